This design comes from an exercise in tuning for small area and a short achievable clock period on the open sky130 flow, not from production work. Where RTL was checked, it was by simulation tests only, not by an equivalence proof against the original. The runs stand in the order in which they began. Some may have run side by side, so a run need not build on the results above it, and the first need not be the original design. The series may have gaps, and a smaller design here may also do less where the tests do not look. Only the layout flow was run in runs 3 to 7, 15 and 16; the RTL was not checked for function there. Power figures rest on the tool's default switching activity, not on a simulated workload.

$ cat flow/design.v
package systolic_pkg;
    localparam int ARRAY_SIZE = 4;
    localparam int OPERAND_W  = 8;
    localparam int PRODUCT_W  = 16;
    localparam int NUM_DIGITS = 3;
    localparam int DIGIT_W = 4;
    localparam int WORD_W = DIGIT_W * NUM_DIGITS;
    localparam int MULT_LATENCY = 3;
    localparam int DONE_CYCLES = 3 * ARRAY_SIZE + MULT_LATENCY + 2;
endpackage
`timescale 1ns/1ps
module booth_recoder (
    input  logic                               clk,
    input  logic                               rst,
    input  logic [systolic_pkg::OPERAND_W-1:0] a,
    output logic [systolic_pkg::WORD_W-1:0]    digits
);
    localparam int OPERAND_W  = systolic_pkg::OPERAND_W;
    localparam int NUM_DIGITS = systolic_pkg::NUM_DIGITS;
    localparam int DIGIT_W    = systolic_pkg::DIGIT_W;
    logic [OPERAND_W+1:0]            scan;
    logic [systolic_pkg::WORD_W-1:0] digits_next;
    function automatic logic [3:0] encode(input logic [3:0] grp);
        logic [2:0] mag;
        logic       neg;
        neg = grp[3] & ~(&grp[2:0]);
        case (grp)
            4'b0000, 4'b1111: mag = 3'd0;
            4'b0001, 4'b0010, 4'b1101, 4'b1110: mag = 3'd1;
            4'b0011, 4'b0100, 4'b1011, 4'b1100: mag = 3'd2;
            4'b0101, 4'b0110, 4'b1001, 4'b1010: mag = 3'd3;
            default: mag = 3'd4;
        endcase
        encode = {mag, neg};
    endfunction
    assign scan = {a[OPERAND_W-1], a, 1'b0};
    always_comb begin
        for (int k = 0; k < NUM_DIGITS; k++) begin
            digits_next[DIGIT_W*k +: DIGIT_W] = encode(scan[3*k +: 4]);
        end
    end
    always_ff @(posedge clk or negedge rst) begin
        if (!rst) begin
            digits <= '0;
        end else begin
            digits <= digits_next;
        end
    end
endmodule
`timescale 1ns/1ps
module booth_multiplier (
    input  logic                               clk,
    input  logic                               rst,
    input  logic [systolic_pkg::WORD_W-1:0]    digits,
    input  logic [systolic_pkg::OPERAND_W-1:0] y,
    output logic [systolic_pkg::PRODUCT_W-1:0] product
);
    localparam int OPERAND_W  = systolic_pkg::OPERAND_W;
    localparam int PRODUCT_W  = systolic_pkg::PRODUCT_W;
    localparam int NUM_DIGITS = systolic_pkg::NUM_DIGITS;
    localparam int DIGIT_W    = systolic_pkg::DIGIT_W;
    logic [systolic_pkg::WORD_W-1:0] digits_q;
    logic [OPERAND_W-1:0]            y_q;
    logic [OPERAND_W+1:0]            y3_q;
    logic [OPERAND_W+1:0]            y3;
    logic [PRODUCT_W-1:0] y_ext;
    logic [PRODUCT_W-1:0] y3_ext;
    logic [PRODUCT_W-1:0] pp0, pp1, pp2;
    logic [PRODUCT_W-1:0] cs_sum;
    logic [PRODUCT_W-1:0] cs_maj;
    logic [PRODUCT_W-1:0] sum_q;
    logic [PRODUCT_W-1:0] carry_q;
    logic [PRODUCT_W-1:0] cpa_sum;
    logic [PRODUCT_W:0]   ripple;
    function automatic logic [15:0] select_multiple(
        input logic [3:0]  dg,
        input logic [15:0] y1,
        input logic [15:0] y3m
    );
        logic [15:0] mult;
        case (dg[3:1])
            3'd1:    mult = y1;
            3'd2:    mult = y1 << 1;
            3'd3:    mult = y3m;
            3'd4:    mult = y1 << 2;
            default: mult = '0;
        endcase
        select_multiple = dg[0] ? -mult : mult;
    endfunction
    assign y3 = {y[OPERAND_W-1], y, 1'b0} + {{2{y[OPERAND_W-1]}}, y};
    always_ff @(posedge clk or negedge rst) begin
        if (!rst) begin
            digits_q <= '0;
            y_q      <= '0;
            y3_q     <= '0;
        end else begin
            digits_q <= digits;
            y_q      <= y;
            y3_q     <= y3;
        end
    end
    assign y_ext  = {{(PRODUCT_W-OPERAND_W){y_q[OPERAND_W-1]}}, y_q};
    assign y3_ext = {{(PRODUCT_W-OPERAND_W-2){y3_q[OPERAND_W+1]}}, y3_q};
    assign pp0 = select_multiple(digits_q[0 +: DIGIT_W], y_ext, y3_ext);
    assign pp1 = select_multiple(digits_q[DIGIT_W +: DIGIT_W], y_ext, y3_ext) << 3;
    assign pp2 = select_multiple(digits_q[2*DIGIT_W +: DIGIT_W], y_ext, y3_ext) << 6;
    assign cs_sum = pp0 ^ pp1 ^ pp2;
    assign cs_maj = (pp0 & pp1) | (pp0 & pp2) | (pp1 & pp2);
    always_ff @(posedge clk or negedge rst) begin
        if (!rst) begin
            sum_q   <= '0;
            carry_q <= '0;
        end else begin
            sum_q   <= cs_sum;
            carry_q <= {cs_maj[PRODUCT_W-2:0], 1'b0};
        end
    end
    always_comb begin
        ripple[0] = 1'b0;
        for (int k = 0; k < PRODUCT_W; k++) begin
            cpa_sum[k]    = sum_q[k] ^ carry_q[k] ^ ripple[k];
            ripple[k + 1] = (sum_q[k] & carry_q[k]) | (ripple[k] & (sum_q[k] ^ carry_q[k]));
        end
    end
    always_ff @(posedge clk or negedge rst) begin
        if (!rst) begin
            product <= '0;
        end else begin
            product <= cpa_sum;
        end
    end
endmodule
`timescale 1ns/1ps
module mac_cell (
    input  logic                                 clk,
    input  logic                                 rst,
    input  logic [systolic_pkg::WORD_W-1:0]      digits_in,
    input  logic [systolic_pkg::OPERAND_W-1:0]   y_in,
    output logic [systolic_pkg::WORD_W-1:0]      digits_out,
    output logic [systolic_pkg::OPERAND_W-1:0]   y_out,
    output logic [systolic_pkg::PRODUCT_W-1:0]   acc
);
    logic [systolic_pkg::PRODUCT_W-1:0] product;
    booth_multiplier u_mult (
        .clk     (clk),
        .rst     (rst),
        .digits  (digits_in),
        .y       (y_in),
        .product (product)
    );
    always_ff @(posedge clk or negedge rst) begin
        if (!rst) begin
            digits_out <= '0;
            y_out      <= '0;
        end else begin
            digits_out <= digits_in;
            y_out      <= y_in;
        end
    end
    always_ff @(posedge clk or negedge rst) begin
        if (!rst) begin
            acc <= '0;
        end else begin
            acc <= acc + product;
        end
    end
endmodule
`timescale 1ns/1ps
module array_ctrl (
    input  logic clk,
    input  logic rst,
    output logic capture,
    output logic done
);
    localparam int DONE_CYCLES = systolic_pkg::DONE_CYCLES;
    logic [$clog2(DONE_CYCLES+1)-1:0] count;
    always_ff @(posedge clk or negedge rst) begin
        if (!rst) begin
            count <= '0;
        end else if (count != DONE_CYCLES) begin
            count <= count + 1'b1;
        end
    end
    assign capture = (count >= DONE_CYCLES - 1);
    assign done    = (count == DONE_CYCLES);
endmodule
`timescale 1ns/1ps
module systolic_array (
    input  logic           clk,
    input  logic           rst,
    input  logic [31:0]    a_lanes,
    input  logic [31:0]    b_lanes,
    output logic [255:0]   c,
    output logic           done
);
    localparam int N  = systolic_pkg::ARRAY_SIZE;
    localparam int DW = systolic_pkg::WORD_W;
    localparam int OW = systolic_pkg::OPERAND_W;
    localparam int PW = systolic_pkg::PRODUCT_W;
    logic [N*(N+1)*DW-1:0] digit_net;
    logic [(N+1)*N*OW-1:0] b_net;
    logic [N*OW-1:0]       b_edge;
    logic [N*N*PW-1:0]     acc_grid;
    logic                  capture;
    always_ff @(posedge clk or negedge rst) begin
        if (!rst) begin
            b_edge <= '0;
        end else begin
            b_edge <= b_lanes;
        end
    end
    for (genvar i = 0; i < N; i++) begin : g_row
        booth_recoder u_recoder (
            .clk    (clk),
            .rst    (rst),
            .a      (a_lanes[i*OW +: OW]),
            .digits (digit_net[(i*(N+1))*DW +: DW])
        );
        assign b_net[i*OW +: OW] = b_edge[i*OW +: OW];
        for (genvar j = 0; j < N; j++) begin : g_col
            mac_cell u_cell (
                .clk        (clk),
                .rst        (rst),
                .digits_in  (digit_net[(i*(N+1)+j)*DW +: DW]),
                .y_in       (b_net[(i*N+j)*OW +: OW]),
                .digits_out (digit_net[(i*(N+1)+j+1)*DW +: DW]),
                .y_out      (b_net[((i+1)*N+j)*OW +: OW]),
                .acc        (acc_grid[(i*N+j)*PW +: PW])
            );
        end
    end
    array_ctrl u_ctrl (
        .clk     (clk),
        .rst     (rst),
        .capture (capture),
        .done    (done)
    );
    always_ff @(posedge clk or negedge rst) begin
        if (!rst) begin
            c <= '0;
        end else if (capture) begin
            c <= acc_grid;
        end
    end
endmodule
$ cat flow/run.sh
#!/bin/bash
# synth_recipe.tcl (not shown) runs the flow's synth.tcl, then flattens the netlist and writes it again
# the make line also repeats each setting of config.mk as NAME=value (left out here)
make -C /OpenROAD-flow-scripts/flow DESIGN_CONFIG=/design/flow/config.mk WORK_HOME=/design/flow/orfs CLKGATE_MAP_FILE= SYNTH_SCRIPT=/design/flow/synth_recipe.tcl finish
$ cat flow/config.mk
export PLATFORM = sky130hd
export DESIGN_NAME = systolic_array
export DESIGN_NICKNAME = systolic_array
export VERILOG_FILES = /design/flow/design.v
export SDC_FILE = /design/flow/constraint.sdc
export NUM_CORES = 4
export LEC_CHECK = 0
export CAP_MARGIN = 20
export CORE_MARGIN = 2
export CORE_UTILIZATION = 40
export SLEW_MARGIN = 20
$ cat flow/constraint.sdc
create_clock -name core_clock -period 5.5 [get_ports {clk}]
set_input_delay 1.1000 -clock core_clock [delete_from_list [all_inputs] [get_ports {clk}]]
set_output_delay 1.1000 -clock core_clock [all_outputs]
set_load 0.01 [all_outputs]
==> out/qor.yml, run 1 <==
ant_nets: 0
ys_seq_area_frac: 0.466
arrival_ps: 5570
wl_met2_mm: 98.7
synthesis.area_mm2: 0.0928
place.detailed.hpwl_mm: 156
finalNetCount: 9243
slowest_stage: "fa_1"
cts_max_level: 4
grt_pass1_wl_mm: 342
drv_slew: 0
criticalPathCategory: "reg2reg"
rsz0062_at_grt: "no"
die_h_um: 486
nFillCells: 20800
critPathLaunchType: "flip-flop"
required_ps: 6210
layout.cells.most_common: "dfrtp_1"
holdWs_ps: 157
post_cts_buffers: 0
cp-end-kind: "flip-flop"
cts_sinks: 1729
core_area_mm2: 0.230
clkTransAtPathRegs_ps: 60
start_util: 0.403
synth_cell_types: 96
drt_iter0_markers: 3490
grt_util_all_layers: 0.178
setup_violations: 0
num_vias: 60900
post-route-min-period_ps: 4860
synth_flop_cell: "dfrtp_1"
tightestPinTransition_ps: 1100
relSlewSlack: 0.268
wl_per_cell_um: 18.1
path_cells: "ha_1 -> fa_1 -> fa_1 -> fa_1 -> fa_1 -> fa_1 -> fa_1 -> fa_1 -> fa_1 -> fa_1 -> fa_1 -> xnor2_1"
p_per_area_mw_per_mm2: 522
worstSkewPairLatency_ps: 860
ff2ff_setup_slack_ps: 640
num_rows: 176
port-buffer-count: 322
drtPass1Iterations: 7
synth-edff-count: 0
yosysWarnings: 5
cts_buffers: 189
wl_met3_mm: 8.20
crit_fanout: 1
grt_pass1_vias: 62900
cts-resized-gates: 0
detail_route.vias_per_cell: 5.29
layout_common_cells: "dfrtp_1 (1728), nand2_1 (566), o21ai_0 (501)"
synth_seq_cells: 1729
gp_congestion: 0.892
r2r_start: "g_row[0].g_col[3].u_cell.u_mult.sum_q[4]$_DFF_PN0_"
grt-ovfl-total: 0
cts_hold_buf: 0
critPathMaxStageDelay_ps: 420
num_io_pins: 323
finClkSkew_ps: 69.6
status: "timing/DRC/antenna clean"
r2r-end: "g_row[0].g_col[3].u_cell.u_mult.product[15]$_DFF_PN0_"
final_area_mm2: 0.105
async_reset_ff_frac: 1.00
crit_top_cell: "fa_1"
clock-root-buffer: "clkbuf_16"
fin_setup_tns_ps: 0
design.die.area_mm2: 0.236
grt_max_degree: 166
drive_above_1_share: 0.0982
cts_max_path_buffers: 3
p_leak_nw: 46.1
syn_avg_cell_area_um2: 11.4
drt-total-wl_mm: 208
syn_nets: 9057
syn_inst: 8160
topRoutingLayerUsed: "met5"
antenna_found_initial: 6
post-route-period-util: 0.883
drv_cap: 0
tritoncts: "done"
peakVddDrop_v: 0.000300
max_freq_ghz: 0.206
m1WireLength_mm: 95.9
reg2regPathDepth: 12
drc: 0
hold_path.class: "in2async"
placed_cell_area_mm2: 0.0988
die_w_um: 486
hold_violations: 0
syn2layout_area_growth_pct: 13.5
metal layers:
layer / up-vias / global-route usage
met3: 343 / 0.0250
met4: 6 / 0.0554
met5: - / 0
li1: 28900 / -
met1: 30400 / 0.245
met2: 1246 / 0.291
cells by family after synthesis:
family	share of synthesized area
multiplexers	0.0736
adder cells (fa/ha/maj)	0.139
AND/OR/NAND/NOR	0.0960
XOR/XNOR	0.0748
AO/OA/AOI/OAI	0.120
flip-flops	0.466
buffers and inverters	0.0301
state kept, by name, summed over array words and instances (netlist names):
name / cells
g_row.u_recoder.digits: 44
c: 256
g_row.g_col.u_cell.u_mult.y_q: 32
b_edge: 32
g_row.g_col.u_cell.y_out: 96
g_row.g_col.u_cell.u_mult.digits_q: 66
g_row.g_col.u_cell.u_mult.product: 256
u_ctrl.count: 5
g_row.g_col.u_cell.u_mult.y3_q: 128
g_row.g_col.u_cell.u_mult.sum_q: 256
g_row.g_col.u_cell.u_mult.carry_q: 192
g_row.g_col.u_cell.digits_out: 110
g_row.g_col.u_cell.acc: 256
final cells by class:
class	count	area (µm²)	share of cell area
diodes	3	7.51	0.0000712
repair buffers	354	3630	0.0344
flip-flops and latches	1729	43300	0.411
clock inverters	89	1250	0.0119
inverters	366	1370	0.0130
multi-input cells	5706	46800	0.444
well taps	3026	3790	0.0359
clock buffers	248	5300	0.0502
power by group:
group	leakage, nW	switching, W	internal, W
logic	22.4	0.0106	0.0106
clock network	3.18	0.00539	0.00769
registers	20.5	0.00339	0.0174
total	46.1	0.0193	0.0357
critical path, delay by kind of cell, from the launching register on:
family	cells	cell delay [ps]
flip-flops	1	370
XOR/XNOR	1	140
adder cells (fa/ha/maj)	11	4250
how the worst max path moves through the flow:
stage	startpoint	to	cells after the start
after global routing	g_row[0].g_col[2].u_cell.u_mult.sum_q[4]$_DFF_PN0_	g_row[0].g_col[2].u_cell.u_mult.product[15]$_DFF_PN0_	12
after global placement	g_row[0].g_col[3].u_cell.u_mult.sum_q[4]$_DFF_PN0_	g_row[0].g_col[3].u_cell.u_mult.product[15]$_DFF_PN0_	12
final	g_row[0].g_col[3].u_cell.u_mult.sum_q[4]$_DFF_PN0_	g_row[0].g_col[3].u_cell.u_mult.product[15]$_DFF_PN0_	12
after detailed placement	g_row[2].g_col[2].u_cell.u_mult.sum_q[4]$_DFF_PN0_	g_row[2].g_col[2].u_cell.u_mult.product[15]$_DFF_PN0_	12
after CTS	g_row[2].g_col[3].u_cell.u_mult.carry_q[4]$_DFF_PN0_	g_row[2].g_col[3].u_cell.u_mult.product[15]$_DFF_PN0_	12
after floorplan	g_row[0].g_col[0].u_cell.u_mult.sum_q[4]$_DFF_PN0_	g_row[0].g_col[0].u_cell.u_mult.product[15]$_DFF_PN0_	12
stage by stage:
step | util | setup slack [ps] | power, W | cells
detailed placement | 0.429 | 713 | 0.0423 | 11200
floorplan | - | 928 | 0.0351 | 8160
global route | 0.458 | 461 | 0.0595 | 11500
CTS | 0.458 | 639 | 0.0559 | 11500
finish | 0.458 | 642 | 0.0550 | 11500
global placement | 0.429 | 742 | 0.0415 | 11200
synthesized netlist by cell type, types with 53 or more instances:
library cell / count / area share
nand3b_1: 68 / 0.0055
xor2_1: 263 / 0.025
o21ai_0: 501 / 0.027
inv_1: 366 / 0.015
mux2_2: 435 / 0.053
a22oi_1: 164 / 0.013
o21bai_1: 53 / 0.0043
o21a_1: 56 / 0.0045
nand2_1: 566 / 0.023
nor2_1: 330 / 0.013
fa_1: 336 / 0.072
mux2i_1: 188 / 0.020
xnor2_1: 499 / 0.047
a21o_1: 107 / 0.0087
ha_1: 495 / 0.067
nor3_1: 58 / 0.0031
a21oi_1: 330 / 0.018
clkbuf_1: 279 / 0.011
nand3_1: 141 / 0.0076
dfrtp_1: 1729 / 0.47
nor2b_1: 206 / 0.014
nand2b_1: 110 / 0.0074
==> run 2: changes to the inputs <==
==> flow/design.v (replaced) <==
package systolic_pkg;
    localparam int ARRAY_SIZE = 4;
    localparam int OPERAND_W  = 8;
    localparam int PRODUCT_W  = 16;
    localparam int DIGIT_W = 5;
    localparam logic [15:0] ACC_INIT = 16'h0AC0;
    localparam int DONE_AT = 16;    
endpackage
`timescale 1ns/1ps
module booth_recoder (
    input  logic       clk,
    input  logic       act,
    input  logic       hi,
    input  logic [7:0] b,
    output logic [4:0] dl,    
    output logic [4:0] dh     
);
    function automatic logic [4:0] encode(input logic [2:0] g, input logic en);
        logic one, two, neg;
        one = g[1] ^ g[0];
        two = (g[2] & ~g[1] & ~g[0]) | (~g[2] & g[1] & g[0]);
        neg = g[2];
        encode = en ? {~neg, one | two, neg, two, one} : 5'b0;
    endfunction
    logic [2:0] gl, gh;
    assign gh = hi ? b[7:5] : b[3:1];
    assign gl = hi ? b[5:3] : {b[1:0], 1'b0};
    always_ff @(posedge clk) begin
        dl <= encode(gl, act);
        dh <= encode(gh, act);
    end
endmodule
`timescale 1ns/1ps
module booth_multiplier (
    input  logic [7:0] a,
    input  logic [4:0] d,     
    output logic [8:0] row
);
    logic [8:0] a2;
    assign a2 = {a, 1'b0};
    for (genvar k = 0; k < 8; k++) begin : g_bit
        assign row[k] = ((d[0] & a[k]) | (d[1] & a2[k])) ^ d[2];
    end
    assign row[8] = (d[3] & a[7]) ^ d[4];
endmodule
`timescale 1ns/1ps
module mac_cell (
    input  logic        clk,
    input  logic        keep,
    input  logic        shift,
    input  logic        init,
    input  logic [7:0]  a,
    input  logic [4:0]  dl,
    input  logic [4:0]  dh,
    output logic [15:0] acc
);
    localparam logic [15:0] K = systolic_pkg::ACC_INIT;
    logic [8:0]  rl, rh;
    logic [15:0] f, s, c, sum;
    logic [19:0] acc_sh;
    logic [11:0] cy;       
    logic [3:0]  cs;       
    logic [3:0]  cin;
    logic [16:0] rip;
    logic [3:0]  cout;
    booth_multiplier u_rl (.a(a), .d(dl), .row(rl));
    booth_multiplier u_rh (.a(a), .d(dh), .row(rh));
    assign acc_sh = {acc, 4'b0};
    for (genvar k = 0; k < 16; k++) begin : g_fb
        assign f[k] = (keep & acc[k]) | (shift & acc_sh[k]) | (init & K[k]);
    end
    assign cin[0] = dl[2];
    assign cin[1] = keep & cs[1];
    assign cin[2] = (keep & cs[2]) | (shift & cs[1]);
    assign cin[3] = (keep & cs[3]) | (shift & cs[2]);
    assign s[1:0] = f[1:0];
    assign c[1:0] = rl[1:0];
    assign c[2]   = dh[2];
    assign cy[2:0] = '0;
    for (genvar k = 2; k <= 8; k++) begin : g_csa
        assign s[k]    = f[k] ^ rl[k] ^ rh[k-2];
        assign cy[k+1] = (f[k] & rl[k]) | (f[k] & rh[k-2]) | (rl[k] & rh[k-2]);
    end
    assign c[8:3] = cy[8:3];
    assign s[9]   = f[9] ^ rh[7] ^ cy[9];
    assign cy[10] = (f[9] & rh[7]) | (f[9] & cy[9]) | (rh[7] & cy[9]);
    assign s[10]  = f[10] ^ rh[8] ^ cy[10];
    assign cy[11] = (f[10] & rh[8]) | (f[10] & cy[10]) | (rh[8] & cy[10]);
    assign c[10:9] = '0;
    assign c[11]   = cy[11];
    assign c[15:12] = '0;
    assign s[15:11] = f[15:11];
    for (genvar k = 0; k < 16; k++) begin : g_cpa
        logic ci;
        if (k % 4 == 0) begin : g_first
            assign ci = cin[k/4];
        end else begin : g_next
            assign ci = rip[k];
        end
        assign sum[k]   = s[k] ^ c[k] ^ ci;
        assign rip[k+1] = (s[k] & c[k]) | (s[k] & ci) | (c[k] & ci);
    end
    assign rip[0] = 1'b0;
    assign cout = {rip[12], rip[8], rip[4], 1'b0};
    always_ff @(posedge clk) begin
        acc <= sum;
        cs  <= cout;
    end
endmodule
`timescale 1ns/1ps
module array_ctrl (
    input  logic       clk,
    input  logic       rst,
    output logic [3:0] load,       
    output logic       act_next,   
    output logic       hi_next,    
    output logic       keep,       
    output logic       shift,      
    output logic       init,       
    output logic       done
);
    logic [4:0] count;
    always_ff @(posedge clk or negedge rst) begin
        if (!rst) begin
            count <= '0;
            done  <= 1'b0;
        end else begin
            if (count != systolic_pkg::DONE_AT) count <= count + 1'b1;
            if (count == systolic_pkg::DONE_AT) done <= 1'b1;
        end
    end
    for (genvar n = 0; n < 4; n++) begin : g_load
        assign load[n] = (count <= n + 4);
    end
    assign act_next = (count >= 5) && (count <= 12);
    assign hi_next  = (count <= 8);
    always_ff @(posedge clk) begin
        init  <= (count == 5);
        shift <= (count == 9);
        keep  <= (count != 5) && (count != 9);
    end
endmodule
`timescale 1ns/1ps
module systolic_array (
    input  logic           clk,
    input  logic           rst,
    input  logic [31:0]    a_lanes,
    input  logic [31:0]    b_lanes,
    output logic [255:0]   c,
    output logic           done
);
    localparam int N = systolic_pkg::ARRAY_SIZE;
    logic [3:0]  load;
    logic        act_next, hi_next, keep, shift, init;
    logic [7:0]  ra [N][4];
    logic [7:0]  rb [N][4];
    logic [7:0]  a_tap [N];
    logic [4:0]  dl [N];
    logic [4:0]  dh [N];
    array_ctrl u_ctrl (
        .clk      (clk),
        .rst      (rst),
        .load     (load),
        .act_next (act_next),
        .hi_next  (hi_next),
        .keep     (keep),
        .shift    (shift),
        .init     (init),
        .done     (done)
    );
    for (genvar n = 0; n < N; n++) begin : g_lane
        always_ff @(posedge clk) begin
            ra[n][0] <= load[n] ? a_lanes[8*n +: 8] : ra[n][3];
            rb[n][0] <= load[n] ? b_lanes[8*n +: 8] : rb[n][3];
            for (int k = 1; k < 4; k++) begin
                ra[n][k] <= ra[n][k-1];
                rb[n][k] <= rb[n][k-1];
            end
        end
        assign a_tap[n] = ra[n][(4-n)%4];
        booth_recoder u_rec (
            .clk (clk),
            .act (act_next),
            .hi  (hi_next),
            .b   (rb[n][3-n]),
            .dl  (dl[n]),
            .dh  (dh[n])
        );
    end
    for (genvar i = 0; i < N; i++) begin : g_row
        for (genvar j = 0; j < N; j++) begin : g_col
            mac_cell u_cell (
                .clk   (clk),
                .keep  (keep),
                .shift (shift),
                .init  (init),
                .a     (a_tap[i]),
                .dl    (dl[j]),
                .dh    (dh[j]),
                .acc   (c[16*(4*i+j) +: 16])
            );
        end
    end
endmodule
==> out/qor.yml, run 2 <==
post-route-period-util: 0.734  # was 0.883
fin_setup_tns_ps: 0  # unchanged
detail_route.vias_per_cell: 5.33  # was 5.29
regMostFlops: "g_row.g_col.u_cell.acc"
place_ws_ps: 1440  # was 713 ps
post-route-min-period_ps: 4040  # was 4860 ps
post_cts_buffers: 0  # unchanged
grt-ovfl-total: 0  # unchanged
dp_cells: 3718  # was 11200
cts_max_level: 3  # was 4
grt_max_degree: 80  # was 166
syn_nets: 3037  # was 9057
criticalPathCategory: "reg2reg"  # unchanged
start_util: 0.403  # about the same
rsz0062_at_grt: "no"  # unchanged
num_rows: 100  # was 176
drive_above_1_share: 0.0904  # was 0.0982
die_h_um: 277  # was 486 µm
cts_sinks: 609  # was 1729
syn2layout_area_growth_pct: 21.1  # was 13.5%
synthesis.area_mm2: 0.0299  # was 0.0928 mm²
reg2regPathDepth: 10  # was 12
drt-total-wl_mm: 87.9  # was 208 mm
ys_seq_area_frac: 0.409  # was 0.466
layout_common_cells: "dfxtp_1 (595), clkdlybuf4s50_1 (322), fa_1 (288)"  # was dfrtp_1 (1728), nand2_1 (566), o21ai_0 (501)
yosys-top-cells-area: "dfxtp_1 (40%), fa_1 (19%), a22oi_1 (6.8%), xnor2_1 (6.4%), ha_1 (3.5%)"  # was dfrtp_1 (47%), fa_1 (7.2%), ha_1 (6.7%), mux2_2 (5.3%), xnor2_1 (4.7%)
layout.cells.most_common: "dfxtp_1"  # was dfrtp_1
tightestPinTransition_ps: 1160  # was 1100 ps
clock-root-buffer: "clkbuf_16"  # unchanged
synth_flop_cell: "dfxtp_1"  # was dfrtp_1
arrival_ps: 4530  # was 5570 ps
required_ps: 5990  # was 6210 ps
instances_no_fill: 3835  # was 11500
cts_max_path_buffers: 3  # unchanged
drt_iter0_markers: 1804  # was 3490
cp_top_family: "adder cells"  # unchanged
synth_cell_types: 47  # was 96
port-buffer-count: 322  # unchanged
grt_pass1_vias: 21300  # was 62900
die_w_um: 277  # was 486 µm
relSlewSlack: 0.227  # was 0.268
p_leak_nw: 15.3  # was 46.1 nW
synth_area_leader_cell: "dfxtp_1"  # was dfrtp_1
num_vias: 20400  # was 60900
antenna_found_initial: 2  # was 6
ant_nets: 0  # unchanged
peakVddDrop_v: 0.000219  # was 0.000300 V
place.detailed.hpwl_mm: 65.3  # was 156 mm
worstHoldPathCells: 0
setup_violations: 0  # unchanged
synth_seq_cells: 609  # was 1729
wl_per_cell_um: 22.9  # was 18.1 µm
slowest_stage: "clkinv_1"  # was fa_1
drv_cap: 0  # unchanged
cts_buffers: 68  # was 189
finClkSkew_ps: 28.4  # was 69.6 ps
gp_congestion: 0.878  # was 0.892
netlist_top_cells_count: "dfxtp_1 (603), fa_1 (288), a22oi_1 (272)"  # was dfrtp_1 (1729), nand2_1 (566), o21ai_0 (501)
nFillCells: 6647  # was 20800
yosysMostFrequentCell: "dfxtp_1"  # was dfrtp_1
final_area_mm2: 0.0362  # was 0.105 mm²
synth-edff-count: 0  # unchanged
finalNetCount: 3257  # was 9243
critPathLaunchType: "flip-flop"  # unchanged
hold_path.class: "reg2reg"  # was in2async
cp.depth: 10  # was 12
syn_avg_cell_area_um2: 11.5  # was 11.4 µm²
worst_slack_ps: 1460  # was 642 ps
clkTransAtPathRegs_ps: 60  # about the same
finish.utilization: 0.488  # was 0.458
num_io_pins: 323  # unchanged
max_freq_ghz: 0.248  # was 0.206 GHz
synth_top_area_share: 0.404  # was 0.466
path_cells: "buf_4 -> clkinv_1 -> buf_4 -> xnor2_1 -> fa_1 -> inv_1 -> fa_1 -> fa_1 -> fa_1 -> fa_1"  # was ha_1 -> fa_1 -> fa_1 -> fa_1 -> fa_1 -> fa_1 -> fa_1 -> fa_1 -> fa_1 -> fa_1 -> fa_1 -> xnor2_1
worstSkewPairLatency_ps: 630  # was 860 ps
async_reset_ff_frac: 0.00985  # was 1.00
largest_register_ff_count: 256
cts_hold_buf: 0  # unchanged
drtPass1Iterations: 8  # was 7
drv_slew: 0  # unchanged
yosysWarnings: 12  # was 5
placed_cell_area_mm2: 0.0339  # was 0.0988 mm²
cts-resized-gates: 0  # unchanged
top_regs: "g_row.g_col.u_cell.acc x256, ra x128, rb x128"
crit_fanout: 21  # was 1
critPathMaxStageDelay_ps: 520  # was 420 ps
syn_inst: 2599  # was 8160
crit_buf_inv: 4  # was 0
crit_top_cell: "fa_1"  # unchanged
grt_util_all_layers: 0.228  # was 0.178
grt_pass1_wl_mm: 134  # was 342 mm
cp-end-kind: "flip-flop"  # unchanged
hold_violations: 0  # unchanged
design.die.area_mm2: 0.0769  # was 0.236 mm²
drc: 0  # unchanged
tritoncts: "done"  # unchanged
core_area_mm2: 0.0742  # was 0.230 mm²
status: "timing/DRC/antenna clean"  # unchanged
p_per_area_mw_per_mm2: 447  # was 522 mW/mm²
run 2: cell type report:
type	instances	area (µm²)	area share
diodes	2	5.00	0.000138
clock buffers	91	1910	0.0527
clock inverters	24	423	0.0117
inverters	214	803	0.0222
multi-input cells	1543	15900	0.440
flip-flops and latches	609	12200	0.338
well taps	969	1210	0.0335
repair buffers	383	3710	0.102
run 2: metal layers:
layer / vias up / wire (µm) / global-route usage
li1: 9162 / - / -
met1: 10300 / 38000 / 0.309
met2: 844 / 40000 / 0.357
met3: 160 / 6590 / 0.0479
met4: 0 / 3320 / 0.0920
met5: - / 0 / 0
run 2: logic make-up after synthesis:
kind of cell,after synthesis,synth area share
AO/OA/AOI/OAI,498,0.136
XOR/XNOR,320,0.0937
adder cells (fa/ha/maj),372,0.228
buffers and inverters,447,0.0593
flip-flops,609,0.409
multiplexers,81,0.0298
AND/OR/NAND/NOR,272,0.0444
run 2: worst paths after layout:
path	endpoint	slack [ps]	start
setup / recovery	g_row[2].g_col[2].u_cell.acc[7]$_DFF_P_	1460	g_lane[2].u_rec.dh[2]$_SDFF_PN0_
setup reg to reg	g_row[2].g_col[2].u_cell.acc[7]$_DFF_P_	1460	g_lane[2].u_rec.dh[2]$_SDFF_PN0_
min in group asynchronous	u_ctrl.count[1]$_DFFE_PN0P_	750	rst
max in group asynchronous	u_ctrl.count[0]$_DFFE_PN0P_	4520	rst
hold reg to reg	rb[3][2]$_DFF_P_	310	rb[2][2]$_DFF_P_
hold / removal	rb[3][2]$_DFF_P_	310	rb[2][2]$_DFF_P_
run 2: worst register-to-register path, cell delays in order, from the launching register on:
cell	delay, ps
dfxtp_1	310
buf_4	330
clkinv_1	530
buf_4	370
xnor2_1	170
fa_1	500
inv_1	60
fa_1	430
fa_1	390
fa_1	390
fa_1	440
run 2: power by group:
group	switching [W]	total [W]	leakage, nW	internal, W
logic	0.00206	0.00471	8.99	0.00265
registers	0.00122	0.00672	5.13	0.00550
clock network	0.00190	0.00475	1.13	0.00284
total	0.00519	0.0162	15.3	0.0110
run 2: metrics by stage:
| stage | hold slack, ps | total power (W) |
|---|---|---|
| 6_report | 310 | 0.0162 |
| 2_1_floorplan | 310 | 0.00854 |
| 5_1_grt | 326 | 0.0171 |
| 4_1_cts | 316 | 0.0164 |
| 3_5_place_dp | 312 | 0.0116 |
| 3_3_place_gp | 310 | 0.0114 |
==> run 3: changes to the inputs <==
--- a/flow/design.v
+++ b/flow/design.v
@@ -90,15 +90,8 @@
     assign c[11]   = cy[11];
     assign c[15:12] = '0;
     assign s[15:11] = f[15:11];
-    for (genvar k = 0; k < 16; k++) begin : g_cpa
-        logic ci;
-        if (k % 4 == 0) begin : g_first
-            assign ci = cin[k/4];
-        end else begin : g_next
-            assign ci = rip[k];
-        end
-        assign sum[k]   = s[k] ^ c[k] ^ ci;
-        assign rip[k+1] = (s[k] & c[k]) | (s[k] & ci) | (c[k] & ci);
+    for (genvar b = 0; b < 4; b++) begin : g_cpa
+        assign {rip[4*b+4], sum[4*b +: 4]} = {1'b0, s[4*b +: 4]} + {1'b0, c[4*b +: 4]} + {4'b0, cin[b]};
     end
     assign rip[0] = 1'b0;
     assign cout = {rip[12], rip[8], rip[4], 1'b0};
@@ -132,12 +125,12 @@
     for (genvar n = 0; n < 4; n++) begin : g_load
         assign load[n] = (count <= n + 4);
     end
-    assign act_next = (count >= 5) && (count <= 12);
-    assign hi_next  = (count <= 8);
+    assign act_next = (count >= 4) && (count <= 11);
+    assign hi_next  = (count <= 7);
     always_ff @(posedge clk) begin
-        init  <= (count == 5);
-        shift <= (count == 9);
-        keep  <= (count != 5) && (count != 9);
+        init  <= (count == 4);
+        shift <= (count == 8);
+        keep  <= (count != 4) && (count != 8);
     end
 endmodule
 `timescale 1ns/1ps
@@ -153,7 +146,8 @@
     logic [3:0]  load;
     logic        act_next, hi_next, keep, shift, init;
     logic [7:0]  ra [N][4];
-    logic [7:0]  rb [N][4];
+    logic [3:0]  rb_lo [N][4];
+    logic [3:0]  rb_hi [N][3];
     logic [7:0]  a_tap [N];
     logic [4:0]  dl [N];
     logic [4:0]  dh [N];
@@ -171,18 +165,30 @@
     for (genvar n = 0; n < N; n++) begin : g_lane
         always_ff @(posedge clk) begin
             ra[n][0] <= load[n] ? a_lanes[8*n +: 8] : ra[n][3];
-            rb[n][0] <= load[n] ? b_lanes[8*n +: 8] : rb[n][3];
-            for (int k = 1; k < 4; k++) begin
-                ra[n][k] <= ra[n][k-1];
-                rb[n][k] <= rb[n][k-1];
+            for (int k = 1; k < 4; k++) ra[n][k] <= ra[n][k-1];
+        end
+        assign a_tap[n] = ra[n][3-n];
+        logic [3:0] lo_in;
+        logic [7:0] b_rd;
+        assign lo_in = load[n] ? b_lanes[8*n +: 4] : rb_lo[n][3];
+        always_ff @(posedge clk) begin
+            rb_lo[n][0] <= lo_in;
+            for (int k = 1; k < 4; k++) rb_lo[n][k] <= rb_lo[n][k-1];
+        end
+        if (n == 3) begin : g_rd_in
+            assign b_rd = {b_lanes[8*n+4 +: 4], lo_in};
+        end else begin : g_rd_ring
+            always_ff @(posedge clk) begin
+                rb_hi[n][0] <= b_lanes[8*n+4 +: 4];
+                for (int k = 1; k <= 2 - n; k++) rb_hi[n][k] <= rb_hi[n][k-1];
             end
-        end
-        assign a_tap[n] = ra[n][(4-n)%4];
+            assign b_rd = {rb_hi[n][2-n], rb_lo[n][2-n]};
+        end
         booth_recoder u_rec (
             .clk (clk),
             .act (act_next),
             .hi  (hi_next),
-            .b   (rb[n][3-n]),
+            .b   (b_rd),
             .dl  (dl[n]),
             .dh  (dh[n])
         );
==> out/qor.yml, run 3 <==
netlist_top_cells_count: "dfxtp_1 (563), a22oi_1 (303), inv_1 (276)"  # was dfxtp_1 (603), fa_1 (288), a22oi_1 (272)
grt_util_all_layers: 0.237  # was 0.228
peakVddDrop_v: 0.000251  # was 0.000219 V
cts_max_path_buffers: 3  # unchanged
clkTransAtPathRegs_ps: 60  # about the same
grt_pass1_wl_mm: 144  # was 134 mm
syn_inst: 2971  # was 2599
post-route-period-util: 0.674  # was 0.734
post_cts_buffers: 0  # unchanged
synth_area_leader_cell: "dfxtp_1"  # unchanged
layout.cells.most_common: "dfxtp_1"  # unchanged
drt_iter0_markers: 1937  # was 1804
hold_path.class: "reg2reg"  # unchanged
arrival_ps: 4210  # was 4530 ps
hold_violations: 0  # unchanged
synth_top_area_share: 0.365  # was 0.404
syn_avg_cell_area_um2: 10.4  # was 11.5 µm²
async_reset_ff_frac: 0.0105  # was 0.00985
grt-ovfl-total: 0  # unchanged
tightestPinTransition_ps: 1110  # was 1160 ps
num_rows: 101  # was 100
ys_seq_area_frac: 0.370  # was 0.409
cts_sinks: 569  # was 609
core_area_mm2: 0.0762  # was 0.0742 mm²
p_per_area_mw_per_mm2: 427  # was 447 mW/mm²
finClkSkew_ps: 16.9  # was 28.4 ps
worstSkewPairLatency_ps: 610  # was 630 ps
largest_register_ff_count: 256  # unchanged
cts-resized-gates: 0  # unchanged
clock-root-buffer: "clkbuf_16"  # unchanged
start_util: 0.405  # was 0.403
crit_start: "g_lane[2].u_rec.dl[2]$_SDFF_PN0_"  # was g_lane[2].u_rec.dh[2]$_SDFF_PN0_
port-buffer-count: 322  # unchanged
drive_above_1_share: 0.0748  # was 0.0904
synth_flop_cell: "dfxtp_1"  # unchanged
place.detailed.hpwl_mm: 70.6  # was 65.3 mm
cts_buffers: 66  # was 68
ff2ff_setup_slack_ps: 1790  # was 1460 ps
detail_route.vias_per_cell: 5.42  # was 5.33
num_io_pins: 323  # unchanged
post-route-min-period_ps: 3710  # was 4040 ps
grt_max_degree: 83  # was 80
num_vias: 23100  # was 20400
grt_pass1_vias: 23300  # was 21300
yosys-top-cells-area: "dfxtp_1 (36%), fa_1 (13%), a22oi_1 (7.4%), ha_1 (6.6%), xnor2_1 (6.4%)"  # was dfxtp_1 (40%), fa_1 (19%), a22oi_1 (6.8%), xnor2_1 (6.4%), ha_1 (3.5%)
crit_fanout: 20  # was 21
ant_nets: 0  # unchanged
criticalPathCategory: "reg2reg"  # unchanged
drc: 0  # unchanged
cp-end-kind: "flip-flop"  # unchanged
synth-edff-count: 0  # unchanged
required_ps: 6000  # was 5990 ps
fin_setup_tns_ps: 0  # unchanged
setup_violations: 0  # unchanged
yosysMostFrequentCell: "dfxtp_1"  # unchanged
synth_cell_types: 55  # was 47
drtPass1Iterations: 6  # was 8
r2r_start: "g_lane[2].u_rec.dl[2]$_SDFF_PN0_"  # was g_lane[2].u_rec.dh[2]$_SDFF_PN0_
die_w_um: 282  # was 277 µm
rsz0062_at_grt: "no"  # unchanged
r2r-end: "g_row[2].g_col[2].u_cell.cs[2]$_DFF_P_"  # was g_row[2].g_col[2].u_cell.acc[7]$_DFF_P_
yosysWarnings: 14  # was 12
top_regs: "g_row.g_col.u_cell.acc x256, ra x128, rb_lo x64"  # was g_row.g_col.u_cell.acc x256, ra x128, rb x128
reg2regPathDepth: 8  # was 10
regMostFlops: "g_row.g_col.u_cell.acc"  # unchanged
critPathLaunchType: "flip-flop"  # unchanged
diodes: 0  # was 2
wl_per_cell_um: 22.3  # was 22.9 µm
drv_cap: 0  # unchanged
synth_seq_cells: 569  # was 609
finalNetCount: 3631  # was 3257
gp_congestion: 0.872  # was 0.878
worst_slack_ps: 1790  # was 1460 ps
cts_hold_buf: 0  # unchanged
drt-total-wl_mm: 95.2  # was 87.9 mm
p_leak_nw: 16.2  # was 15.3 nW
place_ws_ps: 1780  # was 1440 ps
cts_max_level: 3  # unchanged
antenna_found_initial: 6  # was 2
tritoncts: "done"  # unchanged
drv_slew: 0  # unchanged
synthesis.area_mm2: 0.0309  # was 0.0299 mm²
finish.utilization: 0.488  # about the same
dp_cells: 4154  # was 3718
syn_nets: 3409  # was 3037
nFillCells: 6934  # was 6647
relSlewSlack: 0.260  # was 0.227
die_h_um: 282  # was 277 µm
status: "timing/DRC/antenna clean"  # unchanged
max_freq_ghz: 0.270  # was 0.248 GHz
critPathCapture: "g_row[2].g_col[2].u_cell.cs[2]$_DFF_P_"  # was g_row[2].g_col[2].u_cell.acc[7]$_DFF_P_
instances_no_fill: 4266  # was 3835
layout_common_cells: "dfxtp_1 (555), clkdlybuf4s50_1 (322), a22oi_1 (303)"  # was dfxtp_1 (595), clkdlybuf4s50_1 (322), fa_1 (288)
syn2layout_area_growth_pct: 20.4  # was 21.1%
design.die.area_mm2: 0.0795  # was 0.0769 mm²
## run 3: report_power, final
part / internal, W / switching, W / total, W
clock network: 0.00255 / 0.00184 / 0.00439
logic: 0.00284 / 0.00236 / 0.00520
registers: 0.00513 / 0.00115 / 0.00629
total: 0.0105 / 0.00535 / 0.0159
## run 3: final cells by class
cell class                      instances  area (µm²)  area share
Multi-Input combinational cell       1892       17500       0.470
Inverter                              276        1040      0.0279
Timing Repair Buffer                  388        3790       0.102
Sequential cell                       569       11400       0.308
Tap cell                             1030        1290      0.0347
Clock buffer                           85        1820      0.0491
Clock inverter                         26         328     0.00882
## run 3: routing by layer
layer | wire length, µm | track usage | vias to the layer above
li1 | - | - | 10700
met1 | 43500 | 0.339 | 11400
met2 | 40400 | 0.349 | 935
met3 | 8090 | 0.0547 | 149
met4 | 3130 | 0.0839 | 10
met5 | 57 | 0 | -
## run 3: metrics by stage
stage | area, µm² | hold WS [ps] | power (W)
floorplan | 30900 | 310 | 0.00860
global placement | 35000 | 310 | 0.0114
detailed placement | 35000 | 312 | 0.0116
CTS | 37200 | 322 | 0.0160
global route | 37200 | 326 | 0.0168
finish | 37200 | 323 | 0.0159
## run 3: critical path, cell delays in order (launching register included)
cell and delay [ps]:
dfxtp_1 790, inv_1 670, xnor2_1 340, fa_1 540, inv_1 50, fa_1 430, fa_1 420, a21o_1 180
a21o_1 180
## run 3: kinds of logic (layout without fill, tap and decap cells)
kind of cell,Yosys count,in the layout,synth area share
buf+inv,510,775,0.0647
xor+xnor,416,416,0.118
mux,54,54,0.0194
fa+ha+maj,372,372,0.201
flops,569,569,0.370
compound gates,640,640,0.161
simple gates,410,410,0.0663
## run 3: worst min path at each step
stage	start	endpoint	cells past startpoint
floorplan	ra[10][0]$_DFF_P_	ra[11][0]$_DFF_P_	0
global placement	rb_lo[14][2]$_DFF_P_	rb_lo[15][2]$_DFF_P_	0
detailed placement	ra[14][1]$_DFF_P_	ra[15][1]$_DFF_P_	0
CTS	rb_lo[10][0]$_DFF_P_	rb_lo[11][0]$_DFF_P_	0
global route	ra[4][1]$_DFF_P_	ra[5][1]$_DFF_P_	0
finish	rb_lo[4][0]$_DFF_P_	rb_lo[5][0]$_DFF_P_	0
==> run 4: changes to the inputs <==
--- a/flow/config.mk
+++ b/flow/config.mk
@@ -8,4 +8,5 @@
 export CAP_MARGIN = 20
 export CORE_MARGIN = 2
 export CORE_UTILIZATION = 40
+export SETUP_SLACK_MARGIN = 2.5
 export SLEW_MARGIN = 20
==> out/qor.yml, run 4 <==
min_from: "ra[8][3]$_DFF_P_"  # was rb_lo[4][0]$_DFF_P_
place.detailed.hpwl_mm: 70.1  # was 70.6 mm
status: "timing/DRC/antenna clean"  # unchanged
num_io_pins: 323  # unchanged
crit_fanout: 70  # was 20
layout_common_cells: "dfxtp_1 (515), clkdlybuf4s50_1 (322), a22oi_1 (303)"  # was dfxtp_1 (555), clkdlybuf4s50_1 (322), a22oi_1 (303)
post-route-period-util: 0.541  # was 0.674
cts_buffers: 67  # was 66
drive_above_1_share: 0.0994  # was 0.0748
num_rows: 101  # unchanged
drv_cap: 0  # unchanged
grt_max_degree: 71  # was 83
cts_sinks: 569  # unchanged
p_per_area_mw_per_mm2: 429  # was 427 mW/mm²
yosysWarnings: 14  # unchanged
grt_pass1_vias: 24000  # was 23300
cts_max_level: 3  # unchanged
core_area_mm2: 0.0762  # unchanged
rsz0062_at_grt: "yes"  # was no
synth_seq_cells: 569  # unchanged
detail_route.vias_per_cell: 5.50  # was 5.42
reg2regPathDepth: 8  # unchanged
holdWs_ps: 320  # was 323 ps
syn2layout_area_growth_pct: 22.9  # was 20.4%
yosysMostFrequentCell: "dfxtp_1"  # unchanged
critPathMaxStageDelay_ps: 550  # was 790 ps
slowest_stage: "fa_1"  # was dfxtp_1
fin_setup_tns_ps: 0  # unchanged
diodes: 0  # unchanged
hold_violations: 0  # unchanged
power.share.switching: 0.332  # was 0.337
drc: 0  # unchanged
synthesis.area_mm2: 0.0309  # unchanged
relSlewSlack: 0.444  # was 0.260
critPathLaunchType: "flip-flop"  # unchanged
synth_cell_types: 55  # unchanged
grt_pass1_wl_mm: 148  # was 144 mm
wl_per_cell_um: 22.9  # was 22.3 µm
regMostFlops: "g_row.g_col.u_cell.acc"  # unchanged
grt_util_all_layers: 0.244  # was 0.237
criticalPathCategory: "reg2reg"  # unchanged
tightestPinTransition_ps: 810  # was 1110 ps
clock-root-buffer: "clkbuf_16"  # unchanged
start_util: 0.405  # unchanged
cts_max_path_buffers: 3  # unchanged
r2r_start: "u_ctrl.shift$_DFF_P_"  # was g_lane[2].u_rec.dl[2]$_SDFF_PN0_
ant_nets: 0  # unchanged
synth_flop_cell: "dfxtp_1"  # unchanged
drtPass1Iterations: 6  # unchanged
p_leak_nw: 16.5  # was 16.2 nW
crit_top_cell: "fa_1"  # unchanged
cp_top_family: "adder cells"  # unchanged
holdPathEnd: "ra[9][3]$_DFF_P_"  # was rb_lo[5][0]$_DFF_P_
tritoncts: "done"  # unchanged
antenna_found_initial: 7  # was 6
crit_buf_inv: 2  # unchanged
gp_congestion: 0.878  # was 0.872
syn_avg_cell_area_um2: 10.4  # unchanged
yosys-top-cells-area: "dfxtp_1 (36%), fa_1 (13%), a22oi_1 (7.4%), ha_1 (6.6%), xnor2_1 (6.4%)"  # unchanged
port-buffer-count: 322  # unchanged
clkPwrFrac: 0.291  # was 0.277
drv_slew: 0  # unchanged
path_cells: "buf_16 -> a22oi_1 -> fa_1 -> inv_1 -> fa_1 -> fa_1 -> a21o_1 -> a21o_1"  # was inv_1 -> xnor2_1 -> fa_1 -> inv_1 -> fa_1 -> fa_1 -> a21o_1 -> a21o_1
max_freq_ghz: 0.336  # was 0.270 GHz
worstHoldPathCells: 0  # unchanged
finalNetCount: 3656  # was 3631
async_reset_ff_frac: 0.0105  # unchanged
ys_seq_area_frac: 0.370  # unchanged
cp-end-kind: "flip-flop"  # unchanged
num_vias: 23700  # was 23100
finClkSkew_ps: 19.1  # was 16.9 ps
largest_register_ff_count: 256  # unchanged
ff2ff_setup_slack_ps: 2530  # was 1790 ps
hold_path.class: "reg2reg"  # unchanged
arrival_ps: 3480  # was 4210 ps
drt_iter0_markers: 1974  # was 1937
post-route-min-period_ps: 2970  # was 3710 ps
worst_slack_ps: 2530  # was 1790 ps
place_ws_ps: 1840  # was 1780 ps
layout.cells.most_common: "dfxtp_1"  # unchanged
r2r-end: "g_row[1].g_col[3].u_cell.cs[2]$_DFF_P_"  # was g_row[2].g_col[2].u_cell.cs[2]$_DFF_P_
synth_top_area_share: 0.365  # unchanged
p_int_w: 0.0109  # was 0.0105 W
power.share.sequential: 0.389  # was 0.396
switchingPower_w: 0.00540  # was 0.00535 W
drt-total-wl_mm: 98.3  # was 95.2 mm
syn_nets: 3409  # unchanged
required_ps: 6010  # was 6000 ps
syn_inst: 2971  # unchanged
worstSkewPairLatency_ps: 610  # about the same
setup_violations: 0  # unchanged
design.die.area_mm2: 0.0795  # unchanged
combPwrFrac: 0.320  # was 0.328
clkTransAtPathRegs_ps: 60  # about the same
synth_area_leader_cell: "dfxtp_1"  # unchanged
top_regs: "g_row.g_col.u_cell.acc x256, ra x128, rb_lo x64"  # unchanged
synth-edff-count: 0  # unchanged
die_h_um: 282  # unchanged
netlist_top_cells_count: "dfxtp_1 (563), a22oi_1 (303), inv_1 (276)"  # unchanged
peakVddDrop_v: 0.000197  # was 0.000251 V
grt-ovfl-total: 0  # unchanged
die_w_um: 282  # unchanged
-- run 4: worst reg2reg max path: cells and delay by family, from the launching register on --
family	cells	cell delay (ps)
AO/OA/AOI/OAI	3	560
buffers and inverters	2	360
adder cells (fa/ha/maj)	3	1410
flip-flops	1	540
-- run 4: final cells by class --
class                   count  area [µm²]
fillers                  6855       38300
multi-input cells        1892       17500
flip-flops and latches    569       11600
repair buffers            410        4140
clock buffers              92        1960
well taps                1030        1290
inverters                 276        1050
clock inverters            30         407
repair inverters            2        15.0
-- run 4: routing by layer --
| metal | up-vias | wire length, µm | GRT usage | share of wire |
|---|---|---|---|---|
| met1 | 11800 | 43200 | 0.339 | 0.44 |
| li1 | 10700 | - | - | - |
| met4 | 12 | 3530 | 0.0937 | 0.036 |
| met5 | - | 82 | 0 | 0.00083 |
| met2 | 994 | 42500 | 0.365 | 0.43 |
| met3 | 181 | 9020 | 0.0611 | 0.092 |
-- run 4: power by group through the flow --
stage / clock network [W] / logic [W] / registers [W]
CTS: 0.00483 / 0.00525 / 0.00632
detailed placement: 0 / 0.00522 / 0.00640
global route: 0.00498 / 0.00576 / 0.00641
global placement: 0 / 0.00504 / 0.00638
floorplan: 0 / 0.00239 / 0.00622
finish: 0.00474 / 0.00521 / 0.00632
-- run 4: kinds of logic (layout without fill, tap and decap cells) --
kind of cell,count (synthesis),after routing,share of synthesized area
compound gates,640,640,0.161
xor+xnor,416,416,0.118
fa+ha+maj,372,372,0.201
buf+inv,510,810,0.0647
flops,569,569,0.370
mux,54,54,0.0194
simple gates,410,410,0.0663
-- run 4: how the worst max path moves through the flow --
stage,startpoint,end,cells after the start
after floorplan,g_lane[3].u_rec.dl[0]$_SDFF_PN0_,g_row[1].g_col[3].u_cell.cs[2]$_DFF_P_,10
after global placement,g_lane[2].u_rec.dl[2]$_SDFF_PN0_,g_row[2].g_col[2].u_cell.cs[2]$_DFF_P_,8
after detailed placement,g_lane[1].u_rec.dl[2]$_SDFF_PN0_,g_row[2].g_col[1].u_cell.cs[2]$_DFF_P_,8
after CTS,g_lane[1].u_rec.dl[2]$_SDFF_PN0_,g_row[2].g_col[1].u_cell.cs[2]$_DFF_P_,9
after global routing,g_lane[3].u_rec.dl[2]$_SDFF_PN0_,g_row[2].g_col[3].u_cell.acc[3]$_DFF_P_,10
final,u_ctrl.shift$_DFF_P_,g_row[1].g_col[3].u_cell.cs[2]$_DFF_P_,8
-- run 4: repair_timing --
action | 4_1_cts | 5_1_grt
setup endpoints to repair | 152 | 39
gates cloned | 3 | 0
gates resized for setup | 60 | 60
hold buffers | 0 | 0
setup buffers | 19 | 13
-- run 4: through the flow --
| step | cell area [µm²] | power [W] | util | instances |
|---|---|---|---|---|
| 5_1_grt | 38000 | 0.0172 | 0.498 | 4301 |
| 3_5_place_dp | 34900 | 0.0116 | 0.458 | 4144 |
| 2_1_floorplan | 30900 | 0.00860 | - | 2971 |
| 6_report | 38000 | 0.0163 | 0.498 | 4301 |
| 4_1_cts | 37700 | 0.0164 | 0.494 | 4288 |
| 3_3_place_gp | 34900 | 0.0114 | 0.458 | 4144 |
==> run 5: changes to the inputs <==
--- a/flow/config.mk
+++ b/flow/config.mk
@@ -8,5 +8,5 @@
 export CAP_MARGIN = 20
 export CORE_MARGIN = 2
 export CORE_UTILIZATION = 40
-export SETUP_SLACK_MARGIN = 2.5
+export SETUP_SLACK_MARGIN = 3.2
 export SLEW_MARGIN = 20
==> out/qor.yml, run 5 <==
layout.cells.most_common: "buf_4"  # was dfxtp_1
yosysWarnings: 14  # unchanged
die_w_um: 282  # unchanged
tightestPinTransition_ps: 847  # was 810 ps
hold_path.class: "reg2reg"  # unchanged
max_freq_ghz: 0.374  # was 0.336 GHz
synth_seq_cells: 569  # unchanged
antenna_found_initial: 5  # was 7
port-buffer-count: 322  # unchanged
holdWs_ps: 317  # was 320 ps
detail_route.vias_per_cell: 5.71  # was 5.50
crit_fanout: 14  # was 70
layout_common_cells: "buf_4 (352), dfxtp_1 (292), inv_1 (191)"  # was dfxtp_1 (515), clkdlybuf4s50_1 (322), a22oi_1 (303)
cts_buffers: 68  # was 67
grt_pass1_wl_mm: 175  # was 148 mm
syn_avg_cell_area_um2: 10.4  # unchanged
wl_per_cell_um: 26.3  # was 22.9 µm
core_area_mm2: 0.0762  # unchanged
p_int_w: 0.0112  # was 0.0109 W
syn_inst: 2971  # unchanged
syn_nets: 3409  # unchanged
drc: 0  # unchanged
finClkSkew_ps: 24.4  # was 19.1 ps
largest_register_ff_count: 256  # unchanged
drive_above_1_share: 0.491  # was 0.0994
design.die.area_mm2: 0.0795  # unchanged
start_util: 0.405  # unchanged
clkTransAtPathRegs_ps: 70  # was 60 ps
diodes: 0  # unchanged
synth-edff-count: 0  # unchanged
power.share.sequential: 0.377  # was 0.389
clkPwrFrac: 0.269  # was 0.291
cts_hold_buf: 0  # unchanged
drtPass1Iterations: 6  # unchanged
grt-ovfl-total: 0  # unchanged
setup_violations: 0  # unchanged
tritoncts: "done"  # unchanged
synth_flop_cell: "dfxtp_1"  # unchanged
synth_top_area_share: 0.365  # unchanged
gp_congestion: 0.899  # was 0.878
place.detailed.hpwl_mm: 72.0  # was 70.1 mm
drv_cap: 0  # unchanged
grt_util_all_layers: 0.297  # was 0.244
worstHoldPathCells: 0  # unchanged
arrival_ps: 3140  # was 3480 ps
die_h_um: 282  # unchanged
nFillCells: 5997  # was 6855
regMostFlops: "g_row.g_col.u_cell.acc"  # unchanged
synth_area_leader_cell: "dfxtp_1"  # unchanged
syn2layout_area_growth_pct: 47.9  # was 22.9%
num_vias: 27100  # was 23700
relSlewSlack: 0.435  # was 0.444
ys_seq_area_frac: 0.370  # unchanged
critPathLaunchType: "flip-flop"  # unchanged
cp-end-kind: "flip-flop"  # unchanged
top_regs: "g_row.g_col.u_cell.acc x256, ra x128, rb_lo x64"  # unchanged
cts_sinks: 569  # unchanged
clock-root-buffer: "clkbuf_16"  # unchanged
yosys-top-cells-area: "dfxtp_1 (36%), fa_1 (13%), a22oi_1 (7.4%), ha_1 (6.6%), xnor2_1 (6.4%)"  # unchanged
cts_max_path_buffers: 3  # unchanged
drt-total-wl_mm: 125  # was 98.3 mm
num_io_pins: 323  # unchanged
ff2ff_setup_slack_ps: 2830  # was 2530 ps
fin_setup_tns_ps: 0  # unchanged
status: "timing/DRC/antenna clean"  # unchanged
yosysMostFrequentCell: "dfxtp_1"  # unchanged
worstSkewPairLatency_ps: 620  # was 610 ps
drv_slew: 0  # unchanged
power.share.switching: 0.354  # was 0.332
finalNetCount: 4101  # was 3656
peakVddDrop_v: 0.000196  # was 0.000197 V
ant_nets: 0  # unchanged
grt_pass1_vias: 27000  # was 24000
rsz0062_at_grt: "yes"  # unchanged
post-route-period-util: 0.486  # was 0.541
combPwrFrac: 0.354  # was 0.320
num_rows: 101  # unchanged
netlist_top_cells_count: "dfxtp_1 (563), a22oi_1 (303), inv_1 (276)"  # unchanged
p_per_area_mw_per_mm2: 381  # was 429 mW/mm²
synthesis.area_mm2: 0.0309  # unchanged
async_reset_ff_frac: 0.0105  # unchanged
cts_max_level: 3  # unchanged
post-route-min-period_ps: 2670  # was 2970 ps
hold_violations: 0  # unchanged
reg2regPathDepth: 9  # was 8
finalPower_w: 0.0174  # was 0.0163 W
criticalPathCategory: "reg2reg"  # unchanged
grt_max_degree: 57  # was 71
required_ps: 5970  # was 6010 ps
switchingPower_w: 0.00615  # was 0.00540 W
drt_iter0_markers: 2623  # was 1974
p_leak_nw: 19.5  # was 16.5 nW
synth_cell_types: 55  # unchanged
==> run 5: cell counts after synthesis <==
Identical to the previous run, type by type.
==> run 5: routing by layer <==
layer  GRT usage  routed length (µm)  up-vias
li1            -                   -    11600
met1       0.399               50100    13500
met2       0.439               53100     1566
met3      0.0808               13900      399
met4       0.145                7540        2
met5           0                  62        -
==> run 5: power by group through the flow <==
stage                     sequential, W  clock, W  combinational [W]
after floorplan                 0.00625         0            0.00260
after global placement          0.00647         0            0.00526
after detailed placement        0.00650         0            0.00547
after CTS                       0.00649   0.00475            0.00582
after global routing            0.00664   0.00492            0.00670
final                           0.00656   0.00468            0.00616
==> run 5: metrics by stage <==
stage / cells / area [µm²] / utilization / setup slack (ps)
CTS: 4648 / 43400 / 0.570 / 2920
finish: 4746 / 45700 / 0.599 / 2830
floorplan: 2971 / 32300 / - / 2810
global route: 4746 / 45700 / 0.599 / 2770
detailed placement: 4149 / 35900 / 0.471 / 1810
global placement: 4149 / 35900 / 0.471 / 2030
==> run 5: what timing repair did <==
item                                     CTS  global route
cloned                                    27            10
hold endpoints to repair                   0             0
endpoints found under the setup margin   519           204
pin swaps                                215           234
setup buffers                            349            88
gates resized for setup                 1783           281
==> run 5: critical path: stages (launching register included) <==
cell        delay [ps]
dfxtp_4            380
buf_12             160
buf_16             160
and2_1             170
fa_1               530
ha_4               320
clkinvlp_4         110
and3_4             170
a2111oi_4          340
o311ai_2           180
==> run 5: layout make-up <==
cell class | instances | area (µm²) | area share
Clock buffer | 92 | 1970 | 0.0432
Clock inverter | 31 | 332 | 0.00726
Multi-Input combinational cell | 1893 | 20500 | 0.449
Tap cell | 1030 | 1290 | 0.0282
Inverter | 276 | 1070 | 0.0234
Timing Repair inverter | 2 | 15.0 | 0.000329
Timing Repair Buffer | 853 | 8350 | 0.183
Sequential cell | 569 | 12100 | 0.266
==> run 5: path summary, 6_finish.rpt <==
| check | start | end |
|---|---|---|
| max in group asynchronous | rst | u_ctrl.count[4]$_DFFE_PN0P_ |
| setup reg to reg | u_ctrl.keep$_DFF_P_ | g_row[1].g_col[0].u_cell.acc[3]$_DFF_P_ |
| min in group asynchronous | rst | u_ctrl.count[2]$_DFFE_PN0P_ |
| hold reg to reg | ra[4][7]$_DFF_P_ | ra[5][7]$_DFF_P_ |
| setup / recovery | u_ctrl.keep$_DFF_P_ | g_row[1].g_col[0].u_cell.acc[3]$_DFF_P_ |
| hold / removal | ra[4][7]$_DFF_P_ | ra[5][7]$_DFF_P_ |
==> run 5: kinds of logic after synthesis <==
logic type      Yosys count  share of synthesized area
xor+xnor                416                      0.118
buf+inv                 510                     0.0647
flops                   569                      0.370
fa+ha+maj               372                      0.201
mux                      54                     0.0194
compound gates          640                      0.161
simple gates            410                     0.0663
==> run 6: changes to the inputs <==
==> flow/flow/run.sh (new file) <==
#!/bin/bash
# Standard layout, but the port buffers are plain buffers instead of the
# delay buffers buffer_ports picks by default.
set -euo pipefail
export BUFFER_PORTS_ARGS="-buffer_cell sky130_fd_sc_hd__buf_2"
bash standard.sh > standard_make.log 2>&1
==> flow/standard.sh (new file) <==
#!/bin/bash
# synth_recipe.tcl (not shown) runs the flow's synth.tcl, then flattens the netlist and writes it again
# the make line also repeats each setting of config.mk as NAME=value (left out here)
make -C /OpenROAD-flow-scripts/flow DESIGN_CONFIG=/design/flow/config.mk WORK_HOME=/design/flow/orfs CLKGATE_MAP_FILE= SYNTH_SCRIPT=/design/flow/synth_recipe.tcl "${@:-finish}"
removed: flow/run.sh
==> out/qor.yml, run 6 <==
grt-ovfl-total: 0  # unchanged
cts_max_level: 3  # unchanged
synth_seq_cells: 569  # unchanged
clkTransAtPathRegs_ps: 60  # was 70 ps
port-buffer-count: 322  # unchanged
final_area_mm2: 0.0450  # was 0.0457 mm²
placed_cell_area_mm2: 0.0343  # was 0.0359 mm²
criticalPathCategory: "reg2reg"  # unchanged
core_area_mm2: 0.0762  # unchanged
yosys-top-cells-area: "dfxtp_1 (36%), fa_1 (13%), a22oi_1 (7.4%), ha_1 (6.6%), xnor2_1 (6.4%)"  # unchanged
num_io_pins: 323  # unchanged
max_freq_ghz: 0.373  # was 0.374 GHz
r2r_start: "g_lane[1].u_rec.dh[0]$_SDFF_PN0_"  # was u_ctrl.keep$_DFF_P_
drv_slew: 0  # unchanged
regMostFlops: "g_row.g_col.u_cell.acc"  # unchanged
dp_cells: 4151  # was 4149
required_ps: 6080  # was 5970 ps
post-route-period-util: 0.488  # was 0.486
clkPwrFrac: 0.286  # was 0.269
drt-total-wl_mm: 120  # was 125 mm
post-route-min-period_ps: 2680  # was 2670 ps
wl_per_cell_um: 25.4  # was 26.3 µm
power.share.sequential: 0.390  # was 0.377
p_int_w: 0.0108  # was 0.0112 W
critPathLaunchType: "flip-flop"  # unchanged
gp_congestion: 0.873  # was 0.899
power.share.switching: 0.355  # was 0.354
synth_flop_cell: "dfxtp_1"  # unchanged
synth_top_area_share: 0.365  # unchanged
cts_hold_buf: 0  # unchanged
synth_cell_types: 55  # unchanged
grt_pass1_vias: 25400  # was 27000
drv_cap: 0  # unchanged
reg2regPathDepth: 10  # was 9
cp-end-kind: "flip-flop"  # unchanged
r2r-end: "g_row[1].g_col[1].u_cell.cs[2]$_DFF_P_"  # was g_row[1].g_col[0].u_cell.acc[3]$_DFF_P_
synth-edff-count: 0  # unchanged
tightestPinTransition_ps: 850  # was 847 ps
setup_violations: 0  # unchanged
cts_sinks: 569  # unchanged
place.detailed.hpwl_mm: 68.7  # was 72.0 mm
async_reset_ff_frac: 0.0105  # unchanged
switchingPower_w: 0.00595  # was 0.00615 W
instances_no_fill: 4729  # was 4746
antenna_found_initial: 8  # was 5
top_regs: "g_row.g_col.u_cell.acc x256, ra x128, rb_lo x64"  # unchanged
num_vias: 26600  # was 27100
drt_iter0_markers: 2582  # was 2623
hold_path.class: "in2async"  # was reg2reg
syn_avg_cell_area_um2: 10.4  # unchanged
largest_register_ff_count: 256  # unchanged
p_per_area_mw_per_mm2: 373  # was 381 mW/mm²
yosysMostFrequentCell: "dfxtp_1"  # unchanged
rsz0062_at_grt: "yes"  # unchanged
peakVddDrop_v: 0.000193  # was 0.000196 V
yosysWarnings: 14  # unchanged
drc: 0  # unchanged
crit_start: "g_lane[1].u_rec.dh[0]$_SDFF_PN0_"  # was u_ctrl.keep$_DFF_P_
status: "timing/DRC/antenna clean"  # unchanged
layout_common_cells: "dfxtp_1 (349), buf_4 (318), buf_2 (283)"  # was buf_4 (352), dfxtp_1 (292), inv_1 (191)
drive_above_1_share: 0.487  # was 0.491
finClkSkew_ps: 29.8  # was 24.4 ps
grt_max_degree: 50  # was 57
design.die.area_mm2: 0.0795  # unchanged
die_w_um: 282  # unchanged
die_h_um: 282  # unchanged
finalPower_w: 0.0168  # was 0.0174 W
cts_max_path_buffers: 3  # unchanged
grt_util_all_layers: 0.281  # was 0.297
finalNetCount: 4085  # was 4101
syn_nets: 3409  # unchanged
grt_pass1_wl_mm: 165  # was 175 mm
p_leak_nw: 19.3  # was 19.5 nW
fin_setup_tns_ps: 0  # unchanged
start_util: 0.405  # unchanged
detail_route.vias_per_cell: 5.63  # was 5.71
syn_inst: 2971  # unchanged
tritoncts: "done"  # unchanged
arrival_ps: 3260  # was 3140 ps
hold_violations: 0  # unchanged
netlist_top_cells_count: "dfxtp_1 (563), a22oi_1 (303), inv_1 (276)"  # unchanged
synth_area_leader_cell: "dfxtp_1"  # unchanged
cts_buffers: 68  # unchanged
crit_fanout: 5  # was 14
relSlewSlack: 0.417  # was 0.435
ant_nets: 0  # unchanged
combPwrFrac: 0.325  # was 0.354
num_rows: 101  # unchanged
ys_seq_area_frac: 0.370  # unchanged
critPathCapture: "g_row[1].g_col[1].u_cell.cs[2]$_DFF_P_"  # was g_row[1].g_col[0].u_cell.acc[3]$_DFF_P_
syn2layout_area_growth_pct: 45.6  # was 47.9%
ff2ff_setup_slack_ps: 2820  # was 2830 ps
drtPass1Iterations: 6  # unchanged
clock-root-buffer: "clkbuf_16"  # unchanged
layout.cells.most_common: "dfxtp_1"  # was buf_4
worstSkewPairLatency_ps: 650  # was 620 ps
synthesis.area_mm2: 0.0309  # unchanged
==> run 6: repair_timing <==
action | CTS | global route
gates cloned | 28 | 12
gates resized for setup | 688 | 303
endpoints found under the setup margin | 410 | 203
setup buffers | 285 | 131
pin swaps | 225 | 288
==> run 6: metal layers <==
metal,up-vias,global-route usage,routed length [µm],share of wire
met4,10,0.136,6760,0.056
li1,11600,-,-,-
met1,13100,0.392,49500,0.41
met3,352,0.0689,13500,0.11
met5,-,0,48,0.00040
met2,1517,0.405,50500,0.42
==> run 6: final cells by class <==
class                      count  area [µm²]
tap                         1030        1290
sequential                   569       11900
inverter                     276        1070
timing repair buffer         836        7960
timing repair inverter         4        30.0
clock buffer                  84        1840
multi-input combinational   1892       20300
antenna                        2        5.00
clock inverter                36         509
fill                        6068       31200
==> run 6: how the worst min path moves through the flow <==
stage | from | to | slack [ps] | cells past startpoint
5_1_grt | rst | u_ctrl.count[4]$_DFFE_PN0P_ | 300 | 1
3_5_place_dp | ra[10][7]$_DFF_P_ | ra[11][7]$_DFF_P_ | 310 | 0
6_report | rst | u_ctrl.count[4]$_DFFE_PN0P_ | 300 | 1
4_1_cts | rst | u_ctrl.count[4]$_DFFE_PN0P_ | 270 | 1
2_1_floorplan | ra[10][0]$_DFF_P_ | ra[11][0]$_DFF_P_ | 310 | 0
3_3_place_gp | ra[4][6]$_DFF_P_ | ra[5][6]$_DFF_P_ | 310 | 0
==> run 6: cells by family (layout without fill, tap and decap cells) <==
kind of cell,count (synthesis),in the layout,share of synthesized area
fa+ha+maj,372,372,0.201
other cells,0,2,0
mux,54,54,0.0194
compound gates,640,640,0.161
flops,569,569,0.370
xor+xnor,416,416,0.118
simple gates,410,410,0.0663
buf+inv,510,1236,0.0647
==> run 6: power groups by stage <==
| stage | clock network [W] | registers, W | logic, W |
|---|---|---|---|
| 2_1_floorplan | 0 | 0.00625 | 0.00260 |
| 3_3_place_gp | 0 | 0.00640 | 0.00446 |
| 3_5_place_dp | 0 | 0.00640 | 0.00455 |
| 4_1_cts | 0.00485 | 0.00646 | 0.00509 |
| 5_1_grt | 0.00501 | 0.00661 | 0.00597 |
| 6_report | 0.00479 | 0.00653 | 0.00544 |
==> run 6: through the flow <==
step	setup WS, ps	hold WS [ps]	utilization
floorplan	2810	310	-
global placement	2040	310	0.450
detailed placement	1940	312	0.450
CTS	2870	269	0.553
global route	2750	296	0.590
finish	2820	298	0.590
==> run 6: worst max-delay path, stage by stage (launching register included) <==
cell	delay, ps
dfxtp_4	390
buf_12	150
buf_4	150
a22oi_2	220
xor2_2	230
fa_1	450
fa_2	390
fa_2	370
nor2b_1	120
o21ai_0	90
nand2b_1	70
==> run 7: changes to the inputs <==
--- a/flow/design.v
+++ b/flow/design.v
@@ -82,12 +82,11 @@
         assign cy[k+1] = (f[k] & rl[k]) | (f[k] & rh[k-2]) | (rl[k] & rh[k-2]);
     end
     assign c[8:3] = cy[8:3];
-    assign s[9]   = f[9] ^ rh[7] ^ cy[9];
-    assign cy[10] = (f[9] & rh[7]) | (f[9] & cy[9]) | (rh[7] & cy[9]);
-    assign s[10]  = f[10] ^ rh[8] ^ cy[10];
-    assign cy[11] = (f[10] & rh[8]) | (f[10] & cy[10]) | (rh[8] & cy[10]);
-    assign c[10:9] = '0;
-    assign c[11]   = cy[11];
+    assign s[9]   = f[9] ^ rh[7];
+    assign cy[10] = f[9] & rh[7];
+    assign s[10]  = f[10] ^ rh[8];
+    assign cy[11] = f[10] & rh[8];
+    assign c[11:9] = cy[11:9];
     assign c[15:12] = '0;
     assign s[15:11] = f[15:11];
     for (genvar b = 0; b < 4; b++) begin : g_cpa
==> flow/flow/run.sh (replaced) <==
#!/bin/bash
# The standard layout (standard.sh, unchanged synthesis and steps), except
# that the port buffers are plain buffers instead of the delay buffers
# buffer_ports picks by default. make's full output goes to standard_make.log.
set -euo pipefail
export BUFFER_PORTS_ARGS="-buffer_cell sky130_fd_sc_hd__buf_1"
bash standard.sh > standard_make.log 2>&1
--- a/flow/config.mk
+++ b/flow/config.mk
@@ -8,5 +8,5 @@
 export CAP_MARGIN = 20
 export CORE_MARGIN = 2
 export CORE_UTILIZATION = 40
-export SETUP_SLACK_MARGIN = 3.2
+export SETUP_SLACK_MARGIN = 3.0
 export SLEW_MARGIN = 20
==> out/qor.yml, run 7 <==
syn_inst: 3112  # was 2971
place_ws_ps: 1970  # was 1940 ps
post-route-min-period_ps: 2610  # was 2680 ps
grt_util_all_layers: 0.260  # was 0.281
synth-edff-count: 0  # unchanged
required_ps: 6020  # was 6080 ps
synthesis.area_mm2: 0.0318  # was 0.0309 mm²
grt-ovfl-total: 0  # unchanged
syn_avg_cell_area_um2: 10.2  # was 10.4 µm²
yosysMostFrequentCell: "dfxtp_1"  # unchanged
cts_max_level: 3  # unchanged
yosys-top-cells-area: "dfxtp_1 (35%), fa_1 (12%), ha_1 (8.3%), a22oi_1 (7.1%), xnor2_1 (6.5%)"  # was dfxtp_1 (36%), fa_1 (13%), a22oi_1 (7.4%), ha_1 (6.6%), xnor2_1 (6.4%)
finalNetCount: 4082  # was 4085
instances_no_fill: 4719  # was 4729
cp-end-kind: "flip-flop"  # unchanged
synth_seq_cells: 569  # unchanged
cts_max_path_buffers: 3  # unchanged
syn_nets: 3582  # was 3409
drc: 0  # unchanged
port-buffer-count: 322  # unchanged
arrival_ps: 3130  # was 3260 ps
grt_max_degree: 46  # was 50
status: "timing/DRC/antenna clean"  # unchanged
grt_pass1_wl_mm: 160  # was 165 mm
regMostFlops: "g_row.g_col.u_cell.acc"  # unchanged
top_regs: "g_row.g_col.u_cell.acc x256, ra x128, rb_lo x64"  # unchanged
placed_cell_area_mm2: 0.0342  # was 0.0343 mm²
largest_register_ff_count: 256  # unchanged
drive_above_1_share: 0.257  # was 0.487
design.die.area_mm2: 0.0818  # was 0.0795 mm²
synth_top_area_share: 0.354  # was 0.365
nFillCells: 6869  # was 6068
synth_flop_cell: "dfxtp_1"  # unchanged
dp_cells: 4306  # was 4151
finalPower_w: 0.0162  # was 0.0168 W
criticalPathCategory: "reg2reg"  # unchanged
detail_route.vias_per_cell: 5.53  # was 5.63
worstHoldPathCells: 0
final_area_mm2: 0.0419  # was 0.0450 mm²
drt-total-wl_mm: 113  # was 120 mm
hold_violations: 0  # unchanged
ant_nets: 0  # unchanged
relSlewSlack: 0.551  # was 0.417
fin_setup_tns_ps: 0  # unchanged
synth_area_leader_cell: "dfxtp_1"  # unchanged
clock-root-buffer: "clkbuf_16"  # unchanged
place.detailed.hpwl_mm: 69.2  # was 68.7 mm
peakVddDrop_v: 0.000220  # was 0.000193 V
async_reset_ff_frac: 0.0105  # unchanged
num_rows: 103  # was 101
layout.cells.most_common: "dfxtp_1"  # unchanged
worst_slack_ps: 2890  # was 2820 ps
drv_slew: 0  # unchanged
critPathLaunchType: "flip-flop"  # unchanged
post-route-period-util: 0.475  # was 0.488
tritoncts: "done"  # unchanged
ys_seq_area_frac: 0.359  # was 0.370
hold_path.class: "reg2reg"  # was in2async
num_vias: 26100  # was 26600
grt_pass1_vias: 24500  # was 25400
tightestPinTransition_ps: 664  # was 850 ps
num_io_pins: 323  # unchanged
layout_common_cells: "dfxtp_1 (508), buf_1 (315), inv_1 (275)"  # was dfxtp_1 (349), buf_4 (318), buf_2 (283)
cts_hold_buf: 0  # unchanged
start_util: 0.403  # was 0.405
worstSkewPairLatency_ps: 630  # was 650 ps
crit_fanout: 9  # was 5
finClkSkew_ps: 24.1  # was 29.8 ps
drv_cap: 0  # unchanged
synth_cell_types: 63  # was 55
p_per_area_mw_per_mm2: 387  # was 373 mW/mm²
reg2regPathDepth: 8  # was 10
core_area_mm2: 0.0789  # was 0.0762 mm²
gp_congestion: 0.870  # was 0.873
clkTransAtPathRegs_ps: 60  # about the same
antenna_found_initial: 5  # was 8
die_w_um: 286  # was 282 µm
rsz0062_at_grt: "yes"  # unchanged
yosysWarnings: 14  # unchanged
wl_per_cell_um: 24.0  # was 25.4 µm
netlist_top_cells_count: "dfxtp_1 (563), inv_1 (318), a22oi_1 (299)"  # was dfxtp_1 (563), a22oi_1 (303), inv_1 (276)
cts_buffers: 69  # was 68
setup_violations: 0  # unchanged
max_freq_ghz: 0.383  # was 0.373 GHz
cts_sinks: 569  # unchanged
syn2layout_area_growth_pct: 31.7  # was 45.6%
die_h_um: 286  # was 282 µm
drt_iter0_markers: 2789  # was 2582
p_leak_nw: 18.2  # was 19.3 nW
drtPass1Iterations: 5  # was 6
## run 7: cells by family (layout without fill, tap and decap cells)
group,count (synthesis),count (layout),synth area share
other,0,1,0
and+or+nand+nor,447,447,0.0719
buffers and inverters,559,1115,0.0726
muxes,60,60,0.0204
xor gates and xnor gates,416,416,0.115
DFF,569,569,0.359
AOI/OAI and AO/OA,657,657,0.157
adders and majority gates,404,404,0.204
## run 7: cell type report
| type | count | area [µm²] | area share |
|---|---|---|---|
| Sequential cell | 569 | 11600 | 0.277 |
| Multi-Input combinational cell | 1984 | 19800 | 0.472 |
| Tap cell | 1050 | 1310 | 0.0314 |
| Antenna cell | 1 | 2.50 | 0.0000597 |
| Clock inverter | 41 | 631 | 0.0151 |
| Timing Repair inverter | 1 | 7.51 | 0.000179 |
| Inverter | 321 | 1240 | 0.0295 |
| Clock buffer | 86 | 1940 | 0.0464 |
| Timing Repair Buffer | 666 | 5360 | 0.128 |
## run 7: stage by stage
step                      utilization  hold WS, ps
after floorplan                     -          310
after global placement          0.434          310
after detailed placement        0.434          312
after CTS                       0.504          322
after global routing            0.531          323
final                           0.531          321
## run 7: path summary, 6_finish.rpt
path,start,end,slack [ps]
worst max register to register,u_ctrl.keep$_DFF_P_,g_row[2].g_col[1].u_cell.cs[3]$_DFF_P_,2890
max in group asynchronous,rst,u_ctrl.count[4]$_DFFE_PN0P_,4850
worst min-delay path,ra[5][1]$_DFF_P_,ra[6][1]$_DFF_P_,320
worst min register to register,ra[5][1]$_DFF_P_,ra[6][1]$_DFF_P_,320
worst max-delay path,u_ctrl.keep$_DFF_P_,g_row[2].g_col[1].u_cell.cs[3]$_DFF_P_,2890
min in group asynchronous,rst,u_ctrl.done$_DFFE_PN0N_,380
## run 7: worst max-delay path, cell delays in order, from the launching register on
cell	delay [ps]
dfxtp_4	370
buf_12	160
buf_16	160
a221o_1	360
fa_2	380
fa_2	390
fa_2	370
a21o_1	170
a21o_1	140
## run 7: metal layers
layer	GRT usage	vias up	routed length, µm
li1	-	11700	-
met1	0.374	12700	48700
met2	0.371	1415	46500
met3	0.0631	270	12500
met4	0.106	8	5710
met5	0	-	46
## run 7: timing repair
item,in CTS,in global routing
cloned,18,8
pin swaps,64,163
gates resized for setup,261,252
setup endpoints to repair,246,156
setup buffers,164,95
## run 7: report_power, final
part           internal, W  switching [W]
Clock              0.00323        0.00191
Sequential         0.00512        0.00123
Combinational      0.00212        0.00258
Total               0.0105        0.00572
==> run 8: changes to the inputs <==
--- a/flow/design.v
+++ b/flow/design.v
@@ -90,7 +90,18 @@
     assign c[15:12] = '0;
     assign s[15:11] = f[15:11];
     for (genvar b = 0; b < 4; b++) begin : g_cpa
-        assign {rip[4*b+4], sum[4*b +: 4]} = {1'b0, s[4*b +: 4]} + {1'b0, c[4*b +: 4]} + {4'b0, cin[b]};
+        logic [3:0] p, g;
+        logic [4:0] cc;
+        assign p = s[4*b +: 4] ^ c[4*b +: 4];
+        assign g = s[4*b +: 4] & c[4*b +: 4];
+        assign cc[0] = cin[b];
+        assign cc[1] = g[0] | (p[0] & cin[b]);
+        assign cc[2] = g[1] | (p[1] & g[0]) | (p[1] & p[0] & cin[b]);
+        assign cc[3] = g[2] | (p[2] & g[1]) | (p[2] & p[1] & g[0]) | (p[2] & p[1] & p[0] & cin[b]);
+        assign cc[4] = g[3] | (p[3] & g[2]) | (p[3] & p[2] & g[1]) | (p[3] & p[2] & p[1] & g[0])
+                     | (p[3] & p[2] & p[1] & p[0] & cin[b]);
+        assign sum[4*b +: 4] = p ^ cc[3:0];
+        assign rip[4*b+4] = cc[4];
     end
     assign rip[0] = 1'b0;
     assign cout = {rip[12], rip[8], rip[4], 1'b0};
--- a/flow/config.mk
+++ b/flow/config.mk
@@ -8,5 +8,7 @@
 export CAP_MARGIN = 20
 export CORE_MARGIN = 2
 export CORE_UTILIZATION = 40
+export CTS_BUF_LIST = sky130_fd_sc_hd__clkbuf_4 sky130_fd_sc_hd__clkbuf_8
+export CTS_CLUSTER_SIZE = 16
 export SETUP_SLACK_MARGIN = 3.0
 export SLEW_MARGIN = 20
==> out/qor.yml, run 8 <==
status: "timing/DRC/antenna clean"  # unchanged
grt-ovfl-total: 0  # unchanged
layout_common_cells: "dfxtp_1 (462), a22oi_1 (277), buf_1 (261)"  # was dfxtp_1 (508), buf_1 (315), inv_1 (275)
num_io_pins: 323  # unchanged
rsz0062_at_grt: "yes"  # unchanged
hold_violations: 0  # unchanged
ys_seq_area_frac: 0.355  # was 0.359
drv_slew: 0  # unchanged
required_ps: 6140  # was 6020 ps
worstSkewPairLatency_ps: 740  # was 630 ps
place.detailed.hpwl_mm: 69.7  # was 69.2 mm
die_w_um: 288  # was 286 µm
antenna_found_initial: 6  # was 5
cts_sinks: 569  # unchanged
syn_nets: 3673  # was 3582
die_h_um: 288  # was 286 µm
finish.utilization: 0.506  # was 0.531
synth-edff-count: 0  # unchanged
netlist_top_cells_count: "dfxtp_1 (563), a22oi_1 (352), ha_1 (276)"  # was dfxtp_1 (563), inv_1 (318), a22oi_1 (299)
post-route-min-period_ps: 2550  # was 2610 ps
synth_area_leader_cell: "dfxtp_1"  # unchanged
syn_inst: 3187  # was 3112
arrival_ps: 3190  # was 3130 ps
drt_iter0_markers: 2217  # was 2789
grt_max_degree: 52  # was 46
top_regs: "g_row.g_col.u_cell.acc x256, ra x128, rb_lo x64"  # unchanged
synth_top_area_share: 0.350  # was 0.354
num_vias: 25700  # was 26100
fin_setup_tns_ps: 0  # unchanged
tightestPinTransition_ps: 1000  # was 664 ps
clock-root-buffer: "clkbuf_8"  # was clkbuf_16
largest_register_ff_count: 256  # unchanged
drc: 0  # unchanged
start_util: 0.402  # was 0.403
critPathLaunchType: "flip-flop"  # unchanged
tritoncts: "done"  # unchanged
peakVddDrop_v: 0.000228  # was 0.000220 V
drive_above_1_share: 0.238  # was 0.257
yosysMostFrequentCell: "dfxtp_1"  # unchanged
synthesis.area_mm2: 0.0322  # was 0.0318 mm²
cts_max_level: 3  # unchanged
wl_per_cell_um: 22.9  # was 24.0 µm
ant_nets: 0  # unchanged
p_per_area_mw_per_mm2: 403  # was 387 mW/mm²
cts_max_path_buffers: 3  # unchanged
finalNetCount: 4101  # was 4082
design.die.area_mm2: 0.0827  # was 0.0818 mm²
criticalPathCategory: "reg2reg"  # unchanged
yosysWarnings: 14  # unchanged
relSlewSlack: 0.324  # was 0.551
grt_pass1_vias: 24000  # was 24500
synth_flop_cell: "dfxtp_1"  # unchanged
port-buffer-count: 322  # unchanged
yosys-top-cells-area: "dfxtp_1 (35%), ha_1 (11%), fa_1 (9.0%), a22oi_1 (8.2%), xnor2_1 (6.7%)"  # was dfxtp_1 (35%), fa_1 (12%), ha_1 (8.3%), a22oi_1 (7.1%), xnor2_1 (6.5%)
max_freq_ghz: 0.392  # was 0.383 GHz
cts_buffers: 99  # was 69
grt_pass1_wl_mm: 152  # was 160 mm
num_rows: 104  # was 103
drv_cap: 0  # unchanged
syn_avg_cell_area_um2: 10.1  # was 10.2 µm²
holdWs_ps: 265  # was 321 ps
setup_violations: 0  # unchanged
gp_congestion: 0.841  # was 0.870
post-route-period-util: 0.463  # was 0.475
regMostFlops: "g_row.g_col.u_cell.acc"  # unchanged
p_leak_nw: 18.0  # was 18.2 nW
grt_util_all_layers: 0.246  # was 0.260
synth_seq_cells: 569  # unchanged
async_reset_ff_frac: 0.0105  # unchanged
drtPass1Iterations: 6  # was 5
core_area_mm2: 0.0800  # was 0.0789 mm²
syn2layout_area_growth_pct: 25.9  # was 31.7%
cp-end-kind: "flip-flop"  # unchanged
synth_cell_types: 62  # was 63
layout.cells.most_common: "dfxtp_1"  # unchanged
drt-total-wl_mm: 109  # was 113 mm
finClkSkew_ps: 46.4  # was 24.1 ps
hold_path.class: "in2async"  # was reg2reg
detail_route.vias_per_cell: 5.42  # was 5.53
crit_fanout: 8  # was 9
clkTransAtPathRegs_ps: 60  # about the same
[run 8: final cells by class]
class                           count  area [µm²]
Tap cell                         1060        1330
Clock buffer                      148        1890
Clock inverter                     25         272
Multi-Input combinational cell   2110       20000
Timing Repair Buffer              570        4310
Fill cell                        7354       39500
Sequential cell                   569       11700
Inverter                          265         995
Antenna cell                        3        7.51
[run 8: path summary, 6_finish.rpt]
kind	from	endpoint	slack, ps	depth (start not counted)
min in group core_clock	ra[1][4]$_DFF_P_	ra[2][4]$_DFF_P_	320	0
worst max register to register	u_ctrl.keep$_DFF_P_	g_row[1].g_col[2].u_cell.acc[7]$_DFF_P_	2950	10
max in group asynchronous	rst	u_ctrl.count[1]$_DFFE_PN0P_	4930	1
worst min register to register	ra[1][4]$_DFF_P_	ra[2][4]$_DFF_P_	320	0
worst min-delay path	rst	u_ctrl.done$_DFFE_PN0N_	260	1
worst max-delay path	u_ctrl.keep$_DFF_P_	g_row[1].g_col[2].u_cell.acc[7]$_DFF_P_	2950	10
[run 8: critical path, cell delays in order (launching register included)]
cell and delay (ps):
dfxtp_4 370, buf_12 140, buf_8 130, buf_16 140, buf_8 140, a221oi_1 380, fa_1 480, inv_1 80
ha_1 250, a21oi_2 200, xnor2_1 130
[run 8: power by group]
part	switching, W	leakage (nW)	internal (W)	total, W
sequential	0.00138	4.82	0.00529	0.00667
clock	0.00184	1.14	0.00239	0.00423
combinational	0.00296	12.0	0.00245	0.00542
[run 8: metal layers]
| layer | vias to the layer above | wire length, µm | track usage |
|---|---|---|---|
| li1 | 11900 | - | - |
| met1 | 12600 | 48100 | 0.343 |
| met2 | 1109 | 46300 | 0.356 |
| met3 | 188 | 10200 | 0.0653 |
| met4 | 6 | 4110 | 0.104 |
| met5 | - | 46 | 0 |
[run 8: timing repair]
item | CTS | global route
setup buffers | 90 | 95
gates resized for setup | 275 | 229
setup endpoints to repair | 316 | 126
hold buffers | 0 | 0
gates cloned | 9 | 9
pin swaps | 7 | 131
endpoints found under the hold margin | 0 | 0
[run 8: metrics by stage]
step / setup WS (ps) / instance area, µm² / cells / total power (W)
after floorplan: 2930 / 32800 / 3187 / 0.00954
after global placement: 2240 / 34500 / 4371 / 0.0116
after detailed placement: 2210 / 34500 / 4371 / 0.0117
after CTS: 2940 / 38400 / 4643 / 0.0161
after global routing: 2810 / 40500 / 4748 / 0.0173
final: 2950 / 40500 / 4750 / 0.0163
[run 8: cells by family (layout without fill, tap and decap cells)]
logic type	after synthesis	count (layout)	synth area share
compound gates	757	757	0.174
xor+xnor	488	488	0.133
fa+ha+maj	420	420	0.197
buf+inv	510	1008	0.0632
flops	569	569	0.355
mux	53	53	0.0179
other cells	0	3	0
simple gates	390	392	0.0598
==> run 9: changes to the inputs <==
--- a/flow/config.mk
+++ b/flow/config.mk
@@ -8,7 +8,7 @@
 export CAP_MARGIN = 20
 export CORE_MARGIN = 2
 export CORE_UTILIZATION = 40
-export CTS_BUF_LIST = sky130_fd_sc_hd__clkbuf_4 sky130_fd_sc_hd__clkbuf_8
-export CTS_CLUSTER_SIZE = 16
+export CTS_BUF_LIST = sky130_fd_sc_hd__clkbuf_8
+export CTS_CLUSTER_SIZE = 24
 export SETUP_SLACK_MARGIN = 3.0
 export SLEW_MARGIN = 20
==> out/qor.yml, run 9 <==
status: "timing/DRC/antenna clean"  # unchanged
drv_slew: 0  # unchanged
largest_register_ff_count: 256  # unchanged
rsz0062_at_grt: "yes"  # unchanged
worst_slack_ps: 3000  # was 2950 ps
cts_max_path_buffers: 3  # unchanged
detail_route.vias_per_cell: 5.44  # was 5.42
async_reset_ff_frac: 0.0105  # unchanged
fin_setup_tns_ps: 0  # unchanged
p_leak_nw: 17.9  # was 18.0 nW
met2_usage: 0.356  # about the same
synth-edff-count: 0  # unchanged
crit_fanout: 5  # was 8
crit_start: "g_lane[2].u_rec.dl[0]$_SDFF_PN0_"  # was u_ctrl.keep$_DFF_P_
grt_util_all_layers: 0.246  # about the same
design.die.area_mm2: 0.0827  # unchanged
drc: 0  # unchanged
syn_inst: 3187  # unchanged
yosysWarnings: 14  # unchanged
cts_max_level: 3  # unchanged
drive_above_1_share: 0.229  # was 0.238
layout.cells.most_common: "dfxtp_1"  # unchanged
clock-root-buffer: "clkbuf_8"  # unchanged
drt_iter0_markers: 2096  # was 2217
antenna_found_initial: 7  # was 6
layout_common_cells: "dfxtp_1 (463), a22oi_1 (272), inv_1 (268)"  # was dfxtp_1 (462), a22oi_1 (277), buf_1 (261)
gp_congestion: 0.841  # unchanged
synth_cell_types: 62  # unchanged
peakVddDrop_v: 0.000225  # was 0.000228 V
tritoncts: "done"  # unchanged
yosysMostFrequentCell: "dfxtp_1"  # unchanged
cts_buffers: 99  # unchanged
use_met1: 0.342  # was 0.343
core_area_mm2: 0.0800  # unchanged
criticalPathCategory: "reg2reg"  # unchanged
grt_pass1_vias: 24000  # about the same
finalNetCount: 4092  # was 4101
instances_no_fill: 4745  # was 4750
cts_hold_buf: 0  # unchanged
arrival_ps: 3160  # was 3190 ps
drv_cap: 0  # unchanged
ys_seq_area_frac: 0.355  # unchanged
num_rows: 104  # unchanged
tightestPinTransition_ps: 1010  # was 1000 ps
finClkSkew_ps: 44.2  # was 46.4 ps
netlist_top_cells_count: "dfxtp_1 (563), a22oi_1 (352), ha_1 (276)"  # unchanged
synth_flop_cell: "dfxtp_1"  # unchanged
num_vias: 25800  # was 25700
nFillCells: 7357  # was 7354
worstSkewPairLatency_ps: 750  # was 740 ps
start_util: 0.402  # unchanged
port-buffer-count: 322  # unchanged
die_w_um: 288  # unchanged
cts_sinks: 569  # unchanged
hold_violations: 0  # unchanged
grt-ovfl-total: 0  # unchanged
place_ws_ps: 2210  # unchanged
wl_per_cell_um: 22.8  # was 22.9 µm
ant_nets: 0  # unchanged
grt_max_degree: 51  # was 52
p_per_area_mw_per_mm2: 400  # was 403 mW/mm²
relSlewSlack: 0.319  # was 0.324
hold_path.class: "in2async"  # unchanged
synth_top_area_share: 0.350  # unchanged
max_freq_ghz: 0.400  # was 0.392 GHz
place.detailed.hpwl_mm: 69.7  # unchanged
busiest_layer: "met2"  # unchanged
clkTransAtPathRegs_ps: 60  # about the same
grt_pass1_wl_mm: 153  # was 152 mm
critPathLaunchType: "flip-flop"  # unchanged
synth_area_leader_cell: "dfxtp_1"  # unchanged
die_h_um: 288  # unchanged
drt-total-wl_mm: 108  # was 109 mm
globalRouteMet3Util: 0.0662  # was 0.0653
dp_cells: 4371  # unchanged
yosys-top-cells-area: "dfxtp_1 (35%), ha_1 (11%), fa_1 (9.0%), a22oi_1 (8.2%), xnor2_1 (6.7%)"  # unchanged
synth_seq_cells: 569  # unchanged
post-route-min-period_ps: 2500  # was 2550 ps
syn_nets: 3673  # unchanged
cp-end-kind: "flip-flop"  # unchanged
r2r_start: "g_lane[2].u_rec.dl[0]$_SDFF_PN0_"  # was u_ctrl.keep$_DFF_P_
syn2layout_area_growth_pct: 25.6  # was 25.9%
required_ps: 6160  # was 6140 ps
num_io_pins: 323  # unchanged
syn_avg_cell_area_um2: 10.1  # unchanged
regMostFlops: "g_row.g_col.u_cell.acc"  # unchanged
top_regs: "g_row.g_col.u_cell.acc x256, ra x128, rb_lo x64"  # unchanged
post-route-period-util: 0.455  # was 0.463
setup_violations: 0  # unchanged
drtPass1Iterations: 8  # was 6
synthesis.area_mm2: 0.0322  # unchanged
==> run 9: cell counts after synthesis <==
No cell type changed its count.
==> run 9: worst max-delay path, cell delays in order (launching register included) <==
cell and delay (ps):
dfxtp_4 380, buf_4 160, a22oi_1 230, xor2_1 260, fa_1 480, inv_1 110
ha_1 250, a41oi_2 180, nand2_1 80, a21oi_2 170, xnor2_1 130
==> run 9: final cells by class <==
type | count | area, µm² | area share
clock buffers | 125 | 1720 | 0.0426
inverters | 265 | 995 | 0.0246
multi-input cells | 2110 | 20000 | 0.495
clock inverters | 48 | 358 | 0.00886
flip-flops and latches | 569 | 11700 | 0.290
repair buffers | 561 | 4290 | 0.106
well taps | 1060 | 1330 | 0.0328
diodes | 7 | 17.5 | 0.000434
==> run 9: where the power goes <==
part / total (W) / switching, W / internal [W] / leakage (nW)
clock: 0.00407 / 0.00184 / 0.00223 / 1.15
sequential: 0.00666 / 0.00137 / 0.00528 / 4.82
combinational: 0.00543 / 0.00297 / 0.00246 / 12.0
total: 0.0162 / 0.00619 / 0.00998 / 17.9
==> run 9: stage by stage <==
| stage | total power [W] | utilization | area [µm²] | hold slack, ps |
|---|---|---|---|---|
| 2_1_floorplan | 0.00954 | - | 32800 | 310 |
| 3_3_place_gp | 0.0116 | 0.431 | 34500 | 310 |
| 3_5_place_dp | 0.0117 | 0.431 | 34500 | 312 |
| 4_1_cts | 0.0159 | 0.480 | 38400 | 215 |
| 5_1_grt | 0.0171 | 0.505 | 40400 | 263 |
| 6_report | 0.0162 | 0.505 | 40400 | 255 |
==> run 9: timing repair <==
item / in CTS / in global routing
setup buffers: 88 / 84
pin swaps: 10 / 144
resized for setup: 280 / 213
gates cloned: 10 / 12
setup endpoints to repair: 314 / 122
==> run 9: kinds of logic (layout without fill, tap and decap cells) <==
kind of cell | count (synthesis) | count (layout) | share of synthesized area
AOI/OAI and AO/OA | 757 | 757 | 0.174
DFF | 569 | 569 | 0.355
buffers and inverters | 510 | 999 | 0.0632
xor gates and xnor gates | 488 | 488 | 0.133
adders and majority gates | 420 | 420 | 0.197
and+or+nand+nor | 390 | 392 | 0.0598
muxes | 53 | 53 | 0.0179
other | 0 | 7 | 0
==> run 9: worst paths after layout <==
check | end | slack, ps | depth (start not counted)
worst min-delay path | u_ctrl.done$_DFFE_PN0N_ | 260 | 1
max in group asynchronous | u_ctrl.count[1]$_DFFE_PN0P_ | 4940 | 1
worst max register to register | g_row[0].g_col[2].u_cell.acc[7]$_DFF_P_ | 3000 | 10
worst max-delay path | g_row[0].g_col[2].u_cell.acc[7]$_DFF_P_ | 3000 | 10
worst min register to register | ra[2][4]$_DFF_P_ | 320 | 0
min in group core_clock | ra[2][4]$_DFF_P_ | 320 | 0
==> run 9: per-layer routing <==
metal,vias up,wire length (µm)
met5,-,46
met3,213,10600
li1,11800,-
met4,6,4440
met2,1214,45900
met1,12500,47400
==> run 10: changes to the inputs <==
--- a/flow/config.mk
+++ b/flow/config.mk
@@ -8,7 +8,5 @@
 export CAP_MARGIN = 20
 export CORE_MARGIN = 2
 export CORE_UTILIZATION = 40
-export CTS_BUF_LIST = sky130_fd_sc_hd__clkbuf_8
-export CTS_CLUSTER_SIZE = 24
 export SETUP_SLACK_MARGIN = 3.0
 export SLEW_MARGIN = 20
==> out/qor.yml, run 10 <==
status: "timing/DRC/antenna clean"  # unchanged
drt-total-wl_mm: 109  # was 108 mm
finalNetCount: 4062  # was 4092
seq_area_mm2: 0.0116  # was 0.0117 mm²
place.detailed.hpwl_mm: 69.7  # unchanged
top_regs: "g_row.g_col.u_cell.acc x256, ra x128, rb_lo x64"  # unchanged
synth_seq_cells: 569  # unchanged
ant_nets: 0  # unchanged
start_util: 0.402  # unchanged
ys_seq_area_frac: 0.355  # unchanged
design.die.area_mm2: 0.0827  # unchanged
drc: 0  # unchanged
largest_register_ff_count: 256  # unchanged
layout_common_cells: "dfxtp_1 (505), buf_1 (318), a22oi_1 (277)"  # was dfxtp_1 (463), a22oi_1 (272), inv_1 (268)
yosysMostFrequentCell: "dfxtp_1"  # unchanged
hold_violations: 0  # unchanged
critPathMaxStageDelay_ps: 640  # was 480 ps
yosys-top-cells-area: "dfxtp_1 (35%), ha_1 (11%), fa_1 (9.0%), a22oi_1 (8.2%), xnor2_1 (6.7%)"  # unchanged
core_area_mm2: 0.0800  # unchanged
detail_route.vias_per_cell: 5.47  # was 5.44
crit_buf_inv: 2  # unchanged
worstSkewPairLatency_ps: 630  # was 750 ps
yosysWarnings: 14  # unchanged
tritoncts: "done"  # unchanged
place_ws_ps: 2210  # unchanged
grt_max_degree: 52  # was 51
clock-root-buffer: "clkbuf_16"  # was clkbuf_8
drv_slew: 0  # unchanged
worst_slack_ps: 2960  # was 3000 ps
p_leak_nw: 17.8  # was 17.9 nW
finish.utilization: 0.502  # was 0.505
netlist_top_cells_count: "dfxtp_1 (563), a22oi_1 (352), ha_1 (276)"  # unchanged
grt_util_all_layers: 0.243  # was 0.246
slowest_stage: "fa_2"  # was fa_1
post-route-min-period_ps: 2540  # was 2500 ps
cp-end-kind: "flip-flop"  # unchanged
syn_avg_cell_area_um2: 10.1  # unchanged
required_ps: 6060  # was 6160 ps
num_vias: 25700  # was 25800
peakVddDrop_v: 0.000256  # was 0.000225 V
cp_top_family: "adder cells"  # unchanged
cts_sinks: 569  # unchanged
arrival_ps: 3090  # was 3160 ps
critPathLaunchType: "flip-flop"  # unchanged
setup_violations: 0  # unchanged
clkTransAtPathRegs_ps: 60  # about the same
antenna_found_initial: 6  # was 7
path_cells: "buf_6 -> a22oi_2 -> xor2_2 -> fa_2 -> inv_2 -> ha_1 -> a41oi_2 -> nand2_1 -> a21oi_2 -> xnor2_1"  # was buf_4 -> a22oi_1 -> xor2_1 -> fa_1 -> inv_1 -> ha_1 -> a41oi_2 -> nand2_1 -> a21oi_2 -> xnor2_1
synth-edff-count: 0  # unchanged
gp_congestion: 0.841  # unchanged
fin_setup_tns_ps: 0  # unchanged
cts_max_path_buffers: 3  # unchanged
synth_area_leader_cell: "dfxtp_1"  # unchanged
drv_cap: 0  # unchanged
hold_path.class: "reg2reg"  # was in2async
max_freq_ghz: 0.394  # was 0.400 GHz
regMostFlops: "g_row.g_col.u_cell.acc"  # unchanged
rsz0062_at_grt: "yes"  # unchanged
async_reset_ff_frac: 0.0105  # unchanged
wl_per_cell_um: 23.2  # was 22.8 µm
drt_iter0_markers: 2243  # was 2096
nFillCells: 7364  # was 7357
grt-ovfl-total: 0  # unchanged
layout.cells.most_common: "dfxtp_1"  # unchanged
post-route-period-util: 0.461  # was 0.455
multi_input_area_mm2: 0.0198  # was 0.0200 mm²
syn_inst: 3187  # unchanged
die_h_um: 288  # unchanged
synth_cell_types: 62  # unchanged
drtPass1Iterations: 5  # was 8
tightestPinTransition_ps: 926  # was 1010 ps
grt_pass1_vias: 23700  # was 24000
num_io_pins: 323  # unchanged
relSlewSlack: 0.374  # was 0.319
drive_above_1_share: 0.188  # was 0.229
cts_max_level: 3  # unchanged
synth_top_area_share: 0.350  # unchanged
syn2layout_area_growth_pct: 25.0  # was 25.6%
num_rows: 104  # unchanged
synth_flop_cell: "dfxtp_1"  # unchanged
port-buffer-count: 322  # unchanged
criticalPathCategory: "reg2reg"  # unchanged
crit_fanout: 10  # was 5
cts_buffers: 68  # was 99
p_per_area_mw_per_mm2: 412  # was 400 mW/mm²
syn_nets: 3673  # unchanged
finClkSkew_ps: 36.0  # was 44.2 ps
die_w_um: 288  # unchanged
synthesis.area_mm2: 0.0322  # unchanged
grt_pass1_wl_mm: 151  # was 153 mm
## run 10: area by class of cell
| type | instances | share of cell area |
|---|---|---|
| clock buffers | 92 | 0.0491 |
| clock inverters | 31 | 0.00884 |
| diodes | 2 | 0.000124 |
| well taps | 1060 | 0.0330 |
| inverters | 265 | 0.0247 |
| flip-flops and latches | 569 | 0.289 |
| multi-input cells | 2110 | 0.493 |
| repair buffers | 562 | 0.102 |
## run 10: routing by layer
| layer | vias up | part of all wire | track usage |
|---|---|---|---|
| met1 | 12600 | 0.45 | 0.348 |
| met5 | - | 0.00042 | 0 |
| met2 | 1119 | 0.43 | 0.360 |
| met3 | 184 | 0.086 | 0.0497 |
| met4 | 6 | 0.034 | 0.0835 |
| li1 | 11800 | - | - |
## run 10: worst paths after layout
path	to	cells past startpoint	slack, ps	start
worst max-delay path	g_row[0].g_col[1].u_cell.acc[7]$_DFF_P_	10	2960	g_lane[1].u_rec.dh[0]$_SDFF_PN0_
worst min-delay path	ra[15][7]$_DFF_P_	0	320	ra[14][7]$_DFF_P_
worst max register to register	g_row[0].g_col[1].u_cell.acc[7]$_DFF_P_	10	2960	g_lane[1].u_rec.dh[0]$_SDFF_PN0_
worst min register to register	ra[15][7]$_DFF_P_	0	320	ra[14][7]$_DFF_P_
max in group asynchronous	u_ctrl.count[0]$_DFFE_PN0P_	1	4810	rst
min in group asynchronous	u_ctrl.done$_DFFE_PN0N_	1	380	rst
## run 10: where the power goes
group / total [W] / internal [W] / switching, W
registers: 0.00661 / 0.00522 / 0.00138
logic: 0.00529 / 0.00235 / 0.00294
clock network: 0.00469 / 0.00282 / 0.00187
## run 10: cell families (layout without fill, tap and decap cells)
group                      after synthesis  after routing  share of synthesized area
buffers and inverters                  510            950                     0.0632
muxes                                   53             53                     0.0179
AOI/OAI and AO/OA                      757            757                      0.174
xor gates and xnor gates               488            488                      0.133
and+or+nand+nor                        390            392                     0.0598
adders and majority gates              420            420                      0.197
DFF                                    569            569                      0.355
other                                    0              2                          0
## run 10: timing repair
item / 4_1_cts / 5_1_grt
setup endpoints to repair: 223 / 112
pin swaps: 6 / 94
setup buffers: 92 / 80
gates resized for setup: 151 / 186
hold buffers: 0 / 0
cloned: 6 / 17
## run 10: through the flow
step / total power (W) / hold WS, ps / instances / area, µm²
floorplan: 0.00954 / 310 / 3187 / 32800
global placement: 0.0116 / 310 / 4371 / 34500
detailed placement: 0.0117 / 312 / 4371 / 34500
CTS: 0.0164 / 320 / 4592 / 38300
global route: 0.0175 / 325 / 4689 / 40200
finish: 0.0166 / 320 / 4691 / 40200
==> run 11: changes to the inputs <==
--- a/flow/config.mk
+++ b/flow/config.mk
@@ -8,5 +8,5 @@
 export CAP_MARGIN = 20
 export CORE_MARGIN = 2
 export CORE_UTILIZATION = 40
-export SETUP_SLACK_MARGIN = 3.0
+export SETUP_SLACK_MARGIN = 3.3
 export SLEW_MARGIN = 20
==> out/qor.yml, run 11 <==
status: "timing/DRC/antenna clean"  # unchanged
relSlewSlack: 0.521  # was 0.374
synth-edff-count: 0  # unchanged
arrival_ps: 3140  # was 3090 ps
finalNetCount: 4459  # was 4062
grt_pass1_wl_mm: 180  # was 151 mm
num_rows: 104  # unchanged
detail_route.vias_per_cell: 5.66  # was 5.47
num_io_pins: 323  # unchanged
ant_nets: 0  # unchanged
drive_above_1_share: 0.479  # was 0.188
async_reset_ff_frac: 0.0105  # unchanged
worstSkewPairLatency_ps: 640  # was 630 ps
criticalPathCategory: "reg2reg"  # unchanged
core_area_mm2: 0.0800  # unchanged
yosys-top-cells-area: "dfxtp_1 (35%), ha_1 (11%), fa_1 (9.0%), a22oi_1 (8.2%), xnor2_1 (6.7%)"  # unchanged
synth_area_leader_cell: "dfxtp_1"  # unchanged
ys_seq_area_frac: 0.355  # unchanged
post-route-min-period_ps: 2580  # was 2540 ps
post-route-period-util: 0.469  # was 0.461
synth_seq_cells: 569  # unchanged
max_freq_ghz: 0.388  # was 0.394 GHz
regMostFlops: "g_row.g_col.u_cell.acc"  # unchanged
fin_setup_tns_ps: 0  # unchanged
required_ps: 6070  # was 6060 ps
cts_sinks: 569  # unchanged
rsz0062_at_grt: "yes"  # unchanged
antenna_found_initial: 10  # was 6
p_per_area_mw_per_mm2: 424  # was 412 mW/mm²
drv_slew: 0  # unchanged
hold_violations: 0  # unchanged
holdWs_ps: 314  # was 320 ps
die_w_um: 288  # unchanged
cts_max_path_buffers: 3  # unchanged
cts_max_level: 3  # unchanged
num_vias: 28800  # was 25700
multi_input_area_mm2: 0.0221  # was 0.0198 mm²
cts_hold_buf: 0  # unchanged
finClkSkew_ps: 38.0  # was 36.0 ps
design.die.area_mm2: 0.0827  # unchanged
drt-total-wl_mm: 131  # was 109 mm
setup_violations: 0  # unchanged
grt-ovfl-total: 0  # unchanged
wl_per_cell_um: 25.8  # was 23.2 µm
tightestPinTransition_ps: 719  # was 926 ps
cts_buffers: 69  # was 68
gp_congestion: 0.884  # was 0.841
peakVddDrop_v: 0.000232  # was 0.000256 V
grt_pass1_vias: 27000  # was 23700
crit_fanout: 8  # was 10
drc: 0  # unchanged
seq_area_mm2: 0.0122  # was 0.0116 mm²
syn_nets: 3673  # unchanged
tritoncts: "done"  # unchanged
synth_flop_cell: "dfxtp_1"  # unchanged
synthesis.area_mm2: 0.0322  # unchanged
syn_inst: 3187  # unchanged
top_regs: "g_row.g_col.u_cell.acc x256, ra x128, rb_lo x64"  # unchanged
p_leak_nw: 21.3  # was 17.8 nW
nFillCells: 6088  # was 7364
cp-end-kind: "flip-flop"  # unchanged
port-buffer-count: 322  # unchanged
yosysMostFrequentCell: "dfxtp_1"  # unchanged
yosysWarnings: 14  # unchanged
layout.cells.most_common: "buf_4"  # was dfxtp_1
layout_common_cells: "buf_4 (408), buf_6 (280), dfxtp_1 (259)"  # was dfxtp_1 (505), buf_1 (318), a22oi_1 (277)
drv_cap: 0  # unchanged
die_h_um: 288  # unchanged
largest_register_ff_count: 256  # unchanged
place.detailed.hpwl_mm: 69.5  # was 69.7 mm
grt_max_degree: 50  # was 52
syn_avg_cell_area_um2: 10.1  # unchanged
syn2layout_area_growth_pct: 51.5  # was 25.0%
synth_top_area_share: 0.350  # unchanged
netlist_top_cells_count: "dfxtp_1 (563), a22oi_1 (352), ha_1 (276)"  # unchanged
synth_cell_types: 62  # unchanged
drtPass1Iterations: 5  # unchanged
clock-root-buffer: "clkbuf_16"  # unchanged
clkTransAtPathRegs_ps: 60  # about the same
critPathLaunchType: "flip-flop"  # unchanged
grt_util_all_layers: 0.293  # was 0.243
start_util: 0.402  # unchanged
hold_path.class: "reg2reg"  # unchanged
drt_iter0_markers: 2989  # was 2243
run 11: cell counts after synthesis:
Identical to the previous run, type by type.
run 11: kinds of logic after synthesis:
group | after synthesis | synth area share
DFF | 569 | 0.355
xor gates and xnor gates | 488 | 0.133
and+or+nand+nor | 390 | 0.0598
AOI/OAI and AO/OA | 757 | 0.174
muxes | 53 | 0.0179
buffers and inverters | 510 | 0.0632
adders and majority gates | 420 | 0.197
run 11: worst paths after layout:
kind,start,endpoint,slack [ps],depth (start not counted)
worst max-delay path,g_lane[1].u_rec.dh[0]$_SDFF_PN0_,g_row[2].g_col[1].u_cell.acc[7]$_DFF_P_,2920,10
worst min-delay path,rb_lo[0][2]$_DFF_P_,rb_lo[1][2]$_DFF_P_,310,0
worst max register to register,g_lane[1].u_rec.dh[0]$_SDFF_PN0_,g_row[2].g_col[1].u_cell.acc[7]$_DFF_P_,2920,10
worst min register to register,rb_lo[0][2]$_DFF_P_,rb_lo[1][2]$_DFF_P_,310,0
max in group asynchronous,rst,u_ctrl.count[1]$_DFFE_PN0P_,4820,1
min in group asynchronous,rst,u_ctrl.done$_DFFE_PN0N_,380,1
run 11: metrics by stage:
stage               cells  utilization  cell area [µm²]  setup slack [ps]  power [W]
finish               5086        0.609            48700              2920     0.0206
CTS                  4964        0.575            46000              3100     0.0197
floorplan            3187            -            33500              3000    0.00970
global placement     4374        0.438            35000              2390     0.0118
detailed placement   4374        0.438            35000              2330     0.0118
global route         5085        0.609            48700              2840     0.0216
run 11: timing repair:
action                                   CTS  global route
endpoints found under the setup margin   539           380
cloned                                    40             8
resized for setup                       1295           306
setup buffers                            427           113
pin swaps                                198           301
run 11: power by group:
group / switching, W / internal, W
logic: 0.00424 / 0.00494
clock network: 0.00192 / 0.00265
registers: 0.00126 / 0.00562
total: 0.00743 / 0.0132
run 11: cell type report:
class                      count  share of cell area
antenna                        1           0.0000514
clock buffer                  95              0.0402
clock inverter                28             0.00550
inverter                     265              0.0204
multi-input combinational   2111               0.453
sequential                   569               0.251
tap                         1060              0.0272
timing repair buffer         957               0.203
run 11: layer usage:
layer	routed length [µm]	part of all wire	vias up	GRT usage
li1	-	-	12600	-
met1	53400	0.41	14000	0.407
met2	54000	0.41	1692	0.427
met3	15100	0.12	462	0.0724
met4	8400	0.064	16	0.131
met5	111	0.00085	-	0
run 11: critical path, stage by stage, from the launching register on:
cell and delay, ps:
dfxtp_4 380, buf_12 170, a22oi_2 200, xor2_2 300
fa_1 540, inv_2 120, ha_4 200, a41oi_2 230
nand2_1 100, a21oi_2 170, xnor2_1 130
==> run 12: changes to the inputs <==
--- a/flow/config.mk
+++ b/flow/config.mk
@@ -8,5 +8,5 @@
 export CAP_MARGIN = 20
 export CORE_MARGIN = 2
 export CORE_UTILIZATION = 40
-export SETUP_SLACK_MARGIN = 3.3
+export SETUP_SLACK_MARGIN = 2.8
 export SLEW_MARGIN = 20
==> out/qor.yml, run 12 <==
status: "timing/DRC/antenna clean"  # unchanged
num_rows: 104  # unchanged
synth_top_area_share: 0.350  # unchanged
topRoutingLayerUsed: "met5"  # unchanged
grt_util_all_layers: 0.236  # was 0.293
synth_cell_types: 62  # unchanged
start_util: 0.402  # unchanged
clock-root-buffer: "clkbuf_16"  # unchanged
min_from: "ra[8][3]$_DFF_P_"  # was rb_lo[0][2]$_DFF_P_
gp_congestion: 0.888  # was 0.884
top_regs: "g_row.g_col.u_cell.acc x256, ra x128, rb_lo x64"  # unchanged
synthesis.area_mm2: 0.0322  # unchanged
p_leak_nw: 17.0  # was 21.3 nW
drtPass1Iterations: 5  # unchanged
fin_setup_tns_ps: 0  # unchanged
wl_met2_mm: 44.5  # was 54.0 mm
clkTransAtPathRegs_ps: 60  # about the same
finalNetCount: 3948  # was 4459
worstSkewPairLatency_ps: 610  # was 640 ps
drv_slew: 0  # unchanged
tritoncts: "done"  # unchanged
drv_cap: 0  # unchanged
drt_iter0_markers: 2112  # was 2989
regMostFlops: "g_row.g_col.u_cell.acc"  # unchanged
port-buffer-count: 322  # unchanged
num_vias: 24800  # was 28800
critPathLaunchType: "flip-flop"  # unchanged
tightestPinTransition_ps: 992  # was 719 ps
largest_register_ff_count: 256  # unchanged
hold_path.class: "reg2reg"  # unchanged
peakVddDrop_v: 0.000204  # was 0.000232 V
grt-ovfl-total: 0  # unchanged
cp_top_family: "adder cells"  # unchanged
power.share.switching: 0.369  # was 0.360
grt_pass1_vias: 23100  # was 27000
grt_pass1_wl_mm: 148  # was 180 mm
cts_sinks: 569  # unchanged
netlist_top_cells_count: "dfxtp_1 (563), a22oi_1 (352), ha_1 (276)"  # unchanged
yosysMostFrequentCell: "dfxtp_1"  # unchanged
cts_max_path_buffers: 3  # unchanged
crit_start: "g_lane[0].u_rec.dl[1]$_SDFF_PN0_"  # was g_lane[1].u_rec.dh[0]$_SDFF_PN0_
syn_nets: 3673  # unchanged
ant_nets: 0  # unchanged
cts_max_level: 3  # unchanged
die_w_um: 288  # unchanged
syn2layout_area_growth_pct: 17.7  # was 51.5%
clkPwrFrac: 0.287  # was 0.222
p_int_w: 0.0102  # was 0.0132 W
wl_met3_mm: 8.40  # was 15.1 mm
hold_violations: 0  # unchanged
synth_area_leader_cell: "dfxtp_1"  # unchanged
combPwrFrac: 0.303  # was 0.445
cp-end-kind: "flip-flop"  # unchanged
die_h_um: 288  # unchanged
place.detailed.hpwl_mm: 69.8  # was 69.5 mm
core_area_mm2: 0.0800  # unchanged
power.share.sequential: 0.410  # was 0.334
yosys-top-cells-area: "dfxtp_1 (35%), ha_1 (11%), fa_1 (9.0%), a22oi_1 (8.2%), xnor2_1 (6.7%)"  # unchanged
layout_common_cells: "dfxtp_1 (512), a22oi_1 (349), buf_1 (322)"  # was buf_4 (408), buf_6 (280), dfxtp_1 (259)
crit_fanout: 28  # was 8
syn_inst: 3187  # unchanged
critPathMaxStageDelay_ps: 520  # was 540 ps
synth_flop_cell: "dfxtp_1"  # unchanged
wl_per_cell_um: 22.5  # was 25.8 µm
max_freq_ghz: 0.377  # was 0.388 GHz
detail_route.vias_per_cell: 5.43  # was 5.66
yosysWarnings: 14  # unchanged
design.die.area_mm2: 0.0827  # unchanged
arrival_ps: 3170  # was 3140 ps
post-route-min-period_ps: 2650  # was 2580 ps
crit_buf_inv: 2  # unchanged
rsz0062_at_grt: "yes"  # unchanged
syn_avg_cell_area_um2: 10.1  # unchanged
finish.utilization: 0.473  # was 0.609
layout.cells.most_common: "dfxtp_1"  # was buf_4
p_per_area_mw_per_mm2: 426  # was 424 mW/mm²
async_reset_ff_frac: 0.0105  # unchanged
m1WireLength_mm: 47.5  # was 53.4 mm
drc: 0  # unchanged
drive_above_1_share: 0.108  # was 0.479
ys_seq_area_frac: 0.355  # unchanged
r2r_start: "g_lane[0].u_rec.dl[1]$_SDFF_PN0_"  # was g_lane[1].u_rec.dh[0]$_SDFF_PN0_
relSlewSlack: 0.329  # was 0.521
cts_buffers: 67  # was 69
drt-total-wl_mm: 103  # was 131 mm
switchingPower_w: 0.00596  # was 0.00743 W
setup_violations: 0  # unchanged
antenna_found_initial: 8  # was 10
finalPower_w: 0.0161  # was 0.0206 W
synth-edff-count: 0  # unchanged
criticalPathCategory: "reg2reg"  # unchanged
required_ps: 6020  # was 6070 ps
post-route-period-util: 0.482  # was 0.469
nFillCells: 7485  # was 6088
path_cells: "buf_8 -> a22oi_1 -> xor2_1 -> fa_1 -> inv_1 -> ha_1 -> a41oi_1 -> nand2_1 -> a21oi_1 -> xnor2_1"  # was buf_12 -> a22oi_2 -> xor2_2 -> fa_1 -> inv_2 -> ha_4 -> a41oi_2 -> nand2_1 -> a21oi_2 -> xnor2_1
num_io_pins: 323  # unchanged
slowest_stage: "fa_1"  # unchanged
finClkSkew_ps: 32.0  # was 38.0 ps
grt_max_degree: 98  # was 50
synth_seq_cells: 569  # unchanged
run 12: worst paths after layout:
| check | to | slack, ps | cells past startpoint |
|---|---|---|---|
| min in group asynchronous | u_ctrl.done$_DFFE_PN0N_ | 400 | 1 |
| worst min-delay path | ra[9][3]$_DFF_P_ | 320 | 0 |
| worst min register to register | ra[9][3]$_DFF_P_ | 320 | 0 |
| worst max-delay path | g_row[3].g_col[0].u_cell.acc[7]$_DFF_P_ | 2850 | 10 |
| max in group asynchronous | u_ctrl.count[1]$_DFFE_PN0P_ | 4820 | 1 |
| worst max register to register | g_row[3].g_col[0].u_cell.acc[7]$_DFF_P_ | 2850 | 10 |
run 12: repair_timing:
action,4_1_cts,5_1_grt
hold buffers,0,0
pin swaps,0,4
gates cloned,3,8
gates resized for setup,105,50
endpoints found under the setup margin,173,75
setup buffers,36,34
run 12: worst reg2reg max path: stages, from the launching register on:
cell	delay, ps
dfxtp_1	340
buf_8	250
a22oi_1	140
xor2_1	170
fa_1	520
inv_1	50
ha_1	340
a41oi_1	290
nand2_1	80
a21oi_1	260
xnor2_1	150
run 12: area by class of cell:
cell class / count / area [µm²] / area share
multi-input cells: 2109 / 18900 / 0.499
repair buffers: 450 / 2770 / 0.0731
inverters: 265 / 995 / 0.0263
flip-flops and latches: 569 / 11600 / 0.306
well taps: 1060 / 1330 / 0.0350
clock buffers: 91 / 1930 / 0.0510
diodes: 1 / 2.50 / 0.0000661
clock inverters: 25 / 345 / 0.00912
run 12: power groups by stage:
| stage | clock network (W) | registers (W) | logic (W) |
|---|---|---|---|
| after CTS | 0.00474 | 0.00658 | 0.00489 |
| after detailed placement | 0 | 0.00668 | 0.00485 |
| after global placement | 0 | 0.00669 | 0.00475 |
| after global routing | 0.00490 | 0.00670 | 0.00549 |
| after floorplan | 0 | 0.00642 | 0.00296 |
| final | 0.00464 | 0.00662 | 0.00489 |
run 12: cell families after synthesis:
group | count (synthesis) | share of synthesized area
buffers and inverters | 510 | 0.0632
xor gates and xnor gates | 488 | 0.133
and+or+nand+nor | 390 | 0.0598
adders and majority gates | 420 | 0.197
DFF | 569 | 0.355
AOI/OAI and AO/OA | 757 | 0.174
muxes | 53 | 0.0179
run 12: per-stage QoR:
step / worst slack (ps) / hold WS [ps] / std cells / cell area, µm²
finish: 2850 / 316 / 4570 / 37900
global route: 2690 / 325 / 4569 / 37900
CTS: 2800 / 313 / 4527 / 37100
detailed placement: 2130 / 312 / 4372 / 34100
global placement: 2180 / 310 / 4372 / 34100
floorplan: 2790 / 310 / 3187 / 32300
run 12: metal layers:
layer | global-route usage | vias to the layer above
met3 | 0.0481 | 148
met5 | 0 | -
met1 | 0.345 | 12100
li1 | - | 11600
met4 | 0.0620 | 14
met2 | 0.351 | 951
==> run 13: changes to the inputs <==
--- a/flow/config.mk
+++ b/flow/config.mk
@@ -8,5 +8,5 @@
 export CAP_MARGIN = 20
 export CORE_MARGIN = 2
 export CORE_UTILIZATION = 40
-export SETUP_SLACK_MARGIN = 2.8
+export SETUP_SLACK_MARGIN = 2.6
 export SLEW_MARGIN = 20
==> out/qor.yml, run 13 <==
drv_slew: 0  # unchanged
criticalPathCategory: "reg2reg"  # unchanged
drc: 0  # unchanged
critPathLaunchType: "flip-flop"  # unchanged
synth-edff-count: 0  # unchanged
fin_setup_tns_ps: 0  # unchanged
yosys-top-cells-area: "dfxtp_1 (35%), ha_1 (11%), fa_1 (9.0%), a22oi_1 (8.2%), xnor2_1 (6.7%)"  # unchanged
grt_util_all_layers: 0.234  # was 0.236
synth_area_leader_cell: "dfxtp_1"  # unchanged
hold_violations: 0  # unchanged
finish.utilization: 0.465  # was 0.473
largest_register_ff_count: 256  # unchanged
yosysWarnings: 14  # unchanged
netlist_top_cells_count: "dfxtp_1 (563), a22oi_1 (352), ha_1 (276)"  # unchanged
antenna_found_initial: 4  # was 8
drtPass1Iterations: 5  # unchanged
die_w_um: 288  # unchanged
regMostFlops: "g_row.g_col.u_cell.acc"  # unchanged
critPathMaxStageDelay_ps: 450  # was 520 ps
synth_cell_types: 62  # unchanged
drv_cap: 0  # unchanged
post-route-min-period_ps: 2800  # was 2650 ps
crit_fanout: 21  # was 28
reg2regPathDepth: 9  # was 10
async_reset_ff_frac: 0.0105  # unchanged
worstSkewPairLatency_ps: 600  # was 610 ps
tritoncts: "done"  # unchanged
syn_inst: 3187  # unchanged
grt-ovfl-total: 0  # unchanged
layout_common_cells: "dfxtp_1 (520), a22oi_1 (352), buf_1 (322)"  # was dfxtp_1 (512), a22oi_1 (349), buf_1 (322)
syn_avg_cell_area_um2: 10.1  # unchanged
yosysMostFrequentCell: "dfxtp_1"  # unchanged
drt_iter0_markers: 1904  # was 2112
cts_sinks: 569  # unchanged
crit_top_cell: "buf_16"
port-buffer-count: 322  # unchanged
die_h_um: 288  # unchanged
p_leak_nw: 16.7  # was 17.0 nW
setup_violations: 0  # unchanged
place.detailed.hpwl_mm: 70.6  # was 69.8 mm
design.die.area_mm2: 0.0827  # unchanged
worstHoldPathCells: 0  # unchanged
clock-root-buffer: "clkbuf_16"  # unchanged
relSlewSlack: 0.363  # was 0.329
finClkSkew_ps: 26.5  # was 32.0 ps
drt-total-wl_mm: 100  # was 103 mm
detail_route.vias_per_cell: 5.38  # was 5.43
peakVddDrop_v: 0.000223  # was 0.000204 V
gp_congestion: 0.863  # was 0.888
num_vias: 24500  # was 24800
synth_top_area_share: 0.350  # unchanged
post-route-period-util: 0.508  # was 0.482
synth_flop_cell: "dfxtp_1"  # unchanged
cts_buffers: 67  # unchanged
required_ps: 5960  # was 6020 ps
hold_path.class: "reg2reg"  # unchanged
holdWs_ps: 318  # was 316 ps
slowest_stage: "fa_1"  # unchanged
ys_seq_area_frac: 0.355  # unchanged
num_rows: 104  # unchanged
arrival_ps: 3260  # was 3170 ps
syn2layout_area_growth_pct: 15.7  # was 17.7%
rsz0062_at_grt: "yes"  # unchanged
finalNetCount: 3925  # was 3948
wl_per_cell_um: 22.0  # was 22.5 µm
synthesis.area_mm2: 0.0322  # unchanged
p_per_area_mw_per_mm2: 432  # was 426 mW/mm²
synth_seq_cells: 569  # unchanged
grt_max_degree: 62  # was 98
max_freq_ghz: 0.358  # was 0.377 GHz
cts_max_level: 3  # unchanged
core_area_mm2: 0.0800  # unchanged
status: "timing/DRC/antenna clean"  # unchanged
syn_nets: 3673  # unchanged
clkTransAtPathRegs_ps: 60  # about the same
top_regs: "g_row.g_col.u_cell.acc x256, ra x128, rb_lo x64"  # unchanged
grt_pass1_vias: 22800  # was 23100
tightestPinTransition_ps: 943  # was 992 ps
drive_above_1_share: 0.0920  # was 0.108
cp-end-kind: "flip-flop"  # unchanged
cts_max_path_buffers: 3  # unchanged
start_util: 0.402  # unchanged
grt_pass1_wl_mm: 146  # was 148 mm
ant_nets: 0  # unchanged
layout.cells.most_common: "dfxtp_1"  # unchanged
num_io_pins: 323  # unchanged
path_cells: "buf_4 -> buf_16 -> buf_16 -> a221o_1 -> fa_1 -> ha_1 -> a21oi_1 -> o21ai_0 -> xor2_1"  # was buf_8 -> a22oi_1 -> xor2_1 -> fa_1 -> inv_1 -> ha_1 -> a41oi_1 -> nand2_1 -> a21oi_1 -> xnor2_1
## run 13: cell counts after synthesis
Identical to the previous run, type by type.
## run 13: repair_timing
action                                  in CTS  in global routing
hold buffers                                 0                  0
setup buffers                               10                 36
pin swaps                                    0                  1
endpoints found under the setup margin     133                 57
gates cloned                                 1                  1
gates resized for setup                     48                 42
## run 13: path summary, 6_finish.rpt
| kind | to | start | slack (ps) |
|---|---|---|---|
| min | rb_lo[5][1]$_DFF_P_ | rb_lo[4][1]$_DFF_P_ | 320 |
| min reg2reg | rb_lo[5][1]$_DFF_P_ | rb_lo[4][1]$_DFF_P_ | 320 |
| max reg2reg | g_row[2].g_col[2].u_cell.acc[11]$_DFF_P_ | u_ctrl.shift$_DFF_P_ | 2700 |
| max | g_row[2].g_col[2].u_cell.acc[11]$_DFF_P_ | u_ctrl.shift$_DFF_P_ | 2700 |
| min in group asynchronous | u_ctrl.done$_DFFE_PN0N_ | rst | 400 |
| max in group asynchronous | u_ctrl.count[3]$_DFFE_PN0P_ | rst | 4820 |
## run 13: layout make-up
| class | count | area [µm²] |
|---|---|---|
| Antenna cell | 1 | 2.50 |
| Clock buffer | 100 | 2070 |
| Clock inverter | 20 | 200 |
| Fill cell | 7610 | 42800 |
| Inverter | 265 | 995 |
| Multi-Input combinational cell | 2108 | 18700 |
| Sequential cell | 569 | 11600 |
| Tap cell | 1060 | 1330 |
| Timing Repair Buffer | 428 | 2340 |
## run 13: per-stage QoR
step                power, W  worst slack [ps]  instances  area [µm²]
finish                0.0161              2700       4551       37200
floorplan            0.00937              2530       3187       32200
global route          0.0170              2590       4550       37200
CTS                   0.0161              2630       4513       36700
detailed placement    0.0115              2020       4382       34100
global placement      0.0114              2040       4382       34100
## run 13: per-layer routing
layer  GRT usage  vias up  part of all wire
li1            -    11500                 -
met1       0.345    11900              0.47
met2       0.330      941              0.42
met3      0.0566      136             0.089
met4      0.0801        6             0.029
met5           0        -           0.00041
## run 13: critical path: cells and delay by family (launching register included)
family,cells,cell delay [ps]
compound gates,3,810
xor+xnor,1,110
fa+ha+maj,2,790
buf+inv,3,510
flops,1,420
## run 13: power breakdown
| group | total (W) | switching [W] | internal, W |
|---|---|---|---|
| sequential | 0.00659 | 0.00136 | 0.00522 |
| clock | 0.00457 | 0.00182 | 0.00275 |
| combinational | 0.00490 | 0.00280 | 0.00211 |
| total | 0.0161 | 0.00598 | 0.0101 |
## run 13: cell families (layout without fill, tap and decap cells)
family          Yosys count  after routing  synth area share
compound gates          757            757             0.174
flops                   569            569             0.355
buf+inv                 510            813            0.0632
xor+xnor                488            488             0.133
fa+ha+maj               420            420             0.197
simple gates            390            390            0.0598
mux                      53             53            0.0179
other cells               0              1                 0
==> run 14: changes to the inputs <==
--- a/flow/config.mk
+++ b/flow/config.mk
@@ -8,5 +8,7 @@
 export CAP_MARGIN = 20
 export CORE_MARGIN = 2
 export CORE_UTILIZATION = 40
-export SETUP_SLACK_MARGIN = 2.6
+export CTS_CLUSTER_DIAMETER = 120
+export CTS_CLUSTER_SIZE = 22
+export SETUP_SLACK_MARGIN = 2.8
 export SLEW_MARGIN = 20
==> out/qor.yml, run 14 <==
status: "timing/DRC/antenna clean"  # unchanged
regMostFlops: "g_row.g_col.u_cell.acc"  # unchanged
p_per_area_mw_per_mm2: 387  # was 432 mW/mm²
drv_slew: 0  # unchanged
syn_inst: 3187  # unchanged
crit_fanout: 6  # was 21
synth_flop_cell: "dfxtp_1"  # unchanged
max_freq_ghz: 0.379  # was 0.358 GHz
tightestPinTransition_ps: 1020  # was 943 ps
synth_area_leader_cell: "dfxtp_1"  # unchanged
instances_no_fill: 4476  # was 4551
yosys-top-cells-area: "dfxtp_1 (35%), ha_1 (11%), fa_1 (9.0%), a22oi_1 (8.2%), xnor2_1 (6.7%)"  # unchanged
finClkSkew_ps: 23.2  # was 26.5 ps
ant_nets: 0  # unchanged
required_ps: 6080  # was 5960 ps
cts_hold_buf: 0  # unchanged
fin_setup_tns_ps: 0  # unchanged
grt_pass1_vias: 22500  # was 22800
relSlewSlack: 0.314  # was 0.363
post-route-period-util: 0.480  # was 0.508
wl_per_cell_um: 22.5  # was 22.0 µm
top_regs: "g_row.g_col.u_cell.acc x256, ra x128, rb_lo x64"  # unchanged
core_area_mm2: 0.0800  # unchanged
hold_violations: 0  # unchanged
synth-edff-count: 0  # unchanged
drt-total-wl_mm: 101  # was 100 mm
dp_cells: 4372  # was 4382
drive_above_1_share: 0.0856  # was 0.0920
yosysMostFrequentCell: "dfxtp_1"  # unchanged
antenna_found_initial: 9  # was 4
tritoncts: "done"  # unchanged
p_leak_nw: 16.2  # was 16.7 nW
finalNetCount: 3892  # was 3925
m1WireLength_mm: 47.5  # was 46.7 mm
worstSkewPairLatency_ps: 650  # was 600 ps
die_w_um: 288  # unchanged
syn_avg_cell_area_um2: 10.1  # unchanged
syn2layout_area_growth_pct: 12.7  # was 15.7%
start_util: 0.402  # unchanged
cts_max_level: 1  # was 3
grt-ovfl-total: 0  # unchanged
synth_cell_types: 62  # unchanged
grt_util_all_layers: 0.231  # was 0.234
drv_cap: 0  # unchanged
ys_seq_area_frac: 0.355  # unchanged
detail_route.vias_per_cell: 5.44  # was 5.38
criticalPathCategory: "reg2reg"  # unchanged
largest_register_ff_count: 256  # unchanged
topRoutingLayerUsed: "met5"  # unchanged
die_h_um: 288  # unchanged
hold_path.class: "reg2reg"  # unchanged
cts_sinks: 569  # unchanged
cts_buffers: 30  # was 67
cts_max_path_buffers: 3  # unchanged
num_rows: 104  # unchanged
peakVddDrop_v: 0.000282  # was 0.000223 V
wl_met2_mm: 43.1  # was 41.8 mm
layout.cells.most_common: "dfxtp_1"  # unchanged
drt_iter0_markers: 1964  # was 1904
clock-root-buffer: "clkbuf_16"  # unchanged
synth_seq_cells: 569  # unchanged
async_reset_ff_frac: 0.0105  # unchanged
syn_nets: 3673  # unchanged
setup_violations: 0  # unchanged
layout_common_cells: "dfxtp_1 (513), a22oi_1 (351), buf_1 (322)"  # was dfxtp_1 (520), a22oi_1 (352), buf_1 (322)
wl_met3_mm: 7.55  # was 8.93 mm
drtPass1Iterations: 7  # was 5
synthesis.area_mm2: 0.0322  # unchanged
grt_max_degree: 98  # was 62
num_vias: 24400  # was 24500
netlist_top_cells_count: "dfxtp_1 (563), a22oi_1 (352), ha_1 (276)"  # unchanged
num_io_pins: 323  # unchanged
yosysWarnings: 14  # unchanged
cp-end-kind: "flip-flop"  # unchanged
arrival_ps: 3220  # was 3260 ps
critPathLaunchType: "flip-flop"  # unchanged
synth_top_area_share: 0.350  # unchanged
clkTransAtPathRegs_ps: 100  # was 60 ps
finish.utilization: 0.453  # was 0.465
post-route-min-period_ps: 2640  # was 2800 ps
drc: 0  # unchanged
place.detailed.hpwl_mm: 69.8  # was 70.6 mm
gp_congestion: 0.888  # was 0.863
holdWs_ps: 298  # was 318 ps
port-buffer-count: 322  # unchanged
grt_pass1_wl_mm: 146  # about the same
rsz0062_at_grt: "yes"  # unchanged
design.die.area_mm2: 0.0827  # unchanged
-- run 14: cell counts after synthesis --
No cell type changed its count.
-- run 14: worst max-delay path, cell delays in order, from the launching register on --
cell and delay [ps]:
dfxtp_4 510, clkbuf_4 260, buf_4 180, a22oi_1 110, fa_1 540, inv_1 70
ha_1 280, a41oi_2 220, nand2_1 100, a21oi_2 170, xnor2_1 130
-- run 14: worst paths after layout --
path | to | slack [ps] | from | cells after the start
hold / removal | ra[9][5]$_DFF_P_ | 300 | ra[8][5]$_DFF_P_ | 0
min in group asynchronous | u_ctrl.count[3]$_DFFE_PN0P_ | 360 | rst | 1
setup reg to reg | g_row[3].g_col[2].u_cell.acc[7]$_DFF_P_ | 2860 | u_ctrl.shift$_DFF_P_ | 10
max in group asynchronous | u_ctrl.count[2]$_DFFE_PN0P_ | 4860 | rst | 1
hold reg to reg | ra[9][5]$_DFF_P_ | 300 | ra[8][5]$_DFF_P_ | 0
setup / recovery | g_row[3].g_col[2].u_cell.acc[7]$_DFF_P_ | 2860 | u_ctrl.shift$_DFF_P_ | 10
-- run 14: cell type report --
class / instances / area (µm²)
repair buffers: 431 / 2550
multi-input cells: 2109 / 18900
fillers: 7646 / 43800
diodes: 3 / 7.51
clock buffers: 35 / 791
clock inverters: 4 / 77.6
inverters: 265 / 995
well taps: 1060 / 1330
flip-flops and latches: 569 / 11600
-- run 14: per-stage QoR --
step	setup slack, ps	instance area, µm²	power [W]
2_1_floorplan	2790	32300	0.00938
3_3_place_gp	2180	34100	0.0114
3_5_place_dp	2130	34100	0.0115
4_1_cts	2700	35700	0.0141
5_1_grt	2720	36300	0.0149
6_report	2860	36300	0.0140
-- run 14: routing by layer --
metal | vias to the layer above | track usage
met5 | - | 0
met3 | 111 | 0.0386
met2 | 843 | 0.343
li1 | 11400 | -
met4 | 12 | 0.0538
met1 | 12000 | 0.347
-- run 14: cells by family after synthesis --
group,Yosys count,share of synthesized area
xor gates and xnor gates,488,0.133
and+or+nand+nor,390,0.0598
adders and majority gates,420,0.197
AOI/OAI and AO/OA,757,0.174
DFF,569,0.355
muxes,53,0.0179
buffers and inverters,510,0.0632
-- run 14: what timing repair did --
action | in CTS | in global routing
setup buffers | 30 | 25
gates cloned | 3 | 4
resized for setup | 96 | 59
endpoints found under the setup margin | 174 | 81
hold endpoints to repair | 0 | 0
pin swaps | 0 | 4
-- run 14: power by group --
group	internal (W)	switching (W)	total [W]	leakage, nW
Sequential	0.00521	0.00139	0.00660	4.81
Clock	0.00111	0.00143	0.00254	0.424
Combinational	0.00213	0.00277	0.00490	11.0
Total	0.00845	0.00559	0.0140	16.2
==> run 15: changes to the inputs <==
--- a/flow/design.v
+++ b/flow/design.v
@@ -2,7 +2,7 @@
     localparam int ARRAY_SIZE = 4;
     localparam int OPERAND_W  = 8;
     localparam int PRODUCT_W  = 16;
-    localparam int DIGIT_W = 5;
+    localparam int DIGIT_W = 4;
     localparam logic [15:0] ACC_INIT = 16'h0AC0;
     localparam int DONE_AT = 16;    
 endpackage
@@ -12,15 +12,15 @@
     input  logic       act,
     input  logic       hi,
     input  logic [7:0] b,
-    output logic [4:0] dl,    
-    output logic [4:0] dh     
-);
-    function automatic logic [4:0] encode(input logic [2:0] g, input logic en);
+    output logic [3:0] dl,    
+    output logic [3:0] dh     
+);
+    function automatic logic [3:0] encode(input logic [2:0] g, input logic en);
         logic one, two, neg;
         one = g[1] ^ g[0];
         two = (g[2] & ~g[1] & ~g[0]) | (~g[2] & g[1] & g[0]);
         neg = g[2];
-        encode = en ? {~neg, one | two, neg, two, one} : 5'b0;
+        encode = en ? {~neg, neg, two, one} : 4'b0;
     endfunction
     logic [2:0] gl, gh;
     assign gh = hi ? b[7:5] : b[3:1];
@@ -33,7 +33,7 @@
 `timescale 1ns/1ps
 module booth_multiplier (
     input  logic [7:0] a,
-    input  logic [4:0] d,     
+    input  logic [3:0] d,     
     output logic [8:0] row
 );
     logic [8:0] a2;
@@ -41,7 +41,7 @@
     for (genvar k = 0; k < 8; k++) begin : g_bit
         assign row[k] = ((d[0] & a[k]) | (d[1] & a2[k])) ^ d[2];
     end
-    assign row[8] = (d[3] & a[7]) ^ d[4];
+    assign row[8] = ((d[0] | d[1]) & a[7]) ^ d[3];
 endmodule
 `timescale 1ns/1ps
 module mac_cell (
@@ -50,8 +50,8 @@
     input  logic        shift,
     input  logic        init,
     input  logic [7:0]  a,
-    input  logic [4:0]  dl,
-    input  logic [4:0]  dh,
+    input  logic [3:0]  dl,
+    input  logic [3:0]  dh,
     output logic [15:0] acc
 );
     localparam logic [15:0] K = systolic_pkg::ACC_INIT;
@@ -159,8 +159,8 @@
     logic [3:0]  rb_lo [N][4];
     logic [3:0]  rb_hi [N][3];
     logic [7:0]  a_tap [N];
-    logic [4:0]  dl [N];
-    logic [4:0]  dh [N];
+    logic [3:0]  dl [N];
+    logic [3:0]  dh [N];
     array_ctrl u_ctrl (
         .clk      (clk),
         .rst      (rst),
--- a/flow/config.mk
+++ b/flow/config.mk
@@ -7,8 +7,9 @@
 export LEC_CHECK = 0
 export CAP_MARGIN = 20
 export CORE_MARGIN = 2
-export CORE_UTILIZATION = 40
+export CORE_UTILIZATION = 60
 export CTS_CLUSTER_DIAMETER = 120
 export CTS_CLUSTER_SIZE = 22
-export SETUP_SLACK_MARGIN = 2.8
+export PLACE_DENSITY = 0.75
+export SETUP_SLACK_MARGIN = 3.0
 export SLEW_MARGIN = 20
==> out/qor.yml, run 15 <==
status: "timing/DRC/antenna clean"  # unchanged
syn_avg_cell_area_um2: 10.2  # was 10.1 µm²
place.detailed.hpwl_mm: 63.2  # was 69.8 mm
yosys-top-cells-area: "dfxtp_1 (35%), ha_1 (11%), fa_1 (9.0%), a22oi_1 (7.9%), xnor2_1 (6.8%)"  # was dfxtp_1 (35%), ha_1 (11%), fa_1 (9.0%), a22oi_1 (8.2%), xnor2_1 (6.7%)
tightestPinTransition_ps: 751  # was 1020 ps
power.share.sequential: 0.445  # was 0.470
relSlewSlack: 0.496  # was 0.314
tritoncts: "done"  # unchanged
max_freq_ghz: 0.348  # was 0.379 GHz
synth_flop_cell: "dfxtp_1"  # unchanged
drtPass1Iterations: 8  # was 7
wl_per_cell_um: 26.7  # was 22.5 µm
clock-root-buffer: "clkbuf_16"  # unchanged
drt-total-wl_mm: 113  # was 101 mm
top_regs: "g_row.g_col.u_cell.acc x256, ra x128, rb_lo x64"  # unchanged
rsz0062_at_grt: "yes"  # unchanged
gp_congestion: 0.899  # was 0.888
clkPwrFrac: 0.165  # was 0.181
hold_path.class: "reg2reg"  # unchanged
synth_area_leader_cell: "dfxtp_1"  # unchanged
antenna_found_initial: 3  # was 9
detail_route.vias_per_cell: 6.46  # was 5.44
synthSimpleGateAreaFrac: 0.0528  # was 0.0598
synthXorXnorAreaFrac: 0.133  # about the same
die_w_um: 235  # was 288 µm
layout.cells.most_common: "dfxtp_1"  # unchanged
crit_fanout: 10  # was 6
grt_pass1_vias: 26000  # was 22500
design.die.area_mm2: 0.0552  # was 0.0827 mm²
fin_setup_tns_ps: 0  # unchanged
largest_register_ff_count: 256  # unchanged
ant_nets: 0  # unchanged
finalPower_w: 0.0146  # was 0.0140 W
yosysMostFrequentCell: "dfxtp_1"  # unchanged
hold_violations: 0  # unchanged
arrival_ps: 3410  # was 3220 ps
regMostFlops: "g_row.g_col.u_cell.acc"  # unchanged
criticalPathCategory: "reg2reg"  # unchanged
start_util: 0.608  # was 0.402
synth_cell_types: 62  # unchanged
num_rows: 84  # was 104
cts_max_level: 1  # unchanged
cts_buffers: 29  # was 30
setup_violations: 0  # unchanged
drv_slew: 0  # unchanged
cp-end-kind: "flip-flop"  # unchanged
yosys.area_share.adder: 0.197  # about the same
p_leak_nw: 17.3  # was 16.2 nW
syn2layout_area_growth_pct: 22.4  # was 12.7%
synth_top_area_share: 0.347  # was 0.350
switchingPower_w: 0.00591  # was 0.00559 W
post-route-min-period_ps: 2870  # was 2640 ps
num_vias: 27400  # was 24400
peakVddDrop_v: 0.000263  # was 0.000282 V
num_io_pins: 323  # unchanged
finClkSkew_ps: 34.7  # was 23.2 ps
p_int_w: 0.00869  # was 0.00845 W
cts_max_path_buffers: 3  # unchanged
worstHoldPathCells: 0  # unchanged
grt_util_all_layers: 0.355  # was 0.231
layout_common_cells: "dfxtp_1 (493), buf_1 (316), xnor2_1 (246)"  # was dfxtp_1 (513), a22oi_1 (351), buf_1 (322)
ys_seq_area_frac: 0.352  # was 0.355
drt_iter0_markers: 3664  # was 1964
syn_inst: 3127  # was 3187
muxShareOfSynthArea: 0.0180  # was 0.0179
die_h_um: 235  # was 288 µm
grt_max_degree: 57  # was 98
async_reset_ff_frac: 0.0107  # was 0.0105
yosysWarnings: 14  # unchanged
critPathLaunchType: "flip-flop"  # unchanged
p_per_area_mw_per_mm2: 372  # was 387 mW/mm²
combPwrFrac: 0.391  # was 0.349
synth-edff-count: 0  # unchanged
post-route-period-util: 0.522  # was 0.480
netlist_top_cells_count: "dfxtp_1 (555), a22oi_1 (336), ha_1 (275)"  # was dfxtp_1 (563), a22oi_1 (352), ha_1 (276)
port-buffer-count: 322  # unchanged
clkTransAtPathRegs_ps: 100  # about the same
synth_compound_area_frac: 0.180  # was 0.174
required_ps: 6040  # was 6080 ps
grt_pass1_wl_mm: 153  # was 146 mm
cts_sinks: 561  # was 569
grt-ovfl-total: 0  # unchanged
drive_above_1_share: 0.219  # was 0.0856
drc: 0  # unchanged
reg2regPathDepth: 9  # was 10
finalNetCount: 4032  # was 3892
cts_hold_buf: 0  # unchanged
power.share.switching: 0.405  # was 0.398
synthesis.area_mm2: 0.0320  # was 0.0322 mm²
worstSkewPairLatency_ps: 660  # was 650 ps
synth_seq_cells: 561  # was 569
drv_cap: 0  # unchanged
core_area_mm2: 0.0527  # was 0.0800 mm²
syn_nets: 3612  # was 3673
synth_comb_area_leader: "adder cells"  # unchanged
nFillCells: 3305  # was 7646
## run 15: cell types whose count changed in the layout (fill, tap and decap cells not counted), sizes merged, moves of 8 or more
cell and change:
o21ai +33, clkbuf +8, buf +187, dfxtp -8, nand2 -38, nor2 -9
## run 15: path summary, 6_finish.rpt
kind / startpoint / end / slack [ps]
min in group asynchronous: rst / u_ctrl.count[4]$_DFFE_PN0P_ / 330
max reg2reg: g_lane[0].u_rec.dh[1]$_SDFF_PN0_ / g_row[2].g_col[0].u_cell.cs[2]$_DFF_P_ / 2630
min: ra[2][7]$_DFF_P_ / ra[3][7]$_DFF_P_ / 310
min reg2reg: ra[2][7]$_DFF_P_ / ra[3][7]$_DFF_P_ / 310
max: g_lane[0].u_rec.dh[1]$_SDFF_PN0_ / g_row[2].g_col[0].u_cell.cs[2]$_DFF_P_ / 2630
max in group asynchronous: rst / u_ctrl.count[2]$_DFFE_PN0P_ / 4900
## run 15: cell type report
| type | instances | area (µm²) | area share |
|---|---|---|---|
| Multi-Input combinational cell | 2054 | 20000 | 0.512 |
| Sequential cell | 561 | 11500 | 0.293 |
| Timing Repair Buffer | 634 | 5000 | 0.128 |
| Inverter | 267 | 1000 | 0.0256 |
| Tap cell | 688 | 861 | 0.0220 |
| Clock buffer | 33 | 741 | 0.0189 |
| Clock inverter | 3 | 58.8 | 0.00150 |
| Antenna cell | 2 | 5.00 | 0.000128 |
## run 15: repair_timing
item / in CTS / in global routing
setup buffers: 105 / 143
pin swaps: 24 / 178
resized for setup: 171 / 283
cloned: 16 / 12
setup endpoints to repair: 225 / 128
## run 15: power by group through the flow
stage               logic, W  clock network [W]  registers [W]
finish               0.00570            0.00241        0.00649
global route         0.00619            0.00255        0.00654
CTS                  0.00511            0.00241        0.00638
detailed placement   0.00501                  0        0.00649
global placement     0.00477                  0        0.00643
floorplan            0.00309                  0        0.00639
## run 15: critical path: stages, from the launching register on
cell,delay (ps)
dfxtp_4,380
buf_6,160
buf_4,210
a22oi_1,560
xor2_1,190
fa_1,580
inv_1,60
ha_1,310
a21oi_2,230
o21bai_1,100
## run 15: cell families (layout without fill, tap and decap cells)
kind of cell             count (synthesis)  count (layout)
multiplexers                            53              53
adder cells (fa/ha/maj)                419             419
other                                    0               2
XOR/XNOR                               488             488
AND/OR/NAND/NOR                        326             326
AO/OA/AOI/OAI                          768             768
buffers and inverters                  512             937
flip-flops                             561             561
## run 15: per-stage QoR
step                hold WS, ps  std cells  area, µm²  worst slack, ps   util
floorplan                   310       3127      32500             2930      -
global placement            310       3928      33600             2220  0.638
detailed placement          312       3928      33600             2120  0.638
CTS                         317       4085      36500             2920  0.692
global route                315       4240      39200             2680  0.744
finish                      314       4242      39200             2630  0.744
## run 15: metal layers
layer / share of wire / wire length (µm) / vias to the layer above / GRT usage
li1: - / - / 11600 / -
met1: 0.36 / 40500 / 13200 / 0.458
met2: 0.43 / 48500 / 2064 / 0.545
met3: 0.14 / 15900 / 586 / 0.0995
met4: 0.075 / 8460 / 2 / 0.181
met5: 0.00011 / 12 / - / 0
==> run 16: changes to the inputs <==
--- a/flow/config.mk
+++ b/flow/config.mk
@@ -11,5 +11,5 @@
 export CTS_CLUSTER_DIAMETER = 120
 export CTS_CLUSTER_SIZE = 22
 export PLACE_DENSITY = 0.75
-export SETUP_SLACK_MARGIN = 3.0
+export SETUP_SLACK_MARGIN = 2.9
 export SLEW_MARGIN = 20
==> out/qor.yml, run 16 <==
syn_nets: 3612  # unchanged
start_util: 0.608  # unchanged
detail_route.vias_per_cell: 6.30  # was 6.46
ys_seq_area_frac: 0.352  # unchanged
grt_max_degree: 65  # was 57
grt_pass1_vias: 25100  # was 26000
drc: 0  # unchanged
cp-end-kind: "flip-flop"  # unchanged
worstSkewPairLatency_ps: 640  # was 660 ps
multi_input_area_mm2: 0.0192  # was 0.0200 mm²
gp_congestion: 0.906  # was 0.899
status: "timing/DRC/antenna clean"  # unchanged
grt_util_all_layers: 0.331  # was 0.355
drt_iter0_markers: 3096  # was 3664
fin_setup_tns_ps: 0  # unchanged
worstHoldPathCells: 0  # unchanged
finish.utilization: 0.699  # was 0.744
synth_area_leader_cell: "dfxtp_1"  # unchanged
drt-total-wl_mm: 100  # was 113 mm
crit_fanout: 6  # was 10
syn2layout_area_growth_pct: 14.9  # was 22.4%
tritoncts: "done"  # unchanged
p_per_area_mw_per_mm2: 381  # was 372 mW/mm²
regMostFlops: "g_row.g_col.u_cell.acc"  # unchanged
rsz0062_at_grt: "yes"  # unchanged
syn_avg_cell_area_um2: 10.2  # unchanged
top_regs: "g_row.g_col.u_cell.acc x256, ra x128, rb_lo x64"  # unchanged
num_vias: 25900  # was 27400
synth-edff-count: 0  # unchanged
required_ps: 6080  # was 6040 ps
drv_slew: 0  # unchanged
cts_hold_buf: 0  # unchanged
grt_pass1_wl_mm: 144  # was 153 mm
r2r_start: "g_lane[3].u_rec.dh[0]$_SDFF_PN0_"  # was g_lane[0].u_rec.dh[1]$_SDFF_PN0_
relSlewSlack: 0.557  # was 0.496
syn_inst: 3127  # unchanged
drive_above_1_share: 0.142  # was 0.219
finClkSkew_ps: 45.2  # was 34.7 ps
synth_top_area_share: 0.347  # unchanged
yosys-top-cells-area: "dfxtp_1 (35%), ha_1 (11%), fa_1 (9.0%), a22oi_1 (7.9%), xnor2_1 (6.8%)"  # unchanged
cts_sinks: 561  # unchanged
hold_path.class: "reg2reg"  # unchanged
peakVddDrop_v: 0.000241  # was 0.000263 V
p_leak_nw: 16.5  # was 17.3 nW
clock-root-buffer: "clkbuf_16"  # unchanged
slowest_stage: "fa_1"  # unchanged
synth_cell_types: 62  # unchanged
min_from: "ra[10][1]$_DFF_P_"  # was ra[2][7]$_DFF_P_
drv_cap: 0  # unchanged
drtPass1Iterations: 6  # was 8
ant_nets: 0  # unchanged
criticalPathCategory: "reg2reg"  # unchanged
num_rows: 84  # unchanged
layout.cells.most_common: "dfxtp_1"  # unchanged
num_io_pins: 323  # unchanged
clkTransAtPathRegs_ps: 100  # about the same
cts_max_level: 1  # unchanged
design.die.area_mm2: 0.0552  # unchanged
ff2ff_setup_slack_ps: 2880  # was 2630 ps
die_w_um: 235  # unchanged
largest_register_ff_count: 256  # unchanged
critPathMaxStageDelay_ps: 450  # was 580 ps
cts_buffers: 29  # unchanged
dp_cells: 3922  # was 3928
post-route-min-period_ps: 2620  # was 2870 ps
setup_violations: 0  # unchanged
reg2regPathDepth: 11  # was 9
die_h_um: 235  # unchanged
antenna_found_initial: 2  # was 3
post-route-period-util: 0.476  # was 0.522
cts_max_path_buffers: 3  # unchanged
arrival_ps: 3190  # was 3410 ps
async_reset_ff_frac: 0.0107  # unchanged
final_area_mm2: 0.0368  # was 0.0392 mm²
netlist_top_cells_count: "dfxtp_1 (555), a22oi_1 (336), ha_1 (275)"  # unchanged
layout_common_cells: "dfxtp_1 (496), buf_1 (322), a22oi_1 (287)"  # was dfxtp_1 (493), buf_1 (316), xnor2_1 (246)
synthesis.area_mm2: 0.0320  # unchanged
port-buffer-count: 322  # unchanged
seq_area_mm2: 0.0115  # about the same
r2r-end: "g_row[0].g_col[3].u_cell.acc[7]$_DFF_P_"  # was g_row[2].g_col[0].u_cell.cs[2]$_DFF_P_
core_area_mm2: 0.0527  # unchanged
place.detailed.hpwl_mm: 63.0  # was 63.2 mm
wl_per_cell_um: 24.4  # was 26.7 µm
grt-ovfl-total: 0  # unchanged
hold_violations: 0  # unchanged
tightestPinTransition_ps: 663  # was 751 ps
holdPathEnd: "ra[11][1]$_DFF_P_"  # was ra[3][7]$_DFF_P_
synth_flop_cell: "dfxtp_1"  # unchanged
placed_cell_area_mm2: 0.0335  # was 0.0336 mm²
holdWs_ps: 287  # was 314 ps
finalNetCount: 3904  # was 4032
synth_seq_cells: 561  # unchanged
critPathLaunchType: "flip-flop"  # unchanged
max_freq_ghz: 0.382  # was 0.348 GHz
yosysWarnings: 14  # unchanged
nFillCells: 3821  # was 3305
instances_no_fill: 4112  # was 4242
path_cells: "clkbuf_4 -> buf_4 -> a22oi_2 -> xor2_1 -> fa_1 -> inv_1 -> ha_1 -> a41oi_2 -> nand2_1 -> a21oi_2 -> xnor2_1"  # was buf_6 -> buf_4 -> a22oi_1 -> xor2_1 -> fa_1 -> inv_1 -> ha_1 -> a21oi_2 -> o21bai_1
yosysMostFrequentCell: "dfxtp_1"  # unchanged
-- run 16: cell counts after synthesis --
Identical to the previous run, type by type.
-- run 16: layer usage --
layer / global-route usage / vias to the layer above / part of all wire
met2: 0.510 / 1608 / 0.44
met5: 0 / - / 0.00027
met1: 0.441 / 12700 / 0.38
met4: 0.152 / 4 / 0.053
li1: - / 11300 / -
met3: 0.0801 / 324 / 0.13
-- run 16: cell type report --
cell class | instances | area share
Multi-Input combinational cell | 2054 | 0.523
Sequential cell | 561 | 0.312
Timing Repair Buffer | 506 | 0.0937
Inverter | 267 | 0.0272
Tap cell | 688 | 0.0234
Clock buffer | 33 | 0.0201
Clock inverter | 2 | 0.000986
Antenna cell | 1 | 0.0000680
-- run 16: kinds of logic after synthesis --
logic type / synth area share
flip-flops: 0.352
adder cells (fa/ha/maj): 0.197
buffers and inverters: 0.0670
AO/OA/AOI/OAI: 0.180
XOR/XNOR: 0.133
multiplexers: 0.0180
AND/OR/NAND/NOR: 0.0528
-- run 16: per-stage QoR --
step,total power (W),setup slack [ps]
floorplan,0.00945,2890
global placement,0.0112,2170
detailed placement,0.0115,2040
CTS,0.0138,2850
global route,0.0147,2800
finish,0.0140,2880
-- run 16: repair_timing --
item / CTS / global route
setup buffers: 57 / 86
hold endpoints to repair: 0 / 0
pin swaps: 2 / 72
resized for setup: 127 / 114
cloned: 4 / 7
endpoints found under the setup margin: 209 / 94
-- run 16: where the power goes --
part / internal, W / switching [W]
sequential: 0.00515 / 0.00131
clock: 0.000964 / 0.00135
combinational: 0.00229 / 0.00296
total: 0.00841 / 0.00562
-- run 16: worst max-delay path: cells and delay by family (launching register included) --
kind / cells / cell delay, ps
DFF: 1 / 400
xor gates and xnor gates: 2 / 340
adders and majority gates: 2 / 710
buffers and inverters: 3 / 480
AOI/OAI and AO/OA: 3 / 510
and+or+nand+nor: 1 / 100
-- run 16: how the worst max path moves through the flow --
| stage | startpoint | endpoint | slack, ps | cells past startpoint |
|---|---|---|---|---|
| after floorplan | u_ctrl.keep$_DFF_P_ | g_row[3].g_col[3].u_cell.cs[2]$_DFF_P_ | 2890 | 13 |
| after global routing | g_lane[3].u_rec.dh[0]$_SDFF_PN0_ | g_row[0].g_col[3].u_cell.acc[7]$_DFF_P_ | 2800 | 11 |
| after CTS | u_ctrl.keep$_DFF_P_ | g_row[0].g_col[3].u_cell.acc[7]$_DFF_P_ | 2850 | 10 |
| final | g_lane[3].u_rec.dh[0]$_SDFF_PN0_ | g_row[0].g_col[3].u_cell.acc[7]$_DFF_P_ | 2880 | 11 |
| after detailed placement | u_ctrl.shift$_DFF_P_ | g_row[3].g_col[2].u_cell.acc[7]$_DFF_P_ | 2040 | 9 |
| after global placement | u_ctrl.shift$_DFF_P_ | g_row[3].g_col[2].u_cell.acc[7]$_DFF_P_ | 2170 | 9 |
==> run 17: changes to the inputs <==
--- a/flow/design.v
+++ b/flow/design.v
@@ -2,7 +2,7 @@
     localparam int ARRAY_SIZE = 4;
     localparam int OPERAND_W  = 8;
     localparam int PRODUCT_W  = 16;
-    localparam int DIGIT_W = 4;
+    localparam int DIGIT_W = 5;
     localparam logic [15:0] ACC_INIT = 16'h0AC0;
     localparam int DONE_AT = 16;    
 endpackage
@@ -12,15 +12,15 @@
     input  logic       act,
     input  logic       hi,
     input  logic [7:0] b,
-    output logic [3:0] dl,    
-    output logic [3:0] dh     
-);
-    function automatic logic [3:0] encode(input logic [2:0] g, input logic en);
+    output logic [4:0] dl,    
+    output logic [4:0] dh     
+);
+    function automatic logic [4:0] encode(input logic [2:0] g, input logic en);
         logic one, two, neg;
         one = g[1] ^ g[0];
         two = (g[2] & ~g[1] & ~g[0]) | (~g[2] & g[1] & g[0]);
         neg = g[2];
-        encode = en ? {~neg, neg, two, one} : 4'b0;
+        encode = en ? {~neg, one | two, neg, two, one} : 5'b0;
     endfunction
     logic [2:0] gl, gh;
     assign gh = hi ? b[7:5] : b[3:1];
@@ -33,7 +33,7 @@
 `timescale 1ns/1ps
 module booth_multiplier (
     input  logic [7:0] a,
-    input  logic [3:0] d,     
+    input  logic [4:0] d,     
     output logic [8:0] row
 );
     logic [8:0] a2;
@@ -41,7 +41,7 @@
     for (genvar k = 0; k < 8; k++) begin : g_bit
         assign row[k] = ((d[0] & a[k]) | (d[1] & a2[k])) ^ d[2];
     end
-    assign row[8] = ((d[0] | d[1]) & a[7]) ^ d[3];
+    assign row[8] = (d[3] & a[7]) ^ d[4];
 endmodule
 `timescale 1ns/1ps
 module mac_cell (
@@ -50,8 +50,8 @@
     input  logic        shift,
     input  logic        init,
     input  logic [7:0]  a,
-    input  logic [3:0]  dl,
-    input  logic [3:0]  dh,
+    input  logic [4:0]  dl,
+    input  logic [4:0]  dh,
     output logic [15:0] acc
 );
     localparam logic [15:0] K = systolic_pkg::ACC_INIT;
@@ -159,8 +159,8 @@
     logic [3:0]  rb_lo [N][4];
     logic [3:0]  rb_hi [N][3];
     logic [7:0]  a_tap [N];
-    logic [3:0]  dl [N];
-    logic [3:0]  dh [N];
+    logic [4:0]  dl [N];
+    logic [4:0]  dh [N];
     array_ctrl u_ctrl (
         .clk      (clk),
         .rst      (rst),
--- a/flow/config.mk
+++ b/flow/config.mk
@@ -13,3 +13,4 @@
 export PLACE_DENSITY = 0.75
 export SETUP_SLACK_MARGIN = 2.9
 export SLEW_MARGIN = 20
+export TNS_END_PERCENT = 5
==> out/qor.yml, run 17 <==
status: "timing/DRC/antenna clean"  # unchanged
max_freq_ghz: 0.378  # was 0.382 GHz
layout_common_cells: "dfxtp_1 (509), a22oi_1 (333), buf_1 (322)"  # was dfxtp_1 (496), buf_1 (322), a22oi_1 (287)
antenna_found_initial: 1  # was 2
syn_avg_cell_area_um2: 10.1  # was 10.2 µm²
syn2layout_area_growth_pct: 12.2  # was 14.9%
synthesis.area_mm2: 0.0322  # was 0.0320 mm²
cp-end-kind: "flip-flop"  # unchanged
p_leak_nw: 16.2  # was 16.5 nW
slowest_stage: "dfxtp_4"  # was fa_1
setup_violations: 0  # unchanged
yosys-top-cells-area: "dfxtp_1 (35%), ha_1 (11%), fa_1 (9.0%), a22oi_1 (8.2%), xnor2_1 (6.7%)"  # was dfxtp_1 (35%), ha_1 (11%), fa_1 (9.0%), a22oi_1 (7.9%), xnor2_1 (6.8%)
synth_cell_types: 62  # unchanged
yosysMostFrequentCell: "dfxtp_1"  # unchanged
start_util: 0.610  # was 0.608
multi_input_area_mm2: 0.0191  # was 0.0192 mm²
critPathLaunchType: "flip-flop"  # unchanged
largest_register_ff_count: 256  # unchanged
arrival_ps: 3170  # was 3190 ps
hold_violations: 0  # unchanged
nFillCells: 4001  # was 3821
synth_seq_cells: 569  # was 561
ys_seq_area_frac: 0.355  # was 0.352
drt_iter0_markers: 3364  # was 3096
port-buffer-count: 322  # unchanged
post-route-period-util: 0.482  # was 0.476
num_vias: 26000  # was 25900
cts_sinks: 569  # was 561
post-route-min-period_ps: 2650  # was 2620 ps
netlist_top_cells_count: "dfxtp_1 (563), a22oi_1 (352), ha_1 (276)"  # was dfxtp_1 (555), a22oi_1 (336), ha_1 (275)
cp_top_family: "adder cells"  # unchanged
ant_nets: 0  # unchanged
synth_flop_cell: "dfxtp_1"  # unchanged
die_h_um: 236  # was 235 µm
drv_cap: 0  # unchanged
async_reset_ff_frac: 0.0105  # was 0.0107
peakVddDrop_v: 0.000238  # was 0.000241 V
grt_pass1_vias: 25000  # was 25100
die_w_um: 236  # was 235 µm
cts_hold_buf: 0  # unchanged
synth_area_leader_cell: "dfxtp_1"  # unchanged
seq_area_mm2: 0.0116  # was 0.0115 mm²
synth-edff-count: 0  # unchanged
criticalPathCategory: "reg2reg"  # unchanged
required_ps: 6020  # was 6080 ps
instances_no_fill: 4104  # was 4112
fin_setup_tns_ps: 0  # unchanged
worstSkewPairLatency_ps: 640  # about the same
cts_max_path_buffers: 3  # unchanged
cts_buffers: 29  # unchanged
hold_path.class: "reg2reg"  # unchanged
drive_above_1_share: 0.0960  # was 0.142
crit_fanout: 19  # was 6
regMostFlops: "g_row.g_col.u_cell.acc"  # unchanged
num_rows: 84  # unchanged
drt-total-wl_mm: 101  # was 100 mm
yosysWarnings: 14  # unchanged
num_io_pins: 323  # unchanged
grt_max_degree: 69  # was 65
drv_slew: 0  # unchanged
critPathMaxStageDelay_ps: 590  # was 450 ps
syn_nets: 3673  # was 3612
path_cells: "buf_16 -> a22oi_1 -> fa_1 -> inv_1 -> ha_1 -> a41oi_2 -> nand2_1 -> a21oi_2 -> o21bai_1"  # was clkbuf_4 -> buf_4 -> a22oi_2 -> xor2_1 -> fa_1 -> inv_1 -> ha_1 -> a41oi_2 -> nand2_1 -> a21oi_2 -> xnor2_1
grt_pass1_wl_mm: 149  # was 144 mm
cts_max_level: 1  # unchanged
p_per_area_mw_per_mm2: 387  # was 381 mW/mm²
layout.cells.most_common: "dfxtp_1"  # unchanged
dp_cells: 3988  # was 3922
core_area_mm2: 0.0528  # was 0.0527 mm²
clkTransAtPathRegs_ps: 100  # about the same
place.detailed.hpwl_mm: 68.0  # was 63.0 mm
drc: 0  # unchanged
design.die.area_mm2: 0.0555  # was 0.0552 mm²
top_regs: "g_row.g_col.u_cell.acc x256, ra x128, rb_lo x64"  # unchanged
crit_buf_inv: 2  # was 3
finalNetCount: 3898  # was 3904
clock-root-buffer: "clkbuf_16"  # unchanged
drtPass1Iterations: 6  # unchanged
finClkSkew_ps: 46.9  # was 45.2 ps
relSlewSlack: 0.398  # was 0.557
grt_util_all_layers: 0.345  # was 0.331
detail_route.vias_per_cell: 6.33  # was 6.30
wl_per_cell_um: 24.7  # was 24.4 µm
place_ws_ps: 2230  # was 2040 ps
syn_inst: 3187  # was 3127
worst_slack_ps: 2850  # was 2880 ps
synth_top_area_share: 0.350  # was 0.347
rsz0062_at_grt: "yes"  # unchanged
tightestPinTransition_ps: 890  # was 663 ps
grt-ovfl-total: 0  # unchanged
tritoncts: "done"  # unchanged
gp_congestion: 0.939  # was 0.906
[run 17: cell types whose count changed after synthesis, sizes merged, moves of 7 or more]
cell | previous run | this run
nand2 | 182 | 220
o21ai | 67 | 34
buf | 109 | 98
clkbuf | 136 | 147
dfxtp | 555 | 563
nor2 | 27 | 35
a21oi | 93 | 100
o211ai | 8 | 15
[run 17: worst register-to-register path, cell delays in order (launching register included)]
cell      delay [ps]
dfxtp_4          590
buf_16           250
a22oi_1          130
fa_1             560
inv_1             80
ha_1             300
a41oi_2          200
nand2_1          100
a21oi_2          230
o21bai_1         120
[run 17: area by class of cell]
class | instances | share of cell area
multi-input cells | 2109 | 0.529
repair buffers | 438 | 0.0771
well taps | 688 | 0.0238
diodes | 1 | 0.0000693
inverters | 265 | 0.0276
clock buffers | 32 | 0.0204
flip-flops and latches | 569 | 0.321
clock inverters | 2 | 0.000693
[run 17: repair_timing]
action                     CTS  global route
setup endpoints to repair  192           103
resized for setup           77            78
cloned                       4             7
setup buffers               29            41
pin swaps                    0             8
[run 17: worst paths after layout]
path | depth (start not counted) | end | start | slack, ps
setup / recovery | 9 | g_row[1].g_col[0].u_cell.cs[2]$_DFF_P_ | u_ctrl.shift$_DFF_P_ | 2850
hold / removal | 0 | ra[9][6]$_DFF_P_ | ra[8][6]$_DFF_P_ | 310
setup reg to reg | 9 | g_row[1].g_col[0].u_cell.cs[2]$_DFF_P_ | u_ctrl.shift$_DFF_P_ | 2850
hold reg to reg | 0 | ra[9][6]$_DFF_P_ | ra[8][6]$_DFF_P_ | 310
max in group asynchronous | 1 | u_ctrl.count[1]$_DFFE_PN0P_ | rst | 4890
min in group asynchronous | 1 | u_ctrl.done$_DFFE_PN0N_ | rst | 350
[run 17: power by group]
part | leakage, nW | internal (W) | switching [W]
clock network | 0.375 | 0.000958 | 0.00136
logic | 11.0 | 0.00219 | 0.00289
registers | 4.81 | 0.00521 | 0.00138
[run 17: cells by family after synthesis]
kind of cell             synth area share
adder cells (fa/ha/maj)             0.197
multiplexers                       0.0179
XOR/XNOR                            0.133
buffers and inverters              0.0632
AO/OA/AOI/OAI                       0.174
flip-flops                          0.355
AND/OR/NAND/NOR                    0.0598
[run 17: metal layers]
layer | GRT usage | vias to the layer above | wire [µm]
met4 | 0.123 | 6 | 4480
met5 | 0 | - | 39
met1 | 0.480 | 12700 | 40900
met2 | 0.508 | 1635 | 42600
met3 | 0.105 | 269 | 13200
li1 | - | 11400 | -
[run 17: per-stage QoR]
step | total power [W] | hold WS (ps) | utilization | cell area [µm²]
floorplan | 0.00949 | 310 | - | 32600
global placement | 0.0113 | 310 | 0.641 | 33800
detailed placement | 0.0116 | 312 | 0.641 | 33800
CTS | 0.0139 | 320 | 0.669 | 35300
global route | 0.0147 | 323 | 0.684 | 36100
finish | 0.0140 | 313 | 0.684 | 36100
==> run 18: changes to the inputs <==
==> flow/flow/run.sh (replaced) <==
#!/bin/bash
# The standard layout (standard.sh, unchanged synthesis and steps), except
# that the port buffers are plain buffers instead of the delay buffers
# buffer_ports picks by default. make's full output goes to standard_make.log.
set -euo pipefail
export BUFFER_PORTS_ARGS="-buffer_cell sky130_fd_sc_hd__buf_2"
bash standard.sh > standard_make.log 2>&1
--- a/flow/config.mk
+++ b/flow/config.mk
@@ -13,4 +13,3 @@
 export PLACE_DENSITY = 0.75
 export SETUP_SLACK_MARGIN = 2.9
 export SLEW_MARGIN = 20
-export TNS_END_PERCENT = 5
==> out/qor.yml, run 18 <==
grt_max_degree: 68  # was 69
core_area_mm2: 0.0528  # unchanged
crit_fanout: 6  # was 19
start_util: 0.610  # unchanged
clkPwrFrac: 0.162  # was 0.166
power.share.sequential: 0.459  # was 0.471
worstSkewPairLatency_ps: 640  # about the same
syn_nets: 3673  # unchanged
drt_iter0_markers: 2966  # was 3364
r2r-end: "g_row[2].g_col[0].u_cell.cs[2]$_DFF_P_"  # was g_row[1].g_col[0].u_cell.cs[2]$_DFF_P_
cp-end-kind: "flip-flop"  # unchanged
grt_pass1_wl_mm: 147  # was 149 mm
finalNetCount: 3923  # was 3898
syn_inst: 3187  # unchanged
gp_congestion: 0.917  # was 0.939
criticalPathCategory: "reg2reg"  # unchanged
die_w_um: 236  # unchanged
top_regs: "g_row.g_col.u_cell.acc x256, ra x128, rb_lo x64"  # unchanged
placed_cell_area_mm2: 0.0342  # was 0.0338 mm²
rsz0062_at_grt: "yes"  # unchanged
p_per_area_mw_per_mm2: 385  # was 387 mW/mm²
peakVddDrop_v: 0.000247  # was 0.000238 V
syn2layout_area_growth_pct: 15.3  # was 12.2%
drt-total-wl_mm: 104  # was 101 mm
detail_route.vias_per_cell: 6.33  # about the same
grt_pass1_vias: 24900  # was 25000
instances_no_fill: 4128  # was 4104
clkTransAtPathRegs_ps: 100  # about the same
grt-ovfl-total: 0  # unchanged
netlist_top_cells_count: "dfxtp_1 (563), a22oi_1 (352), ha_1 (276)"  # unchanged
cts_sinks: 569  # unchanged
cts_buffers: 29  # unchanged
yosys-top-cells-area: "dfxtp_1 (35%), ha_1 (11%), fa_1 (9.0%), a22oi_1 (8.2%), xnor2_1 (6.7%)"  # unchanged
ff2ff_setup_slack_ps: 2870  # was 2850 ps
holdWs_ps: 284  # was 313 ps
tritoncts: "done"  # unchanged
cts_max_path_buffers: 3  # unchanged
hold_violations: 0  # unchanged
ys_seq_area_frac: 0.355  # unchanged
power.share.switching: 0.395  # was 0.403
place_ws_ps: 2090  # was 2230 ps
synth_top_area_share: 0.350  # unchanged
cts_hold_buf: 0  # unchanged
drv_slew: 0  # unchanged
async_reset_ff_frac: 0.0105  # unchanged
synth_flop_cell: "dfxtp_1"  # unchanged
drtPass1Iterations: 6  # unchanged
required_ps: 6000  # was 6020 ps
diodes: 0  # was 1
worst_slack_ps: 2870  # was 2850 ps
synth-edff-count: 0  # unchanged
design.die.area_mm2: 0.0555  # unchanged
final_area_mm2: 0.0371  # was 0.0361 mm²
regMostFlops: "g_row.g_col.u_cell.acc"  # unchanged
yosysWarnings: 14  # unchanged
status: "timing/DRC/antenna clean"  # unchanged
num_vias: 26100  # was 26000
syn_avg_cell_area_um2: 10.1  # unchanged
layout_common_cells: "dfxtp_1 (505), buf_2 (322), a22oi_1 (309)"  # was dfxtp_1 (509), a22oi_1 (333), buf_1 (322)
yosysMostFrequentCell: "dfxtp_1"  # unchanged
critPathLaunchType: "flip-flop"  # unchanged
p_int_w: 0.00865  # was 0.00836 W
ant_nets: 0  # unchanged
place.detailed.hpwl_mm: 68.3  # was 68.0 mm
wl_per_cell_um: 25.2  # was 24.7 µm
num_rows: 84  # unchanged
r2r_start: "u_ctrl.shift$_DFF_P_"  # unchanged
switchingPower_w: 0.00564  # was 0.00563 W
die_h_um: 236  # unchanged
drive_above_1_share: 0.211  # was 0.0960
largest_register_ff_count: 256  # unchanged
hold_path.class: "in2async"  # was reg2reg
fin_setup_tns_ps: 0  # unchanged
grt_util_all_layers: 0.342  # was 0.345
synthesis.area_mm2: 0.0322  # unchanged
cts_max_level: 1  # unchanged
synth_seq_cells: 569  # unchanged
antenna_found_initial: 1  # unchanged
drv_cap: 0  # unchanged
combPwrFrac: 0.379  # was 0.363
port-buffer-count: 322  # unchanged
relSlewSlack: 0.415  # was 0.398
finClkSkew_ps: 39.7  # was 46.9 ps
layout.cells.most_common: "dfxtp_1"  # unchanged
num_io_pins: 323  # unchanged
setup_violations: 0  # unchanged
reg2regPathDepth: 10  # was 9
post-route-period-util: 0.477  # was 0.482
drc: 0  # unchanged
dp_cells: 3985  # was 3988
max_freq_ghz: 0.381  # was 0.378 GHz
post-route-min-period_ps: 2630  # was 2650 ps
arrival_ps: 3120  # was 3170 ps
tightestPinTransition_ps: 877  # was 890 ps
synth_area_leader_cell: "dfxtp_1"  # unchanged
crit_start: "u_ctrl.shift$_DFF_P_"  # unchanged
clock-root-buffer: "clkbuf_16"  # unchanged
synth_cell_types: 62  # unchanged
p_leak_nw: 17.3  # was 16.2 nW
## run 18: cell count changes in the layout (fill, tap and decap cells not counted), moves of 6 or more
| cell | delta |
|---|---|
| dfxtp_2 | -9 |
| fa_1 | -9 |
| buf_8 | +6 |
| buf_1 | -322 |
| fa_2 | +9 |
| buf_6 | +7 |
| a22oi_2 | +24 |
| a22oi_1 | -24 |
| buf_2 | +322 |
| dfxtp_4 | +13 |
| clkbuf_16 | +8 |
## run 18: logic make-up (layout without fill, tap and decap cells)
| kind of cell | after synthesis | count (layout) | share of synthesized area |
|---|---|---|---|
| XOR/XNOR | 488 | 488 | 0.133 |
| flip-flops | 569 | 569 | 0.355 |
| AND/OR/NAND/NOR | 390 | 391 | 0.0598 |
| multiplexers | 53 | 53 | 0.0179 |
| AO/OA/AOI/OAI | 757 | 757 | 0.174 |
| adder cells (fa/ha/maj) | 420 | 420 | 0.197 |
| buffers and inverters | 510 | 762 | 0.0632 |
## run 18: how the worst max path moves through the flow
stage                                                    to  cells after the start  slack, ps
global route         g_row[2].g_col[0].u_cell.cs[2]$_DFF_P_                     10       2780
detailed placement  g_row[3].g_col[1].u_cell.acc[7]$_DFF_P_                      9       2090
global placement    g_row[2].g_col[3].u_cell.acc[7]$_DFF_P_                      9       2200
CTS                 g_row[3].g_col[1].u_cell.acc[7]$_DFF_P_                      9       2830
floorplan           g_row[1].g_col[2].u_cell.acc[7]$_DFF_P_                     13       2900
finish               g_row[2].g_col[0].u_cell.cs[2]$_DFF_P_                     10       2870
## run 18: per-stage QoR
step	util	power [W]
2_1_floorplan	-	0.00949
3_3_place_gp	0.649	0.0116
3_5_place_dp	0.649	0.0118
4_1_cts	0.680	0.0141
5_1_grt	0.703	0.0150
6_report	0.703	0.0143
## run 18: power by group through the flow
stage / Sequential (W) / Combinational [W] / Clock (W)
after floorplan: 0.00643 / 0.00306 / 0
after global placement: 0.00654 / 0.00501 / 0
after CTS: 0.00646 / 0.00531 / 0.00233
after global routing: 0.00662 / 0.00592 / 0.00247
after detailed placement: 0.00656 / 0.00527 / 0
final: 0.00656 / 0.00542 / 0.00231
## run 18: layer usage
metal | up-vias | track usage | routed length [µm]
met1 | 12700 | 0.469 | 41100
met3 | 328 | 0.0974 | 13300
met4 | 4 | 0.159 | 6090
met5 | - | 0 | 66
li1 | 11400 | - | -
met2 | 1670 | 0.499 | 43300
## run 18: timing repair
action / 4_1_cts / 5_1_grt
pin swaps: 0 / 41
setup buffers: 48 / 44
endpoints found under the setup margin: 198 / 103
endpoints found under the hold margin: 0 / 0
cloned: 2 / 15
resized for setup: 109 / 129
## run 18: final cells by class
| cell class | instances | area, µm² |
|---|---|---|
| Timing Repair Buffer | 463 | 3540 |
| Tap cell | 688 | 861 |
| Clock buffer | 33 | 741 |
| Clock inverter | 1 | 5.00 |
| Sequential cell | 569 | 11600 |
| Fill cell | 3911 | 15700 |
| Inverter | 265 | 995 |
| Multi-Input combinational cell | 2109 | 19300 |
## run 18: critical path: stages (launching register included)
cell and delay, ps:
dfxtp_4 430, buf_6 170, buf_12 150, a22oi_1 280, fa_1 480, inv_1 70, ha_2 300, a41oi_2 220
nand2_1 100, a21oi_2 200, o21bai_1 100
==> run 19: changes to the inputs <==
==> flow/flow/run.sh (replaced) <==
#!/bin/bash
# The standard layout (standard.sh, unchanged synthesis and steps), except
# that the port buffers are plain buffers instead of the delay buffers
# buffer_ports picks by default. make's full output goes to standard_make.log.
set -euo pipefail
export BUFFER_PORTS_ARGS="-buffer_cell sky130_fd_sc_hd__buf_1"
bash standard.sh > standard_make.log 2>&1
--- a/flow/config.mk
+++ b/flow/config.mk
@@ -7,9 +7,9 @@
 export LEC_CHECK = 0
 export CAP_MARGIN = 20
 export CORE_MARGIN = 2
-export CORE_UTILIZATION = 60
+export CORE_UTILIZATION = 70
 export CTS_CLUSTER_DIAMETER = 120
 export CTS_CLUSTER_SIZE = 22
-export PLACE_DENSITY = 0.75
+export PLACE_DENSITY = 0.85
 export SETUP_SLACK_MARGIN = 2.9
 export SLEW_MARGIN = 20
==> out/qor.yml, run 19 <==
status: "timing/DRC/antenna clean"  # unchanged
path_cells: "buf_6 -> a22oi_1 -> xor2_1 -> fa_1 -> inv_1 -> ha_1 -> a41oi_2 -> nand2_1 -> a21oi_2 -> o21bai_1"  # was buf_6 -> buf_12 -> a22oi_1 -> fa_1 -> inv_1 -> ha_2 -> a41oi_2 -> nand2_1 -> a21oi_2 -> o21bai_1
combPwrFrac: 0.370  # was 0.379
worstSkewPairLatency_ps: 660  # was 640 ps
crit_fanout: 16  # was 6
netlist_top_cells_count: "dfxtp_1 (563), a22oi_1 (352), ha_1 (276)"  # unchanged
grt_pass1_vias: 25800  # was 24900
grt_pass1_wl_mm: 149  # was 147 mm
cp-end-kind: "flip-flop"  # unchanged
async_reset_ff_frac: 0.0105  # unchanged
die_w_um: 218  # was 236 µm
busiest_layer: "met2"  # unchanged
tritoncts: "done"  # unchanged
yosysWarnings: 14  # unchanged
num_rows: 78  # was 84
p_per_area_mw_per_mm2: 391  # was 385 mW/mm²
hold_violations: 0  # unchanged
place.detailed.hpwl_mm: 66.2  # was 68.3 mm
grt_util_all_layers: 0.409  # was 0.342
tightestPinTransition_ps: 940  # was 877 ps
cts_hold_buf: 0  # unchanged
synth_seq_cells: 569  # unchanged
instances_no_fill: 4029  # was 4128
power.share.sequential: 0.465  # was 0.459
largest_register_ff_count: 256  # unchanged
cts_max_level: 1  # unchanged
use_met1: 0.549  # was 0.469
die_h_um: 218  # was 236 µm
synth_area_leader_cell: "dfxtp_1"  # unchanged
post-route-min-period_ps: 2870  # was 2630 ps
setup_violations: 0  # unchanged
wl_per_cell_um: 26.3  # was 25.2 µm
clkTransAtPathRegs_ps: 110  # was 100 ps
power.share.switching: 0.408  # was 0.395
ant_nets: 0  # unchanged
num_vias: 27100  # was 26100
drv_cap: 0  # unchanged
criticalPathCategory: "reg2reg"  # unchanged
layout.cells.most_common: "dfxtp_1"  # unchanged
syn_inst: 3187  # unchanged
drc: 0  # unchanged
rsz0062_at_grt: "yes"  # unchanged
arrival_ps: 3380  # was 3120 ps
grt_max_degree: 60  # was 68
drtPass1Iterations: 10  # was 6
synth_flop_cell: "dfxtp_1"  # unchanged
peakVddDrop_v: 0.000325  # was 0.000247 V
clkPwrFrac: 0.164  # was 0.162
cts_max_path_buffers: 3  # unchanged
yosysMostFrequentCell: "dfxtp_1"  # unchanged
drt_iter0_markers: 3695  # was 2966
critPathLaunchType: "flip-flop"  # unchanged
grt-ovfl-total: 0  # unchanged
finClkSkew_ps: 56.3  # was 39.7 ps
fin_setup_tns_ps: 0  # unchanged
drt-total-wl_mm: 106  # was 104 mm
top_regs: "g_row.g_col.u_cell.acc x256, ra x128, rb_lo x64"  # unchanged
drive_above_1_share: 0.113  # was 0.211
cts_sinks: 569  # unchanged
synth_top_area_share: 0.350  # unchanged
layout_common_cells: "dfxtp_1 (506), buf_1 (322), a22oi_1 (317)"  # was dfxtp_1 (505), buf_2 (322), a22oi_1 (309)
dp_cells: 3898  # was 3985
globalRouteMet3Util: 0.121  # was 0.0974
synth_cell_types: 62  # unchanged
synth-edff-count: 0  # unchanged
antenna_found_initial: 2  # was 1
critPathMaxStageDelay_ps: 650  # was 480 ps
design.die.area_mm2: 0.0477  # was 0.0555 mm²
ys_seq_area_frac: 0.355  # unchanged
gp_congestion: 0.945  # was 0.917
detail_route.vias_per_cell: 6.73  # was 6.33
port-buffer-count: 322  # unchanged
regMostFlops: "g_row.g_col.u_cell.acc"  # unchanged
required_ps: 6010  # was 6000 ps
post-route-period-util: 0.522  # was 0.477
clock-root-buffer: "clkbuf_16"  # unchanged
met2_usage: 0.592  # was 0.499
holdWs_ps: 303  # was 284 ps
relSlewSlack: 0.373  # was 0.415
cts_buffers: 29  # unchanged
hold_path.class: "in2async"  # unchanged
slowest_stage: "fa_1"  # unchanged
max_freq_ghz: 0.348  # was 0.381 GHz
placed_cell_area_mm2: 0.0337  # was 0.0342 mm²
start_util: 0.709  # was 0.610
switchingPower_w: 0.00580  # was 0.00564 W
yosys-top-cells-area: "dfxtp_1 (35%), ha_1 (11%), fa_1 (9.0%), a22oi_1 (8.2%), xnor2_1 (6.7%)"  # unchanged
p_leak_nw: 16.3  # was 17.3 nW
num_io_pins: 323  # unchanged
syn_avg_cell_area_um2: 10.1  # unchanged
core_area_mm2: 0.0454  # was 0.0528 mm²
syn_nets: 3673  # unchanged
synthesis.area_mm2: 0.0322  # unchanged
p_int_w: 0.00842  # was 0.00865 W
drv_slew: 0  # unchanged
syn2layout_area_growth_pct: 13.2  # was 15.3%
final_area_mm2: 0.0364  # was 0.0371 mm²
finalNetCount: 3911  # was 3923
-- run 19: final timing paths --
kind	start	endpoint	slack [ps]	depth (start not counted)
max	g_lane[0].u_rec.dh[0]$_SDFF_PN0_	g_row[2].g_col[0].u_cell.cs[2]$_DFF_P_	2630	10
min	rst	u_ctrl.done$_DFFE_PN0N_	300	1
max reg2reg	g_lane[0].u_rec.dh[0]$_SDFF_PN0_	g_row[2].g_col[0].u_cell.cs[2]$_DFF_P_	2630	10
min in group core_clock	ra[8][5]$_DFF_P_	ra[9][5]$_DFF_P_	310	0
max in group asynchronous	rst	u_ctrl.count[4]$_DFFE_PN0P_	4920	1
min reg2reg	ra[8][5]$_DFF_P_	ra[9][5]$_DFF_P_	310	0
-- run 19: logic make-up after synthesis --
kind of cell | synth area share
compound gates | 0.174
xor+xnor | 0.133
fa+ha+maj | 0.197
buf+inv | 0.0632
flops | 0.355
mux | 0.0179
simple gates | 0.0598
-- run 19: area by class of cell --
| class | instances | area, µm² |
|---|---|---|
| fillers | 2740 | 8960 |
| multi-input cells | 2109 | 19300 |
| diodes | 2 | 5.00 |
| clock inverters | 2 | 13.8 |
| inverters | 265 | 995 |
| well taps | 600 | 751 |
| flip-flops and latches | 569 | 11600 |
| repair buffers | 451 | 3040 |
| clock buffers | 31 | 733 |
-- run 19: what timing repair did --
action / CTS / global route
gates cloned: 7 / 9
endpoints found under the setup margin: 236 / 101
resized for setup: 117 / 114
pin swaps: 3 / 50
setup buffers: 43 / 37
-- run 19: metal layers --
| layer | vias to the layer above | share of wire |
|---|---|---|
| met5 | - | 0.00013 |
| met4 | 2 | 0.077 |
| met3 | 588 | 0.15 |
| met2 | 2198 | 0.41 |
| met1 | 12900 | 0.36 |
| li1 | 11400 | - |
-- run 19: critical path: cells and delay by family, from the launching register on --
kind            cells  cell delay, ps
compound gates      4             830
xor+xnor            1             150
fa+ha+maj           2             960
simple gates        1             120
buf+inv             2             280
flops               1             380
-- run 19: stage by stage --
stage,util,worst slack (ps),total power [W]
5_1_grt,0.802,2670,0.0149
4_1_cts,0.782,2870,0.0138
6_report,0.803,2630,0.0142
2_1_floorplan,-,2900,0.00949
3_3_place_gp,0.743,2220,0.0112
3_5_place_dp,0.743,2090,0.0116
-- run 19: power groups by stage --
stage | sequential, W | clock [W] | combinational, W
floorplan | 0.00643 | 0 | 0.00306
global route | 0.00664 | 0.00247 | 0.00576
CTS | 0.00647 | 0.00230 | 0.00506
finish | 0.00662 | 0.00234 | 0.00527
detailed placement | 0.00657 | 0 | 0.00500
global placement | 0.00650 | 0 | 0.00471
==> run 20: changes to the inputs <==
--- a/flow/config.mk
+++ b/flow/config.mk
@@ -7,9 +7,9 @@
 export LEC_CHECK = 0
 export CAP_MARGIN = 20
 export CORE_MARGIN = 2
-export CORE_UTILIZATION = 70
+export CORE_UTILIZATION = 60
 export CTS_CLUSTER_DIAMETER = 120
 export CTS_CLUSTER_SIZE = 22
-export PLACE_DENSITY = 0.85
+export PLACE_DENSITY = 0.75
 export SETUP_SLACK_MARGIN = 2.9
 export SLEW_MARGIN = 20
==> out/qor.yml, run 20 <==
worstSkewPairLatency_ps: 650  # was 660 ps
r2r_start: "u_ctrl.keep$_DFF_P_"  # was g_lane[0].u_rec.dh[0]$_SDFF_PN0_
tightestPinTransition_ps: 1090  # was 940 ps
cp_top_family: "adder cells"  # unchanged
fin_setup_tns_ps: 0  # unchanged
p_leak_nw: 16.3  # about the same
peakVddDrop_v: 0.000282  # was 0.000325 V
diodes: 0  # was 2
grt_pass1_wl_mm: 147  # was 149 mm
synth_flop_cell: "dfxtp_1"  # unchanged
num_rows: 84  # was 78
clkTransAtPathRegs_ps: 100  # was 110 ps
start_util: 0.610  # was 0.709
reg2regPathDepth: 8  # was 10
grt-ovfl-total: 0  # unchanged
crit_start: "u_ctrl.keep$_DFF_P_"  # was g_lane[0].u_rec.dh[0]$_SDFF_PN0_
post-route-min-period_ps: 2570  # was 2870 ps
finClkSkew_ps: 43.5  # was 56.3 ps
syn_nets: 3673  # unchanged
ff2ff_setup_slack_ps: 2930  # was 2630 ps
path_cells: "buf_8 -> buf_12 -> a221o_1 -> fa_2 -> ha_1 -> a21o_1 -> a21oi_1 -> xnor2_1"  # was buf_6 -> a22oi_1 -> xor2_1 -> fa_1 -> inv_1 -> ha_1 -> a41oi_2 -> nand2_1 -> a21oi_2 -> o21bai_1
cts_max_path_buffers: 3  # unchanged
num_vias: 25900  # was 27100
rsz0062_at_grt: "yes"  # unchanged
drive_above_1_share: 0.110  # was 0.113
yosysWarnings: 14  # unchanged
synth_area_leader_cell: "dfxtp_1"  # unchanged
synth_seq_cells: 569  # unchanged
r2r-end: "g_row[0].g_col[3].u_cell.acc[10]$_DFF_P_"  # was g_row[2].g_col[0].u_cell.cs[2]$_DFF_P_
finalNetCount: 3914  # was 3911
syn_avg_cell_area_um2: 10.1  # unchanged
syn_inst: 3187  # unchanged
wl_per_cell_um: 24.5  # was 26.3 µm
grt_pass1_vias: 24600  # was 25800
netlist_top_cells_count: "dfxtp_1 (563), a22oi_1 (352), ha_1 (276)"  # unchanged
cts_hold_buf: 0  # unchanged
dp_cells: 3987  # was 3898
drt_iter0_markers: 3063  # was 3695
cts_max_level: 1  # unchanged
ant_nets: 0  # unchanged
hold_path.class: "reg2reg"  # was in2async
drtPass1Iterations: 6  # was 10
slowest_stage: "fa_2"  # was fa_1
core_area_mm2: 0.0528  # was 0.0454 mm²
cts_buffers: 29  # unchanged
detail_route.vias_per_cell: 6.28  # was 6.73
instances_no_fill: 4119  # was 4029
antenna_found_initial: 1  # was 2
gp_congestion: 0.942  # was 0.945
layout_common_cells: "dfxtp_1 (506), buf_1 (322), a22oi_1 (317)"  # unchanged
synthesis.area_mm2: 0.0322  # unchanged
worstHoldPathCells: 0
syn2layout_area_growth_pct: 12.9  # was 13.2%
cts_sinks: 569  # unchanged
setup_violations: 0  # unchanged
critPathLaunchType: "flip-flop"  # unchanged
drt-total-wl_mm: 101  # was 106 mm
grt_max_degree: 54  # was 60
num_io_pins: 323  # unchanged
port-buffer-count: 322  # unchanged
place.detailed.hpwl_mm: 67.6  # was 66.2 mm
cp.depth: 8  # was 10
yosysMostFrequentCell: "dfxtp_1"  # unchanged
synth_cell_types: 62  # unchanged
die_h_um: 236  # was 218 µm
cp-end-kind: "flip-flop"  # unchanged
top_regs: "g_row.g_col.u_cell.acc x256, ra x128, rb_lo x64"  # unchanged
critPathCapture: "g_row[0].g_col[3].u_cell.acc[10]$_DFF_P_"  # was g_row[2].g_col[0].u_cell.cs[2]$_DFF_P_
largest_register_ff_count: 256  # unchanged
drc: 0  # unchanged
die_w_um: 236  # was 218 µm
layout.cells.most_common: "dfxtp_1"  # unchanged
design.die.area_mm2: 0.0555  # was 0.0477 mm²
drv_cap: 0  # unchanged
ys_seq_area_frac: 0.355  # unchanged
arrival_ps: 3150  # was 3380 ps
relSlewSlack: 0.262  # was 0.373
synth-edff-count: 0  # unchanged
grt_util_all_layers: 0.341  # was 0.409
critPathMaxStageDelay_ps: 470  # was 650 ps
max_freq_ghz: 0.389  # was 0.348 GHz
criticalPathCategory: "reg2reg"  # unchanged
clock-root-buffer: "clkbuf_16"  # unchanged
hold_violations: 0  # unchanged
crit_fanout: 20  # was 16
async_reset_ff_frac: 0.0105  # unchanged
crit_buf_inv: 2  # unchanged
post-route-period-util: 0.467  # was 0.522
p_per_area_mw_per_mm2: 386  # was 391 mW/mm²
regMostFlops: "g_row.g_col.u_cell.acc"  # unchanged
synth_top_area_share: 0.350  # unchanged
tritoncts: "done"  # unchanged
status: "timing/DRC/antenna clean"  # unchanged
yosys-top-cells-area: "dfxtp_1 (35%), ha_1 (11%), fa_1 (9.0%), a22oi_1 (8.2%), xnor2_1 (6.7%)"  # unchanged
drv_slew: 0  # unchanged
required_ps: 6080  # was 6010 ps
-- run 20: cell counts after synthesis --
No cell type changed its count.
-- run 20: where the power goes --
group	leakage, nW	switching, W	internal, W
clock	0.375	0.00137	0.000957
sequential	4.82	0.00137	0.00521
combinational	11.1	0.00289	0.00223
total	16.3	0.00563	0.00839
-- run 20: logic make-up (layout without fill, tap and decap cells) --
kind of cell,count (synthesis),count (layout),synth area share
flip-flops,569,569,0.355
buffers and inverters,510,753,0.0632
adder cells (fa/ha/maj),420,420,0.197
multiplexers,53,53,0.0179
AND/OR/NAND/NOR,390,391,0.0598
AO/OA/AOI/OAI,757,757,0.174
XOR/XNOR,488,488,0.133
-- run 20: how the worst min path moves through the flow --
stage / start / endpoint / slack (ps)
after global placement: ra[1][6]$_DFF_P_ / ra[2][6]$_DFF_P_ / 310
after detailed placement: ra[0][6]$_DFF_P_ / ra[1][6]$_DFF_P_ / 310
final: ra[8][5]$_DFF_P_ / ra[9][5]$_DFF_P_ / 290
after floorplan: ra[10][0]$_DFF_P_ / ra[11][0]$_DFF_P_ / 310
after CTS: ra[8][5]$_DFF_P_ / ra[9][5]$_DFF_P_ / 300
after global routing: ra[8][5]$_DFF_P_ / ra[9][5]$_DFF_P_ / 300
-- run 20: final cells by class --
class	count	area, µm²
clock inverter	2	25.0
tap	688	861
fill	4050	16400
multi-input combinational	2109	19200
inverter	265	995
timing repair buffer	454	2870
sequential	569	11600
clock buffer	32	737
-- run 20: stage by stage --
| stage | hold WS (ps) | util | power [W] | setup slack [ps] | area, µm² |
|---|---|---|---|---|---|
| floorplan | 310 | - | 0.00949 | 2900 | 32600 |
| global placement | 310 | 0.641 | 0.0113 | 2280 | 33800 |
| detailed placement | 312 | 0.641 | 0.0116 | 2160 | 33800 |
| CTS | 302 | 0.673 | 0.0139 | 2900 | 35500 |
| global route | 303 | 0.688 | 0.0147 | 2810 | 36300 |
| finish | 293 | 0.688 | 0.0140 | 2930 | 36300 |
-- run 20: what timing repair did --
action,in CTS,in global routing
gates cloned,2,8
resized for setup,105,104
endpoints found under the hold margin,0,0
pin swaps,0,30
endpoints found under the setup margin,204,87
setup buffers,53,35
-- run 20: per-layer routing --
metal  GRT usage  vias to the layer above  share of wire
li1            -                    11400              -
met1       0.473                    12700           0.41
met2       0.515                     1509           0.43
met3      0.0809                      251           0.12
met4       0.129                        2          0.048
met5           0                        -        0.00011
==> run 21: changes to the inputs <==
--- a/flow/config.mk
+++ b/flow/config.mk
@@ -10,6 +10,7 @@
 export CORE_UTILIZATION = 60
 export CTS_CLUSTER_DIAMETER = 120
 export CTS_CLUSTER_SIZE = 22
+export GPL_ROUTABILITY_DRIVEN = 0
 export PLACE_DENSITY = 0.75
 export SETUP_SLACK_MARGIN = 2.9
 export SLEW_MARGIN = 20
==> out/qor.yml, run 21 <==
finalNetCount: 3903  # was 3914
wl_per_cell_um: 25.0  # was 24.5 µm
grt_max_degree: 103  # was 54
synthesis.area_mm2: 0.0322  # unchanged
post-route-min-period_ps: 2630  # was 2570 ps
place_ws_ps: 2060  # was 2160 ps
synth_area_leader_cell: "dfxtp_1"  # unchanged
multi_input_area_mm2: 0.0192  # about the same
cp-end-kind: "flip-flop"  # unchanged
tritoncts: "done"  # unchanged
syn_avg_cell_area_um2: 10.1  # unchanged
place.detailed.hpwl_mm: 67.1  # was 67.6 mm
netlist_top_cells_count: "dfxtp_1 (563), a22oi_1 (352), ha_1 (276)"  # unchanged
grt_util_all_layers: 0.342  # was 0.341
crit_fanout: 8  # was 20
drv_cap: 0  # unchanged
port-buffer-count: 322  # unchanged
hold_violations: 0  # unchanged
diodes: 0  # unchanged
antenna_found_initial: 1  # unchanged
design.die.area_mm2: 0.0555  # unchanged
num_rows: 84  # unchanged
arrival_ps: 3150  # about the same
cts_max_path_buffers: 3  # unchanged
core_area_mm2: 0.0528  # unchanged
yosysMostFrequentCell: "dfxtp_1"  # unchanged
seq_area_mm2: 0.0116  # unchanged
drv_slew: 0  # unchanged
largest_register_ff_count: 256  # unchanged
nFillCells: 3885  # was 4050
post-route-period-util: 0.478  # was 0.467
yosys-top-cells-area: "dfxtp_1 (35%), ha_1 (11%), fa_1 (9.0%), a22oi_1 (8.2%), xnor2_1 (6.7%)"  # unchanged
max_freq_ghz: 0.380  # was 0.389 GHz
fin_setup_tns_ps: 0  # unchanged
required_ps: 6020  # was 6080 ps
async_reset_ff_frac: 0.0105  # unchanged
finClkSkew_ps: 45.9  # was 43.5 ps
synth_cell_types: 62  # unchanged
yosysWarnings: 14  # unchanged
syn2layout_area_growth_pct: 13.2  # was 12.9%
start_util: 0.610  # unchanged
worstSkewPairLatency_ps: 650  # about the same
ff2ff_setup_slack_ps: 2870  # was 2930 ps
criticalPathCategory: "reg2reg"  # unchanged
drtPass1Iterations: 7  # was 6
ys_seq_area_frac: 0.355  # unchanged
clkTransAtPathRegs_ps: 100  # about the same
regMostFlops: "g_row.g_col.u_cell.acc"  # unchanged
cts_max_level: 1  # unchanged
ant_nets: 0  # unchanged
synth_flop_cell: "dfxtp_1"  # unchanged
syn_nets: 3673  # unchanged
grt_pass1_wl_mm: 148  # was 147 mm
clock-root-buffer: "clkbuf_16"  # unchanged
placed_cell_area_mm2: 0.0338  # about the same
setup_violations: 0  # unchanged
die_h_um: 236  # unchanged
peakVddDrop_v: 0.000339  # was 0.000282 V
final_area_mm2: 0.0364  # was 0.0363 mm²
drive_above_1_share: 0.108  # was 0.110
p_leak_nw: 16.3  # about the same
rsz0062_at_grt: "yes"  # unchanged
grt-ovfl-total: 0  # unchanged
layout.cells.most_common: "dfxtp_1"  # unchanged
syn_inst: 3187  # unchanged
drt_iter0_markers: 3543  # was 3063
instances_no_fill: 4107  # was 4119
cts_sinks: 569  # unchanged
cts_buffers: 29  # unchanged
hold_path.class: "reg2reg"  # unchanged
relSlewSlack: 0.386  # was 0.262
dp_cells: 3984  # was 3987
drc: 0  # unchanged
critPathLaunchType: "flip-flop"  # unchanged
worst_slack_ps: 2870  # was 2930 ps
status: "timing/DRC/antenna clean"  # unchanged
tightestPinTransition_ps: 920  # was 1090 ps
num_io_pins: 323  # unchanged
num_vias: 26100  # was 25900
die_w_um: 236  # unchanged
finalPower_w: 0.0141  # was 0.0140 W
top_regs: "g_row.g_col.u_cell.acc x256, ra x128, rb_lo x64"  # unchanged
grt_pass1_vias: 24800  # was 24600
layout_common_cells: "dfxtp_1 (506), buf_1 (322), a22oi_1 (313)"  # was dfxtp_1 (506), buf_1 (322), a22oi_1 (317)
detail_route.vias_per_cell: 6.35  # was 6.28
synth_seq_cells: 569  # unchanged
drt-total-wl_mm: 103  # was 101 mm
cts_hold_buf: 0  # unchanged
p_per_area_mw_per_mm2: 386  # about the same
synth_top_area_share: 0.350  # unchanged
synth-edff-count: 0  # unchanged
[run 21: cell counts after synthesis]
No cell type changed its count.
[run 21: repair_timing]
action	in CTS	in global routing
cloned	2	13
resized for setup	115	105
setup endpoints to repair	206	87
pin swaps	0	26
endpoints found under the hold margin	0	0
setup buffers	44	31
[run 21: worst max-delay path, cell delays in order, from the launching register on]
cell and delay [ps]:
dfxtp_4 400, buf_12 160, a22oi_1 290, xor2_1 260
fa_1 480, inv_1 100, ha_1 240, a41oi_2 210
nand2_1 100, a21oi_2 180, o21bai_1 90
[run 21: layout make-up]
type	count	area share
timing repair buffer	443	0.0804
clock buffer	31	0.0201
sequential	569	0.319
tap	688	0.0236
clock inverter	2	0.000687
multi-input combinational	2109	0.529
inverter	265	0.0273
[run 21: layer usage]
| metal | part of all wire | wire length [µm] | up-vias | global-route usage |
|---|---|---|---|---|
| met3 | 0.13 | 13700 | 379 | 0.0911 |
| met4 | 0.059 | 6100 | 2 | 0.137 |
| li1 | - | - | 11400 | - |
| met1 | 0.39 | 40200 | 12500 | 0.472 |
| met2 | 0.42 | 42900 | 1758 | 0.510 |
| met5 | 0.00011 | 11 | - | 0 |
[run 21: report_power, final]
| group | switching [W] | total, W | internal (W) |
|---|---|---|---|
| clock network | 0.00138 | 0.00233 | 0.000954 |
| logic | 0.00291 | 0.00514 | 0.00222 |
| registers | 0.00137 | 0.00658 | 0.00521 |
| total | 0.00567 | 0.0140 | 0.00838 |
[run 21: stage by stage]
stage           util  hold slack, ps
5_1_grt        0.690             313
3_5_place_dp   0.641             312
3_3_place_gp   0.641             310
4_1_cts        0.672             311
2_1_floorplan      -             310
6_report       0.690             313
[run 21: cell families after synthesis]
kind of cell	synth area share
compound gates	0.174
xor+xnor	0.133
fa+ha+maj	0.197
buf+inv	0.0632
flops	0.355
mux	0.0179
simple gates	0.0598
[run 21: final timing paths]
check                                                 startpoint                                      to  depth (start not counted)
worst max register to register  g_lane[3].u_rec.dh[0]$_SDFF_PN0_  g_row[3].g_col[3].u_cell.cs[2]$_DFF_P_                         10
min in group asynchronous                                    rst                 u_ctrl.done$_DFFE_PN0N_                          1
worst max-delay path            g_lane[3].u_rec.dh[0]$_SDFF_PN0_  g_row[3].g_col[3].u_cell.cs[2]$_DFF_P_                         10
worst min-delay path                            ra[2][1]$_DFF_P_                        ra[3][1]$_DFF_P_                          0
max in group asynchronous                                    rst             u_ctrl.count[2]$_DFFE_PN0P_                          1
worst min register to register                  ra[2][1]$_DFF_P_                        ra[3][1]$_DFF_P_                          0
==> run 22: changes to the inputs <==
==> flow/config.mk (replaced) <==
export PLATFORM = sky130hd
export DESIGN_NAME = systolic_array
export DESIGN_NICKNAME = systolic_array
export VERILOG_FILES = /design/flow/design.v
export SDC_FILE = /design/flow/constraint.sdc
export NUM_CORES = 4
export LEC_CHECK = 0
export CAP_MARGIN = 5
export CORE_MARGIN = 2
export CORE_UTILIZATION = 60
export CTS_CLUSTER_DIAMETER = 120
export CTS_CLUSTER_SIZE = 22
export PLACE_DENSITY = 0.75
export SETUP_SLACK_MARGIN = 2.9
export SLEW_MARGIN = 5
==> out/qor.yml, run 22 <==
core_area_mm2: 0.0528  # unchanged
placed_cell_area_mm2: 0.0338  # about the same
cp.depth: 8  # was 10
reg2regPathDepth: 8  # was 10
p_leak_nw: 16.3  # about the same
syn_avg_cell_area_um2: 10.1  # unchanged
diodes: 0  # unchanged
peakVddDrop_v: 0.000282  # was 0.000339 V
hold_path.class: "reg2reg"  # unchanged
clkTransAtPathRegs_ps: 100  # about the same
status: "timing/DRC/antenna clean"  # unchanged
path_cells: "buf_8 -> buf_12 -> a221o_1 -> fa_2 -> ha_1 -> a21o_1 -> a21oi_1 -> xnor2_1"  # was buf_12 -> a22oi_1 -> xor2_1 -> fa_1 -> inv_1 -> ha_1 -> a41oi_2 -> nand2_1 -> a21oi_2 -> o21bai_1
wl_per_cell_um: 24.5  # was 25.0 µm
drt_iter0_markers: 3063  # was 3543
async_reset_ff_frac: 0.0105  # unchanged
final_area_mm2: 0.0363  # was 0.0364 mm²
clock-root-buffer: "clkbuf_16"  # unchanged
largest_register_ff_count: 256  # unchanged
grt_max_degree: 54  # was 103
regMostFlops: "g_row.g_col.u_cell.acc"  # unchanged
critPathMaxStageDelay_ps: 470  # was 480 ps
slowest_stage: "fa_2"  # was fa_1
r2r_start: "u_ctrl.keep$_DFF_P_"  # was g_lane[3].u_rec.dh[0]$_SDFF_PN0_
drive_above_1_share: 0.110  # was 0.108
rsz0062_at_grt: "yes"  # unchanged
synth_seq_cells: 569  # unchanged
synth_top_area_share: 0.350  # unchanged
drv_slew: 0  # unchanged
cts_max_level: 1  # unchanged
start_util: 0.610  # unchanged
fin_setup_tns_ps: 0  # unchanged
die_h_um: 236  # unchanged
tritoncts: "done"  # unchanged
detail_route.vias_per_cell: 6.28  # was 6.35
finClkSkew_ps: 43.5  # was 45.9 ps
met2_usage: 0.515  # was 0.510
grt_pass1_wl_mm: 147  # was 148 mm
r2r-end: "g_row[0].g_col[3].u_cell.acc[10]$_DFF_P_"  # was g_row[3].g_col[3].u_cell.cs[2]$_DFF_P_
syn_nets: 3673  # unchanged
top_regs: "g_row.g_col.u_cell.acc x256, ra x128, rb_lo x64"  # unchanged
critPathCapture: "g_row[0].g_col[3].u_cell.acc[10]$_DFF_P_"  # was g_row[3].g_col[3].u_cell.cs[2]$_DFF_P_
cp-end-kind: "flip-flop"  # unchanged
netlist_top_cells_count: "dfxtp_1 (563), a22oi_1 (352), ha_1 (276)"  # unchanged
grt-ovfl-total: 0  # unchanged
required_ps: 6080  # was 6020 ps
criticalPathCategory: "reg2reg"  # unchanged
drc: 0  # unchanged
num_vias: 25900  # was 26100
crit_fanout: 20  # was 8
post-route-period-util: 0.467  # was 0.478
globalRouteMet3Util: 0.0809  # was 0.0911
yosysWarnings: 14  # unchanged
busiest_layer: "met2"  # unchanged
max_freq_ghz: 0.389  # was 0.380 GHz
num_rows: 84  # unchanged
design.die.area_mm2: 0.0555  # unchanged
synth_area_leader_cell: "dfxtp_1"  # unchanged
setup_violations: 0  # unchanged
ys_seq_area_frac: 0.355  # unchanged
drt-total-wl_mm: 101  # was 103 mm
synth-edff-count: 0  # unchanged
grt_util_all_layers: 0.341  # was 0.342
synthesis.area_mm2: 0.0322  # unchanged
drv_cap: 0  # unchanged
drtPass1Iterations: 6  # was 7
syn_inst: 3187  # unchanged
p_per_area_mw_per_mm2: 386  # about the same
finish.utilization: 0.688  # was 0.690
place.detailed.hpwl_mm: 67.6  # was 67.1 mm
arrival_ps: 3150  # about the same
grt_pass1_vias: 24600  # was 24800
layout_common_cells: "dfxtp_1 (506), buf_1 (322), a22oi_1 (317)"  # was dfxtp_1 (506), buf_1 (322), a22oi_1 (313)
synth_cell_types: 62  # unchanged
ff2ff_setup_slack_ps: 2930  # was 2870 ps
cts_sinks: 569  # unchanged
use_met1: 0.473  # was 0.472
tightestPinTransition_ps: 1090  # was 920 ps
worstSkewPairLatency_ps: 650  # about the same
post-route-min-period_ps: 2570  # was 2630 ps
cts_hold_buf: 0  # unchanged
ant_nets: 0  # unchanged
yosys-top-cells-area: "dfxtp_1 (35%), ha_1 (11%), fa_1 (9.0%), a22oi_1 (8.2%), xnor2_1 (6.7%)"  # unchanged
num_io_pins: 323  # unchanged
finalNetCount: 3914  # was 3903
die_w_um: 236  # unchanged
crit_buf_inv: 2  # unchanged
cp_top_family: "adder cells"  # was compound AO/OA/AOI/OAI gates
relSlewSlack: 0.262  # was 0.386
port-buffer-count: 322  # unchanged
cts_max_path_buffers: 3  # unchanged
synth_flop_cell: "dfxtp_1"  # unchanged
syn2layout_area_growth_pct: 12.9  # was 13.2%
crit_start: "u_ctrl.keep$_DFF_P_"  # was g_lane[3].u_rec.dh[0]$_SDFF_PN0_
cts_buffers: 29  # unchanged
hold_violations: 0  # unchanged
critPathLaunchType: "flip-flop"  # unchanged
antenna_found_initial: 1  # unchanged
yosysMostFrequentCell: "dfxtp_1"  # unchanged
layout.cells.most_common: "dfxtp_1"  # unchanged
gp_congestion: 0.942
## run 22: cell types whose count changed in the layout (fill, tap and decap cells not counted), sizes merged
cell    previous run  this run
buf              429       445
clkbuf            43        39
## run 22: worst min path at each step
stage,from,end,slack [ps],cells past startpoint
2_1_floorplan,ra[10][0]$_DFF_P_,ra[11][0]$_DFF_P_,310,0
3_3_place_gp,ra[1][6]$_DFF_P_,ra[2][6]$_DFF_P_,310,0
3_5_place_dp,ra[0][6]$_DFF_P_,ra[1][6]$_DFF_P_,310,0
4_1_cts,ra[8][5]$_DFF_P_,ra[9][5]$_DFF_P_,300,0
5_1_grt,ra[8][5]$_DFF_P_,ra[9][5]$_DFF_P_,300,0
6_report,ra[8][5]$_DFF_P_,ra[9][5]$_DFF_P_,290,0
## run 22: power by group
group / switching (W) / internal, W
clock: 0.00137 / 0.000957
sequential: 0.00137 / 0.00521
combinational: 0.00289 / 0.00223
total: 0.00563 / 0.00839
## run 22: cell families after synthesis
| kind of cell | Yosys count | share of synthesized area |
|---|---|---|
| multiplexers | 53 | 0.0179 |
| adder cells (fa/ha/maj) | 420 | 0.197 |
| buffers and inverters | 510 | 0.0632 |
| AO/OA/AOI/OAI | 757 | 0.174 |
| XOR/XNOR | 488 | 0.133 |
| flip-flops | 569 | 0.355 |
| AND/OR/NAND/NOR | 390 | 0.0598 |
## run 22: layer usage
metal,vias up,routed length (µm)
met5,-,11
met4,2,4800
met3,251,11700
met2,1509,43300
met1,12700,41000
li1,11400,-
## run 22: layout make-up
cell class	instances	area, µm²
tap	688	861
inverter	265	995
multi-input combinational	2109	19200
fill	4050	16400
clock buffer	32	737
clock inverter	2	25.0
sequential	569	11600
timing repair buffer	454	2870
## run 22: timing repair
item                       CTS  global route
pin swaps                    0            30
gates resized for setup    105           104
setup buffers               53            35
setup endpoints to repair  204            87
cloned                       2             8
## run 22: metrics by stage
stage	worst slack (ps)	std cells	power, W	hold slack [ps]
floorplan	2900	3187	0.00949	310
global placement	2280	3987	0.0113	310
detailed placement	2160	3987	0.0116	312
CTS	2900	4076	0.0139	302
global route	2810	4119	0.0147	303
finish	2930	4119	0.0140	293
==> run 23: changes to the inputs <==
==> flow/run.sh (new file) <==
#!/bin/bash
# synth_recipe.tcl (not shown) runs the flow's synth.tcl, then flattens the netlist and writes it again
# the make line also repeats each setting of config.mk as NAME=value (left out here)
make -C /OpenROAD-flow-scripts/flow DESIGN_CONFIG=/design/flow/config.mk WORK_HOME=/design/flow/orfs CLKGATE_MAP_FILE= SYNTH_SCRIPT=/design/flow/synth_recipe.tcl finish
==> flow/config.mk (replaced) <==
export PLATFORM = sky130hd
export DESIGN_NAME = systolic_array
export DESIGN_NICKNAME = systolic_array
export VERILOG_FILES = /design/flow/design.v
export SDC_FILE = /design/flow/constraint.sdc
export NUM_CORES = 4
export LEC_CHECK = 0
export CAP_MARGIN = 20
export CORE_MARGIN = 2
export CORE_UTILIZATION = 60
export CTS_CLUSTER_DIAMETER = 120
export CTS_CLUSTER_SIZE = 22
export PLACE_DENSITY = 0.75
export SETUP_SLACK_MARGIN = 2.6
export SLEW_MARGIN = 20
removed: flow/flow/run.sh
removed: flow/standard.sh
==> out/qor.yml, run 23 <==
worstHoldPathCells: 0  # unchanged
yosys-top-cells-area: "dfxtp_1 (35%), ha_1 (11%), fa_1 (9.0%), a22oi_1 (8.2%), xnor2_1 (6.7%)"  # unchanged
drv_slew: 0  # unchanged
async_reset_ff_frac: 0.0105  # unchanged
wl_per_cell_um: 24.1  # was 24.5 µm
max_freq_ghz: 0.342  # was 0.389 GHz
num_rows: 84  # unchanged
synth_cell_types: 62  # unchanged
drive_above_1_share: 0.0671  # was 0.110
synth_top_area_share: 0.350  # unchanged
syn_nets: 3673  # unchanged
syn2layout_area_growth_pct: 15.1  # was 12.9%
cts_buffers: 29  # unchanged
arrival_ps: 3490  # was 3150 ps
worstSkewPairLatency_ps: 650  # about the same
synth_flop_cell: "dfxtp_1"  # unchanged
num_io_pins: 323  # unchanged
num_vias: 25200  # was 25900
yosysWarnings: 14  # unchanged
p_leak_nw: 16.7  # was 16.3 nW
yosysMostFrequentCell: "dfxtp_1"  # unchanged
synthesis.area_mm2: 0.0322  # unchanged
finClkSkew_ps: 42.8  # was 43.5 ps
cts_max_path_buffers: 3  # unchanged
layout_common_cells: "dfxtp_1 (502), a22oi_1 (352), clkdlybuf4s50_1 (321)"  # was dfxtp_1 (506), buf_1 (322), a22oi_1 (317)
cts_sinks: 569  # unchanged
clkTransAtPathRegs_ps: 100  # about the same
drt_iter0_markers: 2791  # was 3063
criticalPathCategory: "reg2reg"  # unchanged
crit_fanout: 16  # was 20
grt_max_degree: 76  # was 54
drt-total-wl_mm: 97.6  # was 101 mm
grt_pass1_wl_mm: 145  # was 147 mm
gp_congestion: 0.909  # was 0.942
place.detailed.hpwl_mm: 68.6  # was 67.6 mm
synth_area_leader_cell: "dfxtp_1"  # unchanged
synth-edff-count: 0  # unchanged
ant_nets: 0  # unchanged
peakVddDrop_v: 0.000303  # was 0.000282 V
clock-root-buffer: "clkbuf_16"  # unchanged
drtPass1Iterations: 5  # was 6
holdWs_ps: 313  # was 293 ps
critPathLaunchType: "flip-flop"  # unchanged
drc: 0  # unchanged
hold_path.class: "reg2reg"  # unchanged
tightestPinTransition_ps: 847  # was 1090 ps
top_regs: "g_row.g_col.u_cell.acc x256, ra x128, rb_lo x64"  # unchanged
grt-ovfl-total: 0  # unchanged
cp-end-kind: "flip-flop"  # unchanged
cts_max_level: 1  # unchanged
instances_no_fill: 4056  # was 4119
reg2regPathDepth: 9  # was 8
finalNetCount: 3851  # was 3914
tritoncts: "done"  # unchanged
rsz0062_at_grt: "yes"  # unchanged
die_h_um: 236  # unchanged
post-route-min-period_ps: 2930  # was 2570 ps
regMostFlops: "g_row.g_col.u_cell.acc"  # unchanged
status: "timing/DRC/antenna clean"  # unchanged
detail_route.vias_per_cell: 6.20  # was 6.28
p_per_area_mw_per_mm2: 407  # was 386 mW/mm²
syn_avg_cell_area_um2: 10.1  # unchanged
setup_violations: 0  # unchanged
antenna_found_initial: 1  # unchanged
cts_hold_buf: 0  # unchanged
start_util: 0.610  # unchanged
largest_register_ff_count: 256  # unchanged
layout.cells.most_common: "dfxtp_1"  # unchanged
critPathMaxStageDelay_ps: 540  # was 470 ps
drv_cap: 0  # unchanged
required_ps: 6060  # was 6080 ps
die_w_um: 236  # unchanged
relSlewSlack: 0.427  # was 0.262
hold_violations: 0  # unchanged
fin_setup_tns_ps: 0  # unchanged
ys_seq_area_frac: 0.355  # unchanged
grt_pass1_vias: 24600  # about the same
netlist_top_cells_count: "dfxtp_1 (563), a22oi_1 (352), ha_1 (276)"  # unchanged
post-route-period-util: 0.532  # was 0.467
syn_inst: 3187  # unchanged
dp_cells: 3989  # was 3987
design.die.area_mm2: 0.0555  # unchanged
grt_util_all_layers: 0.336  # was 0.341
port-buffer-count: 322  # unchanged
core_area_mm2: 0.0528  # unchanged
synth_seq_cells: 569  # unchanged
path_cells: "buf_4 -> xor2_1 -> fa_1 -> inv_1 -> ha_1 -> a41oi_1 -> nand2_1 -> a21oi_1 -> xnor2_1"  # was buf_8 -> buf_12 -> a221o_1 -> fa_2 -> ha_1 -> a21o_1 -> a21oi_1 -> xnor2_1
slowest_stage: "dfxtp_4"  # was fa_2
==> run 23: cell counts after synthesis <==
No cell type changed its count.
==> run 23: what timing repair did <==
item / 4_1_cts / 5_1_grt
cloned: 2 / 1
setup endpoints to repair: 111 / 78
setup buffers: 5 / 25
gates resized for setup: 60 / 38
==> run 23: per-layer routing <==
| layer | track usage | routed length, µm | vias to the layer above |
|---|---|---|---|
| li1 | - | - | 11300 |
| met1 | 0.472 | 41100 | 12300 |
| met2 | 0.496 | 41400 | 1298 |
| met3 | 0.0942 | 11300 | 220 |
| met4 | 0.112 | 3860 | 2 |
| met5 | 0 | 14 | - |
==> run 23: cell type report <==
cell class | instances | area (µm²)
diodes | 1 | 2.50
clock buffers | 31 | 733
clock inverters | 2 | 25.0
fillers | 4004 | 15700
inverters | 265 | 995
multi-input cells | 2108 | 18700
flip-flops and latches | 569 | 11600
well taps | 688 | 861
repair buffers | 392 | 4120
==> run 23: cells by family after synthesis <==
kind of cell | share of synthesized area
AND/OR/NAND/NOR | 0.0598
XOR/XNOR | 0.133
multiplexers | 0.0179
adder cells (fa/ha/maj) | 0.197
buffers and inverters | 0.0632
AO/OA/AOI/OAI | 0.174
flip-flops | 0.355
==> run 23: worst paths after layout <==
path                                                  startpoint                                 endpoint  slack (ps)
min in group asynchronous                                    rst              u_ctrl.count[0]$_DFFE_PN0P_         720
worst min register to register                  ra[8][6]$_DFF_P_                         ra[9][6]$_DFF_P_         310
worst min-delay path                            ra[8][6]$_DFF_P_                         ra[9][6]$_DFF_P_         310
max in group asynchronous                                    rst              u_ctrl.count[4]$_DFFE_PN0P_        4580
worst max-delay path            g_lane[0].u_rec.dh[2]$_SDFF_PN0_  g_row[0].g_col[0].u_cell.acc[7]$_DFF_P_        2570
worst max register to register  g_lane[0].u_rec.dh[2]$_SDFF_PN0_  g_row[0].g_col[0].u_cell.acc[7]$_DFF_P_        2570
==> run 23: per-stage QoR <==
step / power [W] / setup WS (ps) / utilization / instance area, µm²
final: 0.0151 / 2570 / 0.702 / 37000
after global routing: 0.0158 / 2550 / 0.702 / 37000
after CTS: 0.0150 / 2580 / 0.694 / 36600
after detailed placement: 0.0127 / 2080 / 0.674 / 35600
after global placement: 0.0125 / 2220 / 0.674 / 35600
after floorplan: 0.00937 / 2530 / - / 32200
==> run 23: where the power goes <==
group          internal (W)  switching [W]
sequential          0.00522        0.00145
combinational       0.00334        0.00276
clock              0.000954        0.00135
==> run 23: critical path, delay by kind of cell (launching register included) <==
kind / cells / cell delay, ps
AO/OA/AOI/OAI: 2 / 580
XOR/XNOR: 2 / 400
adder cells (fa/ha/maj): 2 / 750
buffers and inverters: 2 / 460
flip-flops: 1 / 540
AND/OR/NAND/NOR: 1 / 110

-- static timing again, ports no longer ideal --
In the flow no input, the clock included, has a driving cell. The finished layouts below were timed again as built, in two steps. Step 1 sets driving cells, clkbuf_16 on the clock port and buf_2 on the other inputs (assumed; they add their load-dependent delay and slew). Step 2 adds t to the input delays and takes it off the output delays; t is the mean of the earliest and latest rising clock arrival at the registers after step 1. Input paths then give back, and output paths get back, about the clock's delay inside the block. Three values: ideal ports, drivers, drivers and shift; two values: the first two.
| run | t (ns) | setup WS [ns] | hold slack, ns | worst data-port slew with drivers (ns) |
|---|---|---|---|---|
| run 1 | 0.917 | 0.642 / 0.642 / 0.642 | 0.157 / 0.166 / 0.292 | 0.10 |
| run 2 | 0.679 | 1.463 / 1.463 / 1.463 | 0.310 / 0.310 / 0.310 | 0.05 |
| run 3 | 0.671 | 1.794 / 1.794 / 1.794 | 0.323 / 0.323 / 0.323 | 0.11 |
| run 4 | 0.666 | 2.527 / 2.527 / 2.527 | 0.320 / 0.320 / 0.320 | 0.10 |
| run 5 | 0.677 | 2.828 / 2.828 / 2.497 | 0.317 / 0.317 / 0.317 | 0.08 |
| run 6 | 0.699 | 2.816 / 2.816 / 2.585 | 0.298 / 0.250 / 0.322 | 0.06 |
| run 7 | 0.680 | 2.886 / 2.886 / 2.886 | 0.321 / 0.321 / 0.321 | 0.07 |
| run 8 | 0.786 | 2.951 / 2.951 / 2.951 | 0.265 / 0.222 / 0.320 | 0.08 |
| run 9 | 0.788 | 2.997 / 2.970 / 2.997 | 0.255 / 0.214 / 0.320 | 0.08 |
| run 10 | 0.677 | 2.962 / 2.947 / 2.962 | 0.320 / 0.320 / 0.320 | 0.08 |
| run 11 | 0.696 | 2.923 / 2.923 / 2.923 | 0.314 / 0.314 / 0.314 | 0.08 |
| run 12 | 0.668 | 2.849 / 2.849 / 2.849 | 0.316 / 0.316 / 0.316 | 0.08 |
| run 13 | 0.657 | 2.704 / 2.704 / 2.704 | 0.318 / 0.318 / 0.318 | 0.08 |
| run 14 | 0.702 | 2.861 / 2.861 / 2.861 | 0.298 / 0.298 / 0.298 | 0.09 |
| run 15 | 0.703 | 2.629 / 2.629 / 2.629 | 0.314 / 0.288 / 0.314 | 0.05 |
| run 16 | 0.682 | 2.884 / 2.884 / 2.884 | 0.287 / 0.287 / 0.287 | 0.06 |
| run 17 | 0.680 | 2.852 / 2.852 / 2.852 | 0.313 / 0.313 / 0.313 | 0.07 |
| run 18 | 0.679 | 2.875 / 2.875 / 2.875 | 0.284 / 0.243 / 0.315 | 0.04 |
| run 19 | 0.697 | 2.629 / 2.629 / 2.629 | 0.303 / 0.262 / 0.312 | 0.05 |
| run 20 | 0.689 | 2.930 / 2.874 / 2.930 | 0.293 / 0.293 / 0.293 | 0.05 |
| run 21 | 0.694 | 2.869 / 2.869 / 2.869 | 0.313 / 0.300 / 0.313 | 0.05 |
| run 22 | 0.689 | 2.930 / 2.874 / 2.930 | 0.293 / 0.293 / 0.293 | 0.05 |
| run 23 | 0.683 | 2.574 / 2.524 / 2.574 | 0.313 / 0.313 / 0.313 | 0.04 |
After both steps setup and hold are still met in every run listed. For run 5, which loses most, drivers alone change the setup slack by 0.000 ns; drivers and shift together by -0.331 ns.
